This is an optimization exercise on Yosys and OpenROAD, whose aim is small area, a short achievable clock period and few clock cycles per item, not a production implementation. In this exercise RTL edits were held to simulation tests only and were not proved equivalent to the original. Order is by start time. A run may have started before the one above it ended, and the first run may already hold edits. Not every run is shown, and edits may drop behaviour that the tests do not exercise. Power is estimated from default activity; no workload was simulated.

==> flow/constraint.sdc <==
create_clock -name core_clock -period 8.0 [get_ports {clk}]
set_input_delay 1.6000 -clock core_clock [delete_from_list [all_inputs] [get_ports {clk}]]
set_output_delay 1.6000 -clock core_clock [all_outputs]
set_load 0.01 [all_outputs]
==> flow/design.v <==
`default_nettype none
package wda_pkg;
  localparam int NUM_AP_DEF = 8;
  localparam int WINDOW_DEF = 8;
  localparam int VALUE_W = 32;
  localparam int FILL_W  = 4;
  localparam int REQ_W = 1 + 3 + 3 * (VALUE_W + 1) + 1;
  localparam int RSP_W = 3 * VALUE_W + FILL_W;
  localparam int NUM_EST   = 3;
  localparam int EST_IFFT  = 0;
  localparam int EST_PHASE = 1;
  localparam int EST_RTT   = 2;
  typedef enum logic {
    CMD_STORE = 1'b0,
    CMD_QUERY = 1'b1
  } cmd_t;
  typedef enum logic [2:0] {
    ST_CLEAR,
    ST_IDLE,
    ST_WALK,
    ST_PREP,
    ST_DIV,
    ST_DONE
  } state_t;
  typedef struct packed {
    cmd_t                       command;
    logic [2:0]                 ap_index;
    logic signed [VALUE_W-1:0]  ifft_value;
    logic                       ifft_valid;
    logic signed [VALUE_W-1:0]  phase_value;
    logic                       phase_valid;
    logic signed [VALUE_W-1:0]  rtt_value;
    logic                       rtt_valid;
    logic                       end_of_report;
  } req_t;
  typedef struct packed {
    logic signed [VALUE_W-1:0]  ifft_average;
    logic signed [VALUE_W-1:0]  phase_average;
    logic signed [VALUE_W-1:0]  rtt_average;
    logic [FILL_W-1:0]          fill_count;
  } rsp_t;
  typedef struct packed {
    logic                       valid;
    logic signed [VALUE_W-1:0]  value;
  } est_t;
  typedef est_t [NUM_EST-1:0] entry_t;
endpackage
`default_nettype wire
`default_nettype none
import wda_pkg::*;
module windowed_distance_averager_top #(
  parameter int NUM_AP = wda_pkg::NUM_AP_DEF,
  parameter int WINDOW = wda_pkg::WINDOW_DEF
) (
  input  logic                       clk,
  input  logic                       rst,
  input  logic                       req_valid,
  output logic                       req_stall,
  input  logic [wda_pkg::REQ_W-1:0]  req,
  output logic                       rsp_valid,
  input  logic                       rsp_stall,
  output logic [wda_pkg::RSP_W-1:0]  rsp
);
  wda_pkg::req_t rq;
  wda_pkg::rsp_t rs;
  assign rq  = req;
  assign rsp = rs;
  localparam int DEPTH  = NUM_AP * WINDOW;
  localparam int ADDR_W = (DEPTH > 1) ? $clog2(DEPTH) : 1;
  localparam int SLOT_W = (WINDOW > 1) ? $clog2(WINDOW) : 1;
  localparam int CNT_W  = $clog2(WINDOW + 1);
  localparam int SUM_W  = VALUE_W + $clog2(WINDOW + 1);
  localparam int DIV_CW = $clog2(SUM_W + 1);
  localparam int EST_W   = VALUE_W + 1;
  localparam int ENTRY_W = NUM_EST * EST_W;
  wda_pkg::state_t              state, state_next;
  logic [ADDR_W-1:0]   clr_addr;
  logic [SLOT_W-1:0]   write_slot;
  logic [CNT_W-1:0]    filled;
  logic [CNT_W-1:0]    fill_next;
  logic [ADDR_W-1:0]   base;
  logic [CNT_W-1:0]    walk_n;
  logic [CNT_W-1:0]    walk_idx;
  logic                pend;
  logic [DIV_CW-1:0]   div_cnt;
  logic [ENTRY_W-1:0]  mem [DEPTH];
  logic [ENTRY_W-1:0]  mem_q;
  logic [ENTRY_W-1:0]  mem_wdata;
  logic [ADDR_W-1:0]   mem_addr;
  logic                mem_we;
  logic                issue;
  logic                accept;
  logic                ap_ok;
  logic                is_store;
  logic                st_we;
  logic                rsp_load;
  logic [ADDR_W-1:0]   req_base;
  logic signed [SUM_W-1:0] sum  [NUM_EST];
  logic [CNT_W-1:0]        cnt  [NUM_EST];
  logic [SUM_W-1:0]        dvd  [NUM_EST];
  logic [CNT_W-1:0]        rem  [NUM_EST];
  logic                    neg  [NUM_EST];
  logic [SUM_W-1:0]        dvd_next [NUM_EST];
  logic [CNT_W-1:0]        rem_next [NUM_EST];
  logic [CNT_W:0]          trial    [NUM_EST];
  logic [SUM_W-1:0]        q_signed [NUM_EST];
  logic [VALUE_W-1:0]      avg      [NUM_EST];
  always_comb begin
    state_next = state;
    case (state)
      ST_CLEAR: begin
        if (clr_addr == ADDR_W'(DEPTH - 1)) state_next = ST_IDLE;
      end
      ST_IDLE: begin
        if (accept && rq.command == CMD_QUERY) state_next = ST_WALK;
      end
      ST_WALK: begin
        if (walk_idx == walk_n && !pend) state_next = ST_PREP;
      end
      ST_PREP: state_next = ST_DIV;
      ST_DIV: begin
        if (div_cnt == DIV_CW'(SUM_W - 1)) state_next = ST_DONE;
      end
      ST_DONE: begin
        if (!rsp_valid || !rsp_stall) state_next = ST_IDLE;
      end
      default: state_next = ST_CLEAR;
    endcase
  end
  always_comb begin
    req_stall = (state != ST_IDLE) || (rsp_valid && rsp_stall);
    accept    = req_valid && !req_stall;
    ap_ok     = 5'(rq.ap_index) < 5'(NUM_AP);
    is_store  = accept && rq.command == CMD_STORE;
    st_we     = is_store && ap_ok;
    issue     = (state == ST_WALK) && (walk_idx != walk_n);
    mem_we    = st_we || (state == ST_CLEAR);
    rsp_load  = is_store || ((state == ST_DONE) && (!rsp_valid || !rsp_stall));
    req_base  = ADDR_W'(rq.ap_index) * ADDR_W'(WINDOW);
    if (state == ST_CLEAR) begin
      mem_addr = clr_addr;
    end else if (state == ST_IDLE) begin
      mem_addr = req_base + ADDR_W'(write_slot);
    end else begin
      mem_addr = base + ADDR_W'(walk_idx[SLOT_W-1:0]);
    end
    if (state == ST_CLEAR) begin
      mem_wdata = '0;
    end else begin
      mem_wdata[EST_IFFT*EST_W  +: EST_W] = {rq.ifft_valid, rq.ifft_value};
      mem_wdata[EST_PHASE*EST_W +: EST_W] = {rq.phase_valid, rq.phase_value};
      mem_wdata[EST_RTT*EST_W   +: EST_W] = {rq.rtt_valid, rq.rtt_value};
    end
    fill_next = filled;
    if (is_store && rq.end_of_report && filled < CNT_W'(WINDOW)) begin
      fill_next = filled + CNT_W'(1);
    end
  end
  always_ff @(posedge clk) begin
    if (mem_we) mem[mem_addr] <= mem_wdata;
    if (issue) mem_q <= mem[mem_addr];
  end
  always_comb begin
    for (int j = 0; j < NUM_EST; j++) begin
      trial[j] = {rem[j], dvd[j][SUM_W-1]};
      if (trial[j] >= {1'b0, cnt[j]}) begin
        rem_next[j] = CNT_W'(trial[j] - {1'b0, cnt[j]});
        dvd_next[j] = {dvd[j][SUM_W-2:0], 1'b1};
      end else begin
        rem_next[j] = trial[j][CNT_W-1:0];
        dvd_next[j] = {dvd[j][SUM_W-2:0], 1'b0};
      end
      q_signed[j] = neg[j] ? -dvd[j] : dvd[j];
      avg[j]      = (cnt[j] == '0) ? '0 : q_signed[j][VALUE_W-1:0];
    end
  end
  always_ff @(posedge clk) begin
    if (rst) begin
      state      <= ST_CLEAR;
      clr_addr   <= '0;
      write_slot <= '0;
      filled     <= '0;
      rsp_valid  <= 1'b0;
      walk_idx   <= '0;
      pend       <= 1'b0;
      div_cnt    <= '0;
    end else begin
      state  <= state_next;
      filled <= fill_next;
      if (state == ST_CLEAR) clr_addr <= clr_addr + ADDR_W'(1);
      if (is_store && rq.end_of_report) begin
        write_slot <= (write_slot == SLOT_W'(WINDOW - 1)) ? '0 : write_slot + SLOT_W'(1);
      end
      if (rsp_load) begin
        rsp_valid <= 1'b1;
      end else if (!rsp_stall) begin
        rsp_valid <= 1'b0;
      end
      if (accept) begin
        walk_idx <= '0;
        pend     <= 1'b0;
      end else if (state == ST_WALK) begin
        pend <= issue;
        if (issue) walk_idx <= walk_idx + CNT_W'(1);
      end
      if (state == ST_PREP) begin
        div_cnt <= '0;
      end else if (state == ST_DIV) begin
        div_cnt <= div_cnt + DIV_CW'(1);
      end
    end
  end
  always_ff @(posedge clk) begin
    if (accept) begin
      base   <= req_base;
      walk_n <= ap_ok ? filled : '0;
    end
    for (int j = 0; j < NUM_EST; j++) begin
      if (accept) begin
        sum[j] <= '0;
        cnt[j] <= '0;
      end else if (state == ST_WALK && pend && mem_q[j*EST_W + VALUE_W]) begin
        sum[j] <= sum[j] + {{(SUM_W - VALUE_W){mem_q[j*EST_W + VALUE_W-1]}}, mem_q[j*EST_W +: VALUE_W]};
        cnt[j] <= cnt[j] + CNT_W'(1);
      end
      if (state == ST_PREP) begin
        neg[j] <= sum[j][SUM_W-1];
        dvd[j] <= sum[j][SUM_W-1] ? SUM_W'(-sum[j]) : SUM_W'(sum[j]);
        rem[j] <= '0;
      end else if (state == ST_DIV) begin
        dvd[j] <= dvd_next[j];
        rem[j] <= rem_next[j];
      end
    end
    if (rsp_load) begin
      if (is_store) begin
        rs.ifft_average  <= '0;
        rs.phase_average <= '0;
        rs.rtt_average   <= '0;
        rs.fill_count    <= FILL_W'(fill_next);
      end else begin
        rs.ifft_average  <= avg[EST_IFFT];
        rs.phase_average <= avg[EST_PHASE];
        rs.rtt_average   <= avg[EST_RTT];
        rs.fill_count    <= FILL_W'(filled);
      end
    end
  end
endmodule
`default_nettype wire
==> flow/config.mk <==
export PLATFORM = sky130hd
export DESIGN_NAME = windowed_distance_averager_top
export DESIGN_NICKNAME = windowed_distance_averager_top
export VERILOG_FILES = /design/flow/design.v
export SDC_FILE = /design/flow/constraint.sdc
export NUM_CORES = 4
export LEC_CHECK = 0
export CAP_MARGIN = 20
export CORE_MARGIN = 2
export CORE_UTILIZATION = 40
export SLEW_MARGIN = 20
export SYNTH_MEMORY_MAX_BITS = 16384
==> flow/run.sh <==
#!/bin/bash
# synth_recipe.tcl (not shown) runs the flow's synth.tcl, then flattens the netlist and writes it again
# the make line also repeats each setting of config.mk as NAME=value (left out here)
make -C /OpenROAD-flow-scripts/flow DESIGN_CONFIG=/design/flow/config.mk WORK_HOME=/design/flow/orfs CLKGATE_MAP_FILE= SYNTH_SCRIPT=/design/flow/synth_recipe.tcl finish
==> impl_results.md, run 1 <==
- Post-synthesis simple-gate area fraction: under 10%
- Cell Area, Synth: ~250000 sq um
- Setup violations, final: 0
- M3 GR Usage: ~7.4%
- NumNets Final: between 15000 and 20000
- WL/cell: 36.2 um
- TNS Setup: 0 ps
- Die Y-Extent: between 800 and 900 um
- Post-CTS resize count: 0
- Sequential fraction of the synthesis area: 80.1%
- Asr flop ratio synth: 0%
- Pins over their slew limit: 0
- Final Cell Area: 292000 sq um
- R2r endpoint: mem[7][72]
- Initial antenna violation count: 48
- Worst skew pair latency: 1130 ps
- Largest family of logic cells by synthesized area: compound AO/OA/AOI/OAI gates
- CTS root buffer: clkbuf_16
- Worst path required time: 8730 ps
- Hold-fix buffer count after cts: 0
- Compound-cell area share of the yosys netlist: 13.5%
- Post-CTS Setup Inserts: 0
- Cells after Synth: 14500
- M2 GR Usage: 39.6%
- Top Usage Layer GRT: met2
- Fin crit period: 5840 ps
- RSZ-0062 raised after global routing: no
- Detailed Place HPWL: 446000 um
- Ports: between 200 and 250
- DR pass1 iterations: 7
- Worst-case clock skew: 49.7 ps
- DRT antenna net count: 0
- Reg2reg setup slack: 2250 ps
- End-of-flow core utilization: approximately 46%
- Share of layout cells above drive strength 1: 10.7%
- Die W: 800 um
- Highest clock rate: 0.171 GHz
- Crit path launch type: input pin
- Critical Path Start: req[100]
- CP max FO: 38
- Gr usage total: 26.1%
- Hold EP: rem[2][3]
- Tcrit/Tclk final: 73.0%
- Max clock buf depth: 4
- PwrDens: about 420 nW/um^2
- Via Count: around 150k
- CORE AREA: 632000 sq um
- Non-filler cells, final: 23900
- FF+latch count, synth: 6813
- Via density: 6.45
- Syn. warnings: 11
- Largest net degree at the start of global routing: 126
- Num rows: around 300
- XOR/XNOR Fraction of Synth Area: under 10%
- Area after DPL: 270000 sq um
- Distinct cells, synth: 78
- RD Place Congestion: 0.829
- Actual slew at the worst max-slew pin: 1270 ps
- Logic depth of the worst register-to-register path: 6
- Cells after DPL: roughly 23000
- Post-synth EDFFs: ~6700
- Main synth FF type: edfxtp_1
- WS Path Type: input pin to flop
- Post-synthesis mux area share: 0.0834%
- Vias in the first global route: 143000
- Adder-Cell Fraction of Synth Area: 0.714%
- Met1 GRT Util: 36.8%
- Hold depth: 2
- CP endpoint kind: flop
- Outcome: finished clean
- Commonest non-fill, non-tap cell in the layout: edfxtp_1
- Clk slew on worst S/H paths: roughly 60 ps
- Max IR drop VDD: 672 uV
- Most frequent cells in the layout: edfxtp_1, a22oi_1, clkbuf_16
- # port buffers: 209
- Clock sink count: between 6000 and 7000
- P_leak: 89.7 nW
- Final WL: 864000 um
- Min-delay src: rem[2][3]
- DIE AREA: roughly 640000 sq um
- Mean Syn Cell Area: approximately 18 sq um
- Reg-to-reg critical path startpoint: state[0]
- Overflow after GRT: 0
- First-pass GRT wire length: between 1000000 and 1500000 um
- Maxcap violations: 0
- Max-Slew Margin vs Limit: 15.2%
- Initial DRC count: 26700
- DRC: 0
- Starting Density: around two fifths
- CTS tree: built
- Arrival time at the worst endpoint: 6560 ps
- Hold Vio Cnt, Final: 0
- CTS buffer count: around 670
- Syn-to-layout area delta: 15.1%
- Min-Delay Path Class: flop to flop
- Htree depth: 6
-- registers in the layout, indices dropped and copies added, names as in the netlist, 6 cells and up --
signal	cells
sum	108
div_cnt	6
cnt	12
clr_addr	6
mem_q	99
dvd	108
mem	6336
rs	100
rem	12
-- cells in the mapped netlist, types with 67 or more instances --
| library cell | count | area share [%] |
|---|---|---|
| edfxtp_1 | 6653 | 79 |
| a22oi_1 | 2950 | 8.7 |
| clkbuf_1 | 758 | 1.1 |
| a41oi_1 | 531 | 1.8 |
| nand2_1 | 417 | 0.62 |
| a21oi_1 | 350 | 0.69 |
| nor2_1 | 309 | 0.46 |
| o21ai_0 | 248 | 0.49 |
| nand4_1 | 235 | 0.58 |
| xor2_1 | 227 | 0.78 |
| nand3_1 | 168 | 0.33 |
| dfxtp_1 | 160 | 1.3 |
| ha_1 | 135 | 0.67 |
| nor2b_1 | 130 | 0.32 |
| nor4_1 | 113 | 0.28 |
| a221oi_1 | 111 | 0.38 |
| a22o_1 | 109 | 0.38 |
| buf_1 | 90 | 0.13 |
| a31oi_1 | 73 | 0.18 |
| xnor2_1 | 71 | 0.25 |
| o31ai_1 | 68 | 0.20 |
| a21o_1 | 67 | 0.20 |
-- cell families after synthesis --
kind of cell / count (synthesis)
AO/OA/AOI/OAI: 4638
XOR/XNOR: 298
adder cells (fa/ha/maj): 141
buffers and inverters: 970
flip-flops: 6813
multiplexers: 21
AND/OR/NAND/NOR: 1577
-- layout make-up --
cell class / instances / area (sq um)
Multi-Input combinational cell: 6675 / 48300
Clock buffer: 833 / 17600
Antenna cell: 12 / 30.0
Timing Repair Buffer: 717 / 8630
Sequential cell: 6813 / 203000
Clock inverter: 373 / 3590
Fill cell: 53100 / 340000
Tap cell: 8379 / 10500
Inverter: 66 / 259
-- power by group --
group          internal, mW  switching (mW)
sequential             47.5            1.19
combinational          11.0            31.4
clock                  17.2            13.8
total                  75.7            46.4
-- through the flow --
stage	hold slack (ps)	worst slack (ps)	total power, mW
floorplan	406	357	71.6
finish	465	2160	122
global placement	439	1080	90.3
CTS	467	2240	121
detailed placement	455	1080	90.8
global route	487	2230	125
-- worst max path at each step --
stage / to / slack (ps) / cells past startpoint
after CTS: mem[7][30] / 2240 / 7
after floorplan: mem[16][0] / 360 / 6
after detailed placement: mem[7][85] / 1080 / 7
after global routing: mem[7][72] / 2230 / 7
final: mem[7][72] / 2160 / 7
after global placement: mem[34][43] / 1080 / 7
-- per-layer routing --
metal | vias up | wire [um]
li1 | 61600 | -
met1 | 79100 | 330000
met2 | 11500 | 384000
met3 | 1706 | 120000
met4 | 40 | 29700
met5 | - | 512
-- critical path: stages --
cell and delay (ps):
clkdlybuf4s50_1 530, mux2i_2 860, a21oi_1 380, nor2_1 680, nand3_1 850, nor2_4 1060
buf_12 440
Testbench counts, summed over its fixed seeds: cycles 69,540, items 3,781.
==> run 2: changes to the inputs <==
==> flow/design.v (replaced) <==
`default_nettype none
package wda_pkg;
  localparam int NUM_AP_DEF = 8;
  localparam int WINDOW_DEF = 8;
  localparam int VALUE_W = 32;
  localparam int FILL_W  = 4;
  localparam int REQ_W = 1 + 3 + 3 * (VALUE_W + 1) + 1;
  localparam int RSP_W = 3 * VALUE_W + FILL_W;
  localparam int NUM_EST   = 3;
  localparam int EST_IFFT  = 0;
  localparam int EST_PHASE = 1;
  localparam int EST_RTT   = 2;
  typedef enum logic {
    CMD_STORE = 1'b0,
    CMD_QUERY = 1'b1
  } cmd_t;
  typedef enum logic [2:0] {
    ST_CLEAR,
    ST_IDLE,
    ST_WALK,
    ST_PREP,
    ST_DIV,
    ST_DONE
  } state_t;
  typedef struct packed {
    cmd_t                       command;
    logic [2:0]                 ap_index;
    logic signed [VALUE_W-1:0]  ifft_value;
    logic                       ifft_valid;
    logic signed [VALUE_W-1:0]  phase_value;
    logic                       phase_valid;
    logic signed [VALUE_W-1:0]  rtt_value;
    logic                       rtt_valid;
    logic                       end_of_report;
  } req_t;
  typedef struct packed {
    logic signed [VALUE_W-1:0]  ifft_average;
    logic signed [VALUE_W-1:0]  phase_average;
    logic signed [VALUE_W-1:0]  rtt_average;
    logic [FILL_W-1:0]          fill_count;
  } rsp_t;
  typedef struct packed {
    logic                       valid;
    logic signed [VALUE_W-1:0]  value;
  } est_t;
  typedef est_t [NUM_EST-1:0] entry_t;
endpackage
`default_nettype wire
`default_nettype none
import wda_pkg::*;
module windowed_distance_averager_top #(
  parameter int NUM_AP = wda_pkg::NUM_AP_DEF,
  parameter int WINDOW = wda_pkg::WINDOW_DEF
) (
  input  logic                       clk,
  input  logic                       rst,
  input  logic                       req_valid,
  output logic                       req_stall,
  input  logic [wda_pkg::REQ_W-1:0]  req,
  output logic                       rsp_valid,
  input  logic                       rsp_stall,
  output logic [wda_pkg::RSP_W-1:0]  rsp
);
  localparam int NP     = 8;                
  localparam int NW     = 8;                
  localparam int VW     = wda_pkg::VALUE_W;
  localparam int SW     = VW + 3;           
  localparam int CW     = 4;                
  localparam int NSTEP  = SW;               
  localparam int DIV_ST = 3;                
  function automatic int step_end(input int d);
    case (d)
      0: step_end = 0;
      1: step_end = 10;
      2: step_end = 20;
      3: step_end = 29;
      default: step_end = NSTEP;
    endcase
  endfunction
  logic adv;             
  logic sk_v;            
  logic accept;
  assign adv       = !sk_v;
  assign req_stall = sk_v;
  assign accept    = req_valid && !sk_v;
  logic                     r1_v;
  logic [wda_pkg::REQ_W-1:0] r1;
  always_ff @(posedge clk) begin
    if (rst) r1_v <= 1'b0;
    else if (adv) r1_v <= accept;
    if (adv) r1 <= req;
  end
  logic          r1_q;
  logic [2:0]    r1_ap;
  logic          r1_eor;
  logic [VW-1:0] nval [3];
  logic          nvld [3];
  assign r1_q   = r1[103];
  assign r1_ap  = r1[102:100];
  assign r1_eor = r1[0];
  assign nval[0] = r1[99:68];
  assign nvld[0] = r1[67];
  assign nval[1] = r1[66:35];
  assign nvld[1] = r1[34];
  assign nval[2] = r1[33:2];
  assign nvld[2] = r1[1];
  logic [NP*NW*3*VW-1:0] rv;
  logic [NP*NW*3-1:0]    rf;
  logic [NP*3*SW-1:0]    ssum;
  logic [NP*3*CW-1:0]    scnt;
  logic [CW-1:0]         fill;
  logic          st;        
  logic          rot;       
  logic [NP-1:0] sel;       
  always_comb begin
    for (int p = 0; p < NP; p++) sel[p] = (r1_ap == 3'(p));
  end
  assign st  = r1_v && adv && !r1_q;
  assign rot = st && r1_eor;
  logic [VW-1:0] oval [3];
  logic          ovld [3];
  logic [SW-1:0] osum [3];
  logic [CW-1:0] ocnt [3];
  always_comb begin
    for (int j = 0; j < 3; j++) begin
      oval[j] = '0;
      ovld[j] = 1'b0;
      osum[j] = '0;
      ocnt[j] = '0;
      for (int p = 0; p < NP; p++) begin
        oval[j] = oval[j] | ({VW{sel[p]}} & rv[(p*NW*3 + j)*VW +: VW]);
        ovld[j] = ovld[j] | (sel[p] & rf[p*NW*3 + j]);
        osum[j] = osum[j] | ({SW{sel[p]}} & ssum[(p*3 + j)*SW +: SW]);
        ocnt[j] = ocnt[j] | ({CW{sel[p]}} & scnt[(p*3 + j)*CW +: CW]);
      end
    end
  end
  logic          full;
  logic          sub  [3];
  logic          add  [3];
  logic [SW-1:0] tsum [3];
  logic [CW-1:0] tcnt [3];
  assign full = fill[3];
  always_comb begin
    for (int j = 0; j < 3; j++) begin
      sub[j]  = ovld[j] && (!r1_q || !full);
      add[j]  = nvld[j] && !r1_q;
      tsum[j] = osum[j]
              - (sub[j] ? {{(SW-VW){oval[j][VW-1]}}, oval[j]} : SW'(0))
              + (add[j] ? {{(SW-VW){nval[j][VW-1]}}, nval[j]} : SW'(0));
      tcnt[j] = ocnt[j] - CW'(sub[j]) + CW'(add[j]);
    end
  end
  logic [CW-1:0] fill_nx;
  assign fill_nx = (rot && !full) ? fill + CW'(1) : fill;
  always_ff @(posedge clk) begin
    for (int p = 0; p < NP; p++) begin
      for (int i = 0; i < NW; i++) begin
        if (i == 0) begin
          if (rot) begin
            rv[(p*NW + 0)*3*VW +: 3*VW] <= rv[(p*NW + NW-1)*3*VW +: 3*VW];
            rf[(p*NW + 0)*3 +: 3]       <= rf[(p*NW + NW-1)*3 +: 3];
          end else if (st && sel[p]) begin
            rv[(p*NW + 0)*3*VW +: 3*VW] <= {nval[2], nval[1], nval[0]};
            rf[(p*NW + 0)*3 +: 3]       <= {nvld[2], nvld[1], nvld[0]};
          end
        end else if (i == 1) begin
          if (rot) begin
            if (sel[p]) begin
              rv[(p*NW + 1)*3*VW +: 3*VW] <= {nval[2], nval[1], nval[0]};
              rf[(p*NW + 1)*3 +: 3]       <= {nvld[2], nvld[1], nvld[0]};
            end else begin
              rv[(p*NW + 1)*3*VW +: 3*VW] <= rv[(p*NW + 0)*3*VW +: 3*VW];
              rf[(p*NW + 1)*3 +: 3]       <= rf[(p*NW + 0)*3 +: 3];
            end
          end
        end else begin
          if (rot) begin
            rv[(p*NW + i)*3*VW +: 3*VW] <= rv[(p*NW + i-1)*3*VW +: 3*VW];
            rf[(p*NW + i)*3 +: 3]       <= rf[(p*NW + i-1)*3 +: 3];
          end
        end
      end
      for (int j = 0; j < 3; j++) begin
        if (st && sel[p]) begin
          ssum[(p*3 + j)*SW +: SW] <= tsum[j];
          scnt[(p*3 + j)*CW +: CW] <= tcnt[j];
        end
      end
    end
    if (st) fill <= fill_nx;
    if (rst) begin
      rf   <= '0;
      ssum <= '0;
      scnt <= '0;
      fill <= '0;
    end
  end
  logic          dv  [DIV_ST+1];
  logic          dq  [DIV_ST+1];
  logic [CW-1:0] df  [DIV_ST+1];
  logic [SW-1:0] dx  [DIV_ST+1][3];
  logic [2:0]    dr  [DIV_ST+1][3];
  logic [CW-1:0] dc  [DIV_ST+1][3];
  logic          dn  [DIV_ST+1][3];
  always_ff @(posedge clk) begin
    if (rst) dv[0] <= 1'b0;
    else if (adv) dv[0] <= r1_v;
    if (adv) begin
      dq[0] <= r1_q;
      df[0] <= fill_nx;
      for (int j = 0; j < 3; j++) begin
        dx[0][j] <= tsum[j] ^ {SW{tsum[j][SW-1]}};
        dr[0][j] <= '0;
        dc[0][j] <= tcnt[j];
        dn[0][j] <= tsum[j][SW-1];
      end
    end
  end
  function automatic logic [3+SW-1:0] div_step(input logic [2:0] r, input logic [SW-1:0] x,
                                               input logic [CW-1:0] c);
    logic [3:0] t;
    logic       qb;
    logic [3:0] rn;
    t  = {r, x[SW-1]};
    qb = (t >= c);
    rn = qb ? (t - c) : t;
    div_step = {rn[2:0], x[SW-2:0], qb};
  endfunction
  logic [SW-1:0] cx [DIV_ST+1][3];
  logic [2:0]    cr [DIV_ST+1][3];
  always_comb begin
    for (int d = 0; d <= DIV_ST; d++) begin
      for (int j = 0; j < 3; j++) begin
        cx[d][j] = dx[d][j];
        cr[d][j] = dr[d][j];
        for (int k = step_end(d); k < step_end(d+1); k++) begin
          {cr[d][j], cx[d][j]} = div_step(cr[d][j], cx[d][j], dc[d][j]);
        end
      end
    end
  end
  genvar gd;
  generate
    for (gd = 1; gd <= DIV_ST; gd++) begin : g_div
      always_ff @(posedge clk) begin
        if (rst) dv[gd] <= 1'b0;
        else if (adv) dv[gd] <= dv[gd-1];
        if (adv) begin
          dq[gd] <= dq[gd-1];
          df[gd] <= df[gd-1];
          for (int j = 0; j < 3; j++) begin
            dx[gd][j] <= cx[gd-1][j];
            dr[gd][j] <= cr[gd-1][j];
            dc[gd][j] <= dc[gd-1][j];
            dn[gd][j] <= dn[gd-1][j];
          end
        end
      end
    end
  endgenerate
  logic [VW-1:0]            avg [3];
  logic [wda_pkg::RSP_W-1:0] fin;
  logic [VW-1:0] qn  [3];
  logic          hit [3];
  always_comb begin
    for (int j = 0; j < 3; j++) begin
      qn[j]  = ~cx[DIV_ST][j][VW-1:0];
      hit[j] = ({1'b0, cr[DIV_ST][j]} == dc[DIV_ST][j] - CW'(1));
      if (!dq[DIV_ST] || dc[DIV_ST][j] == '0) avg[j] = '0;
      else if (!dn[DIV_ST][j]) avg[j] = cx[DIV_ST][j][VW-1:0];
      else if (hit[j]) avg[j] = qn[j];
      else avg[j] = qn[j] + VW'(1);
    end
    fin = {avg[0], avg[1], avg[2], df[DIV_ST]};
  end
  logic                      take;
  logic [wda_pkg::RSP_W-1:0] sk;
  assign take = rsp_valid && !rsp_stall;
  always_ff @(posedge clk) begin
    if (rst) begin
      rsp_valid <= 1'b0;
      sk_v      <= 1'b0;
    end else if (sk_v) begin
      if (take) sk_v <= 1'b0;
    end else if (dv[DIV_ST]) begin
      if (rsp_valid && !take) sk_v <= 1'b1;
      rsp_valid <= 1'b1;
    end else if (take) begin
      rsp_valid <= 1'b0;
    end
    if (sk_v) begin
      if (take) rsp <= sk;
    end else if (dv[DIV_ST]) begin
      if (rsp_valid && !take) sk <= fin;
      else rsp <= fin;
    end
  end
endmodule
`default_nettype wire
--- a/flow/config.mk
+++ b/flow/config.mk
@@ -5,8 +5,10 @@
 export SDC_FILE = /design/flow/constraint.sdc
 export NUM_CORES = 4
 export LEC_CHECK = 0
+export ABC_CLOCK_PERIOD_IN_PS = 4000
 export CAP_MARGIN = 20
 export CORE_MARGIN = 2
-export CORE_UTILIZATION = 40
+export CORE_UTILIZATION = 55
+export SETUP_SLACK_MARGIN = 4.0
 export SLEW_MARGIN = 20
 export SYNTH_MEMORY_MAX_BITS = 16384
==> run 2 against run 1 <==
Global-route usage grew 1.3 points. Design area increased by 21%. Clock skew is 46 ps higher. Non-clock buffer count is 1164 higher. Area after synthesis up 19%. Critical path depth is 60 higher. First-iteration DRC count is 18% lower. The layout now fails its checks (negative setup slack). Register-to-register slack worse by 5900 ps. Highest routed layer unchanged. Maximum frequency fell by 50%. Worst hold slack worse by 91 ps. Sequential share of layout area shrank 4.3 points.
==> impl_results.md, run 2 <==
- Outcome: finished with violations
- Fail Reasons: negative setup slack
- Num rows: 271 (-7.2%)
- Fin crit period: 11700 ps (+5860 ps)
- Ports: 210 (unchanged)
- Htree depth: 6 (unchanged)
- NumNets Final: 23600 (+55%)
- Logic depth of the worst register-to-register path: 67 (+61)
- Via Count: 176000 (+14%)
- Post-synth EDFFs: 6945 (+4.4%)
- Initial DRC count: 21900 (-18%)
- Highest clock rate: 0.0855 GHz (-50%)
- RD Place Congestion: 0.850 (+2.5%)
- Cells after Synth: 21100 (+46%)
- CP max FO: 4 (-89%)
- Clock sink count: 8084 (+19%)
- CTS buffer count: 792 (+19%)
- Synth area leaders: edfxtp_1, dfxtp_1, nand2_1, ha_1, a21oi_1
- Hold Vio Cnt, Final: 0 (unchanged)
- Mean Syn Cell Area: 14.2 sq um (-19%)
- Starting Density: 55.2% (+15 points)
- Main synth FF type: edfxtp_1
- Crit path launch type: flop
- DRC: 0 (unchanged)
- Die W: 744 um (-7.1%)
- Final worst slack: -3700 ps (-5860 ps)
- Vias in the first global route: 166000 (+16%)
- Syn-to-layout area delta: 17.8%
- Gr usage total: 27.4% (+1.3 points)
- Initial antenna violation count: 28 (-42%)
- Synth area leader: edfxtp_1
- Final WL: 776000 um (-10%)
- Synth top area share: 69.3% (-9.5 points)
- Arrival time at the worst endpoint: 12510 ps (+5950 ps)
- Maxcap violations: 0 (unchanged)
- Max clock buf depth: 4 (unchanged)
- First-pass GRT wire length: 1120000 um (-5.4%)
- DIE AREA: 553000 sq um (-14%)
- Worst path bufs/invs: 13 (+11)
- CTS root buffer: clkbuf_16
- Pins over their slew limit: 0 (unchanged)
- Via density: 5.74 (-11%)
- Cell Area, Synth: 301000 sq um (+19%)
- Syn. warnings: 23 (+12)
- DR pass1 iterations: 9 (+2)
- WS Path Type: flop to flop
- Setup violations, final: 259 (+259)
- WL/cell: 25.3 um (-30%)
- Top-count cell post-synth: edfxtp_1
- Critical path's top delay family: compound AO/OA/AOI/OAI gates
- Worst path required time: 8810 ps (+80 ps)
- Commonest non-fill, non-tap cell in the layout: edfxtp_1
- Min-delay src: rv[1342]
- Max-Slew Margin vs Limit: 7.72% (-7.5 points)
- Reg-to-reg critical path startpoint: dx[5][34]
- RSZ-0062 raised after global routing: yes
- Share of layout cells above drive strength 1: 16.4% (+5.7 points)
- Die Y-Extent: 744 um (-7.1%)
- Critical Path Max Stage Delay: 380 ps (-680 ps)
- Actual slew at the worst max-slew pin: 1380 ps (+112 ps)
- Worst skew pair latency: 1150 ps (+20 ps)
- Clk slew on worst S/H paths: 60 ps (about the same)
- Tcrit/Tclk final: 146% (+73 points)
- Distinct cells, synth: 75 (-3.8%)
- TNS Setup: -346300 ps (-346300 ps)
- List of most frequent post-synthesis cells: edfxtp_1, nand2_1, a21oi_1, dfxtp_1, clkbuf_1
- Slowest-stage cell, CP: edfxtp_1
- CORE AREA: 545000 sq um (-14%)
- # port buffers: 209 (unchanged)
- CP endpoint kind: flop
- Largest net degree at the start of global routing: 234 (+86%)
- Worst-case clock skew: 96.2 ps (+46.4 ps)
- CTS tree: built
- CP most frequent cell: a21o_1
- DRT antenna net count: 0 (unchanged)
- Top Registers: rv x6144, ssum x840, dx x390
- Asr flop ratio synth: 0% (unchanged)
- Min-Delay Path Class: flop to flop
- FF+latch count, synth: 8084 (+19%)
- Most frequent cells in the layout: edfxtp_1, nand2_1, buf_4
- Sequential fraction of the synthesis area: 76.9% (-3.2 points)
- Hold EP: rv[1438]
- Overflow after GRT: 0 (unchanged)
- R2r endpoint: dr[8][1]
- Hold depth: 0 (-2)
- Reg2reg setup slack: -3700 ps (-5950 ps)
- Register with the most flip-flops: rv
- Max reg flops: 6144 (-3.0%)
- Detailed Place HPWL: 448000 um (+0.58%)
-- run 2: layer usage --
layer	global-route usage [%]	routed length, um	up-vias	share of wire (%)
li1	-	-	79000	-
met5	0	54	-	0.0070
met2	41.1	346000	7534	45
met3	3.96	64000	1221	8.3
met1	42.1	343000	88400	44
met4	7.66	21900	8	2.8
-- run 2: worst reg2reg max path: cells and delay by family, from the launching register on --
kind                     cells  cell delay (ps)
AO/OA/AOI/OAI               25             3560
adder cells (fa/ha/maj)     11             3270
buffers and inverters       13             1460
flip-flops                   1              380
multiplexers                 7             2060
AND/OR/NAND/NOR             11              700
-- run 2: cell type report --
class	instances	area (sq um)
clock buffer	1022	21100
inverter	390	1550
clock inverter	439	4210
fill	39300	190000
antenna	14	35.0
multi-input combinational	11600	70200
tap	7234	9050
sequential	8084	231000
timing repair buffer	1881	16900
-- run 2: kinds of logic (layout without fill, tap and decap cells) --
logic type                 count (synthesis)  in the layout  synth area share (%)
adders and majority gates                742            742                  3.60
other                                      1             17               0.00125
DFF                                     8084           8084                  76.9
muxes                                    164            164                 0.578
xor gates and xnor gates                 412            412                  1.20
AOI/OAI and AO/OA                       2905           2905                  6.20
buffers and inverters                   1447           3732                  1.82
and+or+nand+nor                         7388           7388                  9.71
-- run 2: through the flow --
stage / instances / setup slack (ps) / instance area, sq um / utilization [%] / hold WS [ps]
finish: 30700 / -3700 / 354000 / 65.0 / 373
global route: 30700 / -4120 / 354000 / 65.0 / 367
CTS: 30500 / -3480 / 351000 / 64.3 / 369
detailed placement: 28800 / -4730 / 320000 / 58.7 / 405
global placement: 28800 / -4750 / 320000 / 58.7 / 400
floorplan: 21100 / -13480 / 301000 / - / 400
-- run 2: how the worst max path moves through the flow --
stage,start,endpoint,slack (ps),cells after the start
floorplan,sk_v,rv[1000],-13480,8
global placement,dx[4][34],dr[7][1],-4750,67
detailed placement,dx[4][34],dr[7][1],-4730,67
CTS,dx[4][34],dr[7][1],-3480,62
global route,dx[4][34],dr[7][1],-4120,62
finish,dx[5][34],dr[8][1],-3700,67
-- run 2: what timing repair did --
item | 4_1_cts | 5_1_grt
resized for setup | 902 | 556
setup buffers | 247 | 113
setup endpoints to repair | 8455 | 8497
hold buffers | 0 | 0
gates cloned | 7 | 1
pin swaps | 613 | 291
Testbench counts for the RTL of run 2, summed over its fixed seeds: cycles 3,829, items 3,781.
Power of run 2 is not shown: default switching activity piles up to over one toggle a cycle in this logic, so the estimate is an artifact.
==> run 3: changes to the inputs <==
==> flow/design.v (replaced) <==
`default_nettype none
package wda_pkg;
  localparam int NUM_AP_DEF = 8;
  localparam int WINDOW_DEF = 8;
  localparam int VALUE_W = 32;
  localparam int FILL_W  = 4;
  localparam int REQ_W = 1 + 3 + 3 * (VALUE_W + 1) + 1;
  localparam int RSP_W = 3 * VALUE_W + FILL_W;
  localparam int NUM_EST   = 3;
  localparam int EST_IFFT  = 0;
  localparam int EST_PHASE = 1;
  localparam int EST_RTT   = 2;
  typedef enum logic {
    CMD_STORE = 1'b0,
    CMD_QUERY = 1'b1
  } cmd_t;
  typedef enum logic [2:0] {
    ST_CLEAR,
    ST_IDLE,
    ST_WALK,
    ST_PREP,
    ST_DIV,
    ST_DONE
  } state_t;
  typedef struct packed {
    cmd_t                       command;
    logic [2:0]                 ap_index;
    logic signed [VALUE_W-1:0]  ifft_value;
    logic                       ifft_valid;
    logic signed [VALUE_W-1:0]  phase_value;
    logic                       phase_valid;
    logic signed [VALUE_W-1:0]  rtt_value;
    logic                       rtt_valid;
    logic                       end_of_report;
  } req_t;
  typedef struct packed {
    logic signed [VALUE_W-1:0]  ifft_average;
    logic signed [VALUE_W-1:0]  phase_average;
    logic signed [VALUE_W-1:0]  rtt_average;
    logic [FILL_W-1:0]          fill_count;
  } rsp_t;
  typedef struct packed {
    logic                       valid;
    logic signed [VALUE_W-1:0]  value;
  } est_t;
  typedef est_t [NUM_EST-1:0] entry_t;
endpackage
`default_nettype wire
`default_nettype none
import wda_pkg::*;
module windowed_distance_averager_top #(
  parameter int NUM_AP = wda_pkg::NUM_AP_DEF,
  parameter int WINDOW = wda_pkg::WINDOW_DEF
) (
  input  logic                       clk,
  input  logic                       rst,
  input  logic                       req_valid,
  output logic                       req_stall,
  input  logic [wda_pkg::REQ_W-1:0]  req,
  output logic                       rsp_valid,
  input  logic                       rsp_stall,
  output logic [wda_pkg::RSP_W-1:0]  rsp
);
  localparam int NP    = 8;                
  localparam int NW    = 8;                
  localparam int VW    = wda_pkg::VALUE_W;
  localparam int SW    = VW + 3;           
  localparam int CW    = 4;                
  localparam int NSTEP = SW;               
  localparam int EW    = 3 * VW;           
  localparam int B1 = 13;
  localparam int B2 = 26;
  logic adv;             
  logic sk_v;            
  assign adv       = !sk_v;
  assign req_stall = sk_v;
  logic          r1_v;           
  logic          r1_q;           
  logic [NP-1:0] r1_sel;         
  logic [NP-1:0] r1_st;          
  logic          r1_rot;         
  logic [VW-1:0] nval [3];
  logic          nvld [3];
  always_ff @(posedge clk) begin
    if (rst) begin
      r1_v   <= 1'b0;
      r1_st  <= '0;
      r1_rot <= 1'b0;
    end else if (adv) begin
      r1_v   <= req_valid;
      r1_rot <= req_valid && !req[103] && req[0];
      for (int p = 0; p < NP; p++) r1_st[p] <= req_valid && !req[103] && (req[102:100] == 3'(p));
    end
    if (adv) begin
      r1_q <= req[103];
      for (int p = 0; p < NP; p++) r1_sel[p] <= (req[102:100] == 3'(p));
      nval[0] <= req[99:68];
      nvld[0] <= req[67];
      nval[1] <= req[66:35];
      nvld[1] <= req[34];
      nval[2] <= req[33:2];
      nvld[2] <= req[1];
    end
  end
  logic [NP*NW*EW-1:0] rv;
  logic [NP*NW*3-1:0]  rf;
  logic [NP*3*SW-1:0]  ssum;
  logic [NP*3*CW-1:0]  scnt;
  logic [CW-1:0]       fill;
  logic          rot;        
  logic [NP-1:0] wr;         
  assign rot = r1_rot && adv;
  always_comb begin
    for (int p = 0; p < NP; p++) wr[p] = r1_st[p] && adv;
  end
  logic [VW-1:0] oval [3];
  logic          ovld [3];
  logic [SW-1:0] osum [3];
  logic [CW-1:0] ocnt [3];
  always_comb begin
    for (int j = 0; j < 3; j++) begin
      oval[j] = '0;
      ovld[j] = 1'b0;
      osum[j] = '0;
      ocnt[j] = '0;
      for (int p = 0; p < NP; p++) begin
        oval[j] = oval[j] | ({VW{r1_sel[p]}} & rv[p*NW*EW + j*VW +: VW]);
        ovld[j] = ovld[j] | (r1_sel[p] & rf[p*NW*3 + j]);
        osum[j] = osum[j] | ({SW{r1_sel[p]}} & ssum[(p*3 + j)*SW +: SW]);
        ocnt[j] = ocnt[j] | ({CW{r1_sel[p]}} & scnt[(p*3 + j)*CW +: CW]);
      end
    end
  end
  logic          full;
  logic          sub  [3];
  logic          add  [3];
  logic [SW-1:0] opa  [3];
  logic [SW-1:0] opb  [3];
  logic [SW-1:0] csa_s [3];
  logic [SW-1:0] csa_c [3];
  logic [SW-1:0] tsum [3];
  logic [CW-1:0] tcnt [3];
  assign full = fill[3];
  always_comb begin
    for (int j = 0; j < 3; j++) begin
      sub[j]   = ovld[j] && (!r1_q || !full);
      add[j]   = nvld[j] && !r1_q;
      opa[j]   = add[j] ? {{(SW-VW){nval[j][VW-1]}}, nval[j]} : SW'(0);
      opb[j]   = sub[j] ? ~{{(SW-VW){oval[j][VW-1]}}, oval[j]} : {SW{1'b1}};
      csa_s[j] = osum[j] ^ opa[j] ^ opb[j];
      csa_c[j] = (osum[j] & opa[j]) | (osum[j] & opb[j]) | (opa[j] & opb[j]);
      tsum[j]  = csa_s[j] + {csa_c[j][SW-2:0], 1'b1};
      tcnt[j]  = ocnt[j] - CW'(sub[j]) + CW'(add[j]);
    end
  end
  logic [CW-1:0] fill_nx;
  assign fill_nx = (rot && !full) ? fill + CW'(1) : fill;
  always_ff @(posedge clk) begin
    for (int p = 0; p < NP; p++) begin
      for (int i = 0; i < NW; i++) begin
        if (i == 0) begin
          if (rot) begin
            rv[(p*NW + 0)*EW +: EW] <= rv[(p*NW + NW-1)*EW +: EW];
            rf[(p*NW + 0)*3 +: 3]   <= rf[(p*NW + NW-1)*3 +: 3];
          end else if (wr[p]) begin
            rv[(p*NW + 0)*EW +: EW] <= {nval[2], nval[1], nval[0]};
            rf[(p*NW + 0)*3 +: 3]   <= {nvld[2], nvld[1], nvld[0]};
          end
        end else if (i == 1) begin
          if (rot) begin
            if (r1_st[p]) begin
              rv[(p*NW + 1)*EW +: EW] <= {nval[2], nval[1], nval[0]};
              rf[(p*NW + 1)*3 +: 3]   <= {nvld[2], nvld[1], nvld[0]};
            end else begin
              rv[(p*NW + 1)*EW +: EW] <= rv[(p*NW + 0)*EW +: EW];
              rf[(p*NW + 1)*3 +: 3]   <= rf[(p*NW + 0)*3 +: 3];
            end
          end
        end else begin
          if (rot) begin
            rv[(p*NW + i)*EW +: EW] <= rv[(p*NW + i-1)*EW +: EW];
            rf[(p*NW + i)*3 +: 3]   <= rf[(p*NW + i-1)*3 +: 3];
          end
        end
      end
      for (int j = 0; j < 3; j++) begin
        if (wr[p]) begin
          ssum[(p*3 + j)*SW +: SW] <= tsum[j];
          scnt[(p*3 + j)*CW +: CW] <= tcnt[j];
        end
      end
    end
    if (rot) fill <= fill_nx;
    if (rst) begin
      rf   <= '0;
      ssum <= '0;
      scnt <= '0;
      fill <= '0;
    end
  end
  logic          q2_v;
  logic          q2_q;
  logic [CW-1:0] q2_f;
  logic [SW-1:0] q2_t [3];
  logic [CW-1:0] q2_c [3];
  always_ff @(posedge clk) begin
    if (rst) q2_v <= 1'b0;
    else if (adv) q2_v <= r1_v;
    if (adv) begin
      q2_q <= r1_q;
      q2_f <= fill_nx;
      for (int j = 0; j < 3; j++) begin
        q2_t[j] <= tsum[j];
        q2_c[j] <= tcnt[j];
      end
    end
  end
  logic [SW-1:0] wx [3][3];
  logic [2:0]    w3 [3][3];
  logic [4:0]    w5 [3][3];
  logic [6:0]    w7 [3][3];
  logic [3:0]    ws [3][3];
  logic          wn [3][3];
  logic          wl [3][3];
  logic          wz [3][3];
  logic          dv [3];
  logic          dq [3];
  logic [CW-1:0] df [3];
  logic [SW-1:0] m0 [3];
  always_comb begin
    dv[0] = q2_v;
    dq[0] = q2_q;
    df[0] = q2_f;
    for (int j = 0; j < 3; j++) begin
      wn[0][j] = q2_t[j][SW-1];
      m0[j]    = q2_t[j] ^ {SW{q2_t[j][SW-1]}};
      wz[0][j] = (q2_c[j] == 4'd0);
      w3[0][j] = 3'b001;
      w5[0][j] = 5'b00001;
      w7[0][j] = 7'b0000001;
      case (q2_c[j])
        4'd2: begin wx[0][j] = m0[j] >> 1; ws[0][j] = 4'b0001; wl[0][j] = m0[j][0];         end
        4'd3: begin wx[0][j] = m0[j];      ws[0][j] = 4'b0010; wl[0][j] = 1'b1;             end
        4'd4: begin wx[0][j] = m0[j] >> 2; ws[0][j] = 4'b0001; wl[0][j] = &m0[j][1:0];      end
        4'd5: begin wx[0][j] = m0[j];      ws[0][j] = 4'b0100; wl[0][j] = 1'b1;             end
        4'd6: begin wx[0][j] = m0[j] >> 1; ws[0][j] = 4'b0010; wl[0][j] = m0[j][0];         end
        4'd7: begin wx[0][j] = m0[j];      ws[0][j] = 4'b1000; wl[0][j] = 1'b1;             end
        4'd8: begin wx[0][j] = m0[j] >> 3; ws[0][j] = 4'b0001; wl[0][j] = &m0[j][2:0];      end
        default: begin wx[0][j] = m0[j];   ws[0][j] = 4'b0001; wl[0][j] = 1'b1;             end
      endcase
    end
  end
  function automatic int step_lo(input int d);
    step_lo = (d == 0) ? 0 : (d == 1) ? B1 : B2;
  endfunction
  function automatic int step_hi(input int d);
    step_hi = (d == 0) ? B1 : (d == 1) ? B2 : NSTEP;
  endfunction
  logic [SW-1:0] ex [3][3];
  logic [2:0]    e3 [3][3];
  logic [4:0]    e5 [3][3];
  logic [6:0]    e7 [3][3];
  logic          b, q3, q5, q7;
  logic [2:0]    t3;
  logic [4:0]    t5;
  logic [6:0]    t7;
  always_comb begin
    b  = 1'b0;
    q3 = 1'b0;
    q5 = 1'b0;
    q7 = 1'b0;
    t3 = '0;
    t5 = '0;
    t7 = '0;
    for (int d = 0; d < 3; d++) begin
      for (int j = 0; j < 3; j++) begin
        ex[d][j] = wx[d][j];
        e3[d][j] = w3[d][j];
        e5[d][j] = w5[d][j];
        e7[d][j] = w7[d][j];
        for (int k = step_lo(d); k < step_hi(d); k++) begin
          b  = ex[d][j][SW-1];
          q3 = e3[d][j][2] | (b & e3[d][j][1]);
          q5 = e5[d][j][4] | e5[d][j][3] | (b & e5[d][j][2]);
          q7 = e7[d][j][6] | e7[d][j][5] | e7[d][j][4] | (b & e7[d][j][3]);
          for (int v = 0; v < 3; v++)
            t3[v] = b ? e3[d][j][((v + 2) * 2) % 3] : e3[d][j][(v * 2) % 3];
          for (int v = 0; v < 5; v++)
            t5[v] = b ? e5[d][j][((v + 4) * 3) % 5] : e5[d][j][(v * 3) % 5];
          for (int v = 0; v < 7; v++)
            t7[v] = b ? e7[d][j][((v + 6) * 4) % 7] : e7[d][j][(v * 4) % 7];
          e3[d][j] = t3;
          e5[d][j] = t5;
          e7[d][j] = t7;
          ex[d][j] = {ex[d][j][SW-2:0],
                      (ws[d][j][0] & b) | (ws[d][j][1] & q3) | (ws[d][j][2] & q5) | (ws[d][j][3] & q7)};
        end
      end
    end
  end
  genvar gd;
  generate
    for (gd = 1; gd < 3; gd++) begin : g_div
      always_ff @(posedge clk) begin
        if (rst) dv[gd] <= 1'b0;
        else if (adv) dv[gd] <= dv[gd-1];
        if (adv) begin
          dq[gd] <= dq[gd-1];
          df[gd] <= df[gd-1];
          for (int j = 0; j < 3; j++) begin
            wx[gd][j] <= ex[gd-1][j];
            w3[gd][j] <= e3[gd-1][j];
            w5[gd][j] <= e5[gd-1][j];
            w7[gd][j] <= e7[gd-1][j];
            ws[gd][j] <= ws[gd-1][j];
            wn[gd][j] <= wn[gd-1][j];
            wl[gd][j] <= wl[gd-1][j];
            wz[gd][j] <= wz[gd-1][j];
          end
        end
      end
    end
  endgenerate
  logic [VW-1:0]             qv  [3];
  logic                      hit [3];
  logic [VW-1:0]             avg [3];
  logic [wda_pkg::RSP_W-1:0] fin;
  always_comb begin
    for (int j = 0; j < 3; j++) begin
      qv[j]  = ex[2][j][VW-1:0];
      hit[j] = wl[2][j] & (ws[2][j][0] | (ws[2][j][1] & e3[2][j][2]) |
                           (ws[2][j][2] & e5[2][j][4]) | (ws[2][j][3] & e7[2][j][6]));
      if (!dq[2] || wz[2][j]) avg[j] = '0;
      else if (!wn[2][j]) avg[j] = qv[j];
      else if (hit[j]) avg[j] = ~qv[j];
      else avg[j] = ~qv[j] + VW'(1);
    end
    fin = {avg[0], avg[1], avg[2], df[2]};
  end
  logic                      take;
  logic [wda_pkg::RSP_W-1:0] sk;
  assign take = rsp_valid && !rsp_stall;
  always_ff @(posedge clk) begin
    if (rst) begin
      rsp_valid <= 1'b0;
      sk_v      <= 1'b0;
    end else if (sk_v) begin
      if (take) sk_v <= 1'b0;
    end else if (dv[2]) begin
      if (rsp_valid && !take) sk_v <= 1'b1;
      rsp_valid <= 1'b1;
    end else if (take) begin
      rsp_valid <= 1'b0;
    end
    if (sk_v) begin
      if (take) rsp <= sk;
    end else if (dv[2]) begin
      if (rsp_valid && !take) sk <= fin;
      else rsp <= fin;
    end
  end
endmodule
`default_nettype wire
==> run 3 against run 2 <==
Fails layout checks on max-capacitance violations, max-slew violations. Worst hold slack worse by 4.2 ps. First-iteration DRC count is 28% higher. Critical path depth is 39 lower. Flip-flop and latch count is 29 lower. Die area is 7.5% higher. Sequential share of layout area is 6.5 points lower. Highest routed layer unchanged.
==> impl_results.md, run 3 <==
- Top Registers: rv x6144, ssum x840
- TNS Setup: 0 ps (+346300 ps)
- Cells after Synth: 22700 (+7.6%)
- Detailed Place HPWL: 504000 um (+13%)
- FF+latch count, synth: 8055 (-0.36%)
- Area after DPL: 334000 sq um (+4.3%)
- CP most frequent cell: buf_6
- Fin crit period: 5420 ps (-6280 ps)
- Hold Vio Cnt, Final: 0 (unchanged)
- Arrival time at the worst endpoint: 6320 ps (-6190 ps)
- CP endpoint kind: flop
- Main synth FF type: edfxtp_1
- NumNets Final: 24400 (+3.3%)
- Compound-cell area share of the yosys netlist: 11.7% (+5.5 points)
- Gr usage total: 29.9% (+2.6 points)
- End-of-flow core utilization: 66.9% (+1.8 points)
- WL/cell: 28.7 um (+14%)
- Power share of the sequential group: 34.2%
- RSZ-0062 raised after global routing: yes
- Largest net degree at the start of global routing: 224 (-4.3%)
- Cell Area, Synth: 324000 sq um (+7.6%)
- DRT antenna net count: 0 (unchanged)
- Critical Path Start: r1_sel[2]
- Distinct cells, synth: 117 (+56%)
- Worst path bufs/invs: 10 (-3)
- Clock sink count: 8055 (-0.36%)
- Worst-case clock skew: 97.8 ps (+1.59 ps)
- CTS tree: built
- Via density: 6.44 (+12%)
- Ports: 210 (unchanged)
- Min-delay src: rv[3709]
- DR pass1 iterations: 9 (unchanged)
- Initial antenna violation count: 65 (+130%)
- Syn-to-layout area delta: 21.0%
- Crit path launch type: flop
- Starting Density: 55.3% (about the same)
- Slowest-stage cell, CP: fa_2
- Sw Pwr: 52.1 mW
- Worst path required time: 8900 ps (+90 ps)
- R2r endpoint: q2_t[1][34]
- Pins over their slew limit: 151 (+151)
- Commonest non-fill, non-tap cell in the layout: edfxtp_1
- Initial DRC count: 28100 (+28%)
- First-pass GRT wire length: 1320000 um (+18%)
- Logic depth of the worst register-to-register path: 28 (-58%)
- Vias in the first global route: 192000 (+16%)
- P_leak: 133 nW
- Comb power frac: 41.0%
- Max reg flops: 6144 (unchanged)
- Mean Syn Cell Area: 14.2 sq um (about the same)
- Sw frac: 35.4%
- Synth area leader: edfxtp_1
- Fail Reasons: max-capacitance violations, max-slew violations
- Sequential fraction of the synthesis area: 71.2% (-5.7 points)
- Die W: 771 um (+3.7%)
- CTS buffer count: 786 (-0.76%)
- Synth area leaders: edfxtp_1, dfxtp_1, mux2_2, nand2_1, a21oi_1
- Setup violations, final: 0 (-100%)
- Final WL: 934000 um (+20%)
- RD Place Congestion: 0.896 (+5.4%)
- Most frequent cells in the layout: edfxtp_1, nand2_1, buf_4
- Max IR drop VDD: 311 uV
- Internal: 95.2 mW
- Clk slew on worst S/H paths: 60 ps (about the same)
- Post-synth EDFFs: 6908 (-0.53%)
- Maxcap violations: 1 (+1)
- Final Cell Area: 392000 sq um (+11%)
- WHS: 369 ps (-4.23 ps)
- Htree depth: 6 (unchanged)
- WS Path Type: flop to flop
- DIE AREA: 595000 sq um (+7.5%)
- Register with the most flip-flops: rv
- Max-Slew Margin vs Limit: -29.2% (-37 points)
- Tcrit/Tclk final: 67.8% (-78 points)
- Reg-to-reg critical path startpoint: r1_sel[2]
- Largest family of logic cells by synthesized area: compound AO/OA/AOI/OAI gates
- CP max FO: 5 (+1)
- Worst skew pair latency: 1180 ps (+30 ps)
- Top-count cell post-synth: edfxtp_1
- Critical Path Max Stage Delay: 590 ps (+210 ps)
- Max clock buf depth: 4 (unchanged)
- # port buffers: 209 (unchanged)
- Critical path's top delay family: compound AO/OA/AOI/OAI gates
- XOR/XNOR Fraction of Synth Area: 0.677% (-0.52 points)
- Total design power: 147 mW
- CTS root buffer: clkbuf_16
- Min-Delay Path Class: flop to flop
- Outcome: finished with violations
- Clk pwr share: 24.8%
- Overflow after GRT: 0 (unchanged)
- Syn. warnings: 36 (+57%)
- CORE AREA: 586000 sq um (+7.5%)
- Reg2reg setup slack: 2580 ps (+6280 ps)
- PwrDens: approximately 380 nW/um^2
- DRC: 0 (unchanged)
- Share of layout cells above drive strength 1: 26.0% (+9.6 points)
- List of most frequent post-synthesis cells: edfxtp_1, nand2_1, a21oi_1, clkbuf_1, dfxtp_1
- Post-synthesis mux area share: 5.82% (+5.2 points)
- Fill count: 40800 (+3.8%)
- Hold EP: rv[3805]
- Adder-Cell Fraction of Synth Area: 1.16% (-2.4 points)
- Actual slew at the worst max-slew pin: 1910 ps (+530 ps)
- Via Count: 210000 (+19%)
- Highest clock rate: 0.184 GHz (+120%)
- Post-synthesis simple-gate area fraction: 7.09% (-2.6 points)
- Hold depth: 0 (unchanged)
- Die Y-Extent: 771 um (+3.7%)
- Asr flop ratio synth: 0% (unchanged)
- Num rows: 281 (+3.7%)
- Synth top area share: 64.1% (-5.2 points)
[run 3: changes by cell type after synthesis, sizes merged, moves of 323 or more]
| cell | delta |
|---|---|
| nand2 | -3141 |
| clkbuf | +385 |
| mux2i | +323 |
| o21ai | +448 |
| ha | -408 |
| a21o | +665 |
| mux2 | +834 |
[run 3: metal layers]
metal,GRT usage (%),wire (um)
met5,0,340
met4,10.9,40900
met3,5.07,85600
met2,43.5,405000
met1,45.8,403000
[run 3: worst max-delay path by stage]
stage                        endpoint  cells after the start
after floorplan               rf[123]                      8
after global placement      ssum[347]                     20
after detailed placement    ssum[452]                     20
after CTS                 q2_t[1][34]                     21
after global routing      q2_t[1][34]                     28
final                     q2_t[1][34]                     28
[run 3: metrics by stage]
step | cells | worst slack (ps)
6_report | 32500 | 2580
5_1_grt | 32500 | 2400
3_5_place_dp | 29500 | 820
2_1_floorplan | 22700 | -6780
4_1_cts | 32100 | 2770
3_3_place_gp | 29500 | 865
[run 3: timing repair]
item / CTS / global route
cloned: 137 / 29
pin swaps: 897 / 794
setup buffers: 970 / 402
hold buffers: 0 / 0
resized for setup: 2448 / 1418
setup endpoints to repair: 1962 / 1386
[run 3: logic make-up after synthesis]
logic type	after synthesis
AOI/OAI and AO/OA	5579
xor gates and xnor gates	250
adders and majority gates	235
buffers and inverters	1954
DFF	8055
muxes	1519
and+or+nand+nor	5156
[run 3: area by class of cell]
class	instances	area, sq um	share of cell area [%]
timing repair inverter	2	10.0	0.00256
timing repair buffer	2127	22600	5.76
clock buffer	997	20800	5.31
antenna	25	62.6	0.0160
sequential	8055	230000	58.8
inverter	266	1110	0.285
clock inverter	461	4640	1.19
tap	7782	9740	2.49
multi-input combinational	12800	102000	26.1
[run 3: power groups by stage]
stage | clock network, mW | logic [mW] | registers, mW
3_5_place_dp | 0 | 37.0 | 51.2
3_3_place_gp | 0 | 36.6 | 51.1
2_1_floorplan | 0 | 28.6 | 49.7
6_report | 36.5 | 60.4 | 50.4
5_1_grt | 38.7 | 64.0 | 50.5
4_1_cts | 37.1 | 51.3 | 50.2
Testbench counts for the RTL of run 3, summed over its fixed seeds: cycles 3,821, items 3,781.
==> run 4: changes to the inputs <==
--- a/flow/design.v
+++ b/flow/design.v
@@ -68,12 +68,20 @@
   localparam int CW    = 4;                
   localparam int NSTEP = SW;               
   localparam int EW    = 3 * VW;           
-  localparam int B1 = 13;
-  localparam int B2 = 26;
+  localparam int ND = 3;
+  localparam int B1 = 8;
+  localparam int B2 = 18;
+  localparam int B3 = 28;
   logic adv;             
   logic sk_v;            
+  logic hz;              
+  logic go;              
+  logic stall_q;         
+  logic sk_v_nx;
+  logic hz_nx;
   assign adv       = !sk_v;
-  assign req_stall = sk_v;
+  assign go        = adv && !hz;
+  assign req_stall = stall_q;
   logic          r1_v;           
   logic          r1_q;           
   logic [NP-1:0] r1_sel;         
@@ -86,12 +94,12 @@
       r1_v   <= 1'b0;
       r1_st  <= '0;
       r1_rot <= 1'b0;
-    end else if (adv) begin
+    end else if (go) begin
       r1_v   <= req_valid;
       r1_rot <= req_valid && !req[103] && req[0];
       for (int p = 0; p < NP; p++) r1_st[p] <= req_valid && !req[103] && (req[102:100] == 3'(p));
     end
-    if (adv) begin
+    if (go) begin
       r1_q <= req[103];
       for (int p = 0; p < NP; p++) r1_sel[p] <= (req[102:100] == 3'(p));
       nval[0] <= req[99:68];
@@ -106,12 +114,13 @@
   logic [NP*NW*3-1:0]  rf;
   logic [NP*3*SW-1:0]  ssum;
   logic [NP*3*CW-1:0]  scnt;
+  logic [NP-1:0]       snz;        
   logic [CW-1:0]       fill;
   logic          rot;        
   logic [NP-1:0] wr;         
-  assign rot = r1_rot && adv;
+  assign rot = r1_rot && go;
   always_comb begin
-    for (int p = 0; p < NP; p++) wr[p] = r1_st[p] && adv;
+    for (int p = 0; p < NP; p++) wr[p] = r1_st[p] && go;
   end
   logic [VW-1:0] oval [3];
   logic          ovld [3];
@@ -126,34 +135,14 @@
       for (int p = 0; p < NP; p++) begin
         oval[j] = oval[j] | ({VW{r1_sel[p]}} & rv[p*NW*EW + j*VW +: VW]);
         ovld[j] = ovld[j] | (r1_sel[p] & rf[p*NW*3 + j]);
-        osum[j] = osum[j] | ({SW{r1_sel[p]}} & ssum[(p*3 + j)*SW +: SW]);
-        ocnt[j] = ocnt[j] | ({CW{r1_sel[p]}} & scnt[(p*3 + j)*CW +: CW]);
+        osum[j] = osum[j] | ({SW{r1_sel[p] & snz[p]}} & ssum[(p*3 + j)*SW +: SW]);
+        ocnt[j] = ocnt[j] | ({CW{r1_sel[p] & snz[p]}} & scnt[(p*3 + j)*CW +: CW]);
       end
     end
   end
   logic          full;
-  logic          sub  [3];
-  logic          add  [3];
-  logic [SW-1:0] opa  [3];
-  logic [SW-1:0] opb  [3];
-  logic [SW-1:0] csa_s [3];
-  logic [SW-1:0] csa_c [3];
-  logic [SW-1:0] tsum [3];
-  logic [CW-1:0] tcnt [3];
-  assign full = fill[3];
-  always_comb begin
-    for (int j = 0; j < 3; j++) begin
-      sub[j]   = ovld[j] && (!r1_q || !full);
-      add[j]   = nvld[j] && !r1_q;
-      opa[j]   = add[j] ? {{(SW-VW){nval[j][VW-1]}}, nval[j]} : SW'(0);
-      opb[j]   = sub[j] ? ~{{(SW-VW){oval[j][VW-1]}}, oval[j]} : {SW{1'b1}};
-      csa_s[j] = osum[j] ^ opa[j] ^ opb[j];
-      csa_c[j] = (osum[j] & opa[j]) | (osum[j] & opb[j]) | (opa[j] & opb[j]);
-      tsum[j]  = csa_s[j] + {csa_c[j][SW-2:0], 1'b1};
-      tcnt[j]  = ocnt[j] - CW'(sub[j]) + CW'(add[j]);
-    end
-  end
   logic [CW-1:0] fill_nx;
+  assign full    = fill[3];
   assign fill_nx = (rot && !full) ? fill + CW'(1) : fill;
   always_ff @(posedge clk) begin
     for (int p = 0; p < NP; p++) begin
@@ -183,49 +172,118 @@
           end
         end
       end
-      for (int j = 0; j < 3; j++) begin
-        if (wr[p]) begin
-          ssum[(p*3 + j)*SW +: SW] <= tsum[j];
-          scnt[(p*3 + j)*CW +: CW] <= tcnt[j];
-        end
-      end
     end
     if (rot) fill <= fill_nx;
     if (rst) begin
       rf   <= '0;
-      ssum <= '0;
-      scnt <= '0;
       fill <= '0;
     end
   end
+  logic          sub  [3];
+  logic          add  [3];
+  logic [SW-1:0] opa  [3];
+  logic [SW-1:0] opb  [3];
+  always_comb begin
+    for (int j = 0; j < 3; j++) begin
+      sub[j] = ovld[j] && (!r1_q || !full);
+      add[j] = nvld[j] && !r1_q;
+      opa[j] = add[j] ? {{(SW-VW){nval[j][VW-1]}}, nval[j]} : SW'(0);
+      opb[j] = sub[j] ? ~{{(SW-VW){oval[j][VW-1]}}, oval[j]} : {SW{1'b1}};
+    end
+  end
+  logic          a_v;
+  logic          a_q;
+  logic          a_st;           
+  logic [NP-1:0] a_sel;
+  logic [CW-1:0] a_f;
+  logic [SW-1:0] a_s  [3];       
+  logic [SW-1:0] a_c  [3];       
+  logic [CW-1:0] a_n  [3];       
+  always_ff @(posedge clk) begin
+    if (rst) begin
+      a_v  <= 1'b0;
+      a_st <= 1'b0;
+    end else if (adv) begin
+      a_v  <= r1_v && !hz;
+      a_st <= |r1_st && !hz;
+    end
+    if (adv) begin
+      a_q   <= r1_q;
+      a_sel <= r1_sel;
+      a_f   <= fill_nx;
+      for (int j = 0; j < 3; j++) begin
+        a_s[j] <= osum[j] ^ opa[j] ^ opb[j];
+        a_c[j] <= (osum[j] & opa[j]) | (osum[j] & opb[j]) | (opa[j] & opb[j]);
+        a_n[j] <= ocnt[j] - CW'(sub[j]) + CW'(add[j]);
+      end
+    end
+  end
+  function automatic logic [SW-1:0] fast_add(input logic [SW-1:0] x, input logic [SW-1:0] y);
+    logic [SW-1:0] g, p, gg, pp, gn, pn;
+    g  = x & y;
+    p  = x ^ y;
+    gg = g;
+    pp = p;
+    for (int l = 0; (1 << l) < SW; l++) begin
+      gn = gg;
+      pn = pp;
+      for (int i = 0; i < SW; i++) begin
+        if ((i >> l) & 1) begin
+          gn[i] = gg[i] | (pp[i] & gg[((i >> l) << l) - 1]);
+          pn[i] = pp[i] & pp[((i >> l) << l) - 1];
+        end
+      end
+      gg = gn;
+      pp = pn;
+    end
+    fast_add = p ^ {gg[SW-2:0], 1'b0};
+  endfunction
   logic          q2_v;
   logic          q2_q;
   logic [CW-1:0] q2_f;
   logic [SW-1:0] q2_t [3];
   logic [CW-1:0] q2_c [3];
+  logic [SW-1:0] tsum [3];
+  always_comb begin
+    for (int j = 0; j < 3; j++) tsum[j] = fast_add(a_s[j], {a_c[j][SW-2:0], 1'b1});
+  end
+  always_ff @(posedge clk) begin
+    for (int p = 0; p < NP; p++) begin
+      for (int j = 0; j < 3; j++) begin
+        if (a_st && a_sel[p] && adv) begin
+          ssum[(p*3 + j)*SW +: SW] <= tsum[j];
+          scnt[(p*3 + j)*CW +: CW] <= a_n[j];
+        end
+      end
+    end
+  end
+  always_ff @(posedge clk) begin
+    if (rst) snz <= '0;
+    else if (a_st && adv) snz <= snz | a_sel;
+  end
   always_ff @(posedge clk) begin
     if (rst) q2_v <= 1'b0;
-    else if (adv) q2_v <= r1_v;
+    else if (adv) q2_v <= a_v;
     if (adv) begin
-      q2_q <= r1_q;
-      q2_f <= fill_nx;
+      q2_q <= a_q;
+      q2_f <= a_f;
       for (int j = 0; j < 3; j++) begin
         q2_t[j] <= tsum[j];
-        q2_c[j] <= tcnt[j];
+        q2_c[j] <= a_n[j];
       end
     end
   end
-  logic [SW-1:0] wx [3][3];
-  logic [2:0]    w3 [3][3];
-  logic [4:0]    w5 [3][3];
-  logic [6:0]    w7 [3][3];
-  logic [3:0]    ws [3][3];
-  logic          wn [3][3];
-  logic          wl [3][3];
-  logic          wz [3][3];
-  logic          dv [3];
-  logic          dq [3];
-  logic [CW-1:0] df [3];
+  logic [SW-1:0] wx [ND+1][3];
+  logic [2:0]    w3 [ND+1][3];
+  logic [4:0]    w5 [ND+1][3];
+  logic [6:0]    w7 [ND+1][3];
+  logic [3:0]    ws [ND+1][3];
+  logic          wn [ND+1][3];
+  logic          wl [ND+1][3];
+  logic          wz [ND+1][3];
+  logic          dv [ND+1];
+  logic          dq [ND+1];
+  logic [CW-1:0] df [ND+1];
   logic [SW-1:0] m0 [3];
   always_comb begin
     dv[0] = q2_v;
@@ -251,15 +309,15 @@
     end
   end
   function automatic int step_lo(input int d);
-    step_lo = (d == 0) ? 0 : (d == 1) ? B1 : B2;
+    step_lo = (d == 0) ? 0 : (d == 1) ? B1 : (d == 2) ? B2 : B3;
   endfunction
   function automatic int step_hi(input int d);
-    step_hi = (d == 0) ? B1 : (d == 1) ? B2 : NSTEP;
+    step_hi = (d == 0) ? B1 : (d == 1) ? B2 : (d == 2) ? B3 : NSTEP;
   endfunction
-  logic [SW-1:0] ex [3][3];
-  logic [2:0]    e3 [3][3];
-  logic [4:0]    e5 [3][3];
-  logic [6:0]    e7 [3][3];
+  logic [SW-1:0] ex [ND+1][3];
+  logic [2:0]    e3 [ND+1][3];
+  logic [4:0]    e5 [ND+1][3];
+  logic [6:0]    e7 [ND+1][3];
   logic          b, q3, q5, q7;
   logic [2:0]    t3;
   logic [4:0]    t5;
@@ -272,7 +330,7 @@
     t3 = '0;
     t5 = '0;
     t7 = '0;
-    for (int d = 0; d < 3; d++) begin
+    for (int d = 0; d <= ND; d++) begin
       for (int j = 0; j < 3; j++) begin
         ex[d][j] = wx[d][j];
         e3[d][j] = w3[d][j];
@@ -300,7 +358,7 @@
   end
   genvar gd;
   generate
-    for (gd = 1; gd < 3; gd++) begin : g_div
+    for (gd = 1; gd <= ND; gd++) begin : g_div
       always_ff @(posedge clk) begin
         if (rst) dv[gd] <= 1'b0;
         else if (adv) dv[gd] <= dv[gd-1];
@@ -327,34 +385,46 @@
   logic [wda_pkg::RSP_W-1:0] fin;
   always_comb begin
     for (int j = 0; j < 3; j++) begin
-      qv[j]  = ex[2][j][VW-1:0];
-      hit[j] = wl[2][j] & (ws[2][j][0] | (ws[2][j][1] & e3[2][j][2]) |
-                           (ws[2][j][2] & e5[2][j][4]) | (ws[2][j][3] & e7[2][j][6]));
-      if (!dq[2] || wz[2][j]) avg[j] = '0;
-      else if (!wn[2][j]) avg[j] = qv[j];
+      qv[j]  = ex[ND][j][VW-1:0];
+      hit[j] = wl[ND][j] & (ws[ND][j][0] | (ws[ND][j][1] & e3[ND][j][2]) |
+                           (ws[ND][j][2] & e5[ND][j][4]) | (ws[ND][j][3] & e7[ND][j][6]));
+      if (!dq[ND] || wz[ND][j]) avg[j] = '0;
+      else if (!wn[ND][j]) avg[j] = qv[j];
       else if (hit[j]) avg[j] = ~qv[j];
       else avg[j] = ~qv[j] + VW'(1);
     end
-    fin = {avg[0], avg[1], avg[2], df[2]};
+    fin = {avg[0], avg[1], avg[2], df[ND]};
   end
   logic                      take;
   logic [wda_pkg::RSP_W-1:0] sk;
   assign take = rsp_valid && !rsp_stall;
+  always_comb begin
+    if (sk_v) sk_v_nx = !take;
+    else sk_v_nx = dv[ND] && rsp_valid && !take;
+    if (!adv) hz_nx = hz;
+    else hz_nx = go && req_valid && |r1_st && (r1_sel[req[102:100]]);
+  end
   always_ff @(posedge clk) begin
     if (rst) begin
       rsp_valid <= 1'b0;
       sk_v      <= 1'b0;
-    end else if (sk_v) begin
-      if (take) sk_v <= 1'b0;
-    end else if (dv[2]) begin
-      if (rsp_valid && !take) sk_v <= 1'b1;
-      rsp_valid <= 1'b1;
-    end else if (take) begin
-      rsp_valid <= 1'b0;
+      hz        <= 1'b0;
+      stall_q   <= 1'b0;
+    end else begin
+      sk_v    <= sk_v_nx;
+      hz      <= hz_nx;
+      stall_q <= sk_v_nx || hz_nx;
+      if (sk_v) begin
+        rsp_valid <= 1'b1;
+      end else if (dv[ND]) begin
+        rsp_valid <= 1'b1;
+      end else if (take) begin
+        rsp_valid <= 1'b0;
+      end
     end
     if (sk_v) begin
       if (take) rsp <= sk;
-    end else if (dv[2]) begin
+    end else if (dv[ND]) begin
       if (rsp_valid && !take) sk <= fin;
       else rsp <= fin;
     end
==> flow/config.mk (replaced) <==
export PLATFORM = sky130hd
export DESIGN_NAME = windowed_distance_averager_top
export DESIGN_NICKNAME = windowed_distance_averager_top
export VERILOG_FILES = /design/flow/design.v
export SDC_FILE = /design/flow/constraint.sdc
export NUM_CORES = 4
export LEC_CHECK = 0
export ABC_AREA = 1
export CAP_MARGIN = 35
export CORE_MARGIN = 2
export CORE_UTILIZATION = 45
export CTS_CLUSTER_DIAMETER = 60
export CTS_CLUSTER_SIZE = 30
export SETUP_SLACK_MARGIN = 4.2
export SLEW_MARGIN = 35
export SYNTH_MEMORY_MAX_BITS = 16384
==> run 4 against run 3 <==
Design area down 9.9%. Global-route usage down 8.7 points. Sequential power is 8.9% higher. Clock skew fell by 32 ps. Now clean on timing, DRC and antenna.
==> impl_results.md, run 4 <==
- Synth area leader: edfxtp_1
- NumNets Final: 22800 (-6.6%)
- Slowest-stage cell, CP: fa_1
- DIE AREA: 712000 sq um (+20%)
- Reg2reg setup slack: 4240 ps (+1660 ps)
- Clk pwr share: 28.1% (+3.3 points)
- Adder-Cell Fraction of Synth Area: 1.27% (+0.11 points)
- Largest net degree at the start of global routing: 196 (-13%)
- Vias in the first global route: 164000 (-15%)
- Fin crit period: 3760 ps (-1660 ps)
- Worst path bufs/invs: 4 (-6)
- Detailed Place HPWL: 474000 um (-6.1%)
- List of most frequent post-synthesis cells: edfxtp_1, nand2_1, o21ai_0, nand3_1, inv_1
- Hold EP: rv[5854]
- RSZ-0062 raised after global routing: yes
- Main synth FF type: edfxtp_1
- Reg-to-reg critical path startpoint: r1_sel[1]
- Area after DPL: 330000 sq um (-0.96%)
- Distinct cells, synth: 66 (-44%)
- Initial DRC count: 24700 (-12%)
- Max-Slew Margin vs Limit: 27.2% (+56 points)
- Cell Area, Synth: 317000 sq um (-2.0%)
- Initial antenna violation count: 62 (-4.6%)
- Register with the most flip-flops: rv
- Critical path's top delay family: buffers and inverters
- Logic depth of the worst register-to-register path: 10 (-64%)
- Via density: 5.55 (-14%)
- Final Cell Area: 353000 sq um (-9.9%)
- XOR/XNOR Fraction of Synth Area: 0.566% (-0.11 points)
- CP most frequent cell: nand2_1
- Tcrit/Tclk final: 47.0% (-21 points)
- Total design power: 109 mW (-26%)
- Die W: 844 um (+9.4%)
- Final WL: 790000 um (-15%)
- DRC: 0 (unchanged)
- Clk slew on worst S/H paths: 110 ps (+50 ps)
- Final worst slack: 4240 ps (+1660 ps)
- R2r endpoint: a_s[1][20]
- Maxcap violations: 0 (-1)
- WHS: 367 ps (-1.68 ps)
- PwrDens: 309 nW/um^2 (-18%)
- Post-synth EDFFs: 8243 (+19%)
- Fill count: 58600 (+44%)
- Min-delay src: rv[5758]
- FF+latch count, synth: 8467 (+5.1%)
- Overflow after GRT: 0 (unchanged)
- Post-synthesis simple-gate area fraction: 11.1% (+4.0 points)
- Asr flop ratio synth: 0% (unchanged)
- Syn. warnings: 36 (unchanged)
- Starting Density: 45.1% (-10 points)
- Syn-to-layout area delta: 11.3%
- CORE AREA: 703000 sq um (+20%)
- DR pass1 iterations: 8 (-1)
- Max clock buf depth: 4 (unchanged)
- Power share of the sequential group: 50.3% (+16 points)
- Setup violations, final: 0 (unchanged)
- P_leak: 124 nW (-6.7%)
- Via Count: 179000 (-15%)
- Critical Path Max Stage Delay: 600 ps (about the same)
- Crit-path cells: buf_4, clkbuf_16, nand2_1, bufinv_8, buf_16, nand2_1, nand3_1, a221oi_1, nand4_1, fa_1
- Crit path launch type: flop
- TNS Setup: 0 ps (unchanged)
- Share of layout cells above drive strength 1: 7.89% (-18 points)
- Top-count cell post-synth: edfxtp_1
- Post-Place Setup Slack: 3400 ps (+2580 ps)
- Comb power frac: 21.5% (-19 points)
- Mean Syn Cell Area: 14.3 sq um (+0.39%)
- Worst skew pair latency: 1120 ps (-60 ps)
- Sw Pwr: 35.4 mW (-32%)
- Gr usage total: 21.2% (-8.7 points)
- Num rows: 308 (+9.6%)
- CTS root buffer: clkbuf_16
- DRT antenna net count: 0 (unchanged)
- WS Path Type: flop to flop
- CTS buffer count: 524 (-33%)
- Top Registers: rv x6144, ssum x840, wx x288
- Max reg flops: 6144 (unchanged)
- Hold Vio Cnt, Final: 0 (unchanged)
- Min-Delay Path Class: flop to flop
- CP endpoint kind: flop
- Commonest non-fill, non-tap cell in the layout: edfxtp_1
- # port buffers: 209 (unchanged)
- Cells after Synth: 22200 (-2.4%)
- Ports: 210 (unchanged)
- Sequential fraction of the synthesis area: 79.5% (+8.3 points)
- Compound-cell area share of the yosys netlist: 5.27% (-6.5 points)
- Most frequent cells in the layout: edfxtp_1, nand2_1, o21ai_0
- Clock sink count: 8467 (+5.1%)
- Internal: 73.7 mW (-23%)
- Die Y-Extent: 844 um (+9.4%)
- CP max FO: 73 (+68)
- Max IR drop VDD: 237 uV (-24%)
- Worst-case clock skew: 65.8 ps (-32.0 ps)
- Synth area leaders: edfxtp_1, nand2_1, o21ai_0, nand3_1, dfxtp_1
- Pins over their slew limit: 0 (-100%)
- Htree depth: 6 (unchanged)
- Synth top area share: 78.0% (+14 points)
- WL/cell: 24.5 um (-15%)
- CTS tree: built
- Highest clock rate: 0.266 GHz (+44%)
- RD Place Congestion: 0.871 (-2.7%)
- Hold-fix buffer count after cts: 0 (unchanged)
- Sw frac: 32.4% (-2.9 points)
- Arrival time at the worst endpoint: 4630 ps (-1690 ps)
- Worst path required time: 8860 ps (-40 ps)
- Hold depth: 0 (unchanged)
- First-pass GRT wire length: 1130000 um (-15%)
- Actual slew at the worst max-slew pin: 1090 ps (-821 ps)
- Outcome: finished clean
- Largest family of logic cells by synthesized area: simple AND/OR/NAND/NOR gates
- Post-synthesis mux area share: 0.0473% (-5.8 points)
[run 4: kinds of logic after synthesis]
family          after synthesis
simple gates               8613
mux                          15
fa+ha+maj                   247
flops                      8467
compound gates             2786
buf+inv                    1873
xor+xnor                    205
[run 4: metal layers]
layer	global-route usage (%)	wire, um
met5	0	88
met4	5.52	22100
met3	2.82	63000
met2	32.4	353000
met1	32.5	352000
[run 4: repair_timing]
item,CTS,global route
resized for setup,95,364
pin swaps,6,51
cloned,6,15
setup endpoints to repair,5751,1750
setup buffers,30,76
[run 4: how the worst max path moves through the flow]
| stage | start | to | slack [ps] | cells after the start |
|---|---|---|---|---|
| floorplan | sk_v | rv[1000] | -8890 | 7 |
| global placement | sk_v | rv[836] | 2960 | 7 |
| detailed placement | sk_v | rv[239] | 3400 | 9 |
| CTS | wx[9][34] | rsp[80] | 4160 | 22 |
| global route | wx[11][34] | rsp[14] | 4130 | 28 |
| finish | r1_sel[1] | a_s[1][20] | 4240 | 10 |
[run 4: power groups by stage]
stage | Sequential, mW | Clock (mW) | Combinational [mW]
6_report | 54.9 | 30.7 | 23.5
5_1_grt | 55.1 | 32.9 | 26.5
4_1_cts | 54.9 | 31.4 | 22.1
3_5_place_dp | 56.1 | 0 | 21.6
3_3_place_gp | 56.0 | 0 | 21.3
2_1_floorplan | 54.1 | 0 | 16.9
[run 4: final cells by class]
type | instances | area, sq um | share of cell area [%]
Antenna cell | 30 | 75.1 | 0.0213
Clock buffer | 559 | 13500 | 3.83
Clock inverter | 400 | 5540 | 1.57
Inverter | 957 | 3910 | 1.11
Multi-Input combinational cell | 11900 | 59800 | 16.9
Sequential cell | 8467 | 252000 | 71.4
Tap cell | 9300 | 11600 | 3.30
Timing Repair Buffer | 597 | 6540 | 1.85
Timing Repair inverter | 3 | 28.8 | 0.00815
[run 4: worst reg2reg max path: cells and delay by family (launching register included)]
family,cells,cell delay (ps)
AND/OR/NAND/NOR,4,1040
flip-flops,1,470
adder cells (fa/ha/maj),1,610
buffers and inverters,4,1140
AO/OA/AOI/OAI,1,250
[run 4: stage by stage]
step                      util (%)  cells
after floorplan                  -  22200
after global placement        46.9  31000
after detailed placement      47.0  31100
after CTS                     49.8  32100
after global routing          50.2  32200
final                         50.2  32200
Testbench counts for the RTL of run 4, summed over its fixed seeds: cycles 3,939, items 3,781.
==> run 5: changes to the inputs <==
==> flow/flow/run.sh (new file) <==
#!/bin/bash
# The standard layout (standard.sh: standard synthesis and every ORFS step), with one
# change: the input and output port buffers are buf_4 cells instead of the buffer that
# buffer_ports picks by default (a slow delay buffer). Every port still gets its buffer.
# The whole make output goes to standard.log here; ORFS keeps each step's own log under orfs/logs.
set -euo pipefail
bash standard.sh "BUFFER_PORTS_ARGS=-buffer_cell sky130_fd_sc_hd__buf_4" finish > standard.log 2>&1
==> flow/standard.sh (new file) <==
#!/bin/bash
# synth_recipe.tcl (not shown) runs the flow's synth.tcl, then flattens the netlist and writes it again
# the make line also repeats each setting of config.mk as NAME=value (left out here)
make -C /OpenROAD-flow-scripts/flow DESIGN_CONFIG=/design/flow/config.mk WORK_HOME=/design/flow/orfs CLKGATE_MAP_FILE= SYNTH_SCRIPT=/design/flow/synth_recipe.tcl "${@:-finish}"
--- a/flow/config.mk
+++ b/flow/config.mk
@@ -11,6 +11,6 @@
 export CORE_UTILIZATION = 45
 export CTS_CLUSTER_DIAMETER = 60
 export CTS_CLUSTER_SIZE = 30
-export SETUP_SLACK_MARGIN = 4.2
+export SETUP_SLACK_MARGIN = 4.6
 export SLEW_MARGIN = 35
 export SYNTH_MEMORY_MAX_BITS = 16384
removed: flow/run.sh
==> run 5 against run 4 <==
Utilization up 0.78 points. Die area unchanged. Sequential share of layout area down 1.1 points. Via count up 0.94%. Power is 2.6% higher. Area after synthesis is the same. Highest routed layer unchanged.
==> impl_results.md, run 5 <==
- Syn. warnings: 36 (unchanged)
- Setup violations, final: 0 (unchanged)
- Top-count cell post-synth: edfxtp_1
- Initial antenna violation count: 57 (-8.1%)
- Share of layout cells above drive strength 1: 12.1% (+4.2 points)
- Cells after Synth: 22200 (unchanged)
- Initial DRC count: 23300 (-5.8%)
- Htree depth: 6 (unchanged)
- Synth area leaders: edfxtp_1, nand2_1, o21ai_0, nand3_1, dfxtp_1
- WHS: 371 ps (+3.48 ps)
- Pins over their slew limit: 0 (unchanged)
- Max reg flops: 6144 (unchanged)
- Slowest-stage cell, CP: edfxtp_1
- CP max FO: 8 (-89%)
- Main synth FF type: edfxtp_1
- CTS tree: built
- Register with the most flip-flops: rv
- Max-Slew Margin vs Limit: 33.1% (+5.9 points)
- First-pass GRT wire length: 1130000 um (+0.60%)
- Final Cell Area: 359000 sq um (+1.6%)
- P_leak: 126 nW (+2.0%)
- Critical Path Start: wx[9][34]
- CORE AREA: 703000 sq um (unchanged)
- Commonest non-fill, non-tap cell in the layout: edfxtp_1
- Num rows: 308 (unchanged)
- Arrival time at the worst endpoint: 4580 ps (-50 ps)
- Logic depth of the worst register-to-register path: 27 (+17)
- Total design power: 112 mW (+2.6%)
- Vias in the first global route: 165000 (+0.38%)
- DR pass1 iterations: 12 (+4)
- TNS Setup: 0 ps (unchanged)
- Synth top area share: 78.0% (unchanged)
- Highest clock rate: 0.277 GHz (+4.2%)
- DIE AREA: 712000 sq um (unchanged)
- List of most frequent post-synthesis cells: edfxtp_1, nand2_1, o21ai_0, nand3_1, inv_1
- Via Count: 180000 (+0.94%)
- DRT antenna net count: 0 (unchanged)
- CTS root buffer: clkbuf_16
- Distinct cells, synth: 66 (unchanged)
- Area after DPL: 330000 sq um (-0.16%)
- Worst-case clock skew: 96.7 ps (+30.9 ps)
- R2r endpoint: rsp[78]
- # port buffers: 209 (unchanged)
- Actual slew at the worst max-slew pin: 1000 ps (-88.8 ps)
- Overflow after GRT: 0 (unchanged)
- NumNets Final: 23000 (+0.89%)
- Sequential fraction of the synthesis area: 79.5% (unchanged)
- Maxcap violations: 0 (unchanged)
- Crit path launch type: flop
- WL/cell: 24.6 um (+0.34%)
- Gr usage total: 21.4% (+0.13 points)
- WS Path Type: flop to flop
- Syn-to-layout area delta: 13.1%
- Tcrit/Tclk final: 45.1% (-1.9 points)
- Detailed Place HPWL: 470000 um (-0.72%)
- Worst path required time: 8970 ps (+110 ps)
- Mean Syn Cell Area: 14.3 sq um (unchanged)
- CP most frequent cell: nand2_1
- Top Registers: rv x6144, ssum x840, wx x288
- Most frequent cells in the layout: edfxtp_1, nand2_1, o21ai_0
- Starting Density: 45.1% (unchanged)
- Largest net degree at the start of global routing: 207 (+5.6%)
- CP endpoint: rsp[78]
- CP endpoint kind: flop
- RSZ-0062 raised after global routing: yes
- Reg2reg setup slack: 4390 ps (+150 ps)
- Post-synth EDFFs: 8243 (unchanged)
- FF+latch count, synth: 8467 (unchanged)
- Asr flop ratio synth: 0% (unchanged)
- Max IR drop VDD: 261 uV (+10%)
- Fin crit period: 3610 ps (-152 ps)
- Min-Delay Path Class: flop to flop
- PwrDens: 312 nW/um^2 (+0.99%)
- RD Place Congestion: 0.876 (+0.49%)
- Ports: 210 (unchanged)
- Clock sink count: 8467 (unchanged)
- CTS buffer count: 528 (+0.76%)
- Worst skew pair latency: 1160 ps (+40 ps)
- Final WL: 797000 um (+0.95%)
- DRC: 0 (unchanged)
- Via density: 5.57 (+0.33%)
- Hold-fix buffer count after cts: 0 (unchanged)
- Clk slew on worst S/H paths: 100 ps (about the same)
- Reg-to-reg critical path startpoint: wx[9][34]
- Die W: 844 um (unchanged)
- Cell Area, Synth: 317000 sq um (unchanged)
- Hold Vio Cnt, Final: 0 (unchanged)
- Die Y-Extent: 844 um (unchanged)
- Critical Path Max Stage Delay: 490 ps (-110 ps)
- Synth area leader: edfxtp_1
- Outcome: finished clean
- Max clock buf depth: 4 (unchanged)
## run 5: worst min-delay path by stage
stage | start | end | slack, ps | cells past startpoint
4_1_cts | rv[5792] | rv[5888] | 370 | 0
2_1_floorplan | q2_f[0] | df[1][0] | 400 | 0
5_1_grt | rv[4451] | rv[4547] | 380 | 0
6_report | rv[5792] | rv[5888] | 370 | 0
3_3_place_gp | rv[3274] | rv[3370] | 400 | 0
3_5_place_dp | df[2][0] | df[3][0] | 400 | 0
## run 5: through the flow
step,utilization [%],setup slack [ps],std cells
after floorplan,-,-8890,22200
after global placement,46.9,2680,31000
after detailed placement,46.9,2970,31100
after CTS,50.2,4500,32200
after global routing,51.0,4150,32400
final,51.0,4390,32400
## run 5: kinds of logic after synthesis
group           share of synthesized area, %
compound gates                          5.27
xor+xnor                               0.566
fa+ha+maj                               1.27
buf+inv                                 2.29
flops                                   79.5
mux                                   0.0473
simple gates                            11.1
## run 5: metal layers
| layer | vias up | routed length, um | GRT usage (%) |
|---|---|---|---|
| met5 | - | 104 | 0 |
| met4 | 16 | 23800 | 5.55 |
| met3 | 1063 | 60100 | 2.64 |
| met2 | 7184 | 359000 | 32.8 |
| met1 | 90900 | 354000 | 32.7 |
| li1 | 81100 | - | - |
## run 5: critical path: cells and delay by family, from the launching register on
family	cells	cell delay (ps)
AND/OR/NAND/NOR	20	1900
buffers and inverters	5	730
flip-flops	1	490
AO/OA/AOI/OAI	1	200
adder cells (fa/ha/maj)	1	150
## run 5: layout make-up
cell class | count | area, sq um
timing repair buffer | 786 | 8480
tap | 9300 | 11600
timing repair inverter | 7 | 62.6
sequential | 8467 | 252000
clock inverter | 415 | 5490
clock buffer | 556 | 13600
antenna | 12 | 30.0
fill | 58400 | 344000
inverter | 957 | 4160
multi-input combinational | 11900 | 63100
## run 5: power breakdown
group / switching (mW) / internal, mW / total (mW)
logic: 17.8 / 8.44 / 26.3
registers: 2.83 / 52.1 / 54.9
clock network: 16.3 / 14.3 / 30.7
## run 5: what timing repair did
action,CTS,global route
cloned,26,29
endpoints found under the setup margin,8514,3247
resized for setup,471,1047
pin swaps,62,225
setup buffers,113,166
==> run 6: changes to the inputs <==
--- a/flow/design.v
+++ b/flow/design.v
@@ -71,17 +71,14 @@
   localparam int ND = 3;
   localparam int B1 = 8;
   localparam int B2 = 18;
-  localparam int B3 = 28;
+  localparam int B3 = 29;
   logic adv;             
   logic sk_v;            
-  logic hz;              
   logic go;              
-  logic stall_q;         
   logic sk_v_nx;
-  logic hz_nx;
   assign adv       = !sk_v;
-  assign go        = adv && !hz;
-  assign req_stall = stall_q;
+  assign go        = adv;
+  assign req_stall = sk_v;
   logic          r1_v;           
   logic          r1_q;           
   logic [NP-1:0] r1_sel;         
@@ -102,11 +99,11 @@
     if (go) begin
       r1_q <= req[103];
       for (int p = 0; p < NP; p++) r1_sel[p] <= (req[102:100] == 3'(p));
-      nval[0] <= req[99:68];
+      nval[0] <= (req[67] && !req[103]) ? req[99:68] : VW'(0);
       nvld[0] <= req[67];
-      nval[1] <= req[66:35];
+      nval[1] <= (req[34] && !req[103]) ? req[66:35] : VW'(0);
       nvld[1] <= req[34];
-      nval[2] <= req[33:2];
+      nval[2] <= (req[1] && !req[103]) ? req[33:2] : VW'(0);
       nvld[2] <= req[1];
     end
   end
@@ -179,18 +176,26 @@
       fill <= '0;
     end
   end
-  logic          sub  [3];
-  logic          add  [3];
-  logic [SW-1:0] opa  [3];
-  logic [SW-1:0] opb  [3];
-  always_comb begin
-    for (int j = 0; j < 3; j++) begin
-      sub[j] = ovld[j] && (!r1_q || !full);
-      add[j] = nvld[j] && !r1_q;
-      opa[j] = add[j] ? {{(SW-VW){nval[j][VW-1]}}, nval[j]} : SW'(0);
-      opb[j] = sub[j] ? ~{{(SW-VW){oval[j][VW-1]}}, oval[j]} : {SW{1'b1}};
+  function automatic logic [SW-1:0] fast_add(input logic [SW-1:0] x, input logic [SW-1:0] y);
+    logic [SW-1:0] g, p, gg, pp, gn, pn;
+    g  = x & y;
+    p  = x ^ y;
+    gg = g;
+    pp = p;
+    for (int l = 0; (1 << l) < SW; l++) begin
+      gn = gg;
+      pn = pp;
+      for (int i = 0; i < SW; i++) begin
+        if ((i >> l) & 1) begin
+          gn[i] = gg[i] | (pp[i] & gg[((i >> l) << l) - 1]);
+          pn[i] = pp[i] & pp[((i >> l) << l) - 1];
+        end
+      end
+      gg = gn;
+      pp = pn;
     end
-  end
+    fast_add = p ^ {gg[SW-2:0], 1'b0};
+  endfunction
   logic          a_v;
   logic          a_q;
   logic          a_st;           
@@ -198,46 +203,60 @@
   logic [CW-1:0] a_f;
   logic [SW-1:0] a_s  [3];       
   logic [SW-1:0] a_c  [3];       
+  logic [CW-1:0] a_x  [3];       
+  logic          a_ad [3];       
+  logic          a_sb [3];       
   logic [CW-1:0] a_n  [3];       
+  logic          fwd;
+  logic [SW-1:0] f_s  [3];
+  logic [SW-1:0] f_c  [3];
+  logic [SW-1:0] opy  [3];
+  logic          sub  [3];
+  logic          add  [3];
+  logic [SW-1:0] opa  [3];
+  logic [SW-1:0] opb  [3];
+  logic [SW-1:0] opc  [3];
+  logic [SW-1:0] xsum [3];
+  logic [CW-1:0] xcnt [3];
+  always_ff @(posedge clk) begin
+    if (rst) fwd <= 1'b0;
+    else if (go) fwd <= |r1_st && r1_sel[req[102:100]];
+  end
+  always_comb begin
+    for (int j = 0; j < 3; j++) begin
+      sub[j]  = ovld[j] && (!r1_q || !full);
+      add[j]  = nvld[j] && !r1_q;
+      opa[j]  = {{(SW-VW){nval[j][VW-1]}}, nval[j]};
+      opb[j]  = sub[j] ? ~{{(SW-VW){oval[j][VW-1]}}, oval[j]} : {SW{1'b1}};
+      f_s[j]  = a_s[j] ^ {a_c[j][SW-2:0], 1'b1} ^ opa[j];
+      f_c[j]  = (a_s[j] & {a_c[j][SW-2:0], 1'b1}) | (a_s[j] & opa[j]) |
+                ({a_c[j][SW-2:0], 1'b1} & opa[j]);
+      opc[j]  = fwd ? {f_c[j][SW-2:0], 1'b0} : opa[j];
+      xsum[j] = fwd ? f_s[j] : osum[j];
+      xcnt[j] = fwd ? a_n[j] : ocnt[j];
+    end
+  end
   always_ff @(posedge clk) begin
     if (rst) begin
       a_v  <= 1'b0;
       a_st <= 1'b0;
     end else if (adv) begin
-      a_v  <= r1_v && !hz;
-      a_st <= |r1_st && !hz;
+      a_v  <= r1_v;
+      a_st <= |r1_st;
     end
     if (adv) begin
       a_q   <= r1_q;
       a_sel <= r1_sel;
       a_f   <= fill_nx;
       for (int j = 0; j < 3; j++) begin
-        a_s[j] <= osum[j] ^ opa[j] ^ opb[j];
-        a_c[j] <= (osum[j] & opa[j]) | (osum[j] & opb[j]) | (opa[j] & opb[j]);
-        a_n[j] <= ocnt[j] - CW'(sub[j]) + CW'(add[j]);
+        a_s[j] <= xsum[j] ^ opc[j] ^ opb[j];
+        a_c[j] <= (xsum[j] & opc[j]) | (xsum[j] & opb[j]) | (opc[j] & opb[j]);
+        a_x[j]  <= xcnt[j];
+        a_ad[j] <= add[j];
+        a_sb[j] <= sub[j];
       end
     end
   end
-  function automatic logic [SW-1:0] fast_add(input logic [SW-1:0] x, input logic [SW-1:0] y);
-    logic [SW-1:0] g, p, gg, pp, gn, pn;
-    g  = x & y;
-    p  = x ^ y;
-    gg = g;
-    pp = p;
-    for (int l = 0; (1 << l) < SW; l++) begin
-      gn = gg;
-      pn = pp;
-      for (int i = 0; i < SW; i++) begin
-        if ((i >> l) & 1) begin
-          gn[i] = gg[i] | (pp[i] & gg[((i >> l) << l) - 1]);
-          pn[i] = pp[i] & pp[((i >> l) << l) - 1];
-        end
-      end
-      gg = gn;
-      pp = pn;
-    end
-    fast_add = p ^ {gg[SW-2:0], 1'b0};
-  endfunction
   logic          q2_v;
   logic          q2_q;
   logic [CW-1:0] q2_f;
@@ -245,7 +264,10 @@
   logic [CW-1:0] q2_c [3];
   logic [SW-1:0] tsum [3];
   always_comb begin
-    for (int j = 0; j < 3; j++) tsum[j] = fast_add(a_s[j], {a_c[j][SW-2:0], 1'b1});
+    for (int j = 0; j < 3; j++) begin
+      tsum[j] = fast_add(a_s[j], {a_c[j][SW-2:0], 1'b1});
+      a_n[j]  = a_x[j] - CW'(a_sb[j]) + CW'(a_ad[j]);
+    end
   end
   always_ff @(posedge clk) begin
     for (int p = 0; p < NP; p++) begin
@@ -401,19 +423,13 @@
   always_comb begin
     if (sk_v) sk_v_nx = !take;
     else sk_v_nx = dv[ND] && rsp_valid && !take;
-    if (!adv) hz_nx = hz;
-    else hz_nx = go && req_valid && |r1_st && (r1_sel[req[102:100]]);
   end
   always_ff @(posedge clk) begin
     if (rst) begin
       rsp_valid <= 1'b0;
       sk_v      <= 1'b0;
-      hz        <= 1'b0;
-      stall_q   <= 1'b0;
     end else begin
       sk_v    <= sk_v_nx;
-      hz      <= hz_nx;
-      stall_q <= sk_v_nx || hz_nx;
       if (sk_v) begin
         rsp_valid <= 1'b1;
       end else if (dv[ND]) begin
==> run 6 against run 5 <==
Still clean on timing, DRC and antenna. Power is 2.5% lower. Highest routed layer unchanged. Worst hold slack got worse by 23 ps. Largest power group unchanged. Count of clock-buffer cells in the layout decreased by 57. Critical path depth fell by 18. Design area rose by 0.58%. Clock skew grew 24 ps.
==> impl_results.md, run 6 <==
- Reg-to-reg critical path startpoint: r1_st[4]
- Overflow after GRT: 0 (unchanged)
- Min-Delay Path Class: flop to flop
- Max reg flops: 6144 (unchanged)
- Synth area leaders: edfxtp_1, nand2_1, nand3_1, o21ai_0, inv_1
- Commonest non-fill, non-tap cell in the layout: edfxtp_1
- DR pass1 iterations: 10 (-2)
- Num rows: 311 (+0.97%)
- WL/cell: 24.5 um (-0.54%)
- RD Place Congestion: 0.871 (-0.57%)
- Via Count: 186000 (+3.2%)
- Synth top area share: 76.6% (-1.4 points)
- List of most frequent post-synthesis cells: edfxtp_1, nand2_1, nand3_1, o21ai_0, inv_1
- Outcome: finished clean
- Die W: 851 um (+0.94%)
- Multi-input logic area: 65800 sq um (+4.2%)
- Gr usage total: 21.6% (+0.22 points)
- Final worst slack: 4520 ps (+129 ps)
- Largest net degree at the start of global routing: 198 (-4.3%)
- CTS root buffer: clkbuf_16
- First-pass GRT wire length: 1170000 um (+2.7%)
- DIE AREA: 725000 sq um (+1.9%)
- Share of layout cells above drive strength 1: 9.75% (-2.4 points)
- Vias in the first global route: 169000 (+2.6%)
- Fill count: 59700 (+2.1%)
- Main synth FF type: edfxtp_1
- End-of-flow core utilization: 50.3% (-0.67 points)
- Ports: 210 (unchanged)
- Register Area: 252000 sq um (about the same)
- Post-synth EDFFs: 8249 (+0.073%)
- Starting Density: 45.1% (about the same)
- Area after DPL: 336000 sq um (+1.9%)
- Total design power: 109 mW (-2.5%)
- Pins over their slew limit: 0 (unchanged)
- Worst path required time: 8990 ps (+20 ps)
- Reg2reg setup slack: 4520 ps (+130 ps)
- Top-count cell post-synth: edfxtp_1
- Clk slew on worst S/H paths: 100 ps (about the same)
- Die Y-Extent: 851 um (+0.94%)
- Final Cell Area: 361000 sq um (+0.58%)
- Detailed Place HPWL: 483000 um (+2.6%)
- TNS Setup: 0 ps (unchanged)
- WS Path Type: flop to flop
- Min-delay src: rv[5600]
- Clock sink count: 8472 (+0.059%)
- Maxcap violations: 0 (unchanged)
- Worst-case clock skew: 121 ps (+24.3 ps)
- Hold EP: rv[5696]
- Fin crit period: 3480 ps (-129 ps)
- Top Registers: rv x6144, ssum x840, wx x288
- CTS tree: built
- Logic depth of the worst register-to-register path: 9 (-67%)
- Distinct cells, synth: 64 (-3.0%)
- Most frequent cells in the layout: edfxtp_1, nand2_1, nand3_1
- Cells after Synth: 23300 (+5.1%)
- Setup violations, final: 0 (unchanged)
- Post-Place Setup Slack: 3510 ps (+533 ps)
- Sequential fraction of the synthesis area: 78.0% (-1.4 points)
- Mean Syn Cell Area: 13.8 sq um (-3.1%)
- Syn-to-layout area delta: 11.6%
- Hold-fix buffer count after cts: 0 (unchanged)
- PwrDens: 302 nW/um^2 (-3.0%)
- R2r endpoint: fwd
- # port buffers: 209 (unchanged)
- DRC: 0 (unchanged)
- Critical Path Start: r1_st[4]
- FF+latch count, synth: 8472 (+0.059%)
- Asr flop ratio synth: 0% (unchanged)
- Final WL: 823000 um (+3.2%)
- DRT antenna net count: 0 (unchanged)
- Synth area leader: edfxtp_1
- RSZ-0062 raised after global routing: yes
- Syn. warnings: 44 (+22%)
- CORE AREA: 716000 sq um (+1.9%)
- Hold depth: 0 (unchanged)
- Via density: 5.54 (-0.50%)
- Tcrit/Tclk final: 43.5% (-1.6 points)
- Max-Slew Margin vs Limit: 32.9% (-0.16 points)
- Cell Area, Synth: 323000 sq um (+1.9%)
- Register with the most flip-flops: rv
- Htree depth: 5 (-1)
- Initial antenna violation count: 56 (-1.8%)
- Max IR drop VDD: 216 uV (-17%)
- NumNets Final: 24100 (+4.8%)
- CTS buffer count: 469 (-11%)
- Worst skew pair latency: 1180 ps (+20 ps)
- Crit path launch type: flop
- P_leak: 130 nW (+3.2%)
- CP max FO: 44 (+36)
- Arrival time at the worst endpoint: 4470 ps (-110 ps)
- CP endpoint kind: flop
- Actual slew at the worst max-slew pin: 1010 ps (+2.36 ps)
- Highest clock rate: 0.287 GHz (+3.7%)
- Max clock buf depth: 4 (unchanged)
- Initial DRC count: 24600 (+5.8%)
- Hold Vio Cnt, Final: 0 (unchanged)
[run 6: changes by cell type after synthesis, sizes merged, moves of 19 or more]
cell	delta
fa	+99
o21ai	-53
inv	+333
nand4	+19
clkbuf	+42
nand3	+400
nor2	+159
nand2	+247
a22oi	+36
a21oi	-69
o22a	-29
and2	+28
[run 6: metrics by stage]
step | std cells | hold slack (ps)
floorplan | 23300 | 400
global placement | 32400 | 400
detailed placement | 32400 | 405
CTS | 33400 | 356
global route | 33600 | 370
finish | 33600 | 348
[run 6: cells by family after synthesis]
| kind of cell | count (synthesis) | share of synthesized area [%] |
|---|---|---|
| muxes | 10 | 0.0310 |
| AOI/OAI and AO/OA | 2607 | 4.83 |
| adders and majority gates | 349 | 1.87 |
| buffers and inverters | 2244 | 2.66 |
| xor gates and xnor gates | 201 | 0.545 |
| and+or+nand+nor | 9462 | 12.0 |
| DFF | 8472 | 78.0 |
[run 6: report_power, final]
part           internal, mW  leakage [nW]  total (mW)  switching (mW)
clock network          12.6          8.31        28.8            16.2
registers              52.1          78.6        54.7            2.68
logic                  8.23          43.1        25.5            17.3
[run 6: critical path, cell delays in order, from the launching register on]
cell	delay (ps)
dfxtp_4	340
buf_4	390
inv_12	440
buf_8	520
buf_6	550
nand4_1	190
o21ai_0	540
a21oi_1	90
o31ai_1	100
a21oi_1	100
[run 6: how the worst max path moves through the flow]
stage,to,slack (ps),cells after the start
global placement,q2_t[1][33],3470,17
global route,wx[8][0],4490,19
floorplan,rv[1000],-6290,4
detailed placement,q2_t[1][33],3510,17
finish,fwd,4520,9
CTS,req_stall,4440,1
[run 6: layout make-up]
cell class                      instances  area share (%)
Antenna cell                           19          0.0132
Clock buffer                          499            3.32
Clock inverter                        380            1.47
Inverter                             1284            1.47
Multi-Input combinational cell      12600            18.2
Sequential cell                      8472            69.9
Tap cell                             9546            3.31
Timing Repair Buffer                  745            2.23
Timing Repair inverter                  9          0.0173
[run 6: metal layers]
layer	share of wire, %	track usage, %	wire length [um]	vias up
met5	0.016	0	135	-
met3	7.9	2.85	65300	1211
met2	44	32.8	364000	7570
met1	44	33.0	364000	93300
li1	-	-	-	84000
met4	3.5	6.11	28800	20
[run 6: repair_timing]
action	in CTS	in global routing
endpoints found under the setup margin	5407	1983
pin swaps	54	165
gates resized for setup	340	659
setup buffers	95	158
gates cloned	26	25
Testbench counts for the RTL of run 6, summed over its fixed seeds: cycles 3,837, items 3,781.
==> run 7: changes to the inputs <==
--- a/flow/design.v
+++ b/flow/design.v
@@ -86,31 +86,24 @@
   logic          r1_rot;         
   logic [VW-1:0] nval [3];
   logic          nvld [3];
-  always_ff @(posedge clk) begin
-    if (rst) begin
-      r1_v   <= 1'b0;
-      r1_st  <= '0;
-      r1_rot <= 1'b0;
-    end else if (go) begin
-      r1_v   <= req_valid;
-      r1_rot <= req_valid && !req[103] && req[0];
-      for (int p = 0; p < NP; p++) r1_st[p] <= req_valid && !req[103] && (req[102:100] == 3'(p));
-    end
-    if (go) begin
-      r1_q <= req[103];
-      for (int p = 0; p < NP; p++) r1_sel[p] <= (req[102:100] == 3'(p));
-      nval[0] <= (req[67] && !req[103]) ? req[99:68] : VW'(0);
-      nvld[0] <= req[67];
-      nval[1] <= (req[34] && !req[103]) ? req[66:35] : VW'(0);
-      nvld[1] <= req[34];
-      nval[2] <= (req[1] && !req[103]) ? req[33:2] : VW'(0);
-      nvld[2] <= req[1];
+  always_comb begin
+    r1_v   = req_valid;
+    r1_q   = req[103];
+    r1_rot = req_valid && !req[103] && req[0];
+    for (int p = 0; p < NP; p++) begin
+      r1_sel[p] = (req[102:100] == 3'(p));
+      r1_st[p]  = req_valid && !req[103] && r1_sel[p];
     end
+    nval[0] = (req[67] && !req[103]) ? req[99:68] : VW'(0);
+    nvld[0] = req[67];
+    nval[1] = (req[34] && !req[103]) ? req[66:35] : VW'(0);
+    nvld[1] = req[34];
+    nval[2] = (req[1] && !req[103]) ? req[33:2] : VW'(0);
+    nvld[2] = req[1];
   end
   logic [NP*NW*EW-1:0] rv;
   logic [NP*NW*3-1:0]  rf;
   logic [NP*3*SW-1:0]  ssum;
-  logic [NP*3*CW-1:0]  scnt;
   logic [NP-1:0]       snz;        
   logic [CW-1:0]       fill;
   logic          rot;        
@@ -122,18 +115,19 @@
   logic [VW-1:0] oval [3];
   logic          ovld [3];
   logic [SW-1:0] osum [3];
-  logic [CW-1:0] ocnt [3];
+  logic [NW-1:1] ovlr [3];       
   always_comb begin
     for (int j = 0; j < 3; j++) begin
       oval[j] = '0;
       ovld[j] = 1'b0;
       osum[j] = '0;
-      ocnt[j] = '0;
+      ovlr[j] = '0;
       for (int p = 0; p < NP; p++) begin
         oval[j] = oval[j] | ({VW{r1_sel[p]}} & rv[p*NW*EW + j*VW +: VW]);
         ovld[j] = ovld[j] | (r1_sel[p] & rf[p*NW*3 + j]);
         osum[j] = osum[j] | ({SW{r1_sel[p] & snz[p]}} & ssum[(p*3 + j)*SW +: SW]);
-        ocnt[j] = ocnt[j] | ({CW{r1_sel[p] & snz[p]}} & scnt[(p*3 + j)*CW +: CW]);
+        for (int i = 1; i < NW; i++)
+          ovlr[j][i] = ovlr[j][i] | (r1_sel[p] & rf[(p*NW + i)*3 + j]);
       end
     end
   end
@@ -203,10 +197,7 @@
   logic [CW-1:0] a_f;
   logic [SW-1:0] a_s  [3];       
   logic [SW-1:0] a_c  [3];       
-  logic [CW-1:0] a_x  [3];       
-  logic          a_ad [3];       
-  logic          a_sb [3];       
-  logic [CW-1:0] a_n  [3];       
+  logic [NW-1:0] a_vb [3];       
   logic          fwd;
   logic [SW-1:0] f_s  [3];
   logic [SW-1:0] f_c  [3];
@@ -217,11 +208,7 @@
   logic [SW-1:0] opb  [3];
   logic [SW-1:0] opc  [3];
   logic [SW-1:0] xsum [3];
-  logic [CW-1:0] xcnt [3];
-  always_ff @(posedge clk) begin
-    if (rst) fwd <= 1'b0;
-    else if (go) fwd <= |r1_st && r1_sel[req[102:100]];
-  end
+  assign fwd = a_st && |(a_sel & r1_sel);
   always_comb begin
     for (int j = 0; j < 3; j++) begin
       sub[j]  = ovld[j] && (!r1_q || !full);
@@ -233,7 +220,6 @@
                 ({a_c[j][SW-2:0], 1'b1} & opa[j]);
       opc[j]  = fwd ? {f_c[j][SW-2:0], 1'b0} : opa[j];
       xsum[j] = fwd ? f_s[j] : osum[j];
-      xcnt[j] = fwd ? a_n[j] : ocnt[j];
     end
   end
   always_ff @(posedge clk) begin
@@ -251,9 +237,7 @@
       for (int j = 0; j < 3; j++) begin
         a_s[j] <= xsum[j] ^ opc[j] ^ opb[j];
         a_c[j] <= (xsum[j] & opc[j]) | (xsum[j] & opb[j]) | (opc[j] & opb[j]);
-        a_x[j]  <= xcnt[j];
-        a_ad[j] <= add[j];
-        a_sb[j] <= sub[j];
+        a_vb[j] <= {ovlr[j], ovld[j] && full};
       end
     end
   end
@@ -263,10 +247,12 @@
   logic [SW-1:0] q2_t [3];
   logic [CW-1:0] q2_c [3];
   logic [SW-1:0] tsum [3];
+  logic [CW-1:0] a_n  [3];       
   always_comb begin
     for (int j = 0; j < 3; j++) begin
       tsum[j] = fast_add(a_s[j], {a_c[j][SW-2:0], 1'b1});
-      a_n[j]  = a_x[j] - CW'(a_sb[j]) + CW'(a_ad[j]);
+      a_n[j]  = '0;
+      for (int i = 0; i < NW; i++) a_n[j] = a_n[j] + CW'(a_vb[j][i]);
     end
   end
   always_ff @(posedge clk) begin
@@ -274,7 +260,6 @@
       for (int j = 0; j < 3; j++) begin
         if (a_st && a_sel[p] && adv) begin
           ssum[(p*3 + j)*SW +: SW] <= tsum[j];
-          scnt[(p*3 + j)*CW +: CW] <= a_n[j];
         end
       end
     end
==> run 7 against run 6 <==
Sequential power is essentially flat. Utilization grew 0.46 points. Flip-flop and latch count shrank 209. Area after synthesis shrank 1.8%. Largest power group unchanged. Count of clock-buffer cells in the layout shrank 4. First-iteration DRC count grew 8.8%. Still clean on timing, DRC and antenna. Register-to-register slack gained 140 ps. Largest cell class unchanged. Power grew 2.7%.
==> impl_results.md, run 7 <==
- Highest clock rate: 0.278 GHz (-3.2%)
- Num rows: 308 (-0.96%)
- Arrival time at the worst endpoint: 4470 ps (about the same)
- Mean Syn Cell Area: 13.8 sq um (-0.23%)
- Starting Density: 45.1% (about the same)
- DIE AREA: 712000 sq um (-1.8%)
- CORE AREA: 703000 sq um (-1.9%)
- Outcome: finished clean
- Via density: 5.61 (+1.2%)
- Asr flop ratio synth: 0% (unchanged)
- Syn-to-layout area delta: 12.6%
- Syn. warnings: 41 (-6.8%)
- Clock sink count: 8263 (-2.5%)
- Min-Delay Path Class: flop to flop
- PwrDens: 314 nW/um^2 (+3.7%)
- DRT antenna net count: 0 (unchanged)
- Cells after DPL: 31800 (-1.8%)
- List of most frequent post-synthesis cells: edfxtp_1, nand2_1, nand3_1, o21ai_0, inv_1
- Htree depth: 5 (unchanged)
- Detailed Place HPWL: 493000 um (+2.2%)
- Tcrit/Tclk final: 45.0% (+1.4 points)
- Worst path required time: 8870 ps (-120 ps)
- Fill count: 58500 (-1.9%)
- FF+latch count, synth: 8263 (-2.5%)
- First-pass GRT wire length: 1180000 um (+1.2%)
- Synth area leaders: edfxtp_1, nand2_1, nand3_1, o21ai_0, inv_1
- Register with the most flip-flops: rv
- Non-filler cells, final: 33100 (-1.3%)
- Top Registers: rv x6144, ssum x840, wx x288
- Max reg flops: 6144 (unchanged)
- Commonest non-fill, non-tap cell in the layout: edfxtp_1
- Die Y-Extent: 844 um (-0.91%)
- DRC: 0 (unchanged)
- Die W: 844 um (-0.91%)
- Initial antenna violation count: 52 (-7.1%)
- Vias in the first global route: 169000 (-0.029%)
- Hold Vio Cnt, Final: 0 (unchanged)
- RSZ-0062 raised after global routing: yes
- WL/cell: 25.5 um (+4.0%)
- End-of-flow core utilization: 50.8% (+0.46 points)
- Sequential fraction of the synthesis area: 77.5% (-0.49 points)
- Initial DRC count: 26800 (+8.8%)
- Max IR drop VDD: 219 uV (+1.4%)
- # port buffers: 209 (unchanged)
- Via Count: 186000 (-0.18%)
- Setup violations, final: 0 (unchanged)
- Most frequent cells in the layout: edfxtp_1, nand2_1, nand3_1
- Gr usage total: 22.4% (+0.76 points)
- Ports: 210 (unchanged)
- TNS Setup: 0 ps (unchanged)
- Synth area leader: edfxtp_1
- Post-synth EDFFs: 8051 (-2.4%)
- Cells after Synth: 23000 (-1.6%)
- Largest net degree at the start of global routing: 196 (-1.0%)
- NumNets Final: 23800 (-0.94%)
- Register Area: 246000 sq um (-2.5%)
- CP max FO: 18 (-59%)
- CTS buffer count: 476 (+1.5%)
- Multi-input logic area: 65700 sq um (about the same)
- RD Place Congestion: 0.879 (+0.95%)
- Actual slew at the worst max-slew pin: 1060 ps (+55.9 ps)
- Main synth FF type: edfxtp_1
- Maxcap violations: 0 (unchanged)
- Post-Place Setup Slack: 1910 ps (-1590 ps)
- Cell Area, Synth: 317000 sq um (-1.8%)
- Clk slew on worst S/H paths: 110 ps (about the same)
- Worst skew pair latency: 1150 ps (-30 ps)
- Pins over their slew limit: 0 (unchanged)
- Final WL: 844000 um (+2.6%)
- Overflow after GRT: 0 (unchanged)
- Share of layout cells above drive strength 1: 10.7% (+0.95 points)
- Max clock buf depth: 4 (unchanged)
- Synth top area share: 76.2% (-0.45 points)
- CP endpoint kind: flop
- P_leak: 129 nW (-1.1%)
- Crit path launch type: input pin
- CTS root buffer: clkbuf_16
- Distinct cells, synth: 69 (+7.8%)
- Worst-case clock skew: 95.4 ps (-25.6 ps)
- DR pass1 iterations: 9 (-1)
- Top-count cell post-synth: edfxtp_1
- WS Path Type: input pin to flop
- Total design power: 112 mW (+2.7%)
- Fin crit period: 3600 ps (+115 ps)
- Final worst slack: 4400 ps (-115 ps)
- Max-Slew Margin vs Limit: 29.2% (-3.7 points)
- CTS tree: built
-- run 7: changes by cell type after synthesis, moves of 26 or more --
cell	before	now
nand2_1	6343	6106
o21ai_1	60	116
edfxtp_1	8249	8051
nand3_1	1698	1632
nor2_1	925	636
a22oi_1	68	187
buf_1	160	128
a22o_1	117	85
o22ai_1	55	215
a21oi_1	260	234
nand2_2	8	40
inv_1	1231	1330
o21ai_0	1480	1547
a221oi_1	290	194
-- run 7: layer usage --
metal	routed length [um]	track usage [%]	share of wire, %
met2	374000	33.9	44
met1	360000	33.3	43
met3	78300	3.85	9.3
met5	163	0	0.019
met4	32100	6.74	3.8
-- run 7: final timing paths --
kind | from | to | slack, ps | cells past startpoint
hold reg to reg | rv[1322] | rv[1418] | 380 | 0
hold / removal | rv[1322] | rv[1418] | 380 | 0
setup reg to reg | a_st | ssum[646] | 4660 | 5
setup / recovery | req[103] | a_s[2][5] | 4400 | 9
-- run 7: area by class of cell --
class                      count  share of cell area (%)
clock buffer                 495                    3.38
antenna                       33                  0.0231
timing repair inverter        13                  0.0322
clock inverter               405                    1.64
sequential                  8263                    68.9
timing repair buffer         868                    2.80
tap                         9300                    3.26
inverter                    1388                    1.58
multi-input combinational  12400                    18.4
-- run 7: kinds of logic (layout without fill, tap and decap cells) --
family	count (synthesis)	in the layout	share of synthesized area [%]
flip-flops	8263	8263	77.5
other	0	33	0
multiplexers	8	8	0.0252
buffers and inverters	2343	3169	2.85
AO/OA/AOI/OAI	2875	2876	5.38
AND/OR/NAND/NOR	8922	8927	11.7
XOR/XNOR	207	207	0.571
adder cells (fa/ha/maj)	355	355	1.95
-- run 7: worst max-delay path: stages --
cell and delay, ps:
buf_4 130, clkinvlp_4 280, nand2_1 380, clkinv_8 260, buf_6 270, nand2_2 280
fa_1 470, o21ai_0 290, fa_1 470
-- run 7: repair_timing --
item	4_1_cts	5_1_grt
resized for setup	393	656
pin swaps	58	137
endpoints found under the setup margin	8909	1515
hold endpoints to repair	0	0
gates cloned	28	31
setup buffers	136	217
hold buffers	0	0
-- run 7: report_power, final --
group	leakage [nW]	total (mW)	switching (mW)	internal [mW]
clock	8.57	29.3	16.2	13.0
sequential	76.9	54.8	3.22	51.6
combinational	43.1	27.9	19.1	8.84
total	129	112	38.6	73.5
-- run 7: through the flow --
step	hold WS, ps	area [sq um]
finish	375	357000
global placement	400	330000
CTS	374	352000
detailed placement	405	330000
global route	389	357000
floorplan	400	317000
Testbench counts for the RTL of run 7, summed over its fixed seeds: cycles 3,829, items 3,781.
==> run 8: changes to the inputs <==
--- a/flow/config.mk
+++ b/flow/config.mk
@@ -8,7 +8,7 @@
 export ABC_AREA = 1
 export CAP_MARGIN = 35
 export CORE_MARGIN = 2
-export CORE_UTILIZATION = 45
+export CORE_UTILIZATION = 52
 export CTS_CLUSTER_DIAMETER = 60
 export CTS_CLUSTER_SIZE = 30
 export SETUP_SLACK_MARGIN = 4.6
==> run 8 against run 7 <==
Power grew 0.16%. Wire length shrank 1.0%. Count of clock-buffer cells in the layout grew 15. Worst setup slack gained 44 ps. Area after synthesis is the same. Utilization grew 7.9 points. Die area shrank 13%. Highest routed layer unchanged.
==> impl_results.md, run 8 <==
- Top-count cell post-synth: edfxtp_1
- # port buffers: 209 (unchanged)
- DRC: 0 (unchanged)
- Syn. warnings: 41 (unchanged)
- Tcrit/Tclk final: 44.4% (-0.55 points)
- CTS tree: built
- First-pass GRT wire length: 1180000 um (-0.13%)
- Synth area leaders: edfxtp_1, nand2_1, nand3_1, o21ai_0, inv_1
- Post-synth EDFFs: 8051 (unchanged)
- Synth area leader: edfxtp_1
- Actual slew at the worst max-slew pin: 973 ps (-89.1 ps)
- Overflow after GRT: 0 (unchanged)
- Maxcap violations: 0 (unchanged)
- Initial DRC count: 25800 (-3.6%)
- Largest net degree at the start of global routing: 191 (-2.6%)
- Htree depth: 5 (unchanged)
- WS Path Type: input pin to flop
- Die W: 785 um (-6.9%)
- Worst path required time: 8800 ps (-70 ps)
- Sw Pwr: 38.5 mW (-0.27%)
- Worst skew pair latency: 1120 ps (-30 ps)
- Main synth FF type: edfxtp_1
- Hold-fix buffer count after cts: 0 (unchanged)
- Max-Slew Margin vs Limit: 35.2% (+5.9 points)
- Mean Syn Cell Area: 13.8 sq um (unchanged)
- Max clock buf depth: 4 (unchanged)
- Clk slew on worst S/H paths: 80 ps (-30 ps)
- Synth top area share: 76.2% (unchanged)
- Final WL: 836000 um (-1.0%)
- Starting Density: 52.2% (+7.1 points)
- CTS root buffer: clkbuf_16
- Top Registers: rv x6144, ssum x840, wx x288
- FF+latch count, synth: 8263 (unchanged)
- DRT antenna net count: 0 (unchanged)
- Worst-case clock skew: 82.0 ps (-13.4 ps)
- Internal: 73.7 mW (+0.39%)
- PwrDens: 315 nW/um^2 (+0.39%)
- Fin crit period: 3550 ps (-44.4 ps)
- Via density: 5.84 (+4.1%)
- CTS buffer count: 484 (+1.7%)
- WL/cell: 26.2 um (+2.6%)
- Asr flop ratio synth: 0% (unchanged)
- Commonest non-fill, non-tap cell in the layout: edfxtp_1
- RSZ-0062 raised after global routing: yes
- Sequential fraction of the synthesis area: 77.5% (unchanged)
- Initial antenna violation count: 47 (-9.6%)
- Setup violations, final: 0 (unchanged)
- Max reg flops: 6144 (unchanged)
- CORE AREA: 607000 sq um (-14%)
- List of most frequent post-synthesis cells: edfxtp_1, nand2_1, nand3_1, o21ai_0, inv_1
- TNS Setup: 0 ps (unchanged)
- Sw frac: 34.3% (-0.15 points)
- Syn-to-layout area delta: 12.3%
- Clk pwr share: 25.8% (-0.3 points)
- NumNets Final: 23900 (+0.18%)
- Min-Delay Path Class: flop to flop
- Share of layout cells above drive strength 1: 11.4% (+0.66 points)
- Gr usage total: 26.0% (+3.7 points)
- Via Count: 186000 (+0.38%)
- Power share of the sequential group: 48.7% (-0.3 points)
- Pins over their slew limit: 0 (unchanged)
- P_leak: 129 nW (+0.22%)
- CP max FO: 90 (+72)
- Ports: 210 (unchanged)
- CP endpoint kind: flop
- Arrival time at the worst endpoint: 4360 ps (-110 ps)
- Max IR drop VDD: 209 uV (-4.6%)
- Most frequent cells in the layout: edfxtp_1, nand2_1, nand3_1
- Outcome: finished clean
- Cell Area, Synth: 317000 sq um (unchanged)
- Detailed Place HPWL: 500000 um (+1.3%)
- DR pass1 iterations: 9 (unchanged)
- Hold Vio Cnt, Final: 0 (unchanged)
- Comb power frac: 25.5% (+0.6 points)
- Distinct cells, synth: 69 (unchanged)
- RD Place Congestion: 0.899 (+2.3%)
- Num rows: 286 (-7.1%)
- Clock sink count: 8263 (unchanged)
- Crit path launch type: input pin
- Highest clock rate: 0.281 GHz (+1.2%)
- End-of-flow core utilization: 58.7% (+7.9 points)
- Vias in the first global route: 170000 (+0.40%)
- DIE AREA: 616000 sq um (-13%)
- Die Y-Extent: 785 um (-6.9%)
- Cells after Synth: 23000 (unchanged)
- Register with the most flip-flops: rv
## run 8: layout make-up
type,count,area [sq um]
clock inverter,415,5380
tap,8064,10100
timing repair buffer,897,10100
timing repair inverter,15,146
multi-input combinational,12400,66400
sequential,8263,246000
clock buffer,510,12400
fill,46900,251000
antenna,20,50.0
inverter,1388,5690
## run 8: repair_timing
| item | in CTS | in global routing |
|---|---|---|
| pin swaps | 75 | 180 |
| setup buffers | 154 | 203 |
| gates resized for setup | 443 | 838 |
| endpoints found under the setup margin | 6813 | 1402 |
| hold endpoints to repair | 0 | 0 |
| cloned | 30 | 28 |
## run 8: power groups by stage
stage | logic [mW] | registers [mW] | clock network, mW
final | 28.6 | 54.7 | 28.9
after detailed placement | 24.8 | 55.8 | 0
after floorplan | 19.0 | 53.9 | 0
after global routing | 31.9 | 54.9 | 30.9
after CTS | 25.9 | 54.7 | 29.5
after global placement | 24.1 | 56.0 | 0
## run 8: kinds of logic after synthesis
| logic type | synth area share [%] |
|---|---|
| XOR/XNOR | 0.571 |
| AO/OA/AOI/OAI | 5.38 |
| adder cells (fa/ha/maj) | 1.95 |
| AND/OR/NAND/NOR | 11.7 |
| multiplexers | 0.0252 |
| buffers and inverters | 2.85 |
| flip-flops | 77.5 |
## run 8: worst paths after layout
kind | start | end | slack, ps | cells past startpoint
worst max-delay path | req[101] | rv[1696] | 4450 | 11
worst min-delay path | wx[6][2] | wx[9][13] | 360 | 0
worst max register to register | wx[10][34] | rsp[52] | 4580 | 25
worst min register to register | wx[6][2] | wx[9][13] | 360 | 0
## run 8: worst max-delay path, cell delays in order
cell        delay (ps)
buf_4              160
clkinvlp_4         180
nor2_4             200
nand2_4            110
buf_12             160
buf_4              140
nor2_4             250
inv_12             270
buf_4              360
buf_16             230
o21ai_0            490
## run 8: per-layer routing
layer	part of all wire [%]	GRT usage (%)	up-vias
li1	-	-	83300
met1	43	39.8	93300
met2	44	39.1	8573
met3	9.3	4.10	1264
met4	3.5	7.41	16
met5	0.013	0	-
## run 8: metrics by stage
| stage | power (mW) | cells | hold slack [ps] | area (sq um) | setup WS, ps |
|---|---|---|---|---|---|
| floorplan | 72.9 | 23000 | 400 | 317000 | -7600 |
| global placement | 80.1 | 30600 | 400 | 328000 | 1700 |
| detailed placement | 80.6 | 30600 | 405 | 329000 | 1960 |
| CTS | 110 | 31700 | 351 | 351000 | 4540 |
| global route | 118 | 31900 | 377 | 356000 | 4320 |
| finish | 112 | 32000 | 362 | 356000 | 4450 |
==> run 9: changes to the inputs <==
--- a/flow/design.v
+++ b/flow/design.v
@@ -76,7 +76,8 @@
   logic sk_v;            
   logic go;              
   logic sk_v_nx;
-  assign adv       = !sk_v;
+  logic adv_q;
+  assign adv       = adv_q;
   assign go        = adv;
   assign req_stall = sk_v;
   logic          r1_v;           
@@ -84,22 +85,33 @@
   logic [NP-1:0] r1_sel;         
   logic [NP-1:0] r1_st;          
   logic          r1_rot;         
+  logic          r1_isst;        
+  logic [2:0]    r1_ap;          
   logic [VW-1:0] nval [3];
   logic          nvld [3];
-  always_comb begin
-    r1_v   = req_valid;
-    r1_q   = req[103];
-    r1_rot = req_valid && !req[103] && req[0];
-    for (int p = 0; p < NP; p++) begin
-      r1_sel[p] = (req[102:100] == 3'(p));
-      r1_st[p]  = req_valid && !req[103] && r1_sel[p];
+  always_ff @(posedge clk) begin
+    if (rst) begin
+      r1_v   <= 1'b0;
+      r1_st  <= '0;
+      r1_rot <= 1'b0;
+      r1_isst <= 1'b0;
+    end else if (go) begin
+      r1_v   <= req_valid;
+      r1_rot <= req_valid && !req[103] && req[0];
+      r1_isst <= req_valid && !req[103];
+      for (int p = 0; p < NP; p++) r1_st[p] <= req_valid && !req[103] && (req[102:100] == 3'(p));
+    end
+    if (go) begin
+      r1_q <= req[103];
+      r1_ap <= req[102:100];
+      for (int p = 0; p < NP; p++) r1_sel[p] <= (req[102:100] == 3'(p));
+      nval[0] <= (req[67] && !req[103]) ? req[99:68] : VW'(0);
+      nvld[0] <= req[67];
+      nval[1] <= (req[34] && !req[103]) ? req[66:35] : VW'(0);
+      nvld[1] <= req[34];
+      nval[2] <= (req[1] && !req[103]) ? req[33:2] : VW'(0);
+      nvld[2] <= req[1];
     end
-    nval[0] = (req[67] && !req[103]) ? req[99:68] : VW'(0);
-    nvld[0] = req[67];
-    nval[1] = (req[34] && !req[103]) ? req[66:35] : VW'(0);
-    nvld[1] = req[34];
-    nval[2] = (req[1] && !req[103]) ? req[33:2] : VW'(0);
-    nvld[2] = req[1];
   end
   logic [NP*NW*EW-1:0] rv;
   logic [NP*NW*3-1:0]  rf;
@@ -208,7 +220,10 @@
   logic [SW-1:0] opb  [3];
   logic [SW-1:0] opc  [3];
   logic [SW-1:0] xsum [3];
-  assign fwd = a_st && |(a_sel & r1_sel);
+  always_ff @(posedge clk) begin
+    if (rst) fwd <= 1'b0;
+    else if (go) fwd <= r1_isst && (r1_ap == req[102:100]);
+  end
   always_comb begin
     for (int j = 0; j < 3; j++) begin
       sub[j]  = ovld[j] && (!r1_q || !full);
@@ -413,8 +428,10 @@
     if (rst) begin
       rsp_valid <= 1'b0;
       sk_v      <= 1'b0;
+      adv_q     <= 1'b1;
     end else begin
       sk_v    <= sk_v_nx;
+      adv_q   <= !sk_v_nx;
       if (sk_v) begin
         rsp_valid <= 1'b1;
       end else if (dv[ND]) begin
==> run 9 against run 8 <==
Flip-flop and latch count increased by 124. Synthesized cell count grew 0.86%. Global-route usage decreased by 1.3 points.
==> impl_results.md, run 9 <==
- Outcome: finished clean
- Asr flop ratio synth: 0% (unchanged)
- Starting Density: 52.2% (-0.067 points)
- CTS buffer count: 526 (+8.7%)
- Post-synth EDFFs: 8162 (+1.4%)
- Post-synthesis mux area share: 0.0468% (+0.022 points)
- Clock sink count: 8387 (+1.5%)
- Min-Delay Path Class: flop to flop
- DRC: 0 (unchanged)
- Met3 routed WL: 60600 um (-22%)
- Met2 routed WL: 352000 um (-5.2%)
- Cells after Synth: 23200 (+0.86%)
- Critical path's top delay family: simple AND/OR/NAND/NOR gates
- Num rows: 288 (+0.70%)
- Setup violations, final: 0 (unchanged)
- CP endpoint kind: flop
- RSZ-0062 raised after global routing: yes
- Max clock buf depth: 4 (unchanged)
- Max IR drop VDD: 302 uV (+45%)
- End-of-flow core utilization: 58.1% (-0.62 points)
- Adder-Cell Fraction of Synth Area: 1.92% (-0.022 points)
- Arrival time at the worst endpoint: 4440 ps (+80 ps)
- Slowest-stage cell, CP: edfxtp_1
- RD Place Congestion: 0.897 (-0.16%)
- PwrDens: 308 nW/um^2 (-2.3%)
- CTS tree: built
- NumNets Final: 23900 (+0.20%)
- Cells after DPL: 30800 (+0.64%)
- Via density: 5.75 (-1.5%)
- CP max FO: 7 (-92%)
- Crit path launch type: flop
- Distinct cells, synth: 71 (+2.9%)
- Clk slew on worst S/H paths: 100 ps (+20 ps)
- Power share of the sequential group: 49.3% (+0.6 points)
- Initial antenna violation count: 41 (-13%)
- Synth area leader: edfxtp_1
- Critical Path Start: wx[9][34]
- Gr usage total: 24.7% (-1.3 points)
- Main synth FF type: edfxtp_1
- Non-filler cells, final: 32000 (+0.30%)
- Register with the most flip-flops: rv
- Via Count: 184000 (-1.2%)
- Worst skew pair latency: 1110 ps (about the same)
- Htree depth: 6 (+1)
- Initial DRC count: 23200 (-10%)
- Tcrit/Tclk final: 43.4% (-0.97 points)
- Min-delay src: rv[2411]
- P_leak: 129 nW (-0.21%)
- Share of layout cells above drive strength 1: 10.2% (-1.2 points)
- DR pass1 iterations: 7 (-2)
- Ports: 210 (unchanged)
- # port buffers: 209 (unchanged)
- Sw frac: 32.7% (-1.6 points)
- Worst-case clock skew: 60.3 ps (-21.7 ps)
- Sequential fraction of the synthesis area: 77.8% (+0.23 points)
- Hold-fix buffer count after cts: 0 (unchanged)
- Worst path bufs/invs: 7 (unchanged)
- Synth top area share: 76.4% (+0.16 points)
- Largest family of logic cells by synthesized area: simple AND/OR/NAND/NOR gates
- WHS: 390 ps (+27.7 ps)
- Synth area leaders: edfxtp_1, nand2_1, nand3_1, o21ai_0, fa_1
- Die Y-Extent: 790 um (+0.58%)
- Mean Syn Cell Area: 13.9 sq um (+0.30%)
- Detailed Place HPWL: 477000 um (-4.6%)
- Cell Area, Synth: 321000 sq um (+1.2%)
- Final WL: 795000 um (-4.9%)
- Pins over their slew limit: 0 (unchanged)
- Post-synthesis simple-gate area fraction: 12.2% (+0.45 points)
- Maxcap violations: 0 (unchanged)
- DRT met1 WL: 356000 um (-0.33%)
- Compound-cell area share of the yosys netlist: 4.95% (-0.43 points)
- Syn. warnings: 41 (unchanged)
- Internal: 73.9 mW (+0.23%)
- Clk pwr share: 28.0% (+2.2 points)
- First-pass GRT wire length: 1150000 um (-2.6%)
- CORE AREA: 615000 sq um (+1.3%)
- Commonest non-fill, non-tap cell in the layout: edfxtp_1
- Sw Pwr: 35.9 mW (-6.5%)
- Overflow after GRT: 0 (unchanged)
- Vias in the first global route: 170000 (+0.24%)
- CTS root buffer: clkbuf_16
- Hold Vio Cnt, Final: 0 (unchanged)
- Fin crit period: 3480 ps (-77.9 ps)
- Largest net degree at the start of global routing: 196 (+2.6%)
- Top-count cell post-synth: edfxtp_1
- Critical Path Max Stage Delay: 520 ps (+30 ps)
- Most frequent cells in the layout: edfxtp_1, nand2_1, nand3_1
- DIE AREA: 624000 sq um (+1.2%)
- List of most frequent post-synthesis cells: edfxtp_1, nand2_1, nand3_1, o21ai_0, inv_1
- FF+latch count, synth: 8387 (+1.5%)
- XOR/XNOR Fraction of Synth Area: 0.578% (+0.0067 points)
- Highest clock rate: 0.288 GHz (+2.2%)
- TNS Setup: 0 ps (unchanged)
- Syn-to-layout area delta: 11.3%
- Reg-to-reg critical path startpoint: wx[9][34]
- Worst path required time: 8970 ps (+170 ps)
- Top Metal Used: met5
- Comb power frac: 22.7% (-2.8 points)
- Die W: 790 um (+0.58%)
- WL/cell: 24.8 um (-5.2%)
- WS Path Type: flop to flop
- Actual slew at the worst max-slew pin: 1110 ps (+133 ps)
- Max reg flops: 6144 (unchanged)
- Max-Slew Margin vs Limit: 26.3% (-8.9 points)
- Top Registers: rv x6144, ssum x840, wx x288
- DRT antenna net count: 0 (unchanged)
## run 9: repair_timing
action,4_1_cts,5_1_grt
gates cloned,12,19
resized for setup,235,565
setup endpoints to repair,6452,1391
pin swaps,50,158
hold endpoints to repair,0,0
setup buffers,74,171
## run 9: kinds of logic (layout without fill, tap and decap cells)
family,after synthesis,in the layout
AND/OR/NAND/NOR,9429,9439
adder cells (fa/ha/maj),355,355
flip-flops,8387,8387
other,0,9
multiplexers,15,15
buffers and inverters,2147,2879
AO/OA/AOI/OAI,2626,2627
XOR/XNOR,211,215
## run 9: area by class of cell
class	count	area, sq um
Timing Repair inverter	7	42.5
Sequential cell	8387	250000
Tap cell	8120	10200
Clock buffer	551	13500
Clock inverter	420	5670
Antenna cell	9	22.5
Multi-Input combinational cell	12700	66200
Timing Repair Buffer	721	7160
Inverter	1180	4750
Fill cell	47900	258000
## run 9: metrics by stage
step / area, sq um / power, mW / worst slack (ps)
floorplan: 321000 / 70.8 / -13980
global placement: 332000 / 77.1 / 3530
detailed placement: 332000 / 77.3 / 3490
CTS: 353000 / 108 / 4510
global route: 357000 / 115 / 4280
finish: 357000 / 110 / 4520
## run 9: path summary, 6_finish.rpt
kind | to | slack [ps] | cells past startpoint
min reg2reg | rv[2507] | 390 | 0
max reg2reg | rsp[74] | 4520 | 25
max | rsp[74] | 4520 | 25
min | rv[2507] | 390 | 0
## run 9: power by group through the flow
stage               logic [mW]  registers (mW)  clock network, mW
detailed placement        21.9            55.4                  0
CTS                       22.8            54.2               31.4
finish                    25.0            54.1               30.7
global placement          21.7            55.3                  0
floorplan                 17.3            53.5                  0
global route              28.1            54.4               32.9
## run 9: routing by layer
| layer | GRT usage [%] | vias up |
|---|---|---|
| met5 | 0 | - |
| met4 | 7.16 | 16 |
| met3 | 3.38 | 1156 |
| met2 | 37.0 | 7060 |
| met1 | 38.2 | 92500 |
| li1 | - | 83600 |
Testbench counts for the RTL of run 9, summed over its fixed seeds: cycles 3,837, items 3,781.
==> run 10: changes to the inputs <==
--- a/flow/design.v
+++ b/flow/design.v
@@ -87,6 +87,7 @@
   logic          r1_rot;         
   logic          r1_isst;        
   logic [2:0]    r1_ap;          
+  logic [NP-1:0] r1_rsel;        
   logic [VW-1:0] nval [3];
   logic          nvld [3];
   always_ff @(posedge clk) begin
@@ -120,9 +121,21 @@
   logic [CW-1:0]       fill;
   logic          rot;        
   logic [NP-1:0] wr;         
-  assign rot = r1_rot && go;
+  logic          rot_nx;
+  logic [NP-1:0] wr_nx;
   always_comb begin
-    for (int p = 0; p < NP; p++) wr[p] = r1_st[p] && go;
+    rot_nx = (go ? (req_valid && !req[103] && req[0]) : r1_rot) && !sk_v_nx;
+    for (int p = 0; p < NP; p++)
+      wr_nx[p] = (go ? (req_valid && !req[103] && (req[102:100] == 3'(p))) : r1_st[p]) && !sk_v_nx;
+  end
+  always_ff @(posedge clk) begin
+    if (rst) begin
+      rot <= 1'b0;
+      wr  <= '0;
+    end else begin
+      rot <= rot_nx;
+      wr  <= wr_nx;
+    end
   end
   logic [VW-1:0] oval [3];
   logic          ovld [3];
@@ -137,7 +150,7 @@
       for (int p = 0; p < NP; p++) begin
         oval[j] = oval[j] | ({VW{r1_sel[p]}} & rv[p*NW*EW + j*VW +: VW]);
         ovld[j] = ovld[j] | (r1_sel[p] & rf[p*NW*3 + j]);
-        osum[j] = osum[j] | ({SW{r1_sel[p] & snz[p]}} & ssum[(p*3 + j)*SW +: SW]);
+        osum[j] = osum[j] | ({SW{r1_rsel[p]}} & ssum[(p*3 + j)*SW +: SW]);
         for (int i = 1; i < NW; i++)
           ovlr[j][i] = ovlr[j][i] | (r1_sel[p] & rf[(p*NW + i)*3 + j]);
       end
@@ -210,12 +223,17 @@
   logic [SW-1:0] a_s  [3];       
   logic [SW-1:0] a_c  [3];       
   logic [NW-1:0] a_vb [3];       
+  always_ff @(posedge clk) begin
+    if (go) begin
+      for (int p = 0; p < NP; p++)
+        r1_rsel[p] <= (req[102:100] == 3'(p)) && !(r1_isst && (r1_ap == req[102:100])) &&
+                      (snz[p] || (a_st && a_sel[p]));
+    end
+  end
   logic          fwd;
   logic [SW-1:0] f_s  [3];
   logic [SW-1:0] f_c  [3];
-  logic [SW-1:0] opy  [3];
   logic          sub  [3];
-  logic          add  [3];
   logic [SW-1:0] opa  [3];
   logic [SW-1:0] opb  [3];
   logic [SW-1:0] opc  [3];
@@ -227,14 +245,13 @@
   always_comb begin
     for (int j = 0; j < 3; j++) begin
       sub[j]  = ovld[j] && (!r1_q || !full);
-      add[j]  = nvld[j] && !r1_q;
       opa[j]  = {{(SW-VW){nval[j][VW-1]}}, nval[j]};
       opb[j]  = sub[j] ? ~{{(SW-VW){oval[j][VW-1]}}, oval[j]} : {SW{1'b1}};
       f_s[j]  = a_s[j] ^ {a_c[j][SW-2:0], 1'b1} ^ opa[j];
       f_c[j]  = (a_s[j] & {a_c[j][SW-2:0], 1'b1}) | (a_s[j] & opa[j]) |
                 ({a_c[j][SW-2:0], 1'b1} & opa[j]);
       opc[j]  = fwd ? {f_c[j][SW-2:0], 1'b0} : opa[j];
-      xsum[j] = fwd ? f_s[j] : osum[j];
+      xsum[j] = ({SW{fwd}} & f_s[j]) | osum[j];
     end
   end
   always_ff @(posedge clk) begin
==> run 10 against run 9 <==
Still clean. Utilization shrank 0.11 points. Area after synthesis shrank 0.14%. Sequential power is essentially flat. Wire length grew 1.9%. Largest power group unchanged.
==> impl_results.md, run 10 <==
- NumNets Final: 23800 (-0.43%)
- Ports: 210 (unchanged)
- Synth area leader: edfxtp_1
- RD Place Congestion: 0.886 (-1.2%)
- Worst path required time: 8840 ps (-130 ps)
- WHS: 377 ps (-12.7 ps)
- Post-Place Setup Slack: 3680 ps (+182 ps)
- Worst skew pair latency: 1120 ps (about the same)
- DRC: 0 (unchanged)
- Htree depth: 6 (unchanged)
- Initial antenna violation count: 57 (+39%)
- Hold-fix buffer count after cts: 0 (unchanged)
- PwrDens: 304 nW/um^2 (-1.2%)
- Initial DRC count: 24200 (+4.2%)
- Syn. warnings: 40 (-2.4%)
- RSZ-0062 raised after global routing: yes
- Main synth FF type: edfxtp_1
- Arrival time at the worst endpoint: 4270 ps (-170 ps)
- Highest clock rate: 0.292 GHz (+1.3%)
- Actual slew at the worst max-slew pin: 1040 ps (-69.3 ps)
- Max-Slew Margin vs Limit: 30.9% (+4.6 points)
- Clock sink count: 8404 (+0.20%)
- CTS tree: built
- Setup violations, final: 0 (unchanged)
- # port buffers: 209 (unchanged)
- Die W: 789 um (about the same)
- CORE AREA: 615000 sq um (about the same)
- Total design power: 108 mW (-1.4%)
- Gr usage total: 25.1% (+0.42 points)
- Num rows: 288 (unchanged)
- Most frequent cells in the layout: edfxtp_1, nand2_1, nand3_1
- Synth top area share: 76.5% (+0.18 points)
- End-of-flow core utilization: 58.0% (-0.11 points)
- Tcrit/Tclk final: 42.9% (-0.57 points)
- Synth area leaders: edfxtp_1, nand2_1, nand3_1, o21ai_0, dfxtp_1
- Via density: 5.79 (+0.67%)
- DR pass1 iterations: 8 (+1)
- Largest net degree at the start of global routing: 193 (-1.5%)
- Via Count: 185000 (+0.32%)
- Min-Delay Path Class: flop to flop
- Die Y-Extent: 789 um (about the same)
- First-pass GRT wire length: 1160000 um (+0.91%)
- Top Registers: rv x6144, ssum x840, wx x288
- Top-count cell post-synth: edfxtp_1
- Max IR drop VDD: 201 uV (-33%)
- Max reg flops: 6144 (unchanged)
- Cells after Synth: 23100 (-0.39%)
- CP max FO: 27 (+20)
- Outcome: finished clean
- FF+latch count, synth: 8404 (+0.20%)
- Cell Area, Synth: 321000 sq um (-0.14%)
- Share of layout cells above drive strength 1: 9.93% (-0.26 points)
- Crit path launch type: flop
- CP endpoint kind: flop
- DIE AREA: 623000 sq um (-0.14%)
- Clk slew on worst S/H paths: 100 ps (about the same)
- Syn-to-layout area delta: 11.1%
- List of most frequent post-synthesis cells: edfxtp_1, nand2_1, nand3_1, o21ai_0, inv_1
- WL/cell: 25.4 um (+2.3%)
- Worst-case clock skew: 57.1 ps (-3.15 ps)
- Reg2reg setup slack: 4570 ps (+50 ps)
- Starting Density: 52.1% (about the same)
- Detailed Place HPWL: 486000 um (+1.8%)
- Final worst slack: 4570 ps (+45.8 ps)
- Hold Vio Cnt, Final: 0 (unchanged)
- CTS buffer count: 523 (-0.57%)
- Final WL: 810000 um (+1.9%)
- Vias in the first global route: 168000 (-1.3%)
- Post-synth EDFFs: 8170 (+0.098%)
- CTS root buffer: clkbuf_16
- Register with the most flip-flops: rv
- Fin crit period: 3430 ps (-45.8 ps)
- Commonest non-fill, non-tap cell in the layout: edfxtp_1
- Overflow after GRT: 0 (unchanged)
- Sequential fraction of the synthesis area: 78.0% (+0.24 points)
- WS Path Type: flop to flop
- Asr flop ratio synth: 0% (unchanged)
- P_leak: 129 nW (about the same)
- Distinct cells, synth: 63 (-11%)
- Mean Syn Cell Area: 13.9 sq um (+0.26%)
- DRT antenna net count: 0 (unchanged)
- Pins over their slew limit: 0 (unchanged)
- Maxcap violations: 0 (unchanged)
- Max clock buf depth: 4 (unchanged)
- Fill count: 48100 (+0.44%)
- TNS Setup: 0 ps (unchanged)
-- run 10: path summary, 6_finish.rpt --
| check | startpoint | end | cells past startpoint |
|---|---|---|---|
| setup reg to reg | r1_sel[1] | a_s[1][4] | 8 |
| hold / removal | rv[1987] | rv[2083] | 0 |
| hold reg to reg | rv[1987] | rv[2083] | 0 |
| setup / recovery | r1_sel[1] | a_s[1][4] | 8 |
-- run 10: repair_timing --
action | in CTS | in global routing
pin swaps | 35 | 133
setup endpoints to repair | 3404 | 1868
setup buffers | 68 | 158
resized for setup | 250 | 626
gates cloned | 13 | 21
hold endpoints to repair | 0 | 0
-- run 10: layer usage --
metal / GRT usage, % / routed length (um) / vias up
met5: 0 / 135 / -
met4: 6.37 / 24300 / 20
met3: 3.48 / 66500 / 1206
met2: 37.8 / 360000 / 7749
met1: 39.1 / 360000 / 92600
li1: - / - / 83400
-- run 10: area by class of cell --
| type | count | area (sq um) | share of cell area, % |
|---|---|---|---|
| Multi-Input combinational cell | 12600 | 65700 | 18.4 |
| Antenna cell | 12 | 30.0 | 0.00843 |
| Timing Repair Buffer | 717 | 7140 | 2.00 |
| Sequential cell | 8404 | 250000 | 70.2 |
| Timing Repair inverter | 7 | 41.3 | 0.0116 |
| Clock buffer | 552 | 13500 | 3.79 |
| Clock inverter | 403 | 5150 | 1.45 |
| Inverter | 1117 | 4480 | 1.26 |
| Tap cell | 8120 | 10200 | 2.85 |
-- run 10: critical path: stages (launching register included) --
cell and delay [ps]:
edfxtp_1 460, buf_12 220, inv_8 410, buf_8 380
o21ai_0 130, a21oi_1 450, o2111ai_1 360, nand2_1 210
fa_1 410
-- run 10: metrics by stage --
stage | cell area [sq um] | std cells
after floorplan | 321000 | 23100
after global placement | 331000 | 30700
after detailed placement | 332000 | 30700
after CTS | 352000 | 31700
after global routing | 356000 | 31900
final | 356000 | 31900
-- run 10: kinds of logic after synthesis --
group	synth area share (%)
AOI/OAI and AO/OA	4.83
and+or+nand+nor	12.1
xor gates and xnor gates	0.568
buffers and inverters	2.49
muxes	0.0375
DFF	78.0
adders and majority gates	1.93
-- run 10: power by group --
group          switching, mW  total, mW  internal [mW]  leakage, nW
sequential              2.62       54.0           51.4         77.8
combinational           16.3       24.1           7.71         41.8
clock                   16.0       30.2           14.2         9.03
total                   34.9        108           73.3          129
Testbench counts for the RTL of run 10, summed over its fixed seeds: cycles 3,837, items 3,781.
==> run 11: changes to the inputs <==
--- a/flow/design.v
+++ b/flow/design.v
@@ -71,7 +71,7 @@
   localparam int ND = 3;
   localparam int B1 = 8;
   localparam int B2 = 18;
-  localparam int B3 = 29;
+  localparam int B3 = 30;
   logic adv;             
   logic sk_v;            
   logic go;              
==> run 11 against run 10 <==
Combinational power is 5% lower. Register-to-register slack better by 40 ps. Critical path depth is 3 lower. Wire length is 2.1% lower. Via count is 1.4% lower. Utilization is 0.24 points lower. Worst hold slack worse by 0.89 ps. Critical path type unchanged. Critical endpoint is now a_s[1][25].
==> impl_results.md, run 11 <==
- Outcome: finished clean
- Via Count: 182000 (-1.4%)
- Critical path's top delay family: buffers and inverters
- Starting Density: 52.1% (about the same)
- Main synth FF type: edfxtp_1
- Synth top area share: 76.6% (+0.10 points)
- Total design power: 108 mW (-0.67%)
- WL/cell: 25.0 um (-1.5%)
- CTS root buffer: clkbuf_16
- Detailed Place HPWL: 480000 um (-1.1%)
- Most frequent cells in the layout: edfxtp_1, nand2_1, o21ai_0
- Setup violations, final: 0 (unchanged)
- Synth area leaders: edfxtp_1, nand2_1, o21ai_0, nand3_1, dfxtp_1
- CP max FO: 57 (+110%)
- Post-synth EDFFs: 8170 (unchanged)
- DRT antenna net count: 0 (unchanged)
- FF+latch count, synth: 8404 (unchanged)
- RD Place Congestion: 0.884 (-0.25%)
- Slowest-stage cell, CP: buf_4
- Commonest non-fill, non-tap cell in the layout: edfxtp_1
- Vias in the first global route: 167000 (-0.68%)
- DR pass1 iterations: 7 (-1)
- PwrDens: 303 nW/um^2 (-0.19%)
- Max-Slew Margin vs Limit: 30.8% (-0.070 points)
- Cell Area, Synth: 320000 sq um (-0.13%)
- Min-delay src: rv[5221]
- Max reg flops: 6144 (unchanged)
- Clock sink count: 8404 (unchanged)
- Arrival time at the worst endpoint: 4230 ps (-40 ps)
- Sequential fraction of the synthesis area: 78.1% (+0.10 points)
- Actual slew at the worst max-slew pin: 1040 ps (+1.04 ps)
- Num rows: 288 (unchanged)
- Clk slew on worst S/H paths: 100 ps (about the same)
- Worst-case clock skew: 66.0 ps (+8.84 ps)
- List of most frequent post-synthesis cells: edfxtp_1, nand2_1, o21ai_0, nand3_1, inv_1
- DRC: 0 (unchanged)
- Worst path required time: 8840 ps (about the same)
- Initial antenna violation count: 53 (-7.0%)
- Pins over their slew limit: 0 (unchanged)
- Ports: 210 (unchanged)
- Max clock buf depth: 4 (unchanged)
- First-pass GRT wire length: 1140000 um (-1.7%)
- R2r endpoint: a_s[1][25]
- Initial DRC count: 24500 (+1.5%)
- Die Y-Extent: 789 um (about the same)
- CTS tree: built
- Hold depth: 0 (unchanged)
- Share of layout cells above drive strength 1: 9.11% (-0.82 points)
- Worst path bufs/invs: 2 (-1)
- Top Registers: rv x6144, ssum x840, wx x288
- Reg2reg setup slack: 4610 ps (+40 ps)
- P_leak: 127 nW (-0.92%)
- # port buffers: 209 (unchanged)
- Overflow after GRT: 0 (unchanged)
- Syn. warnings: 40 (unchanged)
- WS Path Type: flop to flop
- Area after DPL: 331000 sq um (-0.15%)
- CP endpoint kind: flop
- RSZ-0062 raised after global routing: yes
- NumNets Final: 23600 (-0.93%)
- Syn-to-layout area delta: 10.8%
- Highest clock rate: 0.295 GHz (+1.2%)
- Largest net degree at the start of global routing: 198 (+2.6%)
- Via density: 5.74 (-0.79%)
- Crit path launch type: flop
- Die W: 789 um (about the same)
- Mean Syn Cell Area: 14.0 sq um (+0.77%)
- Critical Path Max Stage Delay: 840 ps (+380 ps)
- Htree depth: 6 (unchanged)
- Final Cell Area: 355000 sq um (-0.48%)
- Distinct cells, synth: 66 (+4.8%)
- Synth area leader: edfxtp_1
- Cells after DPL: 30500 (-0.67%)
- Non-filler cells, final: 31700 (-0.64%)
- Min-Delay Path Class: flop to flop
- Maxcap violations: 0 (unchanged)
- Worst skew pair latency: 1130 ps (about the same)
- Hold Vio Cnt, Final: 0 (unchanged)
- Final WL: 793000 um (-2.1%)
- Register with the most flip-flops: rv
- Tcrit/Tclk final: 42.3% (-0.53 points)
- Top-count cell post-synth: edfxtp_1
- Levels on crit path: 5 (-3)
- CTS buffer count: 528 (+0.96%)
- Cells after Synth: 22900 (-0.90%)
- Max IR drop VDD: 260 uV (+29%)
- Logic depth of the worst register-to-register path: 5 (-3)
- Hold EP: rv[5317]
- Gr usage total: 24.7% (-0.44 points)
- Reg-to-reg critical path startpoint: r1_sel[5]
- CORE AREA: 614000 sq um (about the same)
- Fin crit period: 3390 ps (-42.1 ps)
- TNS Setup: 0 ps (unchanged)
- Asr flop ratio synth: 0% (unchanged)
- DIE AREA: 622000 sq um (-0.13%)
- Crit-path cells: buf_12, buf_4, a221oi_1, a31o_2, fa_1
==> run 11: cell types whose count changed in the layout (fill, tap and decap cells not counted), sizes merged, moves of 20 or more <==
cell	before	now
or2	28	52
nor2	801	774
xor2	105	138
buf	699	677
a21oi	236	256
nand3	1653	1388
nand2	6466	6388
and3	27	7
inv	1254	1277
o21ai	1514	1653
==> run 11: what timing repair did <==
action                                 in CTS  in global routing
setup buffers                              83                134
gates cloned                                7                 14
hold buffers                                0                  0
endpoints found under the hold margin       0                  0
pin swaps                                  33                 99
setup endpoints to repair                1114               1012
resized for setup                         159                387
==> run 11: worst register-to-register path: cells and delay by family (launching register included) <==
kind                     cells  cell delay (ps)
AO/OA/AOI/OAI                2              790
buffers and inverters        2             1400
flip-flops                   1              450
adder cells (fa/ha/maj)      1              460
==> run 11: how the worst max path moves through the flow <==
| stage | from | end | slack, ps |
|---|---|---|---|
| 3_3_place_gp | r1_sel[0] | a_s[2][32] | 3510 |
| 2_1_floorplan | rot | rf[49] | -30610 |
| 6_report | r1_sel[5] | a_s[1][25] | 4610 |
| 4_1_cts | rsp[26] | rsp[26] | 4560 |
| 3_5_place_dp | r1_sel[0] | a_s[0][33] | 3580 |
| 5_1_grt | wx[11][34] | rsp[32] | 4510 |
==> run 11: cells by family after synthesis <==
family,count (synthesis),share of synthesized area (%)
muxes,23,0.0719
xor gates and xnor gates,225,0.616
AOI/OAI and AO/OA,2728,5.12
adders and majority gates,355,1.93
and+or+nand+nor,9069,11.6
DFF,8404,78.1
buffers and inverters,2068,2.51
==> run 11: report_power, final <==
group | internal [mW] | switching (mW) | leakage (nW)
registers | 51.4 | 2.64 | 77.8
logic | 7.44 | 15.5 | 40.4
clock network | 14.1 | 16.5 | 9.18
total | 72.9 | 34.7 | 127
==> run 11: per-stage QoR <==
stage          hold WS [ps]  worst slack, ps  util (%)
2_1_floorplan           400           -30610         -
3_3_place_gp            400             3510      53.8
3_5_place_dp            405             3580      53.9
4_1_cts                 373             4560      57.2
5_1_grt                 376             4510      57.7
6_report                377             4610      57.7
==> run 11: metal layers <==
layer / vias to the layer above / wire [um] / track usage (%)
li1: 82600 / - / -
met1: 91300 / 353000 / 38.2
met2: 7162 / 353000 / 37.0
met3: 1168 / 59900 / 3.05
met4: 6 / 27200 / 7.47
met5: - / 37 / 0
==> run 11: final cells by class <==
| type | instances | area [sq um] |
|---|---|---|
| Sequential cell | 8404 | 250000 |
| Antenna cell | 15 | 37.5 |
| Multi-Input combinational cell | 12400 | 63900 |
| Clock buffer | 550 | 13400 |
| Timing Repair Buffer | 687 | 6730 |
| Fill cell | 48000 | 260000 |
| Timing Repair inverter | 5 | 30.0 |
| Clock inverter | 425 | 5750 |
| Inverter | 1117 | 4530 |
| Tap cell | 8120 | 10200 |
Testbench counts for the RTL of run 11, summed over its fixed seeds: cycles 3,837, items 3,781.
==> run 12: changes to the inputs <==
--- a/flow/design.v
+++ b/flow/design.v
@@ -148,7 +148,7 @@
       osum[j] = '0;
       ovlr[j] = '0;
       for (int p = 0; p < NP; p++) begin
-        oval[j] = oval[j] | ({VW{r1_sel[p]}} & rv[p*NW*EW + j*VW +: VW]);
+        oval[j] = oval[j] | ({VW{r1_sel[p] & rf[p*NW*3 + j]}} & rv[p*NW*EW + j*VW +: VW]);
         ovld[j] = ovld[j] | (r1_sel[p] & rf[p*NW*3 + j]);
         osum[j] = osum[j] | ({SW{r1_rsel[p]}} & ssum[(p*3 + j)*SW +: SW]);
         for (int i = 1; i < NW; i++)
@@ -233,7 +233,6 @@
   logic          fwd;
   logic [SW-1:0] f_s  [3];
   logic [SW-1:0] f_c  [3];
-  logic          sub  [3];
   logic [SW-1:0] opa  [3];
   logic [SW-1:0] opb  [3];
   logic [SW-1:0] opc  [3];
@@ -244,9 +243,8 @@
   end
   always_comb begin
     for (int j = 0; j < 3; j++) begin
-      sub[j]  = ovld[j] && (!r1_q || !full);
       opa[j]  = {{(SW-VW){nval[j][VW-1]}}, nval[j]};
-      opb[j]  = sub[j] ? ~{{(SW-VW){oval[j][VW-1]}}, oval[j]} : {SW{1'b1}};
+      opb[j]  = (!r1_q || !full) ? ~{{(SW-VW){oval[j][VW-1]}}, oval[j]} : {SW{1'b1}};
       f_s[j]  = a_s[j] ^ {a_c[j][SW-2:0], 1'b1} ^ opa[j];
       f_c[j]  = (a_s[j] & {a_c[j][SW-2:0], 1'b1}) | (a_s[j] & opa[j]) |
                 ({a_c[j][SW-2:0], 1'b1} & opa[j]);
==> run 12 against run 11 <==
Utilization rose by 0.13 points. Global-route usage increased by 0.11 points. Synthesized cell count increased by 1.2%. Still clean. Combinational power about the same. Worst hold slack improved by 12 ps. Clock power barely moved. Sequential share of layout area down 0.24 points. Largest power group unchanged.
==> impl_results.md, run 12 <==
- Max-Slew Margin vs Limit: 33.1% (+2.2 points)
- Top-count cell post-synth: edfxtp_1
- List of most frequent post-synthesis cells: edfxtp_1, nand2_1, o21ai_0, inv_1, nand3_1
- FF+latch count, synth: 8404 (unchanged)
- P_leak: 128 nW (+0.45%)
- Ports: 210 (unchanged)
- Initial antenna violation count: 35 (-34%)
- Logic depth of the worst register-to-register path: 8 (+3)
- Max IR drop VDD: 250 uV (-3.9%)
- Worst skew pair latency: 1110 ps (-20 ps)
- Crit-path cells: nand2_1, buf_4, inv_1, buf_4, nand2_1, o21ai_0, o41ai_4, fa_1
- CORE AREA: 615000 sq um (+0.12%)
- DR pass1 iterations: 8 (+1)
- Main synth FF type: edfxtp_1
- Crit path launch type: flop
- TNS Setup: 0 ps (unchanged)
- Via density: 5.72 (-0.50%)
- Pins over their slew limit: 0 (unchanged)
- PwrDens: 301 nW/um^2 (-0.77%)
- Hold Vio Cnt, Final: 0 (unchanged)
- # port buffers: 209 (unchanged)
- Die Y-Extent: 790 um (+0.15%)
- R2r endpoint: a_s[2][28]
- Tcrit/Tclk final: 42.3% (about the same)
- Final WL: 799000 um (+0.76%)
- Fill count: 47900 (-0.19%)
- Worst path required time: 8860 ps (+20 ps)
- Syn-to-layout area delta: 10.8% (about the same)
- Gr usage total: 24.8% (+0.11 points)
- Worst-case clock skew: 58.9 ps (-7.07 ps)
- Outcome: finished clean
- CP max FO: 14 (-75%)
- Cells after Synth: 23200 (+1.2%)
- Area after DPL: 332000 sq um (+0.34%)
- Setup violations, final: 0 (unchanged)
- Synth area leader: edfxtp_1
- WL/cell: 25.0 um (-0.22%)
- Syn. warnings: 39 (-2.5%)
- Mean Syn Cell Area: 13.9 sq um (-0.92%)
- CTS tree: built
- Fin crit period: 3390 ps (+0.720 ps)
- Reg-to-reg critical path startpoint: r1_sel[2]
- RD Place Congestion: 0.881 (-0.32%)
- Highest clock rate: 0.295 GHz (about the same)
- Synth area leaders: edfxtp_1, nand2_1, o21ai_0, nand3_1, inv_1
- Hold depth: 0 (unchanged)
- RSZ-0062 raised after global routing: yes
- Arrival time at the worst endpoint: 4240 ps (about the same)
- Share of layout cells above drive strength 1: 9.34% (+0.23 points)
- First-pass GRT wire length: 1140000 um (+0.53%)
- Largest net degree at the start of global routing: 194 (-2.0%)
- Starting Density: 52.2% (+0.099 points)
- DRC: 0 (unchanged)
- Top Registers: rv x6144, ssum x840, wx x288
- Initial DRC count: 24000 (-2.3%)
- Die W: 790 um (+0.15%)
- Min-delay src: rv[4737]
- Post-synth EDFFs: 8170 (unchanged)
- Maxcap violations: 0 (unchanged)
- WS Path Type: flop to flop
- CP endpoint kind: flop
- Sequential fraction of the synthesis area: 77.9% (-0.24 points)
- Commonest non-fill, non-tap cell in the layout: edfxtp_1
- CTS buffer count: 525 (-0.57%)
- Clk slew on worst S/H paths: 110 ps (about the same)
- Hold-fix buffer count after cts: 0 (unchanged)
- Total design power: 107 mW (-0.42%)
- Critical Path Max Stage Delay: 630 ps (-210 ps)
- Overflow after GRT: 0 (unchanged)
- Synth top area share: 76.4% (-0.23 points)
- Final Cell Area: 356000 sq um (+0.35%)
- DIE AREA: 624000 sq um (+0.31%)
- DRT antenna net count: 0 (unchanged)
- Clock sink count: 8404 (unchanged)
- Slowest-stage cell, CP: o41ai_4
- Max reg flops: 6144 (unchanged)
- Max clock buf depth: 4 (unchanged)
- Cell Area, Synth: 321000 sq um (+0.31%)
- Non-filler cells, final: 32000 (+0.98%)
- Register with the most flip-flops: rv
- Htree depth: 6 (unchanged)
- Asr flop ratio synth: 0% (unchanged)
- Min-Delay Path Class: flop to flop
- Num rows: 288 (unchanged)
- Vias in the first global route: 168000 (+0.31%)
- NumNets Final: 23900 (+1.4%)
- Detailed Place HPWL: 489000 um (+1.8%)
- Cells after DPL: 30800 (+1.0%)
- Distinct cells, synth: 67 (+1.5%)
- Via Count: 183000 (+0.48%)
- Actual slew at the worst max-slew pin: 1000 ps (-33.4 ps)
- Reg2reg setup slack: 4610 ps (about the same)
- CTS root buffer: clkbuf_16
- Most frequent cells in the layout: edfxtp_1, nand2_1, o21ai_0
- Hold EP: rv[4833]
==> run 12: changes by cell type after synthesis, sizes merged, moves of 37 or more <==
cell / before / now
buf: 270 / 228
inv: 1098 / 1425
nand2: 6388 / 6271
o22ai: 52 / 165
a22o: 114 / 75
clkbuf: 681 / 729
o2111ai: 25 / 62
a221oi: 272 / 177
==> run 12: cell type report <==
class                      count  area [sq um]  share of cell area (%)
tap                         8120         10200                    2.86
timing repair inverter         7          42.5                  0.0120
clock inverter               400          5210                    1.47
sequential                  8404        250000                    70.3
inverter                    1449          5700                    1.60
antenna                       12          30.0                 0.00844
multi-input combinational  12400         63700                    17.9
timing repair buffer         743          7350                    2.06
clock buffer                 555         13500                    3.80
==> run 12: layer usage <==
metal	up-vias	wire (um)	GRT usage [%]	share of wire, %
li1	83300	-	-	-
met1	91500	356000	38.0	45
met4	12	24500	6.73	3.1
met2	7256	356000	37.4	45
met5	-	69	0	0.0086
met3	1132	62600	3.79	7.8
==> run 12: through the flow <==
step / hold WS [ps] / setup WS, ps / util, %
3_5_place_dp: 405 / 3680 / 54.0
4_1_cts: 383 / 4330 / 57.3
3_3_place_gp: 400 / 3500 / 53.9
5_1_grt: 392 / 4510 / 57.8
6_report: 388 / 4610 / 57.8
2_1_floorplan: 400 / -30640 / -
==> run 12: worst max path at each step <==
stage / start / to / slack [ps] / depth (start not counted)
6_report: r1_sel[2] / a_s[2][28] / 4610 / 8
5_1_grt: wx[11][34] / rsp[14] / 4510 / 22
4_1_cts: sk_v / req_stall / 4330 / 2
3_5_place_dp: a_s[1][0] / ssum[173] / 3680 / 16
3_3_place_gp: q2_c[1][1] / wx[4][0] / 3500 / 13
2_1_floorplan: rot / rf[48] / -30640 / 7
==> run 12: cells by family after synthesis <==
kind of cell / count (synthesis) / synth area share, %
mux: 23 / 0.0717
xor+xnor: 226 / 0.616
simple gates: 8939 / 11.4
compound gates: 2802 / 5.18
buf+inv: 2406 / 2.91
flops: 8404 / 77.9
fa+ha+maj: 355 / 1.92
==> run 12: power by group <==
group / leakage (nW) / total, mW / internal (mW) / switching, mW
Combinational: 40.8 / 22.9 / 7.37 / 15.5
Clock: 9.06 / 30.3 / 14.1 / 16.2
Sequential: 78.1 / 53.9 / 51.4 / 2.56
Total: 128 / 107 / 72.8 / 34.3
==> run 12: timing repair <==
item                       4_1_cts  5_1_grt
gates resized for setup        160      416
pin swaps                       24       87
setup buffers                   67      174
setup endpoints to repair     2392     2955
cloned                          11       15
==> run 12: worst max-delay path, delay by kind of cell, from the launching register on <==
kind | cells | cell delay (ps)
compound gates | 2 | 770
fa+ha+maj | 1 | 490
buf+inv | 3 | 1210
flops | 1 | 390
simple gates | 2 | 180
Testbench counts for the RTL of run 12, summed over its fixed seeds: cycles 3,837, items 3,781.

re-timing with driven ports:
How much do the figures lean on ideal ports? The routed layouts below were timed once more, with nothing changed but the port constraints. Step 1, drivers: a clkbuf_16 drives clk and a buf_2 each remaining input, both assumed. Step 2 adds t to the input delays and takes it off the output delays; t is the mean of the earliest and latest rising clock arrival at the registers after step 1. Input paths then give back, and output paths get back, about the clock's delay inside the block. a / b / c = no drivers / after step 1 / after step 2; a / b = the first two.
run | t (ns) | setup WS [ns] | slew at the worst register clock pin (ns) | worst slew at a driven data input, ns
run 1 | 1.239 | 2.162 / 2.252 / 1.037 | 0.07 / 0.07 | 0.10
run 2 | 1.236 | -3.699 / -3.699 / -3.699 | 0.07 / 0.07 | 0.17
run 3 | 1.252 | 2.577 / 2.577 / 2.577 | 0.07 / 0.07 | 0.30
run 4 | 1.228 | 4.237 / 4.195 / 3.885 | 0.11 / 0.11 | 0.22
run 5 | 1.250 | 4.389 / 4.389 / 4.367 | 0.11 / 0.11 | 0.18
run 6 | 1.260 | 4.518 / 4.437 / 3.998 | 0.11 / 0.11 | 0.28
run 7 | 1.255 | 4.403 / 4.298 / 3.043 | 0.11 / 0.11 | 0.37
run 8 | 1.204 | 4.447 / 4.257 / 3.052 | 0.11 / 0.11 | 0.35
run 9 | 1.218 | 4.525 / 4.497 / 3.897 | 0.11 / 0.11 | 0.35
run 10 | 1.250 | 4.571 / 4.537 / 4.020 | 0.11 / 0.11 | 0.26
run 11 | 1.220 | 4.613 / 4.538 / 4.407 | 0.11 / 0.11 | 0.31
run 12 | 1.222 | 4.612 / 4.505 / 4.070 | 0.11 / 0.11 | 0.28
The setup slack of run 8, which loses most, moves by -0.190 ns with the drivers and by -1.395 ns with both steps.
